Context: an optimization exercise on an open-source flow, tuned for small area and a short achievable clock period. The choices shown serve that exercise and are no tape-out recipe. RTL that was checked went through simulation tests only; none was proved equivalent to the original. Runs are listed by start time; runs that overlapped did not see each other's results, and the first one shown may already differ from the original design. The series may have gaps, and a smaller design here may also do less where the tests do not look. The RTL of runs 4, 7 to 9, 11 to 14, 17 and 18 was laid out without a check of its function. No driver is modelled on the clock port, so clocking that relies on it looks cheaper here than on a real chip. No activity file was given, so power comes from the tool's default toggle rates.

<file path="flow/design.v">
module dma_desc_sched #(
    parameter int NUM_CH = 4,
    parameter int DESC_DEPTH = 4,
    parameter int ALIGN_CHECK = 1,
    localparam int CW = (NUM_CH > 1) ? $clog2(NUM_CH) : 1,
    localparam int PW = $clog2(DESC_DEPTH),
    localparam int DW = 96,
    localparam int EW = 35,
    localparam int OffsetWidth = 2
) (
    input  logic                 clk,
    input  logic                 rst,
    input  logic [NUM_CH-1:0]    push_valid_i,
    input  logic [NUM_CH*DW-1:0] push_desc_i,
    output logic [NUM_CH-1:0]    push_ready_o,
    output logic                 eng_valid_o,
    input  logic                 eng_ready_i,
    output logic [DW-1:0]        eng_desc_o,
    output logic [CW-1:0]        eng_ch_o,
    input  logic                 eng_done_i,
    input  logic [EW-1:0]        eng_err_i,
    input  logic [NUM_CH-1:0]    clr_i,
    output logic [NUM_CH-1:0]    ch_active_o,
    output logic [NUM_CH-1:0]    ch_done_o,
    output logic [NUM_CH-1:0]    ch_err_o,
    output logic [EW-1:0]        err_info_o,
    output logic                 irq_o
);
    localparam logic [1:0] IDLE = 2'd0, ISSUE = 2'd1, WAIT = 2'd2;
    localparam logic [1:0] DMA_NO_ERR = 2'd0, DMA_UNALIGNED_ERR = 2'd3;
    logic [1:0]           r_state, w_state_nx;
    logic [DW-1:0]        r_mem [NUM_CH*DESC_DEPTH];
    logic [PW-1:0]        r_wp [NUM_CH];
    logic [PW-1:0]        r_rp [NUM_CH];
    logic [PW:0]          r_cnt [NUM_CH];
    logic [CW-1:0]        r_ptr, w_ptr_nx, r_ch, w_g;
    logic [CW:0]          w_k;
    logic [DW-1:0]        r_desc, w_head;
    logic [31:0]          w_head_src, w_head_dst, w_head_len;
    logic [NUM_CH-1:0]    r_done, r_err, w_elig, w_push, w_pop, w_flush, w_set_done, w_set_err;
    logic [31:0]          r_err_addr, w_err_addr;
    logic [1:0]           r_err_src, w_err_src;
    logic                 w_any, w_err_ld, w_ld_desc, w_src_bad, w_dst_bad;
    logic                 w_eng_err_valid;
    logic [1:0]           w_eng_err_src;
    logic [31:0]          w_eng_err_addr;
    assign w_eng_err_valid = eng_err_i[34];
    assign w_eng_err_src   = eng_err_i[33:32];
    assign w_eng_err_addr  = eng_err_i[31:0];
    always_comb begin
        for (int c = 0; c < NUM_CH; c++) begin
            w_elig[c] = (r_cnt[c] != '0) && !r_err[c];
            push_ready_o[c] = (r_cnt[c] < (PW+1)'(DESC_DEPTH)) && !r_err[c];
            w_push[c] = push_valid_i[c] && push_ready_o[c];
            ch_active_o[c] = (r_cnt[c] != '0) || (r_state != IDLE && r_ch == CW'(c));
        end
    end
    always_comb begin
        w_any = 1'b0;
        w_g = '0;
        w_k = '0;
        for (int i = NUM_CH - 1; i >= 0; i--) begin
            w_k = {1'b0, r_ptr} + (CW+1)'(i);
            if (w_k >= (CW+1)'(NUM_CH)) w_k = w_k - (CW+1)'(NUM_CH);
            if (w_elig[w_k[CW-1:0]]) begin
                w_any = 1'b1;
                w_g = w_k[CW-1:0];
            end
        end
    end
    assign w_head = r_mem[w_g*DESC_DEPTH + r_rp[w_g]];
    assign w_head_src = w_head[95:64];
    assign w_head_dst = w_head[63:32];
    assign w_head_len = w_head[31:0];
    assign w_src_bad = (ALIGN_CHECK != 0) && (w_head_src[OffsetWidth-1:0] != '0);
    assign w_dst_bad = (ALIGN_CHECK != 0) && (w_head_dst[OffsetWidth-1:0] != '0);
    always_comb begin
        w_state_nx = r_state;
        w_ptr_nx = r_ptr;
        w_pop = '0;
        w_flush = '0;
        w_set_done = '0;
        w_set_err = '0;
        w_err_ld = 1'b0;
        w_err_addr = r_err_addr;
        w_err_src = r_err_src;
        w_ld_desc = 1'b0;
        case (r_state)
            IDLE: if (w_any) begin
                w_pop[w_g] = 1'b1;
                w_ptr_nx = (w_g == CW'(NUM_CH - 1)) ? '0 : w_g + 1'b1;
                if (w_head_len == '0) begin
                    w_set_done[w_g] = 1'b1;
                end else if (w_src_bad || w_dst_bad) begin
                    w_flush[w_g] = 1'b1;
                    w_set_err[w_g] = 1'b1;
                    w_err_ld = 1'b1;
                    w_err_src = DMA_UNALIGNED_ERR;
                    w_err_addr = w_src_bad ? w_head_src : w_head_dst;
                end else begin
                    w_ld_desc = 1'b1;
                    w_state_nx = ISSUE;
                end
            end
            ISSUE: w_state_nx = eng_ready_i ? WAIT : ISSUE;
            WAIT: if (w_eng_err_valid) begin
                w_flush[r_ch] = 1'b1;
                w_set_err[r_ch] = 1'b1;
                w_err_ld = 1'b1;
                w_err_src = w_eng_err_src;
                w_err_addr = w_eng_err_addr;
                w_state_nx = IDLE;
            end else if (eng_done_i) begin
                w_set_done[r_ch] = 1'b1;
                w_state_nx = IDLE;
            end
            default: w_state_nx = IDLE;
        endcase
    end
    always_ff @(posedge clk) begin
        for (int c = 0; c < NUM_CH; c++)
            if (w_push[c]) r_mem[c*DESC_DEPTH + r_wp[c]] <= push_desc_i[c*DW +: DW];
    end
    always_ff @(posedge clk) begin
        if (rst) begin
            r_state <= IDLE;
            r_ptr <= '0;
            r_ch <= '0;
            r_desc <= '0;
            r_done <= '0;
            r_err <= '0;
            r_err_addr <= '0;
            r_err_src <= DMA_NO_ERR;
            for (int c = 0; c < NUM_CH; c++) begin
                r_wp[c] <= '0;
                r_rp[c] <= '0;
                r_cnt[c] <= '0;
            end
        end else begin
            r_state <= w_state_nx;
            r_ptr <= w_ptr_nx;
            if (w_ld_desc) begin
                r_desc <= w_head;
                r_ch <= w_g;
            end
            r_done <= w_set_done | (r_done & ~clr_i);
            r_err <= w_set_err | (r_err & ~clr_i);
            if (w_err_ld) begin
                r_err_addr <= w_err_addr;
                r_err_src <= w_err_src;
            end
            for (int c = 0; c < NUM_CH; c++) begin
                if (w_flush[c]) begin
                    r_rp[c] <= r_wp[c];
                    r_cnt[c] <= '0;
                end else begin
                    if (w_push[c]) r_wp[c] <= r_wp[c] + 1'b1;
                    if (w_pop[c]) r_rp[c] <= r_rp[c] + 1'b1;
                    r_cnt[c] <= r_cnt[c] + (PW+1)'(w_push[c]) - (PW+1)'(w_pop[c]);
                end
            end
        end
    end
    assign eng_valid_o = (r_state == ISSUE);
    assign eng_desc_o = r_desc;
    assign eng_ch_o = r_ch;
    assign ch_done_o = r_done;
    assign ch_err_o = r_err;
    assign err_info_o = {|r_err, r_err_src, r_err_addr};
    assign irq_o = |(r_done | r_err);
endmodule
</file>
<file path="flow/run.sh">
#!/bin/bash
# synth_recipe.tcl (not shown) runs the flow's synth.tcl, then flattens the netlist and writes it again
# the make line also repeats each setting of config.mk as NAME=value (left out here)
make -C /OpenROAD-flow-scripts/flow DESIGN_CONFIG=/design/flow/config.mk WORK_HOME=/design/flow/orfs CLKGATE_MAP_FILE= SYNTH_SCRIPT=/design/flow/synth_recipe.tcl finish
</file>
<file path="flow/config.mk">
export PLATFORM = sky130hd
export DESIGN_NAME = dma_desc_sched
export DESIGN_NICKNAME = dma_desc_sched
export VERILOG_FILES = /design/flow/design.v
export SDC_FILE = /design/flow/constraint.sdc
export NUM_CORES = 4
export LEC_CHECK = 0
export CAP_MARGIN = 20
export CORE_MARGIN = 2
export CORE_UTILIZATION = 40
export SLEW_MARGIN = 20
</file>
<file path="flow/constraint.sdc">
create_clock -name core_clock -period 6.5 [get_ports {clk}]
set_input_delay 1.3000 -clock core_clock [delete_from_list [all_inputs] [get_ports {clk}]]
set_output_delay 1.3000 -clock core_clock [all_outputs]
set_load 0.01 [all_outputs]
</file>
==> impl_metrics.env, run 1 <==
export IMPL_status="timing/DRC/antenna clean"
export IMPL_critPathMostFrequentCell="buf_4"
export IMPL_cts_root_buf="clkbuf_16"
export IMPL_crit_path_max_incr_delay_ns=0.61
export IMPL_synth_area_mux_share=0.0259
export IMPL_yosys_area_share_simple=0.164
export IMPL_cts_tree="done"
export IMPL_min_path_type="reg -> reg"
export IMPL_yosysUniqueCellTypes=89
export IMPL_crit_required_ns=7.21
export IMPL_post_synth_fa_ha_maj_area_fraction=0.00593
export IMPL_synth_async_reset_ratio=0
export IMPL_drive_above_1_share=0.0843
export IMPL_die_w_microns=417
export IMPL_vias=46900
export IMPL_grt_total_usage=0.268
export IMPL_hold_violations=0
export IMPL_die_y_microns=417
export IMPL_endpoint_kind="flop"
export IMPL_finalWorstPathRequiredPeriod_ns=6.23
export IMPL_post_route_drc_count=0
export IMPL_synth_compound_area_share=0.0519
export IMPL_critPathLaunchType="flop"
export IMPL_worst_r2r_path_depth=20
export IMPL_syn_inst=5341
export IMPL_dpl_hpwl_mm=154
export IMPL_core_area_sq_um=169000
export IMPL_synth_comb_area_leader="simple AND/OR/NAND/NOR gates"
export IMPL_grt_antenna_before_repair=82
export IMPL_cts_buffer_depth=3
export IMPL_wirelength_mm=239
export IMPL_rsz0062_at_grt="no"
export IMPL_numPortBuffers=581
export IMPL_synth_flop_cell="edfxtp_1"
export IMPL_maxSlewViolCount=0
export IMPL_crit_type="reg -> reg"
export IMPL_clk_latency_ns=0.84
export IMPL_finalClockSkew_ns=0.0384
export IMPL_numCtsBuffers=182
export IMPL_final_nets=6352
export IMPL_grt_overflow_total=0
export IMPL_cp_top_family="simple AND/OR/NAND/NOR gates"
export IMPL_ys_seq_area_frac=0.726
export IMPL_critical_path_slowest_cell="buf_4"
export IMPL_via_per_inst=5.64
export IMPL_synth_area_sq_um=68300
export IMPL_grt_pass1_vias=44600
export IMPL_final_setup_viol_count=0
export IMPL_yosys_warnings=4
export IMPL_die_area_sq_um=174000
export IMPL_fmax_mhz=160
export IMPL_cp_depth=20
export IMPL_firstDrtPassIters=6
export IMPL_start_util=0.403
export IMPL_synth_edf_count=1536
export IMPL_critical_path_max_fanout=50
export IMPL_htreeDepth=4
export IMPL_arrival_ns=6.94
export IMPL_grt_pass1_wl_mm=333
export IMPL_synth_area_per_cell_sq_um=12.8
export IMPL_ys_seq_elements=1708
export IMPL_grt_max_degree=203
export IMPL_hold_depth=2
export IMPL_gp_congestion=0.886
export IMPL_numClockSinks=1708
export IMPL_wl_per_cell_microns=28.7
export IMPL_synthXorXnorAreaFrac=0.00218
export IMPL_drtIter0Drc=5130
export IMPL_relSlewSlack=0.271
export IMPL_maxCapViolCount=0
export IMPL_clkSlewWorstSetupHoldPaths_ns=0.06
export IMPL_areaGrowthSynthToFinish_pct=21.7
export IMPL_ant_nets=0
export IMPL_fin_tns_setup_ns=0
export IMPL_num_rows=151
export IMPL_path_cells="or3_1 > a211oi_1 > o21a_2 > nor2_8 > ha_1 > and2_2 > or3_4 > nand3_4 > buf_12 > buf_4 > buf_4 > buf_4 > buf_4 > nand3_1 > nand3_1 > nand4_1 > mux2i_1 > a211oi_1 > o21ai_0 > nand2_1"
export IMPL_ios=582
export IMPL_min_period_over_period=0.959
export IMPL_critPathBufInv=5
export IMPL_tightest_slew_ns=1.09
[worst paths after layout]
check / start / to / slack, ns
min: r_desc[63]$_SDFFE_PP0P_ / r_desc[63]$_SDFFE_PP0P_ / 0.45
min reg2reg: r_desc[63]$_SDFFE_PP0P_ / r_desc[63]$_SDFFE_PP0P_ / 0.45
max reg2reg: r_cnt[3][1]$_SDFF_PP0_ / r_err_addr[31]$_SDFFE_PP0P_ / 0.27
max: r_cnt[3][1]$_SDFF_PP0_ / r_err_addr[31]$_SDFFE_PP0P_ / 0.27
[per-layer routing]
layer	up-vias	wire, microns	track usage
met5	-	277	0
met4	42	17200	0.181
met3	548	17100	0.0520
met2	2070	114000	0.433
met1	23400	89700	0.325
li1	20800	-	-
[state kept, by name (all words and copies together), names as in the netlist]
name and count:
r_err_src 2, r_ptr 2, r_mem 1536, r_cnt 12, r_done 4, r_rp 8
r_err 4, r_desc 96, r_ch 2, r_err_addr 32, r_state 2, r_wp 8
[kinds of logic (layout without fill, tap and decap cells)]
kind of cell / Yosys count / in the layout
AND/OR/NAND/NOR: 2539 / 2539
flip-flops: 1708 / 1708
AO/OA/AOI/OAI: 488 / 488
buffers and inverters: 393 / 1102
multiplexers: 166 / 166
adder cells (fa/ha/maj): 30 / 30
XOR/XNOR: 17 / 17
other: 0 / 50
[synth_stat cells, types with 12 or more instances]
cell / count / share of area
a31oi_1: 23 / 0.0021
o31ai_1: 16 / 0.0018
a211oi_1: 63 / 0.0069
o21ai_0: 60 / 0.0044
buf_4: 12 / 0.0013
clkbuf_1: 254 / 0.014
nand3_1: 801 / 0.059
nor3_1: 28 / 0.0021
a311oi_1: 16 / 0.0021
and2_1: 21 / 0.0019
buf_1: 37 / 0.0020
edfxtp_1: 1536 / 0.68
a32oi_1: 32 / 0.0041
buf_6: 16 / 0.0026
a21oi_1: 103 / 0.0075
mux2_2: 18 / 0.0030
dfxtp_1: 172 / 0.050
nand2_1: 1413 / 0.078
or3_1: 14 / 0.0013
o2111ai_1: 37 / 0.0047
and3_1: 36 / 0.0033
nand4_1: 69 / 0.0063
nor2_1: 99 / 0.0054
buf_2: 41 / 0.0030
mux2i_1: 141 / 0.021
inv_1: 30 / 0.0016
a221oi_1: 15 / 0.0019
ha_1: 26 / 0.0048
[repair_timing]
item / CTS / global route
gates resized for setup: 0 / 3
setup buffers: 0 / 3
setup endpoints to repair: 0 / 130
hold endpoints to repair: 0 / 0
hold buffers: 0 / 0
[cells in the final DEF, fill, tap and decap left out, types with 27 or more instances in the layout]
cell type,instances
nor2_1,97
nand4_1,69
nand3_1,801
o21ai_0,60
clkbuf_16,187
edfxtp_1,1536
mux2i_1,141
nor3_1,27
a21oi_1,102
a211oi_1,63
dfxtp_1,171
clkinv_1,38
inv_1,29
clkinv_2,37
diode_2,50
o2111ai_1,37
clkbuf_1,31
a32oi_1,32
clkdlybuf4s50_1,580
buf_4,119
nand2_1,1412
[final cells by class]
class	instances	area (sq um)
antenna	50	125
clock buffer	232	4990
clock inverter	111	1040
fill	14700	86400
inverter	33	128
multi-input combinational	3240	17300
sequential	1708	49600
tap	2218	2780
timing repair buffer	726	7220
[worst register-to-register path, stage by stage (launching register included)]
cell and delay [ns]:
dfxtp_1 0.36, or3_1 0.41, a211oi_1 0.42, o21a_2 0.29
nor2_8 0.09, ha_1 0.30, and2_2 0.25, or3_4 0.47
nand3_4 0.28, buf_12 0.27, buf_4 0.24, buf_4 0.17
buf_4 0.58, buf_4 0.67, nand3_1 0.19, nand3_1 0.15
nand4_1 0.38, mux2i_1 0.33, a211oi_1 0.11, o21ai_0 0.11
nand2_1 0.06
[metrics by stage]
stage	worst slack [ns]	instances	cell area, sq um	hold WS (ns)	utilization
4_1_cts	0.231	8265	82900	0.453	0.489
6_report	0.269	8318	83100	0.454	0.490
5_1_grt	0.0385	8305	83100	0.475	0.490
3_3_place_gp	0.402	7922	76900	0.448	0.454
3_5_place_dp	0.284	7922	76900	0.446	0.454
2_1_floorplan	1.62	5341	68300	0.476	-
Power of run 1 is not shown: the default activity estimate is doubtful for this run.
==> run 2: changes to the inputs <==
==> flow/design.v (replaced) <==
module dma_desc_sched #(
    parameter int NUM_CH = 4,
    parameter int DESC_DEPTH = 4,
    parameter int ALIGN_CHECK = 1,
    localparam int CW = (NUM_CH > 1) ? $clog2(NUM_CH) : 1,
    localparam int PW = $clog2(DESC_DEPTH),
    localparam int DW = 96,
    localparam int EW = 35,
    localparam int OffsetWidth = 2
) (
    input  logic                 clk,
    input  logic                 rst,
    input  logic [NUM_CH-1:0]    push_valid_i,
    input  logic [NUM_CH*DW-1:0] push_desc_i,
    output logic [NUM_CH-1:0]    push_ready_o,
    output logic                 eng_valid_o,
    input  logic                 eng_ready_i,
    output logic [DW-1:0]        eng_desc_o,
    output logic [CW-1:0]        eng_ch_o,
    input  logic                 eng_done_i,
    input  logic [EW-1:0]        eng_err_i,
    input  logic [NUM_CH-1:0]    clr_i,
    output logic [NUM_CH-1:0]    ch_active_o,
    output logic [NUM_CH-1:0]    ch_done_o,
    output logic [NUM_CH-1:0]    ch_err_o,
    output logic [EW-1:0]        err_info_o,
    output logic                 irq_o
);
    localparam int SW = 95;    
    localparam int LW = 92;    
    logic [SW-1:0]     r_mem [16];
    logic [1:0]        r_wp [4];
    logic [1:0]        r_rp [4];
    logic [2:0]        r_cnt [4];
    logic              r_issue, r_wait;
    logic [1:0]        r_ptr, r_ch;
    logic [LW-1:0]     r_desc;
    logic [3:0]        r_done, r_err;
    logic [31:0]       r_err_addr;
    logic [1:0]        r_err_src;
    logic [3:0]        r_ready, r_active;
    logic              r_errany, r_irq;
    logic [SW-1:0]     w_enc [4];
    logic [3:0]        w_full, w_push;
    always_comb begin
        for (int c = 0; c < 4; c++) begin
            logic [95:0] d;
            logic sb;
            d = push_desc_i[c*DW +: DW];
            sb = d[65:64] != 2'b00;
            w_enc[c] = {d[95:66], d[63:34], d[31:0], sb ? d[65:64] : d[33:32], sb};
            w_full[c] = r_cnt[c][2];
            w_push[c] = push_valid_i[c] && r_ready[c];
        end
    end
    always_ff @(posedge clk) begin
        for (int c = 0; c < 4; c++)
            if (!w_full[c]) r_mem[c*4 + r_wp[c]] <= w_enc[c];
    end
    logic [SW-1:0]     w_head [4];
    logic [3:0]        w_hzero, w_hbad, w_elig;
    always_comb begin
        for (int c = 0; c < 4; c++) begin
            w_head[c] = r_mem[c*4 + r_rp[c]];
            w_hzero[c] = w_head[c][34:3] == 32'd0;
            w_hbad[c] = w_head[c][2:1] != 2'b00;
            w_elig[c] = r_cnt[c] != 3'd0;
        end
    end
    logic [3:0] w_gsel;
    logic [1:0] w_g;
    logic       w_any;
    always_comb begin
        logic [3:0] rot;
        logic [1:0] off;
        for (int i = 0; i < 4; i++) rot[i] = w_elig[(i + r_ptr) & 3];
        w_any = |rot;
        off = rot[0] ? 2'd0 : rot[1] ? 2'd1 : rot[2] ? 2'd2 : 2'd3;
        w_g = r_ptr + off;
        w_gsel = '0;
        w_gsel[w_g] = w_any;
    end
    logic [SW-1:0] w_sel;
    always_comb begin
        w_sel = '0;
        for (int c = 0; c < 4; c++)
            if (w_gsel[c]) w_sel = w_sel | w_head[c];
    end
    logic w_idle, w_pick, w_zero, w_bad, w_ld;
    assign w_idle = !r_issue && !r_wait;
    assign w_pick = w_idle && w_any;
    assign w_zero = |(w_gsel & w_hzero);
    assign w_bad  = |(w_gsel & w_hbad);
    assign w_ld   = w_pick && !w_zero && !w_bad;
    logic w_eerr, w_edone;
    assign w_eerr  = r_wait && eng_err_i[34];
    assign w_edone = r_wait && !eng_err_i[34] && eng_done_i;
    logic [3:0] w_chsel, w_pop, w_flush, w_set_done, w_set_err;
    always_comb begin
        w_chsel = '0;
        w_chsel[r_ch] = 1'b1;
        w_pop = w_idle ? w_gsel : 4'b0;
        w_set_done = (w_pick && w_zero ? w_gsel : 4'b0) | (w_edone ? w_chsel : 4'b0);
        w_set_err = (w_pick && !w_zero && w_bad ? w_gsel : 4'b0) | (w_eerr ? w_chsel : 4'b0);
        w_flush = w_set_err;
    end
    logic       w_issue_nx, w_wait_nx;
    logic [1:0] w_ch_nx;
    logic [3:0] w_done_nx, w_err_nx;
    logic [2:0] w_cnt_nx [4];
    always_comb begin
        w_issue_nx = w_ld || (r_issue && !eng_ready_i);
        w_wait_nx = (r_issue && eng_ready_i) || (r_wait && !eng_err_i[34] && !eng_done_i);
        w_ch_nx = w_ld ? w_g : r_ch;
        w_done_nx = w_set_done | (r_done & ~clr_i);
        w_err_nx = w_set_err | (r_err & ~clr_i);
        for (int c = 0; c < 4; c++)
            w_cnt_nx[c] = w_flush[c] ? 3'd0 : r_cnt[c] + {2'b0, w_push[c]} - {2'b0, w_pop[c]};
    end
    always_ff @(posedge clk) begin
        if (rst) begin
            r_issue <= 1'b0;
            r_wait <= 1'b0;
            r_ptr <= '0;
            r_ch <= '0;
            r_desc <= '0;
            r_done <= '0;
            r_err <= '0;
            r_err_addr <= '0;
            r_err_src <= '0;
            r_ready <= 4'hf;
            r_active <= '0;
            r_errany <= 1'b0;
            r_irq <= 1'b0;
            for (int c = 0; c < 4; c++) begin
                r_wp[c] <= '0;
                r_rp[c] <= '0;
                r_cnt[c] <= '0;
            end
        end else begin
            r_issue <= w_issue_nx;
            r_wait <= w_wait_nx;
            if (w_pick) r_ptr <= w_g + 2'd1;
            r_ch <= w_ch_nx;
            if (w_ld) r_desc <= {w_sel[94:35], w_sel[34:3]};
            r_done <= w_done_nx;
            r_err <= w_err_nx;
            if (w_eerr) begin
                r_err_addr <= eng_err_i[31:0];
                r_err_src <= eng_err_i[33:32];
            end else if (w_pick && !w_zero && w_bad) begin
                r_err_addr <= {w_sel[0] ? w_sel[94:65] : w_sel[64:35], w_sel[2:1]};
                r_err_src <= 2'd3;
            end
            r_errany <= |w_err_nx;
            r_irq <= |(w_done_nx | w_err_nx);
            for (int c = 0; c < 4; c++) begin
                r_cnt[c] <= w_cnt_nx[c];
                r_ready[c] <= !w_cnt_nx[c][2] && !w_err_nx[c];
                r_active[c] <= (w_cnt_nx[c] != 3'd0) ||
                               ((w_issue_nx || w_wait_nx) && w_ch_nx == 2'(c));
                if (w_flush[c]) begin
                    r_rp[c] <= r_wp[c];
                end else begin
                    if (w_push[c]) r_wp[c] <= r_wp[c] + 2'd1;
                    if (w_pop[c]) r_rp[c] <= r_rp[c] + 2'd1;
                end
            end
        end
    end
    assign push_ready_o = r_ready;
    assign eng_valid_o = r_issue;
    assign eng_desc_o = {r_desc[91:62], 2'b00, r_desc[61:32], 2'b00, r_desc[31:0]};
    assign eng_ch_o = r_ch;
    assign ch_active_o = r_active;
    assign ch_done_o = r_done;
    assign ch_err_o = r_err;
    assign err_info_o = {r_errany, r_err_src, r_err_addr};
    assign irq_o = r_irq;
endmodule
==> run 2 against run 1 <==
Net effect: utilization decreased by 0.14 points; sequential share of layout area is 2.4 points higher; non-clock buffer count shrank 81; synthesized area decreased by 4.5%; routed wire length is 17% lower; clock skew fell by 0.0038 ns; design area is 4.4% lower; worst setup slack gained 0.67 ns; first-iteration DRC count fell by 35%; register-to-register slack improved by 0.67 ns; critical path type unchanged.
==> impl_metrics.env, run 2 <==
export IMPL_status="timing/DRC/antenna clean"
export IMPL_final_nets=4382
export IMPL_synth_top_area_frac=0.700
export IMPL_ys_seq_area_frac=0.755
export IMPL_yosys_warnings=7
export IMPL_synth_area_leaders="edfxtp_1 (70%), mux4_2 (13%), dfxtp_1 (5.5%)"
export IMPL_finalClockSkew_ns=0.0346
export IMPL_synth_top_area_cell="edfxtp_1"
export IMPL_tightest_slew_ns=1.12
export IMPL_hold_buffers=0
export IMPL_gp_congestion=0.923
export IMPL_drtIter0Drc=3320
export IMPL_syn_inst=3284
export IMPL_numPortBuffers=577
export IMPL_finalWorstPathRequiredPeriod_ns=5.56
export IMPL_grt_overflow_total=0
export IMPL_fin_tns_setup_ns=0
export IMPL_drive_above_1_share=0.195
export IMPL_grt_pass1_vias=35300
export IMPL_place_ws_ns=1.09
export IMPL_cts_setup_buffers=0
export IMPL_synth_flop_cell="edfxtp_1"
export IMPL_cts_root_buf="clkbuf_16"
export IMPL_ios=582
export IMPL_areaGrowthSynthToFinish_pct=21.8
export IMPL_final_cells=6275
export IMPL_via_per_inst=5.56
export IMPL_min_path_type="reg -> reg"
export IMPL_synth_async_reset_ratio=0
export IMPL_yosysUniqueCellTypes=58
export IMPL_largest_register_ffs=1520
export IMPL_grt_total_usage=0.235
export IMPL_cts_tree="done"
export IMPL_grt_max_degree=94
export IMPL_clk_latency_ns=0.83
export IMPL_post_route_drc_count=0
export IMPL_wirelength_mm=197
export IMPL_crit_type="reg -> reg"
export IMPL_dpl_hpwl_mm=133
export IMPL_vias=34900
export IMPL_relSlewSlack=0.256
export IMPL_htreeDepth=4
export IMPL_start_util=0.402
export IMPL_dp_cells=5914
export IMPL_synth_most_common_cell="edfxtp_1"
export IMPL_die_area_sq_um=166000
export IMPL_ant_nets=0
export IMPL_layout_common_cells="edfxtp_1 (1520), clkdlybuf4s50_1 (576), mux4_2 (367)"
export IMPL_clkSlewWorstSetupHoldPaths_ns=0.07
export IMPL_rsz0062_at_grt="no"
export IMPL_synth_area_sq_um=65200
export IMPL_wl_per_cell_microns=31.5
export IMPL_cts_resized=0
export IMPL_grt_pass1_wl_mm=274
export IMPL_critPathLaunchType="flop"
export IMPL_maxSlewViolCount=0
export IMPL_numClockSinks=1700
export IMPL_arrival_ns=6.24
export IMPL_min_period_over_period=0.855
export IMPL_synth_area_per_cell_sq_um=19.9
export IMPL_setup_slack_ns=0.940
export IMPL_layout_commonest_cell="edfxtp_1"
export IMPL_grt_antenna_before_repair=58
export IMPL_crit_required_ns=7.18
export IMPL_num_rows=148
export IMPL_ys_seq_elements=1700
export IMPL_fmax_mhz=180
export IMPL_numCtsBuffers=180
export IMPL_synth_common_cells="edfxtp_1 (1520), mux4_2 (367), nor2_1 (191)"
export IMPL_cts_buffer_depth=3
export IMPL_core_area_sq_um=162000
export IMPL_synth_edf_count=1520
export IMPL_firstDrtPassIters=8
export IMPL_die_y_microns=408
export IMPL_critical_path_max_fanout=36
export IMPL_endpoint_kind="flop"
export IMPL_hold_violations=0
export IMPL_final_setup_viol_count=0
export IMPL_die_w_microns=408
export IMPL_maxCapViolCount=0
## run 2: worst paths after layout
check / from / end / slack [ns] / cells after the start
hold / removal: r_desc[50]$_SDFFE_PP0N_ / r_desc[50]$_SDFFE_PP0N_ / 0.50 / 2
hold reg to reg: r_desc[50]$_SDFFE_PP0N_ / r_desc[50]$_SDFFE_PP0N_ / 0.50 / 2
setup reg to reg: r_cnt[2][2]$_SDFF_PP0_ / r_desc[88]$_SDFFE_PP0N_ / 0.94 / 16
setup / recovery: r_cnt[2][2]$_SDFF_PP0_ / r_desc[88]$_SDFFE_PP0N_ / 0.94 / 16
## run 2: metrics by stage
stage                     hold WS [ns]  cell area, sq um   util
after floorplan                  0.487             65200      -
after global routing             0.520             79400  0.489
final                            0.496             79400  0.489
after detailed placement         0.489             73500  0.453
after global placement           0.483             73500  0.453
after CTS                        0.498             79300  0.489
## run 2: layer usage
metal	track usage	vias to the layer above	part of all wire	routed length, microns
li1	-	14800	-	-
met1	0.300	18400	0.39	77800
met4	0.0753	62	0.030	5900
met3	0.0664	311	0.083	16500
met5	0	-	0.0020	396
met2	0.388	1396	0.49	96900
## run 2: critical path, cell delays in order (launching register included)
cell and delay, ns:
dfxtp_1 0.46, nor3_2 0.54, o21ai_0 0.16, nand3_1 0.11, o211ai_1 0.09, ha_1 0.47, inv_1 0.14, ha_1 0.44
nor2b_1 0.24, a221oi_1 0.34, a211oi_2 0.09, buf_4 0.22, nor3_1 0.40, nand2_2 0.51, buf_4 0.46, nor2_1 0.63
nor3_1 0.09
## run 2: cell families after synthesis
kind of cell	synth area share
buf+inv	0.0177
mux	0.143
compound gates	0.0351
simple gates	0.0397
xor+xnor	0.00282
flops	0.755
fa+ha+maj	0.00622
other cells	0.0000575
## run 2: layout make-up
class                           count  area [sq um]
Clock inverter                     95           976
Antenna cell                       28          70.1
Clock buffer                      238          4830
Multi-Input combinational cell   1353         15000
Tap cell                         2175          2720
Timing Repair Buffer              645          6400
Fill cell                       13400         83000
Sequential cell                  1700         49300
Inverter                           41           154
Power of run 2 is not shown: the default activity estimate is doubtful for this run.
==> run 3: changes to the inputs <==
==> flow/flow/run.sh (new file) <==
#!/bin/bash
# Standard ORFS layout with plain buffers on the ports and no CTS dummy loads.
set -euo pipefail
export BUFFER_PORTS_ARGS="-buffer_cell sky130_fd_sc_hd__buf_2"
export CTS_ARGS="-sink_clustering_enable -repair_clock_nets -dont_use_dummy_load"
bash standard.sh > standard.log 2>&1
==> flow/standard.sh (new file) <==
#!/bin/bash
# synth_recipe.tcl (not shown) runs the flow's synth.tcl, then flattens the netlist and writes it again
# the make line also repeats each setting of config.mk as NAME=value (left out here)
make -C /OpenROAD-flow-scripts/flow DESIGN_CONFIG=/design/flow/config.mk WORK_HOME=/design/flow/orfs CLKGATE_MAP_FILE= SYNTH_SCRIPT=/design/flow/synth_recipe.tcl "${@:-finish}"
removed: flow/run.sh
==> run 3 against run 2 <==
Net effect: via count shrank 0.87%; non-clock buffer count shrank 8; die area is the same; design area shrank 5.3%; clock skew grew 0.027 ns; critical path depth grew 4; routed wire length grew 0.24%; hold slack lost 0.0074 ns; synthesized cell count is the same; final cell count shrank 2.3%; synthesized area is the same; worst setup slack gained 0.29 ns; highest routed layer unchanged.
==> impl_metrics.env, run 3 <==
export IMPL_fin_tns_setup_ns=0
export IMPL_gp_congestion=0.883
export IMPL_syn_inst=3284
export IMPL_wirelength_mm=198
export IMPL_endpoint_kind="flop"
export IMPL_synth_area_sq_um=65200
export IMPL_grt_pass1_vias=34900
export IMPL_final_nets=4373
export IMPL_start_util=0.402
export IMPL_final_util=0.463
export IMPL_synth_async_reset_ratio=0
export IMPL_htreeDepth=4
export IMPL_arrival_ns=5.92
export IMPL_die_y_microns=408
export IMPL_num_rows=148
export IMPL_ios=582
export IMPL_via_per_inst=5.64
export IMPL_synth_top_area_frac=0.700
export IMPL_synth_flop_cell="edfxtp_1"
export IMPL_timing_reg2reg_setup_slack_ns=1.23
export IMPL_finalWorstPathRequiredPeriod_ns=5.27
export IMPL_drtIter0Drc=3518
export IMPL_tightest_slew_ns=1.02
export IMPL_cts_tree="done"
export IMPL_grt_antenna_before_repair=131
export IMPL_synth_top_area_cell="edfxtp_1"
export IMPL_grt_total_usage=0.237
export IMPL_fmax_mhz=190
export IMPL_whs_ns=0.489
export IMPL_critPathLaunchType="flop"
export IMPL_clkSlewWorstSetupHoldPaths_ns=0.05
export IMPL_yosys_warnings=7
export IMPL_core_area_sq_um=162000
export IMPL_post_route_drc_count=0
export IMPL_min_path_type="reg -> reg"
export IMPL_numCtsBuffers=179
export IMPL_numClockSinks=1700
export IMPL_areaGrowthSynthToFinish_pct=15.3
export IMPL_yosysUniqueCellTypes=58
export IMPL_cts_resized=0
export IMPL_layout_commonest_cell="edfxtp_1"
export IMPL_die_area_sq_um=166000
export IMPL_numPortBuffers=577
export IMPL_synth_common_cells="edfxtp_1 (1520), mux4_2 (367), nor2_1 (191)"
export IMPL_maxCapViolCount=0
export IMPL_crit_type="reg -> reg"
export IMPL_synth_most_common_cell="edfxtp_1"
export IMPL_hold_violations=0
export IMPL_largest_register_ffs=1520
export IMPL_min_period_over_period=0.811
export IMPL_ys_seq_elements=1700
export IMPL_wl_per_cell_microns=32.3
export IMPL_synth_edf_count=1520
export IMPL_dpl_hpwl_mm=137
export IMPL_finalClockSkew_ns=0.0619
export IMPL_cts_setup_buffers=0
export IMPL_status="timing/DRC/antenna clean"
export IMPL_vias=34600
export IMPL_ant_nets=0
export IMPL_drive_above_1_share=0.330
export IMPL_clk_latency_ns=0.81
export IMPL_synth_area_per_cell_sq_um=19.9
export IMPL_maxSlewViolCount=0
export IMPL_ys_seq_area_frac=0.755
export IMPL_cts_buffer_depth=3
export IMPL_final_setup_viol_count=0
export IMPL_relSlewSlack=0.318
export IMPL_cts_root_buf="clkbuf_16"
export IMPL_hold_buffers=0
export IMPL_layout_common_cells="edfxtp_1 (1520), buf_2 (576), mux4_2 (367)"
export IMPL_die_w_microns=408
export IMPL_grt_max_degree=85
export IMPL_grt_overflow_total=0
export IMPL_critical_path_max_fanout=35
export IMPL_rsz0062_at_grt="no"
export IMPL_synth_area_leaders="edfxtp_1 (70%), mux4_2 (13%), dfxtp_1 (5.5%)"
export IMPL_crit_required_ns=7.15
export IMPL_grt_pass1_wl_mm=275
export IMPL_firstDrtPassIters=6
## run 3: cell count changes in the layout (fill, tap and decap cells not counted), moves of 7 or more
cell             before  now
buf_2                 0  576
diode_2              28   43
clkbuf_8              7    0
buf_4                59   48
clkinv_16             8    0
clkinv_1             34    0
clkdlybuf4s50_1     576    0
clkbuf_1             49    0
clkinv_2             29    0
clkinvlp_4            7    0
bufinv_16            10    0
## run 3: worst max-delay path, cell delays in order, from the launching register on
cell	delay, ns
dfxtp_1	0.44
nor3_2	0.55
o21ai_0	0.15
nand3_1	0.10
o211ai_1	0.10
ha_1	0.49
inv_1	0.13
ha_1	0.43
nor2b_1	0.32
and2_4	0.49
nand2_1	0.19
inv_1	0.13
ha_1	0.23
inv_1	0.05
ha_1	0.13
inv_1	0.05
fa_1	0.39
xor2_1	0.16
xnor2_1	0.26
nand3b_1	0.13
a32o_1	0.22
## run 3: worst paths after layout
kind                                               from                       to  cells past startpoint
worst min-delay path            r_desc[45]$_SDFFE_PP0N_  r_desc[45]$_SDFFE_PP0N_                      2
worst max-delay path             r_cnt[2][2]$_SDFF_PP0_   r_active[0]$_SDFF_PP0_                     20
worst max register to register   r_cnt[2][2]$_SDFF_PP0_   r_active[0]$_SDFF_PP0_                     20
worst min register to register  r_desc[45]$_SDFFE_PP0N_  r_desc[45]$_SDFFE_PP0N_                      2
## run 3: layout make-up
cell class                      instances  area [sq um]
Clock buffer                          179          4480
Sequential cell                      1700         49300
Inverter                               41           154
Multi-Input combinational cell       1353         15000
Tap cell                             2175          2720
Fill cell                           13800         87200
Antenna cell                           43           108
Timing Repair Buffer                  637          3490
## run 3: cells by family after synthesis
group	count (synthesis)	share of synthesized area
AO/OA/AOI/OAI	330	0.0351
XOR/XNOR	21	0.00282
adder cells (fa/ha/maj)	30	0.00622
buffers and inverters	234	0.0177
flip-flops	1700	0.755
multiplexers	449	0.143
other	1	0.0000575
AND/OR/NAND/NOR	519	0.0397
## run 3: per-layer routing
metal,global-route usage,part of all wire,vias up
li1,-,-,14600
met1,0.291,0.37,18000
met2,0.394,0.49,1445
met3,0.0858,0.099,442
met4,0.0660,0.029,100
met5,0,0.0033,-
## run 3: per-stage QoR
stage | std cells | cell area (sq um) | setup WS [ns]
detailed placement | 5906 | 70600 | 1.21
CTS | 6085 | 75100 | 1.17
finish | 6128 | 75200 | 1.23
global route | 6092 | 75100 | 0.747
global placement | 5906 | 70600 | 1.22
floorplan | 3287 | 65200 | 1.17
Power of run 3 is not shown: the default activity estimate is doubtful for this run.
==> run 4: changes to the inputs <==
--- a/flow/design.v
+++ b/flow/design.v
@@ -29,7 +29,8 @@
     localparam int SW = 95;    
     localparam int LW = 92;    
     logic [SW-1:0]     r_mem [16];
-    logic [1:0]        r_wp [4];
+    logic [3:0]        r_wen [4];     
+    logic [3:0]        r_wen_n [4];   
     logic [1:0]        r_rp [4];
     logic [2:0]        r_cnt [4];
     logic              r_issue, r_wait;
@@ -41,7 +42,7 @@
     logic [3:0]        r_ready, r_active;
     logic              r_errany, r_irq;
     logic [SW-1:0]     w_enc [4];
-    logic [3:0]        w_full, w_push;
+    logic [3:0]        w_push;
     always_comb begin
         for (int c = 0; c < 4; c++) begin
             logic [95:0] d;
@@ -49,13 +50,13 @@
             d = push_desc_i[c*DW +: DW];
             sb = d[65:64] != 2'b00;
             w_enc[c] = {d[95:66], d[63:34], d[31:0], sb ? d[65:64] : d[33:32], sb};
-            w_full[c] = r_cnt[c][2];
             w_push[c] = push_valid_i[c] && r_ready[c];
         end
     end
     always_ff @(posedge clk) begin
         for (int c = 0; c < 4; c++)
-            if (!w_full[c]) r_mem[c*4 + r_wp[c]] <= w_enc[c];
+            for (int i = 0; i < 4; i++)
+                r_mem[c*4 + i] <= (w_enc[c] & {SW{r_wen[c][i]}}) | (r_mem[c*4 + i] & {SW{r_wen_n[c][i]}});
     end
     logic [SW-1:0]     w_head [4];
     logic [3:0]        w_hzero, w_hbad, w_elig;
@@ -108,14 +109,22 @@
     logic [1:0] w_ch_nx;
     logic [3:0] w_done_nx, w_err_nx;
     logic [2:0] w_cnt_nx [4];
+    logic [1:0] w_rp_nx [4];
+    logic [3:0] w_wen_nx [4];
     always_comb begin
         w_issue_nx = w_ld || (r_issue && !eng_ready_i);
         w_wait_nx = (r_issue && eng_ready_i) || (r_wait && !eng_err_i[34] && !eng_done_i);
         w_ch_nx = w_ld ? w_g : r_ch;
         w_done_nx = w_set_done | (r_done & ~clr_i);
         w_err_nx = w_set_err | (r_err & ~clr_i);
-        for (int c = 0; c < 4; c++)
+        for (int c = 0; c < 4; c++) begin
+            logic [1:0] wp, wp_nx;
+            wp = r_cnt[c][2] ? r_rp[c] : {r_wen[c][3] | r_wen[c][2], r_wen[c][3] | r_wen[c][1]};
             w_cnt_nx[c] = w_flush[c] ? 3'd0 : r_cnt[c] + {2'b0, w_push[c]} - {2'b0, w_pop[c]};
+            w_rp_nx[c] = w_flush[c] ? wp : r_rp[c] + {1'b0, w_pop[c]};
+            wp_nx = wp + {1'b0, w_push[c] && !w_flush[c]};
+            w_wen_nx[c] = w_cnt_nx[c][2] ? 4'b0000 : 4'b0001 << wp_nx;
+        end
     end
     always_ff @(posedge clk) begin
         if (rst) begin
@@ -133,7 +142,8 @@
             r_errany <= 1'b0;
             r_irq <= 1'b0;
             for (int c = 0; c < 4; c++) begin
-                r_wp[c] <= '0;
+                r_wen[c] <= 4'b0001;
+                r_wen_n[c] <= 4'b1110;
                 r_rp[c] <= '0;
                 r_cnt[c] <= '0;
             end
@@ -159,12 +169,9 @@
                 r_ready[c] <= !w_cnt_nx[c][2] && !w_err_nx[c];
                 r_active[c] <= (w_cnt_nx[c] != 3'd0) ||
                                ((w_issue_nx || w_wait_nx) && w_ch_nx == 2'(c));
-                if (w_flush[c]) begin
-                    r_rp[c] <= r_wp[c];
-                end else begin
-                    if (w_push[c]) r_wp[c] <= r_wp[c] + 2'd1;
-                    if (w_pop[c]) r_rp[c] <= r_rp[c] + 2'd1;
-                end
+                r_rp[c] <= w_rp_nx[c];
+                r_wen[c] <= w_wen_nx[c];
+                r_wen_n[c] <= ~w_wen_nx[c];
             end
         end
     end
==> flow/run.sh (new file) <==
#!/bin/bash
# synth_recipe.tcl (not shown) runs the flow's synth.tcl, then flattens the netlist and writes it again
# the make line also repeats each setting of config.mk as NAME=value (left out here)
make -C /OpenROAD-flow-scripts/flow DESIGN_CONFIG=/design/flow/config.mk WORK_HOME=/design/flow/orfs CLKGATE_MAP_FILE= SYNTH_SCRIPT=/design/flow/synth_recipe.tcl finish
removed: flow/flow/run.sh
removed: flow/standard.sh
==> run 4 against run 3 <==
Net effect: still clean on timing, DRC and antenna; die area down 0.15%; via count up 42%; flip-flop and latch count up 22; worst setup slack worse by 0.10 ns; synthesized cell count up 55%; highest routed layer unchanged.
==> impl_metrics.env, run 4 <==
export IMPL_r2r_end="r_wen[2][3]$_SDFF_PP0_"
export IMPL_grt_max_degree=94
export IMPL_grt_pass1_vias=46700
export IMPL_critical_path_max_fanout=12
export IMPL_synth_flop_cell="dfxtp_1"
export IMPL_yosys_area_share_simple=0.0267
export IMPL_fill_cells=14200
export IMPL_arrival_ns=6.07
export IMPL_maxCapViolCount=0
export IMPL_final_cells=7716
export IMPL_gp_congestion=0.911
export IMPL_cts_root_buf="clkbuf_16"
export IMPL_synth_async_reset_ratio=0
export IMPL_synth_comb_area_leader="compound AO/OA/AOI/OAI gates"
export IMPL_min_path_type="reg -> reg"
export IMPL_numCtsBuffers=181
export IMPL_crit_start="r_cnt[1][2]$_SDFF_PP0_"
export IMPL_clk_latency_ns=0.82
export IMPL_synth_top_area_cell="dfxtp_1"
export IMPL_via_per_inst=6.37
export IMPL_ant_nets=0
export IMPL_wl_per_cell_microns=31.1
export IMPL_wirelength_mm=240
export IMPL_final_setup_viol_count=0
export IMPL_core_area_sq_um=162000
export IMPL_multi_input_area_sq_um=28200
export IMPL_cts_resized=0
export IMPL_post_route_drc_count=0
export IMPL_hold_violations=0
export IMPL_die_y_microns=407
export IMPL_maxSlewViolCount=0
export IMPL_layout_common_cells="dfxtp_1 (1682), a22o_1 (1581), clkdlybuf4s50_1 (576)"
export IMPL_synth_common_cells="dfxtp_1 (1722), a22o_1 (1581), mux4_2 (380)"
export IMPL_grt_overflow_total=0
export IMPL_drtIter0Drc=6163
export IMPL_vias=49200
export IMPL_synth_top_area_frac=0.529
export IMPL_cts_setup_buffers=0
export IMPL_final_util=0.483
export IMPL_numPortBuffers=577
export IMPL_min_period_over_period=0.827
export IMPL_wl_met3_mm=25.1
export IMPL_yosys_warnings=11
export IMPL_yosysUniqueCellTypes=67
export IMPL_regArea_sq_um=34600
export IMPL_layout_commonest_cell="dfxtp_1"
export IMPL_synth_area_sq_um=65100
export IMPL_timing_reg2reg_setup_slack_ns=1.13
export IMPL_start_util=0.401
export IMPL_synth_area_leaders="dfxtp_1 (53%), a22o_1 (21%), mux4_2 (13%)"
export IMPL_grt_pass1_wl_mm=346
export IMPL_ys_seq_elements=1722
export IMPL_met2_length_mm=102
export IMPL_finalWorstPathRequiredPeriod_ns=5.37
export IMPL_firstDrtPassIters=11
export IMPL_synth_area_mux_share=0.142
export IMPL_cts_tree="done"
export IMPL_dpl_hpwl_mm=157
export IMPL_post_synth_fa_ha_maj_area_fraction=0.00469
export IMPL_rsz0062_at_grt="no"
export IMPL_critPathLaunchType="flop"
export IMPL_synth_compound_area_share=0.256
export IMPL_hp_start="r_mem[14][31]$_DFF_P_"
export IMPL_status="timing/DRC/antenna clean"
export IMPL_die_w_microns=407
export IMPL_fmax_mhz=186
export IMPL_worst_r2r_path_depth=18
export IMPL_synth_area_per_cell_sq_um=12.8
export IMPL_grt_antenna_before_repair=97
export IMPL_met1_length_mm=106
export IMPL_htreeDepth=4
export IMPL_ys_seq_area_frac=0.529
export IMPL_hold_buffers=0
export IMPL_ios=582
export IMPL_relSlewSlack=0.263
export IMPL_numClockSinks=1722
export IMPL_min_to="r_mem[14][31]$_DFF_P_"
export IMPL_tightest_slew_ns=1.11
export IMPL_die_area_sq_um=166000
export IMPL_fin_tns_setup_ns=0
export IMPL_synth_edf_count=0
export IMPL_synth_most_common_cell="dfxtp_1"
export IMPL_areaGrowthSynthToFinish_pct=20.3
export IMPL_num_rows=148
export IMPL_clkSlewWorstSetupHoldPaths_ns=0.06
export IMPL_crit_type="reg -> reg"
export IMPL_cts_buffer_depth=3
export IMPL_top_layer="met5"
export IMPL_endpoint_kind="flop"
export IMPL_largest_register_ffs=1520
export IMPL_syn_inst=5080
export IMPL_grt_total_usage=0.278
export IMPL_drive_above_1_share=0.157
export IMPL_final_nets=5810
export IMPL_hold_depth=1
export IMPL_finalClockSkew_ns=0.0302
export IMPL_reg2reg_from="r_cnt[1][2]$_SDFF_PP0_"
export IMPL_dp_cells=7349
export IMPL_crit_required_ns=7.20
export IMPL_synthXorXnorAreaFrac=0.00202
[run 4: kinds of logic after synthesis]
| logic type | count (synthesis) |
|---|---|
| AO/OA/AOI/OAI | 1920 |
| AND/OR/NAND/NOR | 358 |
| buffers and inverters | 591 |
| adder cells (fa/ha/maj) | 22 |
| other | 1 |
| multiplexers | 451 |
| flip-flops | 1722 |
| XOR/XNOR | 15 |
[run 4: worst max-delay path by stage]
stage / depth (start not counted) / endpoint / slack, ns
floorplan: 21 / r_wen[2][3]$_SDFF_PP0_ / 2.02
global route: 18 / r_wen[2][3]$_SDFF_PP0_ / 0.62
finish: 18 / r_wen[2][3]$_SDFF_PP0_ / 1.13
CTS: 18 / r_wen[2][3]$_SDFF_PP0_ / 1.21
detailed placement: 18 / r_wen[2][3]$_SDFF_PP0_ / 1.23
global placement: 18 / r_wen[2][3]$_SDFF_PP0_ / 1.32
[run 4: layer usage]
| metal | track usage | vias to the layer above |
|---|---|---|
| li1 | - | 20800 |
| met1 | 0.406 | 25400 |
| met2 | 0.397 | 2437 |
| met3 | 0.0828 | 435 |
| met4 | 0.0784 | 102 |
| met5 | 0 | - |
[run 4: area by class of cell]
class,count,share of cell area
Antenna cell,33,0.00105
Clock buffer,248,0.0673
Clock inverter,86,0.0124
Inverter,38,0.00182
Multi-Input combinational cell,2770,0.360
Sequential cell,1722,0.442
Tap cell,2175,0.0347
Timing Repair Buffer,644,0.0809
[run 4: worst max-delay path: stages, from the launching register on]
cell and delay (ns):
dfxtp_1 0.41, nor3_4 0.43, nor3_1 0.12, a311oi_1 0.25, o21ai_0 0.12, ha_1 0.43, inv_1 0.17, ha_1 0.41
nor3b_1 0.28, o41a_2 0.25, a22oi_1 0.09, o21ai_0 0.16, or2_0 0.58, a31oi_2 0.40, and2_1 0.29, ha_1 0.19
xor2_1 0.40, inv_1 0.11, and3_1 0.17
[run 4: through the flow]
step | worst slack (ns) | hold WS, ns | cell area, sq um
after floorplan | 2.02 | 0.434 | 65100
after CTS | 1.21 | 0.469 | 78300
final | 1.13 | 0.468 | 78400
after global routing | 0.619 | 0.476 | 78300
after detailed placement | 1.23 | 0.449 | 72000
after global placement | 1.32 | 0.447 | 72000
Power of run 4 is not shown: the default activity estimate is doubtful for this run.
==> run 5: changes to the inputs <==
==> flow/design.v (replaced) <==
module dma_desc_sched #(
    parameter int NUM_CH = 4,
    parameter int DESC_DEPTH = 4,
    parameter int ALIGN_CHECK = 1,
    localparam int CW = (NUM_CH > 1) ? $clog2(NUM_CH) : 1,
    localparam int PW = $clog2(DESC_DEPTH),
    localparam int DW = 96,
    localparam int EW = 35,
    localparam int OffsetWidth = 2
) (
    input  logic                 clk,
    input  logic                 rst,
    input  logic [NUM_CH-1:0]    push_valid_i,
    input  logic [NUM_CH*DW-1:0] push_desc_i,
    output logic [NUM_CH-1:0]    push_ready_o,
    output logic                 eng_valid_o,
    input  logic                 eng_ready_i,
    output logic [DW-1:0]        eng_desc_o,
    output logic [CW-1:0]        eng_ch_o,
    input  logic                 eng_done_i,
    input  logic [EW-1:0]        eng_err_i,
    input  logic [NUM_CH-1:0]    clr_i,
    output logic [NUM_CH-1:0]    ch_active_o,
    output logic [NUM_CH-1:0]    ch_done_o,
    output logic [NUM_CH-1:0]    ch_err_o,
    output logic [EW-1:0]        err_info_o,
    output logic                 irq_o
);
    localparam int SW = 96;    
    localparam int LW = 92;    
    logic [SW-1:0]     r_mem [16];
    logic [3:0]        r_wen [4];     
    logic [3:0]        r_wen_n [4];   
    logic [3:0]        r_rp [4];      
    logic [3:0]        r_cnt [4];     
    logic              r_idle, r_issue, r_wait;
    logic [3:0]        r_ptr;         
    logic [1:0]        r_ch;
    logic [3:0]        r_ch1h;        
    logic [LW-1:0]     r_desc;
    logic [3:0]        r_done, r_err;
    logic [31:0]       r_err_addr;
    logic [1:0]        r_err_src;
    logic [3:0]        r_ready, r_active;
    logic              r_errany, r_irq;
    logic [SW-1:0]     w_enc [4];
    logic [3:0]        w_push;
    always_comb begin
        for (int c = 0; c < 4; c++) begin
            logic [95:0] d;
            logic sb;
            d = push_desc_i[c*DW +: DW];
            sb = d[65:64] != 2'b00;
            w_enc[c] = {d[95:66], d[63:34], d[31:0], sb ? d[65:64] : d[33:32], sb, d[31:0] == 32'd0};
            w_push[c] = push_valid_i[c] && r_ready[c];
        end
    end
    always_ff @(posedge clk) begin
        for (int c = 0; c < 4; c++)
            for (int i = 0; i < 4; i++)
                r_mem[c*4 + i] <= (w_enc[c] & {SW{r_wen[c][i]}}) | (r_mem[c*4 + i] & {SW{r_wen_n[c][i]}});
    end
    logic [SW-1:0]     w_head [4];
    logic [3:0]        w_hzero, w_hbad;
    always_comb begin
        for (int c = 0; c < 4; c++) begin
            w_head[c] = '0;
            for (int i = 0; i < 4; i++)
                w_head[c] = w_head[c] | (r_mem[c*4 + i] & {SW{r_rp[c][i]}});
            w_hzero[c] = w_head[c][0];
            w_hbad[c] = w_head[c][3:2] != 2'b00;
        end
    end
    logic [3:0] w_gsel, w_ne;
    always_comb begin
        for (int c = 0; c < 4; c++) w_ne[c] = r_cnt[c][0];
        for (int c = 0; c < 4; c++)
            w_gsel[c] = w_ne[c] && (r_ptr[c] ||
                        (r_ptr[(c+3)%4] && !w_ne[(c+3)%4]) ||
                        (r_ptr[(c+2)%4] && !w_ne[(c+2)%4] && !w_ne[(c+3)%4]) ||
                        (r_ptr[(c+1)%4] && !w_ne[(c+1)%4] && !w_ne[(c+2)%4] && !w_ne[(c+3)%4]));
    end
    logic [3:0] w_ldc, w_errc, w_errc_s, w_errc_d, w_zc, w_pop;
    logic       w_ld, w_perr, w_pick;
    always_comb begin
        for (int c = 0; c < 4; c++) begin
            w_pop[c] = r_idle && w_gsel[c];
            w_ldc[c] = w_pop[c] && !w_hzero[c] && !w_hbad[c];
            w_errc[c] = w_pop[c] && !w_hzero[c] && w_hbad[c];
            w_errc_s[c] = w_errc[c] && w_head[c][1];
            w_errc_d[c] = w_errc[c] && !w_head[c][1];
            w_zc[c] = w_pop[c] && w_hzero[c];
        end
        w_ld = |w_ldc;
        w_perr = |w_errc;
        w_pick = r_idle && (|w_ne);
    end
    logic [LW-1:0] w_desc_nx;
    logic [31:0]   w_paddr;
    always_comb begin
        w_desc_nx = r_desc & {LW{!w_ld}};
        w_paddr = '0;
        for (int c = 0; c < 4; c++) begin
            w_desc_nx = w_desc_nx | (w_head[c][95:4] & {LW{w_ldc[c]}});
            w_paddr = w_paddr | ({w_head[c][95:66], w_head[c][3:2]} & {32{w_errc_s[c]}})
                              | ({w_head[c][65:36], w_head[c][3:2]} & {32{w_errc_d[c]}});
        end
    end
    logic w_eerr, w_edone;
    assign w_eerr  = r_wait && eng_err_i[34];
    assign w_edone = r_wait && !eng_err_i[34] && eng_done_i;
    logic [3:0] w_flush, w_set_done, w_set_err;
    always_comb begin
        w_set_done = w_zc | (w_edone ? r_ch1h : 4'b0);
        w_set_err = w_errc | (w_eerr ? r_ch1h : 4'b0);
        w_flush = w_set_err;
    end
    logic       w_idle_nx, w_issue_nx, w_wait_nx;
    logic [3:0] w_ch1h_nx, w_done_nx, w_err_nx;
    logic [3:0] w_cnt_nx [4];
    logic [3:0] w_rp_nx [4];
    logic [3:0] w_wen_nx [4];
    always_comb begin
        w_issue_nx = w_ld || (r_issue && !eng_ready_i);
        w_wait_nx = (r_issue && eng_ready_i) || (r_wait && !eng_err_i[34] && !eng_done_i);
        w_idle_nx = (r_idle && !w_ld) || (r_wait && (eng_err_i[34] || eng_done_i));
        w_ch1h_nx = w_ld ? w_ldc : r_ch1h;
        w_done_nx = w_set_done | (r_done & ~clr_i);
        w_err_nx = w_set_err | (r_err & ~clr_i);
        for (int c = 0; c < 4; c++) begin
            logic [3:0] wp, wp_nx;
            wp = r_cnt[c][3] ? r_rp[c] : r_wen[c];
            if (w_flush[c]) w_cnt_nx[c] = 4'b0000;
            else if (w_push[c] && !w_pop[c]) w_cnt_nx[c] = {r_cnt[c][2:0], 1'b1};
            else if (!w_push[c] && w_pop[c]) w_cnt_nx[c] = {1'b0, r_cnt[c][3:1]};
            else w_cnt_nx[c] = r_cnt[c];
            w_rp_nx[c] = w_flush[c] ? wp : w_pop[c] ? {r_rp[c][2:0], r_rp[c][3]} : r_rp[c];
            wp_nx = (w_push[c] && !w_flush[c]) ? {wp[2:0], wp[3]} : wp;
            w_wen_nx[c] = w_cnt_nx[c][3] ? 4'b0000 : wp_nx;
        end
    end
    always_ff @(posedge clk) begin
        if (rst) begin
            r_idle <= 1'b1;
            r_issue <= 1'b0;
            r_wait <= 1'b0;
            r_ptr <= 4'b0001;
            r_ch <= '0;
            r_ch1h <= 4'b0001;
            r_desc <= '0;
            r_done <= '0;
            r_err <= '0;
            r_err_addr <= '0;
            r_err_src <= '0;
            r_ready <= 4'hf;
            r_active <= '0;
            r_errany <= 1'b0;
            r_irq <= 1'b0;
            for (int c = 0; c < 4; c++) begin
                r_wen[c] <= 4'b0001;
                r_wen_n[c] <= 4'b1110;
                r_rp[c] <= 4'b0001;
                r_cnt[c] <= '0;
            end
        end else begin
            r_idle <= w_idle_nx;
            r_issue <= w_issue_nx;
            r_wait <= w_wait_nx;
            if (w_pick) r_ptr <= {w_gsel[2:0], w_gsel[3]};
            r_ch1h <= w_ch1h_nx;
            r_ch <= {w_ch1h_nx[3] | w_ch1h_nx[2], w_ch1h_nx[3] | w_ch1h_nx[1]};
            r_desc <= w_desc_nx;
            r_done <= w_done_nx;
            r_err <= w_err_nx;
            if (w_eerr) begin
                r_err_addr <= eng_err_i[31:0];
                r_err_src <= eng_err_i[33:32];
            end else if (w_perr) begin
                r_err_addr <= w_paddr;
                r_err_src <= 2'd3;
            end
            r_errany <= |w_err_nx;
            r_irq <= |(w_done_nx | w_err_nx);
            for (int c = 0; c < 4; c++) begin
                r_cnt[c] <= w_cnt_nx[c];
                r_ready[c] <= !w_cnt_nx[c][3] && !w_err_nx[c];
                r_active[c] <= w_cnt_nx[c][0] || (!w_idle_nx && w_ch1h_nx[c]);
                r_rp[c] <= w_rp_nx[c];
                r_wen[c] <= w_wen_nx[c];
                r_wen_n[c] <= ~w_wen_nx[c];
            end
        end
    end
    assign push_ready_o = r_ready;
    assign eng_valid_o = r_issue;
    assign eng_desc_o = {r_desc[91:62], 2'b00, r_desc[61:32], 2'b00, r_desc[31:0]};
    assign eng_ch_o = r_ch;
    assign ch_active_o = r_active;
    assign ch_done_o = r_done;
    assign ch_err_o = r_err;
    assign err_info_o = {r_errany, r_err_src, r_err_addr};
    assign irq_o = r_irq;
endmodule
==> flow/flow/run.sh (new file) <==
#!/bin/bash
# Standard ORFS layout with plain buffers on the ports and a CTS with larger sink clusters
# and no dummy loads.
set -euo pipefail
export BUFFER_PORTS_ARGS="-buffer_cell sky130_fd_sc_hd__buf_2"
export CTS_ARGS="-sink_clustering_enable -repair_clock_nets -dont_use_dummy_load -sink_clustering_size 24 -sink_clustering_max_diameter 100"
bash standard.sh > standard.log 2>&1
==> flow/standard.sh (new file) <==
#!/bin/bash
# synth_recipe.tcl (not shown) runs the flow's synth.tcl, then flattens the netlist and writes it again
# the make line also repeats each setting of config.mk as NAME=value (left out here)
make -C /OpenROAD-flow-scripts/flow DESIGN_CONFIG=/design/flow/config.mk WORK_HOME=/design/flow/orfs CLKGATE_MAP_FILE= SYNTH_SCRIPT=/design/flow/synth_recipe.tcl "${@:-finish}"
--- a/flow/config.mk
+++ b/flow/config.mk
@@ -7,5 +7,6 @@
 export LEC_CHECK = 0
 export CAP_MARGIN = 20
 export CORE_MARGIN = 2
-export CORE_UTILIZATION = 40
+export CORE_UTILIZATION = 55
+export SETUP_SLACK_MARGIN = 4.0
 export SLEW_MARGIN = 20
removed: flow/run.sh
==> run 5 against run 4 <==
Net effect: still clean; maximum frequency rose by 97%; flip-flop and latch count increased by 35; final cell count rose by 4.4%; count of clock-buffer cells in the layout is 165 lower; sequential share of layout area rose by 1.4 points; critical path depth fell by 10; routed wire length grew 20%; first-iteration DRC count increased by 61%; critical path type unchanged.
==> impl_metrics.env, run 5 <==
export IMPL_layout_commonest_cell="a22o_1"
export IMPL_areaGrowthSynthToFinish_pct=19.1
export IMPL_largest_register_ffs=1536
export IMPL_wirelength_mm=287
export IMPL_wl_per_cell_microns=35.7
export IMPL_grt_total_usage=0.431
export IMPL_crit_path_max_incr_delay_ns=0.45
export IMPL_start_util=0.556
export IMPL_finalClockSkew_ns=0.0479
export IMPL_p_seq_frac=0.415
export IMPL_clkSlewWorstSetupHoldPaths_ns=0.10
export IMPL_drive_above_1_share=0.241
export IMPL_cts_buffer_depth=3
export IMPL_path_cells="buf_16 > buf_4 > a22o_1 > a221oi_4 > mux2i_1 > a31oi_1 > nand4_1 > a32o_1"
export IMPL_final_nets=6917
export IMPL_rsz0062_at_grt="yes"
export IMPL_switchingPower_uw=19600
export IMPL_grt_overflow_total=0
export IMPL_syn_inst=6076
export IMPL_htreeDepth=3
export IMPL_critical_path_max_fanout=7
export IMPL_ios=582
export IMPL_ys_seq_area_frac=0.535
export IMPL_synth_most_common_cell="dfxtp_1"
export IMPL_grt_antenna_before_repair=69
export IMPL_post_synth_fa_ha_maj_area_fraction=0.00152
export IMPL_synth_common_cells="dfxtp_1 (1757), a22o_1 (1724), clkbuf_1 (505)"
export IMPL_ys_seq_elements=1757
export IMPL_yosys_area_share_simple=0.0430
export IMPL_synth_edf_count=0
export IMPL_regArea_sq_um=35700
export IMPL_grt_pass1_wl_mm=392
export IMPL_cts_tree="done"
export IMPL_yosysUniqueCellTypes=69
export IMPL_die_y_microns=350
export IMPL_final_setup_viol_count=0
export IMPL_fmax_mhz=366
export IMPL_relSlewSlack=0.300
export IMPL_critical_path_slowest_cell="a221oi_4"
export IMPL_ant_nets=0
export IMPL_tightest_slew_ns=1.05
export IMPL_maxCapViolCount=0
export IMPL_grt_max_degree=114
export IMPL_min_period_over_period=0.420
export IMPL_final_util=0.662
export IMPL_firstDrtPassIters=9
export IMPL_fill_cells=9180
export IMPL_p_leak_uw=0.0319
export IMPL_synth_compound_area_share=0.365
export IMPL_gp_congestion=0.980
export IMPL_endpoint_kind="flop"
export IMPL_synth_area_leaders="dfxtp_1 (54%), a22o_1 (23%), a22oi_1 (4.7%)"
export IMPL_swShare=0.417
export IMPL_die_w_microns=350
export IMPL_core_area_sq_um=118000
export IMPL_numCtsBuffers=83
export IMPL_vias=60300
export IMPL_crit_required_ns=7.11
export IMPL_post_route_drc_count=0
export IMPL_synthXorXnorAreaFrac=0
export IMPL_dpl_hpwl_mm=169
export IMPL_synth_top_area_frac=0.535
export IMPL_numClockSinks=1757
export IMPL_final_area_sq_um=78300
export IMPL_synth_area_mux_share=0.0138
export IMPL_p_int_uw=27300
export IMPL_p_comb_frac=0.462
export IMPL_arrival_ns=3.34
export IMPL_synth_top_area_cell="dfxtp_1"
export IMPL_synth_area_sq_um=65700
export IMPL_maxSlewViolCount=0
export IMPL_grt_pass1_vias=53300
export IMPL_layout_common_cells="a22o_1 (1722), dfxtp_1 (1556), buf_2 (458)"
export IMPL_drtIter0Drc=9941
export IMPL_cp_top_family="compound AO/OA/AOI/OAI gates"
export IMPL_p_clk_frac=0.123
export IMPL_fin_tns_setup_ns=0
export IMPL_finalWorstPathRequiredPeriod_ns=2.73
export IMPL_num_rows=126
export IMPL_peakVddDrop_uv=305
export IMPL_status="timing/DRC/antenna clean"
export IMPL_via_per_inst=7.48
export IMPL_critPathBufInv=2
export IMPL_synth_flop_cell="dfxtp_1"
export IMPL_clk_latency_ns=0.72
export IMPL_min_path_type="reg -> reg"
export IMPL_numPortBuffers=577
export IMPL_synth_comb_area_leader="compound AO/OA/AOI/OAI gates"
export IMPL_total_power_uw=46900
export IMPL_crit_type="reg -> reg"
export IMPL_synth_area_per_cell_sq_um=10.8
export IMPL_die_area_sq_um=122000
export IMPL_multi_input_area_sq_um=29900
export IMPL_yosys_warnings=11
export IMPL_cellPowerDensity_nw_per_um2=599
export IMPL_place_area_sq_um=69200
export IMPL_cts_root_buf="clkbuf_16"
export IMPL_critPathLaunchType="flop"
export IMPL_synth_async_reset_ratio=0
export IMPL_hold_violations=0
run 5: power groups by stage:
stage               sequential (uW)  combinational (uW)  clock (uW)
global route                  19800               22100        6140
CTS                           19100               18900        5780
finish                        19500               21600        5780
global placement              19600               15300           0
floorplan                     17500               10600           0
detailed placement            19600               15500           0
run 5: worst paths after layout:
kind,startpoint,to,slack (ns),cells after the start
hold / removal,r_desc[23]$_SDFF_PP0_,r_desc[23]$_SDFF_PP0_,0.47,2
setup / recovery,r_rp[0][2]$_SDFFE_PP0P_,r_err_addr[6]$_SDFFE_PP0P_,3.77,8
setup reg to reg,r_rp[0][2]$_SDFFE_PP0P_,r_err_addr[6]$_SDFFE_PP0P_,3.77,8
hold reg to reg,r_desc[23]$_SDFF_PP0_,r_desc[23]$_SDFF_PP0_,0.47,2
run 5: final cells by class:
class / instances / share of cell area
well taps: 1536 / 0.0245
inverters: 21 / 0.00101
clock buffers: 83 / 0.0265
diodes: 46 / 0.00147
flip-flops and latches: 1757 / 0.456
multi-input cells: 3640 / 0.381
repair buffers: 975 / 0.109
run 5: metrics by stage:
stage / hold slack (ns) / setup WS (ns) / cells
after floorplan: 0.442 / 3.98 / 6079
after detailed placement: 0.448 / 2.52 / 7627
after global routing: 0.482 / 3.82 / 8040
after global placement: 0.444 / 2.59 / 7623
after CTS: 0.468 / 3.93 / 7877
final: 0.467 / 3.77 / 8058
run 5: cells by family (layout without fill, tap and decap cells):
kind of cell	count (synthesis)	after routing
AOI/OAI and AO/OA	2917	2922
and+or+nand+nor	615	618
muxes	88	88
adders and majority gates	8	8
other	1	50
buffers and inverters	690	1079
DFF	1757	1757
run 5: layer usage:
layer,global-route usage,share of wire,vias up
met1,0.607,0.39,29800
met5,0,0.00089,-
met2,0.601,0.41,4637
met3,0.151,0.15,835
met4,0.170,0.054,40
li1,-,-,24900
run 5: timing repair:
action,4_1_cts,5_1_grt
setup endpoints to repair,349,256
pin swaps,53,65
setup buffers,148,108
gates cloned,19,27
hold buffers,0,0
gates resized for setup,576,177
run 5: worst min-delay path: cells and delay by family, from the launching register on:
kind	cells	cell delay, ns
simple gates	1	0.05
flops	1	0.33
compound gates	1	0.06
==> run 6: changes to the inputs <==
--- a/flow/design.v
+++ b/flow/design.v
@@ -33,6 +33,7 @@
     logic [3:0]        r_wen_n [4];   
     logic [3:0]        r_rp [4];      
     logic [3:0]        r_cnt [4];     
+    logic [3:0]        r_ne, r_full;
     logic              r_idle, r_issue, r_wait;
     logic [3:0]        r_ptr;         
     logic [1:0]        r_ch;
@@ -71,29 +72,26 @@
             w_hbad[c] = w_head[c][3:2] != 2'b00;
         end
     end
-    logic [3:0] w_gsel, w_ne;
-    always_comb begin
-        for (int c = 0; c < 4; c++) w_ne[c] = r_cnt[c][0];
+    logic [3:0] w_gsel;
+    always_comb begin
         for (int c = 0; c < 4; c++)
-            w_gsel[c] = w_ne[c] && (r_ptr[c] ||
-                        (r_ptr[(c+3)%4] && !w_ne[(c+3)%4]) ||
-                        (r_ptr[(c+2)%4] && !w_ne[(c+2)%4] && !w_ne[(c+3)%4]) ||
-                        (r_ptr[(c+1)%4] && !w_ne[(c+1)%4] && !w_ne[(c+2)%4] && !w_ne[(c+3)%4]));
-    end
-    logic [3:0] w_ldc, w_errc, w_errc_s, w_errc_d, w_zc, w_pop;
+            w_gsel[c] = r_ne[c] && (r_ptr[c] ||
+                        (r_ptr[(c+3)%4] && !r_ne[(c+3)%4]) ||
+                        (r_ptr[(c+2)%4] && !r_ne[(c+2)%4] && !r_ne[(c+3)%4]) ||
+                        (r_ptr[(c+1)%4] && !r_ne[(c+1)%4] && !r_ne[(c+2)%4] && !r_ne[(c+3)%4]));
+    end
+    logic [3:0] w_ldc, w_errc, w_zc, w_pop;
     logic       w_ld, w_perr, w_pick;
     always_comb begin
         for (int c = 0; c < 4; c++) begin
             w_pop[c] = r_idle && w_gsel[c];
             w_ldc[c] = w_pop[c] && !w_hzero[c] && !w_hbad[c];
             w_errc[c] = w_pop[c] && !w_hzero[c] && w_hbad[c];
-            w_errc_s[c] = w_errc[c] && w_head[c][1];
-            w_errc_d[c] = w_errc[c] && !w_head[c][1];
             w_zc[c] = w_pop[c] && w_hzero[c];
         end
         w_ld = |w_ldc;
         w_perr = |w_errc;
-        w_pick = r_idle && (|w_ne);
+        w_pick = r_idle && (|r_ne);
     end
     logic [LW-1:0] w_desc_nx;
     logic [31:0]   w_paddr;
@@ -102,8 +100,8 @@
         w_paddr = '0;
         for (int c = 0; c < 4; c++) begin
             w_desc_nx = w_desc_nx | (w_head[c][95:4] & {LW{w_ldc[c]}});
-            w_paddr = w_paddr | ({w_head[c][95:66], w_head[c][3:2]} & {32{w_errc_s[c]}})
-                              | ({w_head[c][65:36], w_head[c][3:2]} & {32{w_errc_d[c]}});
+            w_paddr = w_paddr | ({w_head[c][1] ? w_head[c][95:66] : w_head[c][65:36], w_head[c][3:2]}
+                                 & {32{w_errc[c]}});
         end
     end
     logic w_eerr, w_edone;
@@ -129,7 +127,7 @@
         w_err_nx = w_set_err | (r_err & ~clr_i);
         for (int c = 0; c < 4; c++) begin
             logic [3:0] wp, wp_nx;
-            wp = r_cnt[c][3] ? r_rp[c] : r_wen[c];
+            wp = r_full[c] ? r_rp[c] : r_wen[c];
             if (w_flush[c]) w_cnt_nx[c] = 4'b0000;
             else if (w_push[c] && !w_pop[c]) w_cnt_nx[c] = {r_cnt[c][2:0], 1'b1};
             else if (!w_push[c] && w_pop[c]) w_cnt_nx[c] = {1'b0, r_cnt[c][3:1]};
@@ -156,6 +154,8 @@
             r_active <= '0;
             r_errany <= 1'b0;
             r_irq <= 1'b0;
+            r_ne <= '0;
+            r_full <= '0;
             for (int c = 0; c < 4; c++) begin
                 r_wen[c] <= 4'b0001;
                 r_wen_n[c] <= 4'b1110;
@@ -183,6 +183,8 @@
             r_irq <= |(w_done_nx | w_err_nx);
             for (int c = 0; c < 4; c++) begin
                 r_cnt[c] <= w_cnt_nx[c];
+                r_ne[c] <= w_cnt_nx[c][0];
+                r_full[c] <= w_cnt_nx[c][3];
                 r_ready[c] <= !w_cnt_nx[c][3] && !w_err_nx[c];
                 r_active[c] <= w_cnt_nx[c][0] || (!w_idle_nx && w_ch1h_nx[c]);
                 r_rp[c] <= w_rp_nx[c];
--- a/flow/config.mk
+++ b/flow/config.mk
@@ -7,6 +7,6 @@
 export LEC_CHECK = 0
 export CAP_MARGIN = 20
 export CORE_MARGIN = 2
-export CORE_UTILIZATION = 55
+export CORE_UTILIZATION = 65
 export SETUP_SLACK_MARGIN = 4.0
 export SLEW_MARGIN = 20
==> run 6 against run 5 <==
Net effect: sequential power is essentially flat; count of clock-buffer cells in the layout is the same; final cell count shrank 2.8%; synthesized cell count grew 1.6%; critical endpoint is now r_err_addr[8]$_SDFFE_PP0P_; clock skew grew 0.00072 ns.
==> impl_metrics.env, run 6 <==
export IMPL_status="timing/DRC/antenna clean"
export IMPL_crit_type="reg -> reg"
export IMPL_grt_total_usage=0.514
export IMPL_ys_seq_area_frac=0.533
export IMPL_clkSlewWorstSetupHoldPaths_ns=0.09
export IMPL_final_setup_viol_count=0
export IMPL_numCtsBuffers=83
export IMPL_rsz0062_at_grt="yes"
export IMPL_die_w_microns=323
export IMPL_core_area_sq_um=100000
export IMPL_dp_cells=7558
export IMPL_synth_area_leaders="dfxtp_1 (53%), a22o_1 (23%), a22oi_1 (6.1%)"
export IMPL_cellPowerDensity_nw_per_um2=588
export IMPL_tightest_slew_ns=1.22
export IMPL_hold_buffers=0
export IMPL_arrival_ns=3.39
export IMPL_grt_antenna_before_repair=49
export IMPL_areaGrowthSynthToFinish_pct=15.6
export IMPL_syn_inst=6176
export IMPL_ios=582
export IMPL_start_util=0.658
export IMPL_wl_per_cell_microns=36.2
export IMPL_synth_area_per_cell_sq_um=10.7
export IMPL_final_area_sq_um=76200
export IMPL_htreeDepth=3
export IMPL_finalWorstPathRequiredPeriod_ns=2.77
export IMPL_place_area_sq_um=69300
export IMPL_p_leak_uw=0.0313
export IMPL_timing_reg2reg_setup_slack_ns=3.73
export IMPL_final_cells=7829
export IMPL_maxSlewViolCount=0
export IMPL_total_power_uw=44800
export IMPL_critical_path_max_fanout=13
export IMPL_critPathLaunchType="flop"
export IMPL_firstDrtPassIters=10
export IMPL_yosysUniqueCellTypes=60
export IMPL_synth_area_sq_um=66000
export IMPL_synth_top_area_frac=0.533
export IMPL_drive_above_1_share=0.217
export IMPL_min_path_type="reg -> reg"
export IMPL_relSlewSlack=0.184
export IMPL_worst_r2r_path_depth=8
export IMPL_gp_congestion=1.17
export IMPL_crit_start="r_rp[2][2]$_SDFFE_PP0P_"
export IMPL_vias=61000
export IMPL_wirelength_mm=283
export IMPL_numPortBuffers=577
export IMPL_reg2reg_from="r_rp[2][2]$_SDFFE_PP0P_"
export IMPL_num_rows=116
export IMPL_maxCapViolCount=0
export IMPL_synth_edf_count=0
export IMPL_finalClockSkew_ns=0.0486
export IMPL_endpoint_kind="flop"
export IMPL_r2r_end="r_err_addr[8]$_SDFFE_PP0P_"
export IMPL_hold_depth=1
export IMPL_numClockSinks=1757
export IMPL_layout_common_cells="a22o_1 (1714), dfxtp_1 (1556), a22oi_1 (525)"
export IMPL_cts_tree="done"
export IMPL_yosys_warnings=11
export IMPL_synth_async_reset_ratio=0
export IMPL_final_nets=6880
export IMPL_crit_required_ns=7.13
export IMPL_synth_flop_cell="dfxtp_1"
export IMPL_grt_max_degree=94
export IMPL_grt_pass1_wl_mm=394
export IMPL_fill_cells=6657
export IMPL_synth_most_common_cell="dfxtp_1"
export IMPL_die_y_microns=323
export IMPL_fin_tns_setup_ns=0
export IMPL_min_period_over_period=0.425
export IMPL_grt_overflow_total=0
export IMPL_clk_latency_ns=0.72
export IMPL_worstSetupEndpoint="r_err_addr[8]$_SDFFE_PP0P_"
export IMPL_cts_buffer_depth=3
export IMPL_hold_violations=0
export IMPL_via_per_inst=7.79
export IMPL_synth_common_cells="dfxtp_1 (1757), a22o_1 (1718), a22oi_1 (535)"
export IMPL_fmax_mhz=362
export IMPL_largest_register_ffs=1536
export IMPL_ys_seq_elements=1757
export IMPL_final_util=0.760
export IMPL_post_route_drc_count=0
export IMPL_layout_commonest_cell="a22o_1"
export IMPL_drtIter0Drc=10900
export IMPL_peakVddDrop_uv=353
export IMPL_grt_pass1_vias=54600
export IMPL_die_area_sq_um=104000
export IMPL_dpl_hpwl_mm=183
export IMPL_cts_root_buf="clkbuf_16"
export IMPL_ant_nets=0
export IMPL_synth_top_area_cell="dfxtp_1"
## run 6: cell types whose count changed in the layout (fill, tap and decap cells not counted), sizes merged, moves of 29 or more
cell     change
nor2        +62
o31ai       +29
nor3        +38
inv         +39
a221oi      -92
nand4       -31
o2111ai     -60
nand2b      -32
o21ai       +46
a22oi      +122
a32o        -29
mux2i       +58
buf        -111
a21oi       -29
## run 6: critical path, stage by stage (launching register included)
cell,delay (ns)
dfxtp_4,0.39
buf_4,0.15
a22o_1,0.23
a221oi_4,0.30
buf_4,0.37
mux2i_1,0.83
nand3_1,0.14
nor4bb_1,0.17
o22ai_1,0.13
## run 6: power by group
group / internal, uW / total [uW] / leakage, uW / switching, uW
logic: 8030 / 19900 / 0.0155 / 11900
registers: 15500 / 19200 / 0.0148 / 3740
clock network: 2290 / 5710 / 0.00102 / 3420
## run 6: how the worst min path moves through the flow
stage	to	from
CTS	r_err_addr[25]$_SDFFE_PP0P_	r_err_addr[25]$_SDFFE_PP0P_
finish	r_mem[12][80]$_DFF_P_	r_mem[12][80]$_DFF_P_
global placement	r_mem[8][86]$_DFF_P_	r_mem[8][86]$_DFF_P_
detailed placement	r_mem[5][72]$_DFF_P_	r_mem[5][72]$_DFF_P_
floorplan	r_mem[14][36]$_DFF_P_	r_mem[14][36]$_DFF_P_
global route	r_mem[4][26]$_DFF_P_	r_mem[4][26]$_DFF_P_
## run 6: through the flow
| stage | hold slack (ns) | setup WS (ns) |
|---|---|---|
| 2_1_floorplan | 0.442 | 3.98 |
| 3_3_place_gp | 0.455 | 2.45 |
| 3_5_place_dp | 0.455 | 2.47 |
| 4_1_cts | 0.479 | 3.93 |
| 5_1_grt | 0.490 | 3.73 |
| 6_report | 0.483 | 3.73 |
## run 6: area by class of cell
cell class / instances / area (sq um) / area share
flip-flops and latches: 1757 / 35800 / 0.469
multi-input cells: 3706 / 29900 / 0.392
repair buffers: 833 / 6510 / 0.0854
clock buffers: 83 / 2080 / 0.0272
well taps: 1357 / 1700 / 0.0223
inverters: 60 / 235 / 0.00309
diodes: 33 / 82.6 / 0.00108
## run 6: kinds of logic (layout without fill, tap and decap cells)
logic type | after synthesis | in the layout | share of synthesized area
AOI/OAI and AO/OA | 2907 | 2910 | 0.357
muxes | 139 | 139 | 0.0214
DFF | 1757 | 1757 | 0.533
other | 1 | 37 | 0.0000568
and+or+nand+nor | 645 | 645 | 0.0447
buffers and inverters | 719 | 976 | 0.0418
adders and majority gates | 8 | 8 | 0.00152
## run 6: per-layer routing
metal  part of all wire  track usage  vias to the layer above
li1                   -            -                    24700
met2               0.40        0.704                     5405
met3               0.16        0.221                     1000
met5             0.0026       0.0125                        -
met1               0.35        0.645                    29800
met4              0.088        0.361                       44
## run 6: repair_timing
action,CTS,global route
setup endpoints to repair,354,292
setup buffers,86,58
gates resized for setup,647,125
cloned,4,7
pin swaps,21,18
==> run 7: changes to the inputs <==
--- a/flow/design.v
+++ b/flow/design.v
@@ -33,7 +33,6 @@
     logic [3:0]        r_wen_n [4];   
     logic [3:0]        r_rp [4];      
     logic [3:0]        r_cnt [4];     
-    logic [3:0]        r_ne, r_full;
     logic              r_idle, r_issue, r_wait;
     logic [3:0]        r_ptr;         
     logic [1:0]        r_ch;
@@ -61,24 +60,25 @@
             for (int i = 0; i < 4; i++)
                 r_mem[c*4 + i] <= (w_enc[c] & {SW{r_wen[c][i]}}) | (r_mem[c*4 + i] & {SW{r_wen_n[c][i]}});
     end
-    logic [SW-1:0]     w_head [4];
+    logic [3:0]        w_head [4];    
     logic [3:0]        w_hzero, w_hbad;
     always_comb begin
         for (int c = 0; c < 4; c++) begin
             w_head[c] = '0;
             for (int i = 0; i < 4; i++)
-                w_head[c] = w_head[c] | (r_mem[c*4 + i] & {SW{r_rp[c][i]}});
+                w_head[c] = w_head[c] | (r_mem[c*4 + i][3:0] & {4{r_rp[c][i]}});
             w_hzero[c] = w_head[c][0];
             w_hbad[c] = w_head[c][3:2] != 2'b00;
         end
     end
-    logic [3:0] w_gsel;
-    always_comb begin
+    logic [3:0] w_gsel, w_ne;
+    always_comb begin
+        for (int c = 0; c < 4; c++) w_ne[c] = r_cnt[c][0];
         for (int c = 0; c < 4; c++)
-            w_gsel[c] = r_ne[c] && (r_ptr[c] ||
-                        (r_ptr[(c+3)%4] && !r_ne[(c+3)%4]) ||
-                        (r_ptr[(c+2)%4] && !r_ne[(c+2)%4] && !r_ne[(c+3)%4]) ||
-                        (r_ptr[(c+1)%4] && !r_ne[(c+1)%4] && !r_ne[(c+2)%4] && !r_ne[(c+3)%4]));
+            w_gsel[c] = w_ne[c] && (r_ptr[c] ||
+                        (r_ptr[(c+3)%4] && !w_ne[(c+3)%4]) ||
+                        (r_ptr[(c+2)%4] && !w_ne[(c+2)%4] && !w_ne[(c+3)%4]) ||
+                        (r_ptr[(c+1)%4] && !w_ne[(c+1)%4] && !w_ne[(c+2)%4] && !w_ne[(c+3)%4]));
     end
     logic [3:0] w_ldc, w_errc, w_zc, w_pop;
     logic       w_ld, w_perr, w_pick;
@@ -91,19 +91,19 @@
         end
         w_ld = |w_ldc;
         w_perr = |w_errc;
-        w_pick = r_idle && (|r_ne);
+        w_pick = r_idle && (|w_ne);
+    end
+    logic [SW-1:0] w_pe;
+    always_comb begin
+        w_pe = '0;
+        for (int c = 0; c < 4; c++)
+            for (int i = 0; i < 4; i++)
+                w_pe = w_pe | (r_mem[c*4 + i] & {SW{w_gsel[c] && r_rp[c][i]}});
     end
     logic [LW-1:0] w_desc_nx;
     logic [31:0]   w_paddr;
-    always_comb begin
-        w_desc_nx = r_desc & {LW{!w_ld}};
-        w_paddr = '0;
-        for (int c = 0; c < 4; c++) begin
-            w_desc_nx = w_desc_nx | (w_head[c][95:4] & {LW{w_ldc[c]}});
-            w_paddr = w_paddr | ({w_head[c][1] ? w_head[c][95:66] : w_head[c][65:36], w_head[c][3:2]}
-                                 & {32{w_errc[c]}});
-        end
-    end
+    assign w_desc_nx = w_ld ? w_pe[95:4] : r_desc;
+    assign w_paddr = {w_pe[1] ? w_pe[95:66] : w_pe[65:36], w_pe[3:2]};
     logic w_eerr, w_edone;
     assign w_eerr  = r_wait && eng_err_i[34];
     assign w_edone = r_wait && !eng_err_i[34] && eng_done_i;
@@ -127,7 +127,7 @@
         w_err_nx = w_set_err | (r_err & ~clr_i);
         for (int c = 0; c < 4; c++) begin
             logic [3:0] wp, wp_nx;
-            wp = r_full[c] ? r_rp[c] : r_wen[c];
+            wp = r_cnt[c][3] ? r_rp[c] : r_wen[c];
             if (w_flush[c]) w_cnt_nx[c] = 4'b0000;
             else if (w_push[c] && !w_pop[c]) w_cnt_nx[c] = {r_cnt[c][2:0], 1'b1};
             else if (!w_push[c] && w_pop[c]) w_cnt_nx[c] = {1'b0, r_cnt[c][3:1]};
@@ -154,8 +154,6 @@
             r_active <= '0;
             r_errany <= 1'b0;
             r_irq <= 1'b0;
-            r_ne <= '0;
-            r_full <= '0;
             for (int c = 0; c < 4; c++) begin
                 r_wen[c] <= 4'b0001;
                 r_wen_n[c] <= 4'b1110;
@@ -183,8 +181,6 @@
             r_irq <= |(w_done_nx | w_err_nx);
             for (int c = 0; c < 4; c++) begin
                 r_cnt[c] <= w_cnt_nx[c];
-                r_ne[c] <= w_cnt_nx[c][0];
-                r_full[c] <= w_cnt_nx[c][3];
                 r_ready[c] <= !w_cnt_nx[c][3] && !w_err_nx[c];
                 r_active[c] <= w_cnt_nx[c][0] || (!w_idle_nx && w_ch1h_nx[c]);
                 r_rp[c] <= w_rp_nx[c];
--- a/flow/config.mk
+++ b/flow/config.mk
@@ -7,6 +7,6 @@
 export LEC_CHECK = 0
 export CAP_MARGIN = 20
 export CORE_MARGIN = 2
-export CORE_UTILIZATION = 65
+export CORE_UTILIZATION = 55
 export SETUP_SLACK_MARGIN = 4.0
 export SLEW_MARGIN = 20
==> run 7 against run 6 <==
Net effect: critical path depth is 5 higher; non-clock buffer count is 222 higher; die area is 14% higher; sequential power is 3% higher; synthesized area is 3.3% lower; sequential share of layout area is 1.6 points lower; via count is 1.1% lower; flip-flop and latch count stayed put; maximum frequency is 4.9% lower.
==> impl_metrics.env, run 7 <==
export IMPL_synth_flop_cell="dfxtp_1"
export IMPL_gp_congestion=1.00
export IMPL_synth_compound_area_share=0.349
export IMPL_grt_pass1_vias=54400
export IMPL_met1_length_mm=103
export IMPL_layout_commonest_cell="a22o_1"
export IMPL_cts_root_buf="clkbuf_16"
export IMPL_synthXorXnorAreaFrac=0
export IMPL_grt_total_usage=0.480
export IMPL_wl_met3_mm=36.3
export IMPL_synth_area_leaders="dfxtp_1 (55%), a22o_1 (22%), a22oi_1 (3.6%)"
export IMPL_synth_most_common_cell="dfxtp_1"
export IMPL_cts_tree="done"
export IMPL_final_nets=6843
export IMPL_relSlewSlack=0.128
export IMPL_arrival_ns=3.48
export IMPL_wirelength_mm=307
export IMPL_die_area_sq_um=119000
export IMPL_finalClockSkew_ns=0.0493
export IMPL_clkSlewWorstSetupHoldPaths_ns=0.10
export IMPL_ios=582
export IMPL_cts_buffer_depth=3
export IMPL_synth_comb_area_leader="compound AO/OA/AOI/OAI gates"
export IMPL_numCtsBuffers=83
export IMPL_die_w_microns=345
export IMPL_maxSlewViolCount=0
export IMPL_synth_area_mux_share=0.00376
export IMPL_wl_per_cell_microns=38.6
export IMPL_areaGrowthSynthToFinish_pct=23.2
export IMPL_crit_required_ns=7.07
export IMPL_via_per_inst=7.57
export IMPL_numPortBuffers=577
export IMPL_syn_inst=5875
export IMPL_min_path_type="reg -> reg"
export IMPL_status="timing/DRC/antenna clean"
export IMPL_post_route_drc_count=0
export IMPL_yosys_warnings=11
export IMPL_multi_input_area_sq_um=29100
export IMPL_endpoint_kind="flop"
export IMPL_min_period_over_period=0.447
export IMPL_fin_tns_setup_ns=0
export IMPL_critical_path_max_fanout=8
export IMPL_ys_seq_elements=1757
export IMPL_synth_area_per_cell_sq_um=10.9
export IMPL_die_y_microns=345
export IMPL_regArea_sq_um=35600
export IMPL_met2_length_mm=130
export IMPL_top_layer="met5"
export IMPL_setup_slack_ns=3.59
export IMPL_synth_edf_count=0
export IMPL_dpl_hpwl_mm=186
export IMPL_clk_latency_ns=0.75
export IMPL_vias=60300
export IMPL_synth_top_area_cell="dfxtp_1"
export IMPL_final_setup_viol_count=0
export IMPL_p_leak_uw=0.0322
export IMPL_crit_type="reg -> reg"
export IMPL_hold_buffers=0
export IMPL_rsz0062_at_grt="yes"
export IMPL_synth_area_sq_um=63800
export IMPL_drtIter0Drc=10200
export IMPL_fill_cells=8601
export IMPL_core_area_sq_um=115000
export IMPL_whs_ns=0.472
export IMPL_maxCapViolCount=0
export IMPL_hold_violations=0
export IMPL_critPathLaunchType="flop"
export IMPL_cellPowerDensity_nw_per_um2=593
export IMPL_fmax_mhz=344
export IMPL_largest_register_ffs=1536
export IMPL_ys_seq_area_frac=0.551
export IMPL_grt_max_degree=153
export IMPL_yosysUniqueCellTypes=76
export IMPL_yosys_area_share_simple=0.0539
export IMPL_start_util=0.557
export IMPL_synth_top_area_frac=0.551
export IMPL_htreeDepth=3
export IMPL_final_util=0.686
export IMPL_peakVddDrop_uv=340
export IMPL_final_area_sq_um=78600
export IMPL_post_synth_fa_ha_maj_area_fraction=0.00157
export IMPL_tightest_slew_ns=1.31
export IMPL_synth_common_cells="dfxtp_1 (1757), a22o_1 (1631), clkbuf_1 (445)"
export IMPL_layout_common_cells="a22o_1 (1628), dfxtp_1 (1565), buf_2 (450)"
export IMPL_ant_nets=0
export IMPL_num_rows=124
export IMPL_synth_async_reset_ratio=0
export IMPL_firstDrtPassIters=10
export IMPL_grt_antenna_before_repair=56
export IMPL_grt_pass1_wl_mm=411
export IMPL_grt_overflow_total=0
export IMPL_place_ws_ns=2.25
export IMPL_numClockSinks=1757
export IMPL_place_area_sq_um=67400
export IMPL_drive_above_1_share=0.284
export IMPL_finalWorstPathRequiredPeriod_ns=2.91
run 7: cell count changes after synthesis, moves of 36 or more:
cell | previous run | this run
a222oi_1 | 6 | 153
a22o_1 | 1718 | 1631
a22oi_1 | 535 | 306
clkbuf_1 | 518 | 445
mux2i_1 | 125 | 15
nand2_1 | 284 | 189
nor2_1 | 143 | 279
nor3_1 | 51 | 87
run 7: cell families after synthesis:
logic type,Yosys count
AO/OA/AOI/OAI,2668
flip-flops,1757
AND/OR/NAND/NOR,758
buffers and inverters,660
multiplexers,23
adder cells (fa/ha/maj),8
other,1
run 7: metal layers:
| layer | track usage | up-vias |
|---|---|---|
| li1 | - | 24300 |
| met3 | 0.103 | 1368 |
| met2 | 0.714 | 5115 |
| met1 | 0.571 | 29600 |
| met5 | 0.000801 | - |
| met4 | 0.471 | 18 |
run 7: timing repair:
item,CTS,global route
endpoints found under the setup margin,352,284
cloned,24,32
gates resized for setup,785,357
setup buffers,173,152
pin swaps,186,249
run 7: worst paths after layout:
check                                             endpoint  cells after the start  slack, ns                  start
worst min register to register        r_mem[0][76]$_DFF_P_                      1       0.47   r_mem[0][76]$_DFF_P_
worst max-delay path            r_err_addr[8]$_SDFFE_PP0P_                     13       3.59  r_ptr[2]$_SDFFE_PP0P_
worst min-delay path                  r_mem[0][76]$_DFF_P_                      1       0.47   r_mem[0][76]$_DFF_P_
worst max register to register  r_err_addr[8]$_SDFFE_PP0P_                     13       3.59  r_ptr[2]$_SDFFE_PP0P_
run 7: area by class of cell:
cell class              count  share of cell area
diodes                     55             0.00175
clock buffers              83              0.0264
inverters                  38             0.00253
multi-input cells        3469               0.370
flip-flops and latches   1757               0.453
well taps                1512              0.0241
repair buffers           1055               0.122
run 7: critical path, stage by stage, from the launching register on:
cell and delay, ns:
dfxtp_1 0.47, and2b_4 0.27, o21ai_4 0.07, buf_12 0.15, buf_8 0.12, a211oi_4 0.50
nor2_1 0.14, nand4b_1 0.26, buf_12 0.20, clkinv_16 0.08, buf_12 0.12, buf_4 0.12
a21oi_1 0.15, a211oi_1 0.10
run 7: where the power goes:
part | switching [uW] | internal, uW
registers | 4080 | 15600
clock network | 3520 | 2290
logic | 11500 | 9620
run 7: through the flow:
stage	cells	power, uW
floorplan	5878	27000
global route	7938	47500
CTS	7727	42600
detailed placement	7447	33400
global placement	7447	33100
finish	7969	46600
==> run 8: changes to the inputs <==
--- a/flow/design.v
+++ b/flow/design.v
@@ -44,7 +44,6 @@
     logic [3:0]        r_ready, r_active;
     logic              r_errany, r_irq;
     logic [SW-1:0]     w_enc [4];
-    logic [3:0]        w_push;
     always_comb begin
         for (int c = 0; c < 4; c++) begin
             logic [95:0] d;
@@ -52,7 +51,6 @@
             d = push_desc_i[c*DW +: DW];
             sb = d[65:64] != 2'b00;
             w_enc[c] = {d[95:66], d[63:34], d[31:0], sb ? d[65:64] : d[33:32], sb, d[31:0] == 32'd0};
-            w_push[c] = push_valid_i[c] && r_ready[c];
         end
     end
     always_ff @(posedge clk) begin
@@ -60,13 +58,13 @@
             for (int i = 0; i < 4; i++)
                 r_mem[c*4 + i] <= (w_enc[c] & {SW{r_wen[c][i]}}) | (r_mem[c*4 + i] & {SW{r_wen_n[c][i]}});
     end
-    logic [3:0]        w_head [4];    
+    logic [SW-1:0]     w_head [4];
     logic [3:0]        w_hzero, w_hbad;
     always_comb begin
         for (int c = 0; c < 4; c++) begin
             w_head[c] = '0;
             for (int i = 0; i < 4; i++)
-                w_head[c] = w_head[c] | (r_mem[c*4 + i][3:0] & {4{r_rp[c][i]}});
+                w_head[c] = w_head[c] | (r_mem[c*4 + i] & {SW{r_rp[c][i]}});
             w_hzero[c] = w_head[c][0];
             w_hbad[c] = w_head[c][3:2] != 2'b00;
         end
@@ -80,62 +78,74 @@
                         (r_ptr[(c+2)%4] && !w_ne[(c+2)%4] && !w_ne[(c+3)%4]) ||
                         (r_ptr[(c+1)%4] && !w_ne[(c+1)%4] && !w_ne[(c+2)%4] && !w_ne[(c+3)%4]));
     end
-    logic [3:0] w_ldc, w_errc, w_zc, w_pop;
+    logic [3:0] w_ldc, w_errc, w_errc_s, w_errc_d, w_zc, w_pop;
     logic       w_ld, w_perr, w_pick;
     always_comb begin
         for (int c = 0; c < 4; c++) begin
             w_pop[c] = r_idle && w_gsel[c];
             w_ldc[c] = w_pop[c] && !w_hzero[c] && !w_hbad[c];
             w_errc[c] = w_pop[c] && !w_hzero[c] && w_hbad[c];
+            w_errc_s[c] = w_errc[c] && w_head[c][1];
+            w_errc_d[c] = w_errc[c] && !w_head[c][1];
             w_zc[c] = w_pop[c] && w_hzero[c];
         end
         w_ld = |w_ldc;
         w_perr = |w_errc;
         w_pick = r_idle && (|w_ne);
     end
-    logic [SW-1:0] w_pe;
-    always_comb begin
-        w_pe = '0;
-        for (int c = 0; c < 4; c++)
-            for (int i = 0; i < 4; i++)
-                w_pe = w_pe | (r_mem[c*4 + i] & {SW{w_gsel[c] && r_rp[c][i]}});
-    end
     logic [LW-1:0] w_desc_nx;
     logic [31:0]   w_paddr;
-    assign w_desc_nx = w_ld ? w_pe[95:4] : r_desc;
-    assign w_paddr = {w_pe[1] ? w_pe[95:66] : w_pe[65:36], w_pe[3:2]};
-    logic w_eerr, w_edone;
-    assign w_eerr  = r_wait && eng_err_i[34];
-    assign w_edone = r_wait && !eng_err_i[34] && eng_done_i;
-    logic [3:0] w_flush, w_set_done, w_set_err;
-    always_comb begin
-        w_set_done = w_zc | (w_edone ? r_ch1h : 4'b0);
-        w_set_err = w_errc | (w_eerr ? r_ch1h : 4'b0);
-        w_flush = w_set_err;
-    end
-    logic       w_idle_nx, w_issue_nx, w_wait_nx;
-    logic [3:0] w_ch1h_nx, w_done_nx, w_err_nx;
+    always_comb begin
+        w_desc_nx = r_desc & {LW{!w_ld}};
+        w_paddr = '0;
+        for (int c = 0; c < 4; c++) begin
+            w_desc_nx = w_desc_nx | (w_head[c][95:4] & {LW{w_ldc[c]}});
+            w_paddr = w_paddr | ({w_head[c][95:66], w_head[c][3:2]} & {32{w_errc_s[c]}})
+                              | ({w_head[c][65:36], w_head[c][3:2]} & {32{w_errc_d[c]}});
+        end
+    end
+    logic       w_e, w_d;
+    logic [3:0] w_wc;                      
+    assign w_e = eng_err_i[34];
+    assign w_d = eng_done_i;
+    assign w_wc = r_ch1h & {4{r_wait}};
     logic [3:0] w_cnt_nx [4];
     logic [3:0] w_rp_nx [4];
     logic [3:0] w_wen_nx [4];
+    logic [3:0] w_ready_nx, w_active_nx, w_done_nx, w_err_nx;
+    always_comb begin
+        for (int c = 0; c < 4; c++) begin
+            logic [3:0] wp, cnt_psh, cnt_nop, wen_psh, wen_nop, rp_kept;
+            logic       pv, ef, full_psh, full_nop, keep_active;
+            pv = push_valid_i[c] && r_ready[c];
+            ef = w_wc[c] && w_e;                  
+            wp = r_cnt[c][3] ? r_rp[c] : r_wen[c];
+            cnt_psh = w_errc[c] ? 4'b0000 : w_pop[c] ? r_cnt[c] : {r_cnt[c][2:0], 1'b1};
+            cnt_nop = w_errc[c] ? 4'b0000 : w_pop[c] ? {1'b0, r_cnt[c][3:1]} : r_cnt[c];
+            full_psh = !w_errc[c] && !w_pop[c] && r_cnt[c][2];
+            full_nop = !w_errc[c] && !w_pop[c] && r_cnt[c][3];
+            wen_psh = w_errc[c] ? wp : full_psh ? 4'b0000 : {wp[2:0], wp[3]};
+            wen_nop = w_errc[c] ? wp : full_nop ? 4'b0000 : wp;
+            rp_kept = w_errc[c] ? wp : w_pop[c] ? {r_rp[c][2:0], r_rp[c][3]} : r_rp[c];
+            keep_active = w_ldc[c] || (r_issue && r_ch1h[c]);
+            w_cnt_nx[c] = ef ? 4'b0000 : pv ? cnt_psh : cnt_nop;
+            w_wen_nx[c] = ef ? wp : pv ? wen_psh : wen_nop;
+            w_rp_nx[c] = ef ? wp : rp_kept;
+            w_err_nx[c] = w_errc[c] || ef || (r_err[c] && !clr_i[c]);
+            w_done_nx[c] = w_zc[c] || (w_wc[c] && !w_e && w_d) || (r_done[c] && !clr_i[c]);
+            w_ready_nx[c] = !(w_errc[c] || ef || (r_err[c] && !clr_i[c]) || (pv ? full_psh : full_nop));
+            w_active_nx[c] = !ef && ((pv ? cnt_psh[0] : cnt_nop[0]) || keep_active || (w_wc[c] && !w_d));
+        end
+    end
+    logic w_issue_nx, w_wait_nx, w_idle_nx, w_irq_nx, w_errany_nx;
+    logic [3:0] w_ch1h_nx;
     always_comb begin
         w_issue_nx = w_ld || (r_issue && !eng_ready_i);
-        w_wait_nx = (r_issue && eng_ready_i) || (r_wait && !eng_err_i[34] && !eng_done_i);
-        w_idle_nx = (r_idle && !w_ld) || (r_wait && (eng_err_i[34] || eng_done_i));
+        w_wait_nx = (r_issue && eng_ready_i) || (r_wait && !w_e && !w_d);
+        w_idle_nx = (r_idle && !w_ld) || (r_wait && (w_e || w_d));
         w_ch1h_nx = w_ld ? w_ldc : r_ch1h;
-        w_done_nx = w_set_done | (r_done & ~clr_i);
-        w_err_nx = w_set_err | (r_err & ~clr_i);
-        for (int c = 0; c < 4; c++) begin
-            logic [3:0] wp, wp_nx;
-            wp = r_cnt[c][3] ? r_rp[c] : r_wen[c];
-            if (w_flush[c]) w_cnt_nx[c] = 4'b0000;
-            else if (w_push[c] && !w_pop[c]) w_cnt_nx[c] = {r_cnt[c][2:0], 1'b1};
-            else if (!w_push[c] && w_pop[c]) w_cnt_nx[c] = {1'b0, r_cnt[c][3:1]};
-            else w_cnt_nx[c] = r_cnt[c];
-            w_rp_nx[c] = w_flush[c] ? wp : w_pop[c] ? {r_rp[c][2:0], r_rp[c][3]} : r_rp[c];
-            wp_nx = (w_push[c] && !w_flush[c]) ? {wp[2:0], wp[3]} : wp;
-            w_wen_nx[c] = w_cnt_nx[c][3] ? 4'b0000 : wp_nx;
-        end
+        w_irq_nx = (|w_zc) || w_perr || (r_wait && (w_e || w_d)) || (|((r_done | r_err) & ~clr_i));
+        w_errany_nx = w_perr || (r_wait && w_e) || (|(r_err & ~clr_i));
     end
     always_ff @(posedge clk) begin
         if (rst) begin
@@ -170,19 +180,19 @@
             r_desc <= w_desc_nx;
             r_done <= w_done_nx;
             r_err <= w_err_nx;
-            if (w_eerr) begin
+            if (r_wait && w_e) begin
                 r_err_addr <= eng_err_i[31:0];
                 r_err_src <= eng_err_i[33:32];
             end else if (w_perr) begin
                 r_err_addr <= w_paddr;
                 r_err_src <= 2'd3;
             end
-            r_errany <= |w_err_nx;
-            r_irq <= |(w_done_nx | w_err_nx);
+            r_errany <= w_errany_nx;
+            r_irq <= w_irq_nx;
+            r_ready <= w_ready_nx;
+            r_active <= w_active_nx;
             for (int c = 0; c < 4; c++) begin
                 r_cnt[c] <= w_cnt_nx[c];
-                r_ready[c] <= !w_cnt_nx[c][3] && !w_err_nx[c];
-                r_active[c] <= w_cnt_nx[c][0] || (!w_idle_nx && w_ch1h_nx[c]);
                 r_rp[c] <= w_rp_nx[c];
                 r_wen[c] <= w_wen_nx[c];
                 r_wen_n[c] <= ~w_wen_nx[c];
==> flow/flow/run.sh (replaced) <==
#!/bin/bash
# Standard ORFS layout with plain buffers on the ports and a two-level clock tree built by
# flow/cts_pre.tcl (with flow/mcts_gen.py) in place of TritonCTS.
set -euo pipefail
export BUFFER_PORTS_ARGS="-buffer_cell sky130_fd_sc_hd__buf_1"
export PRE_CTS_TCL="$PWD/flow/cts_pre.tcl"
bash standard.sh > standard.log 2>&1
==> flow/flow/cts_pre.tcl (new file) <==
# Clock tree built in place of TritonCTS: the clock port drives NROOT root clkbuf_16 cells,
# each drives a group of leaf clkbuf_16 cells, and each leaf drives a cluster of nearby
# flip-flop clock pins. Every flip-flop is reached through exactly two buffers, so the tree
# is balanced; it has one level fewer than the H-tree TritonCTS builds for this design.
set mcts_dir [file dirname [file normalize [info script]]]
set mcts_block [ord::get_db_block]
set mcts_clk [$mcts_block findNet clk]
set mcts_sinks $::env(OBJECTS_DIR)/mcts_sinks.txt
set mcts_tcl $::env(OBJECTS_DIR)/mcts_build.tcl
set f [open $mcts_sinks w]
foreach it [$mcts_clk getITerms] {
  set inst [$it getInst]
  set bb [$inst getBBox]
  puts $f "[$inst getName] CLK [expr {([$bb xMin]+[$bb xMax])/2}] [expr {([$bb yMin]+[$bb yMax])/2}] [[$inst getMaster] getName]"
}
close $f
puts [exec /usr/bin/python3 $mcts_dir/mcts_gen.py $mcts_sinks $mcts_tcl 68 4 2>@1]
source $mcts_tcl
puts "manual clock tree: [llength [$mcts_clk getITerms]] cells on the clock port net"

# cts.tcl calls clock_tree_synthesis next; the tree is already built, so only mark the
# clock as propagated, as clock_tree_synthesis does.
rename clock_tree_synthesis mcts_unused_clock_tree_synthesis
proc clock_tree_synthesis {args} {
  puts "clock_tree_synthesis skipped: manual clock tree in place"
  set_propagated_clock [all_clocks]
}
==> flow/flow/mcts_gen.py (new file) <==
#!/usr/bin/env python3
"""Cluster the clock sinks and write a Tcl script that builds a two-level clock tree:
clk port -> NROOT root clkbuf_16 -> NLEAF leaf clkbuf_16 -> flip-flop clock pins."""
import sys, random, math
sinks_file, out_tcl, nleaf, nroot = sys.argv[1], sys.argv[2], int(sys.argv[3]), int(sys.argv[4])
S = []
for line in open(sinks_file):
    p = line.split()
    if len(p) < 5: continue
    S.append((p[0], float(p[2]), float(p[3])))

def kmeans(pts, k, iters=30, cap=None, seed=1):
    rnd = random.Random(seed)
    cent = [pts[i][1:3] for i in rnd.sample(range(len(pts)), k)]
    for _ in range(iters):
        # capacity-limited greedy assignment: points sorted by distance-to-best
        groups = [[] for _ in range(k)]
        if cap is None:
            for p in pts:
                j = min(range(k), key=lambda j: (p[1]-cent[j][0])**2 + (p[2]-cent[j][1])**2)
                groups[j].append(p)
        else:
            pairs = sorted(((p[1]-c[0])**2 + (p[2]-c[1])**2, i, j) for i, p in enumerate(pts) for j, c in enumerate(cent))
            done = set(); cnt = [0]*k
            for d, i, j in pairs:
                if i in done or cnt[j] >= cap: continue
                done.add(i); cnt[j] += 1; groups[j].append(pts[i])
        newc = []
        for j, g in enumerate(groups):
            if g: newc.append((sum(p[1] for p in g)/len(g), sum(p[2] for p in g)/len(g)))
            else: newc.append(cent[j])
        cent = newc
    return cent, groups

cap = math.ceil(len(S)/nleaf*1.08)
lc, lg = kmeans(S, nleaf, cap=cap)
L = [("leaf%d" % j, lc[j][0], lc[j][1]) for j in range(nleaf) if lg[j]]
rc, rg = kmeans(L, nroot, cap=math.ceil(len(L)/nroot))
with open(out_tcl, "w") as f:
    f.write("set block [ord::get_db_block]\n")
    f.write("set m [[ord::get_db] findMaster sky130_fd_sc_hd__clkbuf_16]\n")
    f.write("set clknet [$block findNet clk]\n")
    f.write("proc mkbuf {name x y} {\n  global block m\n  set i [odb::dbInst_create $block $m $name]\n"
            "  $i setLocation [expr {int($x)}] [expr {int($y)}]\n  $i setPlacementStatus PLACED\n  return $i\n}\n")
    for r in range(nroot):
        if not rg[r]: continue
        f.write(f"set r [mkbuf mcts_root_{r} {rc[r][0]-5000} {rc[r][1]-1360}]\n")
        f.write(f"[$r findITerm A] connect $clknet\n")
        f.write(f"set rn [odb::dbNet_create $block mcts_rootnet_{r}]\n$rn setSigType CLOCK\n[$r findITerm X] connect $rn\n")
        for (name, x, y) in rg[r]:
            j = int(name[4:])
            f.write(f"set l [mkbuf mcts_leaf_{j} {x-5000} {y-1360}]\n[$l findITerm A] connect $rn\n")
            f.write(f"set ln [odb::dbNet_create $block mcts_leafnet_{j}]\n$ln setSigType CLOCK\n[$l findITerm X] connect $ln\n")
            for (inst, sx, sy) in lg[j]:
                f.write("set it [[$block findInst {%s}] findITerm CLK]\n$it disconnect\n$it connect $ln\n" % inst)
print("leaves", len(L), "cap", cap, "sizes", sorted(len(g) for g in lg), "roots", [len(g) for g in rg], file=sys.stderr)
==> run 8 against run 7 <==
Net effect: synthesized cell count rose by 4.3%; the run now fails in clock tree synthesis (4_1_cts); synthesized area is 2.5% higher.
==> impl_metrics.env, run 8 <==
export IMPL_status="did not finish"
export IMPL_stop_stage="clock tree synthesis (4_1_cts)"
export IMPL_firstError="Error: cts.tcl, 6 can't read \"block\": no such variable"
export IMPL_gp_congestion=0.985
export IMPL_synth_top_area_cell="dfxtp_1"
export IMPL_place_ws_ns=2.73
export IMPL_ys_seq_elements=1757
export IMPL_yosysUniqueCellTypes=63
export IMPL_yosys_warnings=11
export IMPL_numPortBuffers=577
export IMPL_die_w_microns=349
export IMPL_synth_area_sq_um=65400
export IMPL_synth_common_cells="a22o_1 (1778), dfxtp_1 (1757), clkbuf_1 (510)"
export IMPL_syn_inst=6126
export IMPL_num_rows=126
export IMPL_start_util=0.554
export IMPL_synth_area_leaders="dfxtp_1 (54%), a22o_1 (24%), a22oi_1 (3.9%)"
export IMPL_synth_edf_count=0
export IMPL_die_y_microns=349
export IMPL_dpl_hpwl_mm=177
export IMPL_synth_most_common_cell="a22o_1"
export IMPL_synth_flop_cell="dfxtp_1"
export IMPL_synth_area_per_cell_sq_um=10.7
export IMPL_synth_async_reset_ratio=0
export IMPL_ios=582
export IMPL_synth_top_area_frac=0.538
export IMPL_place_area_sq_um=68200
export IMPL_ys_seq_area_frac=0.538
run 8: cell types whose count changed after synthesis, sizes merged, moves of 24 or more:
cell / change
a22oi: +35
a221oi: +147
clkbuf: +65
a22o: +147
nor3: -24
nor2: -131
a31oi: +40
a211oi: -26
buf: -25
nand2: +135
mux2i: +24
a222oi: -149
o21ai: +52
o22ai: +56
run 8: metrics by stage:
stage          hold slack, ns  std cells   util
2_1_floorplan           0.442       6129      -
3_3_place_gp            0.455       7703  0.577
3_5_place_dp            0.455       7708  0.578
run 8: logic make-up after synthesis:
family / Yosys count / share of synthesized area
mux: 61 / 0.00975
other cells: 1 / 0.0000573
flops: 1757 / 0.538
simple gates: 692 / 0.0469
buf+inv: 681 / 0.0401
compound gates: 2934 / 0.366
run 8: how the worst min path moves through the flow:
stage                          startpoint                     to  slack, ns  depth (start not counted)
detailed placement   r_mem[2][35]$_DFF_P_   r_mem[2][35]$_DFF_P_       0.45                          1
global placement    r_mem[14][75]$_DFF_P_  r_mem[14][75]$_DFF_P_       0.46                          1
floorplan            r_mem[0][11]$_DFF_P_   r_mem[0][11]$_DFF_P_       0.44                          1
==> run 9: changes to the inputs <==
==> flow/flow/run.sh (replaced) <==
#!/bin/bash
# Standard ORFS layout with plain buffers on the ports and a CTS with larger sink clusters
# and no dummy loads.
set -euo pipefail
export BUFFER_PORTS_ARGS="-buffer_cell sky130_fd_sc_hd__buf_1"
export CTS_ARGS="-sink_clustering_enable -repair_clock_nets -dont_use_dummy_load -sink_clustering_size 24 -sink_clustering_max_diameter 100"
bash standard.sh > standard.log 2>&1
--- a/flow/config.mk
+++ b/flow/config.mk
@@ -10,3 +10,4 @@
 export CORE_UTILIZATION = 55
 export SETUP_SLACK_MARGIN = 4.0
 export SLEW_MARGIN = 20
+export TNS_END_PERCENT = 10
removed: flow/flow/cts_pre.tcl
removed: flow/flow/mcts_gen.py
==> run 9 against run 8 <==
Net effect: synthesized area unchanged; the run now finishes clean; synthesized cell count unchanged.
==> impl_metrics.env, run 9 <==
export IMPL_timing_reg2reg_setup_slack_ns=3.78
export IMPL_post_route_drc_count=0
export IMPL_critical_path_max_fanout=36
export IMPL_p_int_uw=24200
export IMPL_place_ws_ns=2.51
export IMPL_syn_inst=6126
export IMPL_ant_nets=0
export IMPL_grt_overflow_total=0
export IMPL_clkSlewWorstSetupHoldPaths_ns=0.11
export IMPL_setup_slack_ns=3.78
export IMPL_synth_flop_cell="dfxtp_1"
export IMPL_r2r_end="r_err_addr[9]$_SDFFE_PP0P_"
export IMPL_core_area_sq_um=118000
export IMPL_die_w_microns=349
export IMPL_num_rows=126
export IMPL_min_to="r_mem[4][6]$_DFF_P_"
export IMPL_reg2reg_from="r_rp[1][1]$_SDFFE_PP0P_"
export IMPL_start_util=0.554
export IMPL_p_clk_frac=0.144
export IMPL_critPathLaunchType="flop"
export IMPL_grt_pass1_wl_mm=393
export IMPL_fin_tns_setup_ns=0
export IMPL_synth_top_area_cell="dfxtp_1"
export IMPL_tightest_slew_ns=1.13
export IMPL_vias=59400
export IMPL_dpl_hpwl_mm=182
export IMPL_synth_area_per_cell_sq_um=10.7
export IMPL_fmax_mhz=368
export IMPL_die_y_microns=349
export IMPL_crit_start="r_rp[1][1]$_SDFFE_PP0P_"
export IMPL_areaGrowthSynthToFinish_pct=13.1
export IMPL_grt_antenna_before_repair=61
export IMPL_drtIter0Drc=9599
export IMPL_gp_congestion=1.02
export IMPL_critPathBufInv=1
export IMPL_yosys_warnings=11
export IMPL_hold_depth=1
export IMPL_wl_per_cell_microns=35.7
export IMPL_cts_buffer_depth=3
export IMPL_synth_most_common_cell="a22o_1"
export IMPL_ys_seq_elements=1757
export IMPL_yosysUniqueCellTypes=63
export IMPL_switchingPower_uw=15600
export IMPL_numClockSinks=1757
export IMPL_whs_ns=0.481
export IMPL_final_setup_viol_count=0
export IMPL_synth_async_reset_ratio=0
export IMPL_cp_top_family="compound AO/OA/AOI/OAI gates"
export IMPL_drive_above_1_share=0.116
export IMPL_critical_path_slowest_cell="a221oi_1"
export IMPL_grt_max_degree=81
export IMPL_ys_seq_area_frac=0.538
export IMPL_worst_r2r_path_depth=7
export IMPL_synth_area_leaders="dfxtp_1 (54%), a22o_1 (24%), a22oi_1 (3.9%)"
export IMPL_path_cells="buf_12 > a22o_1 > a221oi_1 > nor3_1 > a2111oi_4 > and3_1 > o21ai_0"
export IMPL_maxCapViolCount=0
export IMPL_synth_common_cells="a22o_1 (1778), dfxtp_1 (1757), clkbuf_1 (510)"
export IMPL_numPortBuffers=577
export IMPL_htreeDepth=3
export IMPL_clk_latency_ns=0.72
export IMPL_grt_pass1_vias=52700
export IMPL_hp_start="r_mem[4][6]$_DFF_P_"
export IMPL_synth_edf_count=0
export IMPL_cts_tree="done"
export IMPL_maxSlewViolCount=0
export IMPL_cts_root_buf="clkbuf_16"
export IMPL_hold_buffers=0
export IMPL_relSlewSlack=0.245
export IMPL_crit_type="reg -> reg"
export IMPL_p_leak_uw=0.0292
export IMPL_min_period_over_period=0.419
export IMPL_rsz0062_at_grt="yes"
export IMPL_synth_top_area_frac=0.538
export IMPL_wirelength_mm=283
export IMPL_cellPowerDensity_nw_per_um2=538
export IMPL_arrival_ns=3.32
export IMPL_grt_total_usage=0.436
export IMPL_swShare=0.392
export IMPL_p_comb_frac=0.387
export IMPL_synth_area_sq_um=65400
export IMPL_endpoint_kind="flop"
export IMPL_p_seq_frac=0.469
export IMPL_largest_register_ffs=1536
export IMPL_die_area_sq_um=122000
export IMPL_layout_common_cells="a22o_1 (1777), dfxtp_1 (1639), buf_1 (522)"
export IMPL_crit_path_max_incr_delay_ns=0.79
export IMPL_status="timing/DRC/antenna clean"
export IMPL_via_per_inst=7.49
export IMPL_min_path_type="reg -> reg"
export IMPL_finalWorstPathRequiredPeriod_ns=2.72
export IMPL_firstDrtPassIters=6
export IMPL_crit_required_ns=7.10
export IMPL_finalClockSkew_ns=0.0451
export IMPL_numCtsBuffers=83
export IMPL_hold_violations=0
export IMPL_layout_commonest_cell="a22o_1"
export IMPL_final_nets=6792
export IMPL_peakVddDrop_uv=316
export IMPL_ios=582
## run 9: per-stage QoR
step | cells | area (sq um) | utilization | power, uW
after floorplan | 6129 | 65500 | - | 25700
after global placement | 7701 | 68200 | 0.577 | 30900
after detailed placement | 7705 | 68200 | 0.577 | 31200
after CTS | 7867 | 72500 | 0.614 | 38200
after global routing | 7924 | 74000 | 0.627 | 40900
final | 7933 | 74000 | 0.627 | 39800
## run 9: what timing repair did
| action | in CTS | in global routing |
|---|---|---|
| gates cloned | 10 | 10 |
| pin swaps | 14 | 26 |
| gates resized for setup | 294 | 241 |
| setup endpoints to repair | 354 | 328 |
| setup buffers | 69 | 17 |
## run 9: routing by layer
layer	wire, microns	vias to the layer above	track usage	share of wire
met1	111000	29700	0.606	0.39
met2	113000	4425	0.585	0.40
met3	41200	687	0.156	0.15
li1	-	24600	-	-
met5	163	-	0	0.00058
met4	18000	24	0.236	0.064
## run 9: cell families after synthesis
family | share of synthesized area
compound gates | 0.366
flops | 0.538
simple gates | 0.0469
buf+inv | 0.0401
mux | 0.00975
other cells | 0.0000573
## run 9: how the worst max path moves through the flow
stage                     depth (start not counted)                     endpoint  slack (ns)
after floorplan                                   7     r_wen_n[3][3]$_SDFF_PP1_        3.94
after global placement                           10        r_desc[76]$_SDFF_PP0_        2.54
after detailed placement                          9  r_err_addr[26]$_SDFFE_PP0P_        2.51
after CTS                                         6        r_desc[27]$_SDFF_PP0_        3.84
after global routing                              7  r_err_addr[12]$_SDFFE_PP0P_        3.80
final                                             7   r_err_addr[9]$_SDFFE_PP0P_        3.78
## run 9: final cells by class
cell class / instances / area, sq um
inverters: 19 / 71.3
clock buffers: 83 / 2080
multi-input cells: 3691 / 29300
flip-flops and latches: 1757 / 35500
well taps: 1536 / 1920
repair buffers: 809 / 5100
fillers: 9839 / 44100
diodes: 38 / 95.1
## run 9: power groups by stage
stage | logic, uW | clock network, uW | registers (uW)
floorplan | 8470 | 0 | 17300
global placement | 12300 | 0 | 18600
detailed placement | 12500 | 0 | 18700
CTS | 14000 | 5750 | 18400
global route | 15800 | 6110 | 19000
finish | 15400 | 5750 | 18700
==> run 10: changes to the inputs <==
==> flow/design.v: back to that of run 5 <==
==> run 10 against run 9 <==
Net effect: largest cell class unchanged; critical endpoint is now r_desc[8]$_SDFF_PP0_; non-clock buffer count rose by 30; via count shrank 0.95%; highest routed layer unchanged; register-to-register slack better by 0.04 ns; design area about the same; critical path type unchanged; critical path depth unchanged; still clean; die area up 0.45%.
==> impl_metrics.env, run 10 <==
export IMPL_cts_tree="done"
export IMPL_grt_pass1_vias=53200
export IMPL_arrival_ns=3.31
export IMPL_grt_total_usage=0.424
export IMPL_synth_edf_count=0
export IMPL_critical_path_max_fanout=17
export IMPL_drive_above_1_share=0.112
export IMPL_cellPowerDensity_nw_per_um2=591
export IMPL_clk_latency_ns=0.72
export IMPL_min_period_over_period=0.412
export IMPL_hold_buffers=0
export IMPL_die_w_microns=350
export IMPL_reg2reg_from="r_cnt[3][0]$_SDFF_PP0_"
export IMPL_synth_area_per_cell_sq_um=10.8
export IMPL_numClockSinks=1757
export IMPL_htreeDepth=3
export IMPL_crit_required_ns=7.13
export IMPL_finalWorstPathRequiredPeriod_ns=2.68
export IMPL_grt_antenna_before_repair=66
export IMPL_grt_overflow_total=0
export IMPL_synth_common_cells="dfxtp_1 (1757), a22o_1 (1724), clkbuf_1 (505)"
export IMPL_largest_register_ffs=1536
export IMPL_wirelength_mm=274
export IMPL_firstDrtPassIters=7
export IMPL_layout_commonest_cell="a22o_1"
export IMPL_synth_top_area_frac=0.535
export IMPL_endpoint_kind="flop"
export IMPL_hold_violations=0
export IMPL_r2r_end="r_desc[8]$_SDFF_PP0_"
export IMPL_relSlewSlack=0.266
export IMPL_synth_top_area_cell="dfxtp_1"
export IMPL_syn_inst=6076
export IMPL_p_leak_uw=0.0290
export IMPL_die_y_microns=350
export IMPL_numPortBuffers=577
export IMPL_worstSetupEndpoint="r_desc[8]$_SDFF_PP0_"
export IMPL_die_area_sq_um=122000
export IMPL_rsz0062_at_grt="yes"
export IMPL_maxSlewViolCount=0
export IMPL_drtIter0Drc=9059
export IMPL_num_rows=126
export IMPL_status="timing/DRC/antenna clean"
export IMPL_yosys_warnings=11
export IMPL_ys_seq_area_frac=0.535
export IMPL_gp_congestion=0.971
export IMPL_critPathLaunchType="flop"
export IMPL_via_per_inst=7.44
export IMPL_finalClockSkew_ns=0.0479
export IMPL_synth_area_leaders="dfxtp_1 (54%), a22o_1 (23%), a22oi_1 (4.7%)"
export IMPL_clkSlewWorstSetupHoldPaths_ns=0.11
export IMPL_worst_r2r_path_depth=7
export IMPL_grt_pass1_wl_mm=387
export IMPL_synth_most_common_cell="dfxtp_1"
export IMPL_crit_type="reg -> reg"
export IMPL_total_power_uw=43700
export IMPL_ios=582
export IMPL_timing_reg2reg_setup_slack_ns=3.82
export IMPL_wl_per_cell_microns=34.7
export IMPL_post_route_drc_count=0
export IMPL_fmax_mhz=374
export IMPL_final_setup_viol_count=0
export IMPL_synth_flop_cell="dfxtp_1"
export IMPL_vias=58800
export IMPL_core_area_sq_um=118000
export IMPL_fin_tns_setup_ns=0
export IMPL_dpl_hpwl_mm=169
export IMPL_ant_nets=0
export IMPL_layout_common_cells="a22o_1 (1724), dfxtp_1 (1646), buf_1 (526)"
export IMPL_crit_start="r_cnt[3][0]$_SDFF_PP0_"
export IMPL_grt_max_degree=77
export IMPL_yosysUniqueCellTypes=69
export IMPL_peakVddDrop_uv=369
export IMPL_ys_seq_elements=1757
export IMPL_tightest_slew_ns=1.10
export IMPL_final_nets=6779
export IMPL_areaGrowthSynthToFinish_pct=12.5
export IMPL_numCtsBuffers=83
export IMPL_maxCapViolCount=0
export IMPL_min_path_type="reg -> reg"
export IMPL_synth_async_reset_ratio=0
export IMPL_synth_area_sq_um=65700
export IMPL_cts_root_buf="clkbuf_16"
export IMPL_cts_buffer_depth=3
export IMPL_start_util=0.556
run 10: changes by cell type after synthesis, sizes merged, moves of 54 or more:
cell     previous run  this run
a21oi             126       193
a22o             1778      1724
nor2              151        81
o2111ai             2        62
a22oi             341       414
o21ai              96         2
run 10: how the worst min path moves through the flow:
| stage | start | end | cells past startpoint |
|---|---|---|---|
| final | r_desc[26]$_SDFF_PP0_ | r_desc[26]$_SDFF_PP0_ | 2 |
| after global routing | r_err_addr[31]$_SDFFE_PP0P_ | r_err_addr[31]$_SDFFE_PP0P_ | 1 |
| after CTS | r_desc[70]$_SDFF_PP0_ | r_desc[70]$_SDFF_PP0_ | 2 |
| after detailed placement | r_desc[70]$_SDFF_PP0_ | r_desc[70]$_SDFF_PP0_ | 2 |
| after global placement | r_desc[37]$_SDFF_PP0_ | r_desc[37]$_SDFF_PP0_ | 2 |
| after floorplan | r_mem[0][11]$_DFF_P_ | r_mem[0][11]$_DFF_P_ | 1 |
run 10: timing repair:
item | 4_1_cts | 5_1_grt
setup buffers | 76 | 66
cloned | 11 | 7
pin swaps | 25 | 28
endpoints found under the setup margin | 356 | 323
resized for setup | 268 | 104
run 10: logic make-up (layout without fill, tap and decap cells):
group | count (synthesis) | count (layout) | share of synthesized area
buffers and inverters | 690 | 943 | 0.0410
AOI/OAI and AO/OA | 2917 | 2922 | 0.365
adders and majority gates | 8 | 8 | 0.00152
other | 1 | 40 | 0.0000571
muxes | 88 | 88 | 0.0138
DFF | 1757 | 1757 | 0.535
and+or+nand+nor | 615 | 616 | 0.0430
run 10: layout make-up:
| cell class | instances | area, sq um |
|---|---|---|
| Antenna cell | 36 | 90.1 |
| Clock buffer | 83 | 2080 |
| Fill cell | 9668 | 44300 |
| Inverter | 21 | 86.3 |
| Multi-Input combinational cell | 3638 | 29000 |
| Sequential cell | 1757 | 35500 |
| Tap cell | 1536 | 1920 |
| Timing Repair Buffer | 839 | 5270 |
run 10: through the flow:
step	setup WS [ns]	cells	hold slack, ns	utilization	instance area (sq um)
finish	3.82	7910	0.465	0.625	73900
global route	3.85	7905	0.485	0.625	73900
global placement	2.93	7631	0.443	0.579	68500
CTS	3.89	7801	0.468	0.615	72700
floorplan	3.97	6079	0.442	-	65900
detailed placement	2.83	7631	0.453	0.579	68500
run 10: metal layers:
layer / global-route usage / wire (microns)
met2: 0.584 / 112000
met3: 0.161 / 39300
met4: 0.161 / 12000
met1: 0.596 / 111000
met5: 0 / 272
run 10: critical path: stages (launching register included):
cell and delay [ns]:
dfxtp_4 0.40, or2_1 0.26, o21bai_4 0.24, a2111o_2 0.55, buf_12 0.18, o22ai_1 0.65
a211oi_1 0.11, a21oi_1 0.17
run 10: power breakdown:
group | total, uW | internal (uW) | switching (uW)
logic | 18700 | 7760 | 11000
registers | 19200 | 15500 | 3680
clock network | 5780 | 2290 | 3480
total | 43700 | 25600 | 18100
==> run 11: changes to the inputs <==
==> flow/design.v (replaced) <==
module dma_desc_sched #(
    parameter int NUM_CH = 4,
    parameter int DESC_DEPTH = 4,
    parameter int ALIGN_CHECK = 1,
    localparam int CW = (NUM_CH > 1) ? $clog2(NUM_CH) : 1,
    localparam int PW = $clog2(DESC_DEPTH),
    localparam int DW = 96,
    localparam int EW = 35,
    localparam int OffsetWidth = 2
) (
    input  logic                 clk,
    input  logic                 rst,
    input  logic [NUM_CH-1:0]    push_valid_i,
    input  logic [NUM_CH*DW-1:0] push_desc_i,
    output logic [NUM_CH-1:0]    push_ready_o,
    output logic                 eng_valid_o,
    input  logic                 eng_ready_i,
    output logic [DW-1:0]        eng_desc_o,
    output logic [CW-1:0]        eng_ch_o,
    input  logic                 eng_done_i,
    input  logic [EW-1:0]        eng_err_i,
    input  logic [NUM_CH-1:0]    clr_i,
    output logic [NUM_CH-1:0]    ch_active_o,
    output logic [NUM_CH-1:0]    ch_done_o,
    output logic [NUM_CH-1:0]    ch_err_o,
    output logic [EW-1:0]        err_info_o,
    output logic                 irq_o
);
    localparam int SW = 95;    
    localparam int LW = 92;    
    logic [SW-1:0]     r_mem [16];
    logic [3:0]        r_wen [4];     
    logic [3:0]        r_wen_n [4];   
    logic [3:0]        r_rp [4];      
    logic [3:0]        r_cnt [4];     
    logic              r_idle, r_issue, r_wait;
    logic [3:0]        r_ptr;         
    logic [3:0]        r_gsel;        
    logic [1:0]        r_ch;
    logic [3:0]        r_ch1h;        
    logic [LW-1:0]     r_desc;
    logic [3:0]        r_done, r_err;
    logic [31:0]       r_err_addr;
    logic [1:0]        r_err_src;
    logic [3:0]        r_ready, r_active;
    logic              r_errany, r_irq;
    logic [SW-1:0]     w_enc [4];
    always_comb begin
        for (int c = 0; c < 4; c++) begin
            logic [95:0] d;
            logic sb;
            logic [1:0] lo;
            d = push_desc_i[c*DW +: DW];
            sb = d[65:64] != 2'b00;
            lo = sb ? d[65:64] : d[33:32];
            w_enc[c] = {d[95:66], d[63:34], d[31:1], (lo != 2'b00) ? sb : d[0], lo, d[31:0] == 32'd0};
        end
    end
    always_ff @(posedge clk) begin
        for (int c = 0; c < 4; c++)
            for (int i = 0; i < 4; i++)
                r_mem[c*4 + i] <= (w_enc[c] & {SW{r_wen[c][i]}}) | (r_mem[c*4 + i] & {SW{r_wen_n[c][i]}});
    end
    logic [SW-1:0]     w_head [4];
    logic [3:0]        w_hzero, w_hbad;
    always_comb begin
        for (int c = 0; c < 4; c++) begin
            w_head[c] = '0;
            for (int i = 0; i < 4; i++)
                w_head[c] = w_head[c] | (r_mem[c*4 + i] & {SW{r_rp[c][i]}});
            w_hzero[c] = w_head[c][0];
            w_hbad[c] = w_head[c][2:1] != 2'b00;
        end
    end
    function automatic logic [3:0] rr_pick(input logic [3:0] ne, input logic [3:0] ptr);
        for (int c = 0; c < 4; c++)
            rr_pick[c] = ne[c] && (ptr[c] ||
                         (ptr[(c+3)%4] && !ne[(c+3)%4]) ||
                         (ptr[(c+2)%4] && !ne[(c+2)%4] && !ne[(c+3)%4]) ||
                         (ptr[(c+1)%4] && !ne[(c+1)%4] && !ne[(c+2)%4] && !ne[(c+3)%4]));
    endfunction
    logic [3:0] w_gsel;
    assign w_gsel = r_gsel;
    logic [3:0] w_ldc, w_errc, w_errc_s, w_errc_d, w_zc, w_pop;
    logic       w_ld, w_perr, w_pick;
    always_comb begin
        for (int c = 0; c < 4; c++) begin
            w_pop[c] = r_idle && w_gsel[c];
            w_ldc[c] = w_pop[c] && !w_hzero[c] && !w_hbad[c];
            w_errc[c] = w_pop[c] && !w_hzero[c] && w_hbad[c];
            w_errc_s[c] = w_errc[c] && w_head[c][3];
            w_errc_d[c] = w_errc[c] && !w_head[c][3];
            w_zc[c] = w_pop[c] && w_hzero[c];
        end
        w_ld = |w_ldc;
        w_perr = |w_errc;
        w_pick = r_idle && (|r_gsel);
    end
    logic [LW-1:0] w_desc_nx;
    logic [31:0]   w_paddr;
    always_comb begin
        w_desc_nx = r_desc & {LW{!w_ld}};
        w_paddr = '0;
        for (int c = 0; c < 4; c++) begin
            w_desc_nx = w_desc_nx | (w_head[c][94:3] & {LW{w_ldc[c]}});
            w_paddr = w_paddr | ({w_head[c][94:65], w_head[c][2:1]} & {32{w_errc_s[c]}})
                              | ({w_head[c][64:35], w_head[c][2:1]} & {32{w_errc_d[c]}});
        end
    end
    logic       w_e, w_d;
    logic [3:0] w_wc;                      
    assign w_e = eng_err_i[34];
    assign w_d = eng_done_i;
    assign w_wc = r_ch1h & {4{r_wait}};
    logic [3:0] w_cnt_nx [4];
    logic [3:0] w_rp_nx [4];
    logic [3:0] w_wen_nx [4];
    logic [3:0] w_ready_nx, w_active_nx, w_done_nx, w_err_nx;
    always_comb begin
        for (int c = 0; c < 4; c++) begin
            logic [3:0] wp, cnt_psh, cnt_nop, wen_psh, wen_nop, rp_kept;
            logic       pv, ef, full_psh, full_nop, keep_active;
            pv = push_valid_i[c] && r_ready[c];
            ef = w_wc[c] && w_e;                  
            wp = r_cnt[c][3] ? r_rp[c] : r_wen[c];
            cnt_psh = w_errc[c] ? 4'b0000 : w_pop[c] ? r_cnt[c] : {r_cnt[c][2:0], 1'b1};
            cnt_nop = w_errc[c] ? 4'b0000 : w_pop[c] ? {1'b0, r_cnt[c][3:1]} : r_cnt[c];
            full_psh = !w_errc[c] && !w_pop[c] && r_cnt[c][2];
            full_nop = !w_errc[c] && !w_pop[c] && r_cnt[c][3];
            wen_psh = w_errc[c] ? wp : full_psh ? 4'b0000 : {wp[2:0], wp[3]};
            wen_nop = w_errc[c] ? wp : full_nop ? 4'b0000 : wp;
            rp_kept = w_errc[c] ? wp : w_pop[c] ? {r_rp[c][2:0], r_rp[c][3]} : r_rp[c];
            keep_active = w_ldc[c] || (r_issue && r_ch1h[c]);
            w_cnt_nx[c] = ef ? 4'b0000 : pv ? cnt_psh : cnt_nop;
            w_wen_nx[c] = ef ? wp : pv ? wen_psh : wen_nop;
            w_rp_nx[c] = ef ? wp : rp_kept;
            w_err_nx[c] = w_errc[c] || ef || (r_err[c] && !clr_i[c]);
            w_done_nx[c] = w_zc[c] || (w_wc[c] && !w_e && w_d) || (r_done[c] && !clr_i[c]);
            w_ready_nx[c] = !(w_errc[c] || ef || (r_err[c] && !clr_i[c]) || (pv ? full_psh : full_nop));
            w_active_nx[c] = !ef && ((pv ? cnt_psh[0] : cnt_nop[0]) || keep_active || (w_wc[c] && !w_d));
        end
    end
    logic [3:0] w_ptr_nx;
    assign w_ptr_nx = w_pick ? {w_gsel[2:0], w_gsel[3]} : r_ptr;
    logic w_issue_nx, w_wait_nx, w_idle_nx, w_irq_nx, w_errany_nx;
    logic [3:0] w_ch1h_nx;
    always_comb begin
        w_issue_nx = w_ld || (r_issue && !eng_ready_i);
        w_wait_nx = (r_issue && eng_ready_i) || (r_wait && !w_e && !w_d);
        w_idle_nx = (r_idle && !w_ld) || (r_wait && (w_e || w_d));
        w_ch1h_nx = w_ld ? w_ldc : r_ch1h;
        w_irq_nx = (|w_zc) || w_perr || (r_wait && (w_e || w_d)) || (|((r_done | r_err) & ~clr_i));
        w_errany_nx = w_perr || (r_wait && w_e) || (|(r_err & ~clr_i));
    end
    always_ff @(posedge clk) begin
        if (rst) begin
            r_idle <= 1'b1;
            r_issue <= 1'b0;
            r_wait <= 1'b0;
            r_ptr <= 4'b0001;
            r_gsel <= 4'b0000;
            r_ch <= '0;
            r_ch1h <= 4'b0001;
            r_desc <= '0;
            r_done <= '0;
            r_err <= '0;
            r_err_addr <= '0;
            r_err_src <= '0;
            r_ready <= 4'hf;
            r_active <= '0;
            r_errany <= 1'b0;
            r_irq <= 1'b0;
            for (int c = 0; c < 4; c++) begin
                r_wen[c] <= 4'b0001;
                r_wen_n[c] <= 4'b1110;
                r_rp[c] <= 4'b0001;
                r_cnt[c] <= '0;
            end
        end else begin
            r_idle <= w_idle_nx;
            r_issue <= w_issue_nx;
            r_wait <= w_wait_nx;
            r_ptr <= w_ptr_nx;
            r_gsel <= rr_pick({w_cnt_nx[3][0], w_cnt_nx[2][0], w_cnt_nx[1][0], w_cnt_nx[0][0]}, w_ptr_nx);
            r_ch1h <= w_ch1h_nx;
            r_ch <= {w_ch1h_nx[3] | w_ch1h_nx[2], w_ch1h_nx[3] | w_ch1h_nx[1]};
            r_desc <= w_desc_nx;
            r_done <= w_done_nx;
            r_err <= w_err_nx;
            if (r_wait && w_e) begin
                r_err_addr <= eng_err_i[31:0];
                r_err_src <= eng_err_i[33:32];
            end else if (w_perr) begin
                r_err_addr <= w_paddr;
                r_err_src <= 2'd3;
            end
            r_errany <= w_errany_nx;
            r_irq <= w_irq_nx;
            r_ready <= w_ready_nx;
            r_active <= w_active_nx;
            for (int c = 0; c < 4; c++) begin
                r_cnt[c] <= w_cnt_nx[c];
                r_rp[c] <= w_rp_nx[c];
                r_wen[c] <= w_wen_nx[c];
                r_wen_n[c] <= ~w_wen_nx[c];
            end
        end
    end
    assign push_ready_o = r_ready;
    assign eng_valid_o = r_issue;
    assign eng_desc_o = {r_desc[91:62], 2'b00, r_desc[61:32], 2'b00, r_desc[31:0]};
    assign eng_ch_o = r_ch;
    assign ch_active_o = r_active;
    assign ch_done_o = r_done;
    assign ch_err_o = r_err;
    assign err_info_o = {r_errany, r_err_src, r_err_addr};
    assign irq_o = r_irq;
endmodule
==> run 11 against run 10 <==
Net effect: synthesized area decreased by 0.42%; hold slack improved by 0.0013 ns; largest power group unchanged; clock power decreased by 1%; total power decreased by 9.4%; still clean on timing, DRC and antenna; highest routed layer unchanged.
==> impl_metrics.env, run 11 <==
export IMPL_vias=58300
export IMPL_multi_input_area_sq_um=29500
export IMPL_numClockSinks=1745
export IMPL_fin_tns_setup_ns=0
export IMPL_synth_top_area_frac=0.534
export IMPL_peakVddDrop_uv=293
export IMPL_layout_common_cells="a22o_1 (1783), dfxtp_1 (1627), buf_1 (540)"
export IMPL_clk_latency_ns=0.72
export IMPL_cts_tree="done"
export IMPL_maxCapViolCount=0
export IMPL_grt_pass1_wl_mm=395
export IMPL_dpl_hpwl_mm=178
export IMPL_yosys_warnings=11
export IMPL_critical_path_max_fanout=25
export IMPL_hp_start="r_desc[63]$_SDFF_PP0_"
export IMPL_crit_type="reg -> reg"
export IMPL_status="timing/DRC/antenna clean"
export IMPL_start_util=0.554
export IMPL_cellPowerDensity_nw_per_um2=539
export IMPL_p_comb_frac=0.380
export IMPL_min_path_type="reg -> reg"
export IMPL_path_cells="buf_4 > buf_12 > a22o_1 > a221oi_1 > mux2i_1 > nand2_1 > nor4bb_2 > o21ai_1"
export IMPL_areaGrowthSynthToFinish_pct=12.2
export IMPL_finalClockSkew_ns=0.0546
export IMPL_synth_flop_cell="dfxtp_1"
export IMPL_crit_start="r_rp[3][0]$_SDFFE_PP1P_"
export IMPL_synth_edf_count=0
export IMPL_largest_register_ffs=1520
export IMPL_cp_top_family="compound AO/OA/AOI/OAI gates"
export IMPL_p_seq_frac=0.476
export IMPL_post_route_drc_count=0
export IMPL_reg2reg_from="r_rp[3][0]$_SDFFE_PP1P_"
export IMPL_final_nets=6707
export IMPL_gp_congestion=1.01
export IMPL_die_w_microns=349
export IMPL_hold_violations=0
export IMPL_cts_buffer_depth=3
export IMPL_regArea_sq_um=35200
export IMPL_synth_area_sq_um=65500
export IMPL_htreeDepth=3
export IMPL_wirelength_mm=280
export IMPL_rsz0062_at_grt="yes"
export IMPL_grt_antenna_before_repair=33
export IMPL_drtIter0Drc=9107
export IMPL_die_y_microns=349
export IMPL_grt_pass1_vias=53200
export IMPL_numCtsBuffers=82
export IMPL_synth_common_cells="a22o_1 (1783), dfxtp_1 (1745), clkbuf_1 (460)"
export IMPL_ios=582
export IMPL_core_area_sq_um=118000
export IMPL_final_setup_viol_count=0
export IMPL_crit_path_max_incr_delay_ns=0.71
export IMPL_grt_max_degree=81
export IMPL_tightest_slew_ns=1.30
export IMPL_arrival_ns=3.36
export IMPL_drive_above_1_share=0.122
export IMPL_firstDrtPassIters=6
export IMPL_synth_most_common_cell="a22o_1"
export IMPL_crit_required_ns=7.09
export IMPL_finalWorstPathRequiredPeriod_ns=2.77
export IMPL_syn_inst=6041
export IMPL_grt_total_usage=0.438
export IMPL_cts_root_buf="clkbuf_16"
export IMPL_p_int_uw=24000
export IMPL_ys_seq_area_frac=0.534
export IMPL_relSlewSlack=0.133
export IMPL_p_leak_uw=0.0287
export IMPL_synth_top_area_cell="dfxtp_1"
export IMPL_place_ws_ns=2.82
export IMPL_clkSlewWorstSetupHoldPaths_ns=0.11
export IMPL_swShare=0.394
export IMPL_yosysUniqueCellTypes=74
export IMPL_numPortBuffers=577
export IMPL_fill_cells=9759
export IMPL_p_clk_frac=0.144
export IMPL_min_period_over_period=0.427
export IMPL_setup_slack_ns=3.73
export IMPL_die_area_sq_um=122000
export IMPL_via_per_inst=7.44
export IMPL_num_rows=126
export IMPL_endpoint_kind="flop"
export IMPL_fmax_mhz=361
export IMPL_critPathLaunchType="flop"
export IMPL_switchingPower_uw=15600
export IMPL_critPathBufInv=2
export IMPL_ys_seq_elements=1745
export IMPL_synth_area_leaders="dfxtp_1 (53%), a22o_1 (24%), a221oi_1 (3.7%)"
export IMPL_grt_overflow_total=0
export IMPL_ant_nets=0
export IMPL_layout_commonest_cell="a22o_1"
export IMPL_synth_async_reset_ratio=0
export IMPL_wl_per_cell_microns=35.8
export IMPL_synth_area_per_cell_sq_um=10.8
export IMPL_critical_path_slowest_cell="a221oi_1"
export IMPL_maxSlewViolCount=0
run 11: cell families after synthesis:
group | Yosys count | share of synthesized area
xor+xnor | 2 | 0.000268
compound gates | 2976 | 0.374
simple gates | 579 | 0.0415
buf+inv | 687 | 0.0426
other cells | 1 | 0.0000573
flops | 1745 | 0.534
mux | 51 | 0.00797
run 11: power by group through the flow:
stage | Combinational (uW) | Clock [uW] | Sequential, uW
global route | 15600 | 6090 | 19200
finish | 15000 | 5710 | 18800
global placement | 12500 | 0 | 18900
CTS | 14200 | 5710 | 18600
detailed placement | 12700 | 0 | 18900
floorplan | 9040 | 0 | 17100
run 11: final timing paths:
kind	end	slack [ns]	depth (start not counted)
max	r_err_addr[4]$_SDFFE_PP0P_	3.73	8
min	r_desc[63]$_SDFF_PP0_	0.47	2
max reg2reg	r_err_addr[4]$_SDFFE_PP0P_	3.73	8
min reg2reg	r_desc[63]$_SDFF_PP0_	0.47	2
run 11: routing by layer:
metal	part of all wire	global-route usage	wire length, microns
met5	0.00066	0	186
met4	0.066	0.243	18600
met3	0.13	0.126	36700
met2	0.41	0.619	115000
met1	0.39	0.600	109000
run 11: worst min-delay path, cell delays in order (launching register included):
cell and delay (ns):
dfxtp_1 0.32, nand2_1 0.05, a21oi_1 0.06
run 11: layout make-up:
class	count	share of cell area
multi-input combinational	3623	0.401
timing repair buffer	804	0.0635
antenna	21	0.000715
tap	1536	0.0262
sequential	1745	0.480
clock buffer	82	0.0279
inverter	20	0.00102
run 11: timing repair:
item | in CTS | in global routing
cloned | 10 | 2
pin swaps | 15 | 13
gates resized for setup | 342 | 104
setup buffers | 72 | 31
setup endpoints to repair | 326 | 311
hold buffers | 0 | 0
run 11: stage by stage:
stage | hold slack, ns | total power [uW] | std cells | utilization | cell area (sq um)
finish | 0.467 | 39600 | 7831 | 0.622 | 73500
global route | 0.476 | 40800 | 7822 | 0.622 | 73400
CTS | 0.465 | 38400 | 7775 | 0.615 | 72700
detailed placement | 0.454 | 31600 | 7611 | 0.576 | 68000
global placement | 0.444 | 31400 | 7604 | 0.576 | 68000
floorplan | 0.442 | 26200 | 6044 | - | 65500
==> run 12: changes to the inputs <==
--- a/flow/config.mk
+++ b/flow/config.mk
@@ -5,9 +5,9 @@
 export SDC_FILE = /design/flow/constraint.sdc
 export NUM_CORES = 4
 export LEC_CHECK = 0
-export CAP_MARGIN = 20
+export CAP_MARGIN = 40
 export CORE_MARGIN = 2
 export CORE_UTILIZATION = 55
 export SETUP_SLACK_MARGIN = 4.0
-export SLEW_MARGIN = 20
+export SLEW_MARGIN = 60
 export TNS_END_PERCENT = 10
==> run 12 against run 11 <==
Net effect: critical path depth stayed put; non-clock buffer count is 144 higher; synthesized area stayed put; flip-flop and latch count stayed put; total power is 2.1% higher; count of clock-buffer cells in the layout stayed put; sequential power hardly changed; critical endpoint is now r_err_addr[25]$_SDFFE_PP0P_; via count is 0.60% higher; design area is 3.6% higher; combinational power is 7% higher; largest cell class unchanged; hold slack better by 0.011 ns.
==> impl_metrics.env, run 12 <==
export IMPL_status="timing/DRC/antenna clean"
export IMPL_p_int_uw=24700
export IMPL_fmax_mhz=380
export IMPL_critPathBufInv=3
export IMPL_maxCapViolCount=0
export IMPL_dp_cells=7744
export IMPL_die_w_microns=349
export IMPL_peakVddDrop_uv=317
export IMPL_grt_pass1_wl_mm=389
export IMPL_swShare=0.389
export IMPL_gp_congestion=1.01
export IMPL_met3_usage=0.117
export IMPL_reg2reg_from="r_rp[3][3]$_SDFFE_PP0P_"
export IMPL_use_met2=0.598
export IMPL_grt_max_degree=77
export IMPL_vias=58600
export IMPL_yosys_warnings=11
export IMPL_finalClockSkew_ns=0.0549
export IMPL_critPathLaunchType="flop"
export IMPL_htreeDepth=3
export IMPL_switchingPower_uw=15700
export IMPL_met1_usage=0.592
export IMPL_syn_inst=6041
export IMPL_relSlewSlack=0.482
export IMPL_regArea_sq_um=35300
export IMPL_grt_antenna_before_repair=34
export IMPL_crit_type="reg -> reg"
export IMPL_finalWorstPathRequiredPeriod_ns=2.63
export IMPL_cts_root_buf="clkbuf_16"
export IMPL_grt_pass1_vias=53900
export IMPL_maxSlewViolCount=0
export IMPL_synth_top_area_cell="dfxtp_1"
export IMPL_start_util=0.554
export IMPL_min_to="r_desc[81]$_SDFF_PP0_"
export IMPL_top_usage_layer="met2"
export IMPL_numPortBuffers=577
export IMPL_num_rows=126
export IMPL_core_area_sq_um=118000
export IMPL_fill_cells=9475
export IMPL_die_y_microns=349
export IMPL_via_per_inst=7.35
export IMPL_ant_nets=0
export IMPL_synth_area_per_cell_sq_um=10.8
export IMPL_endpoint_kind="flop"
export IMPL_cts_buffer_depth=3
export IMPL_synth_async_reset_ratio=0
export IMPL_die_area_sq_um=122000
export IMPL_synth_area_sq_um=65500
export IMPL_ios=582
export IMPL_synth_area_leaders="dfxtp_1 (53%), a22o_1 (24%), a221oi_1 (3.7%)"
export IMPL_crit_required_ns=7.09
export IMPL_worst_r2r_path_depth=8
export IMPL_grt_overflow_total=0
export IMPL_min_path_type="reg -> reg"
export IMPL_p_comb_frac=0.397
export IMPL_tightest_slew_ns=0.778
export IMPL_cts_tree="done"
export IMPL_hold_violations=0
export IMPL_critical_path_slowest_cell="a221oi_2"
export IMPL_critPathMostFrequentCell="buf_12"
export IMPL_ys_seq_elements=1745
export IMPL_final_setup_viol_count=0
export IMPL_hold_buffers=0
export IMPL_cellPowerDensity_nw_per_um2=531
export IMPL_yosysUniqueCellTypes=74
export IMPL_drive_above_1_share=0.162
export IMPL_ys_seq_area_frac=0.534
export IMPL_synth_common_cells="a22o_1 (1783), dfxtp_1 (1745), clkbuf_1 (460)"
export IMPL_clkSlewWorstSetupHoldPaths_ns=0.10
export IMPL_synth_top_area_frac=0.534
export IMPL_cp_top_family="compound AO/OA/AOI/OAI gates"
export IMPL_dpl_hpwl_mm=186
export IMPL_crit_path_max_incr_delay_ns=0.50
export IMPL_firstDrtPassIters=9
export IMPL_drtIter0Drc=8434
export IMPL_wirelength_mm=274
export IMPL_layout_commonest_cell="a22o_1"
export IMPL_hp_start="r_desc[81]$_SDFF_PP0_"
export IMPL_min_period_over_period=0.405
export IMPL_fin_tns_setup_ns=0
export IMPL_layout_common_cells="a22o_1 (1783), dfxtp_1 (1589), buf_1 (522)"
export IMPL_wl_per_cell_microns=34.4
export IMPL_timing_reg2reg_setup_slack_ns=3.87
export IMPL_numClockSinks=1745
export IMPL_hold_depth=2
export IMPL_multi_input_area_sq_um=30000
export IMPL_post_route_drc_count=0
export IMPL_final_nets=6843
export IMPL_synth_most_common_cell="a22o_1"
export IMPL_grt_total_usage=0.428
export IMPL_arrival_ns=3.22
export IMPL_areaGrowthSynthToFinish_pct=16.3
export IMPL_largest_register_ffs=1520
export IMPL_critical_path_max_fanout=22
export IMPL_numCtsBuffers=82
export IMPL_p_leak_uw=0.0301
export IMPL_p_seq_frac=0.462
export IMPL_synth_edf_count=0
export IMPL_rsz0062_at_grt="yes"
export IMPL_p_clk_frac=0.141
export IMPL_synth_flop_cell="dfxtp_1"
export IMPL_r2r_end="r_err_addr[25]$_SDFFE_PP0P_"
export IMPL_clk_latency_ns=0.73
export IMPL_final_cells=7968
export IMPL_path_cells="buf_4 > buf_12 > buf_12 > a221oi_2 > mux2i_1 > a32o_1 > a211oi_2 > o221ai_1"
run 12: cell type report:
| type | instances | area share |
|---|---|---|
| inverter | 20 | 0.00102 |
| clock buffer | 82 | 0.0270 |
| tap | 1536 | 0.0252 |
| antenna | 22 | 0.000723 |
| sequential | 1745 | 0.464 |
| timing repair buffer | 948 | 0.0872 |
| multi-input combinational | 3615 | 0.395 |
run 12: kinds of logic after synthesis:
group                  count (synthesis)  share of synthesized area
flip-flops                          1745                      0.534
AND/OR/NAND/NOR                      579                     0.0415
other                                  1                  0.0000573
multiplexers                          51                    0.00797
XOR/XNOR                               2                   0.000268
buffers and inverters                687                     0.0426
AO/OA/AOI/OAI                       2976                      0.374
run 12: worst max-delay path by stage:
stage	from	endpoint	slack, ns	cells past startpoint
after floorplan	eng_err_i[34]	r_wen_n[1][3]$_SDFF_PP1_	3.97	6
final	r_rp[3][3]$_SDFFE_PP0P_	r_err_addr[25]$_SDFFE_PP0P_	3.87	8
after detailed placement	eng_err_i[34]	r_gsel[0]$_SDFF_PP0_	3.17	6
after CTS	r_desc[32]$_SDFF_PP0_	eng_desc_o[34]	3.89	1
after global routing	r_err_addr[13]$_SDFFE_PP0P_	err_info_o[13]	3.89	1
after global placement	r_rp[0][0]$_SDFFE_PP1P_	r_err_addr[8]$_SDFFE_PP0P_	2.87	7
run 12: power groups by stage:
stage          sequential (uW)  clock (uW)  combinational, uW
2_1_floorplan            17100           0               9040
3_3_place_gp             18900           0              12500
3_5_place_dp             18600           0              14500
4_1_cts                  18400        5710              15000
5_1_grt                  19000        6080              16600
6_report                 18700        5700              16000
run 12: worst reg2reg max path, delay by kind of cell, from the launching register on:
kind | cells | cell delay [ns]
AOI/OAI and AO/OA | 4 | 1.36
buffers and inverters | 3 | 0.59
DFF | 1 | 0.38
muxes | 1 | 0.18
run 12: metrics by stage:
step	hold WS, ns	instance area (sq um)	total power [uW]	util	worst slack (ns)
global route	0.488	76100	41700	0.644	3.89
floorplan	0.442	65500	26200	-	3.97
finish	0.478	76100	40400	0.645	3.87
global placement	0.444	68000	31400	0.576	2.87
detailed placement	0.454	71700	33100	0.607	3.17
CTS	0.468	74900	39200	0.634	3.89
run 12: routing by layer:
metal	wire, microns	up-vias
li1	-	24700
met1	108000	29300
met2	114000	3885
met3	34000	640
met4	18300	22
met5	152	-
run 12: what timing repair did:
item,4_1_cts,5_1_grt
hold endpoints to repair,0,0
gates resized for setup,284,121
pin swaps,14,15
setup endpoints to repair,307,250
gates cloned,3,7
setup buffers,49,24
==> run 13: changes to the inputs <==
==> flow/config.mk (replaced) <==
export PLATFORM = sky130hd
export DESIGN_NAME = dma_desc_sched
export DESIGN_NICKNAME = dma_desc_sched
export VERILOG_FILES = /design/flow/design.v
export SDC_FILE = /design/flow/constraint.sdc
export NUM_CORES = 4
export LEC_CHECK = 0
export CAP_MARGIN = 20
export CORE_MARGIN = 2
export CORE_UTILIZATION = 55
export SETUP_SLACK_MARGIN = 3.9
export SLEW_MARGIN = 40
export TNS_END_PERCENT = 10
==> run 13 against run 12 <==
Net effect: design area down 4.1%; routed wire length up 1.5%; combinational power down 8%; clock skew down 0.012 ns; clock power about the same; critical endpoint is now r_desc[27]$_SDFF_PP0_.
==> impl_metrics.env, run 13 <==
export IMPL_status="timing/DRC/antenna clean"
export IMPL_layout_common_cells="a22o_1 (1783), dfxtp_1 (1634), buf_1 (556)"
export IMPL_relSlewSlack=0.299
export IMPL_ios=582
export IMPL_clkSlewWorstSetupHoldPaths_ns=0.09
export IMPL_grt_antenna_before_repair=37
export IMPL_core_area_sq_um=118000
export IMPL_critPathLaunchType="flop"
export IMPL_drive_above_1_share=0.115
export IMPL_finalWorstPathRequiredPeriod_ns=2.79
export IMPL_maxCapViolCount=0
export IMPL_synth_area_per_cell_sq_um=10.8
export IMPL_min_period_over_period=0.429
export IMPL_numClockSinks=1745
export IMPL_worst_r2r_path_depth=6
export IMPL_ys_seq_elements=1745
export IMPL_synth_top_area_cell="dfxtp_1"
export IMPL_cellPowerDensity_nw_per_um2=538
export IMPL_crit_required_ns=7.06
export IMPL_vias=58200
export IMPL_endpoint_kind="flop"
export IMPL_grt_overflow_total=0
export IMPL_setup_slack_ns=3.71
export IMPL_layout_commonest_cell="a22o_1"
export IMPL_ys_seq_area_frac=0.534
export IMPL_grt_max_degree=81
export IMPL_yosys_warnings=11
export IMPL_fmax_mhz=359
export IMPL_path_cells="buf_4 > a22o_1 > a221oi_1 > o22ai_2 > a2111oi_2 > nor2_1"
export IMPL_final_cells=7881
export IMPL_start_util=0.554
export IMPL_hold_violations=0
export IMPL_fill_cells=9819
export IMPL_synth_async_reset_ratio=0
export IMPL_synth_edf_count=0
export IMPL_final_util=0.618
export IMPL_cts_buffer_depth=3
export IMPL_min_path_type="reg -> reg"
export IMPL_post_route_drc_count=0
export IMPL_crit_start="r_rp[3][2]$_SDFFE_PP0P_"
export IMPL_largest_register_ffs=1520
export IMPL_grt_pass1_wl_mm=392
export IMPL_p_leak_uw=0.0286
export IMPL_wl_per_cell_microns=35.3
export IMPL_synth_common_cells="a22o_1 (1783), dfxtp_1 (1745), clkbuf_1 (460)"
export IMPL_reg2reg_from="r_rp[3][2]$_SDFFE_PP0P_"
export IMPL_tightest_slew_ns=1.05
export IMPL_fin_tns_setup_ns=0
export IMPL_die_y_microns=349
export IMPL_timing_reg2reg_setup_slack_ns=3.71
export IMPL_finalClockSkew_ns=0.0432
export IMPL_die_area_sq_um=122000
export IMPL_ant_nets=0
export IMPL_clk_latency_ns=0.73
export IMPL_maxSlewViolCount=0
export IMPL_syn_inst=6041
export IMPL_worstSetupEndpoint="r_desc[27]$_SDFF_PP0_"
export IMPL_synth_top_area_frac=0.534
export IMPL_dpl_hpwl_mm=181
export IMPL_place_ws_ns=3.06
export IMPL_critical_path_slowest_cell="a221oi_1"
export IMPL_via_per_inst=7.38
export IMPL_htreeDepth=3
export IMPL_firstDrtPassIters=6
export IMPL_grt_total_usage=0.435
export IMPL_critPathBufInv=1
export IMPL_dp_cells=7693
export IMPL_arrival_ns=3.35
export IMPL_numPortBuffers=577
export IMPL_synth_flop_cell="dfxtp_1"
export IMPL_rsz0062_at_grt="yes"
export IMPL_synth_area_sq_um=65500
export IMPL_final_nets=6748
export IMPL_hold_buffers=0
export IMPL_crit_type="reg -> reg"
export IMPL_synth_area_leaders="dfxtp_1 (53%), a22o_1 (24%), a221oi_1 (3.7%)"
export IMPL_num_rows=126
export IMPL_r2r_end="r_desc[27]$_SDFF_PP0_"
export IMPL_areaGrowthSynthToFinish_pct=11.5
export IMPL_wirelength_mm=278
export IMPL_numCtsBuffers=82
export IMPL_peakVddDrop_uv=313
export IMPL_crit_path_max_incr_delay_ns=0.65
export IMPL_cts_root_buf="clkbuf_16"
export IMPL_cp_top_family="compound AO/OA/AOI/OAI gates"
export IMPL_cts_tree="done"
export IMPL_grt_pass1_vias=52600
export IMPL_critical_path_max_fanout=55
export IMPL_cp_depth=6
export IMPL_gp_congestion=0.986
export IMPL_final_setup_viol_count=0
export IMPL_die_w_microns=349
export IMPL_drtIter0Drc=8333
export IMPL_synth_most_common_cell="a22o_1"
export IMPL_yosysUniqueCellTypes=74
==> run 13: worst register-to-register path: stages, from the launching register on <==
cell       delay, ns
dfxtp_4         0.45
buf_4           0.41
a22o_1          0.38
a221oi_1        0.65
o22ai_2         0.37
a2111oi_2       0.30
nor2_1          0.07
==> run 13: metrics by stage <==
| stage | area, sq um | hold WS (ns) | power [uW] |
|---|---|---|---|
| after floorplan | 65500 | 0.442 | 26200 |
| after global placement | 68200 | 0.448 | 31500 |
| after detailed placement | 68900 | 0.455 | 32100 |
| after CTS | 72100 | 0.479 | 38300 |
| after global routing | 72900 | 0.492 | 40600 |
| final | 73000 | 0.476 | 39300 |
==> run 13: area by class of cell <==
| class | count | area (sq um) | share of cell area |
|---|---|---|---|
| Timing Repair Buffer | 851 | 4630 | 0.0635 |
| Sequential cell | 1745 | 35200 | 0.482 |
| Antenna cell | 30 | 75.1 | 0.00103 |
| Tap cell | 1536 | 1920 | 0.0263 |
| Inverter | 20 | 75.1 | 0.00103 |
| Clock buffer | 82 | 2050 | 0.0281 |
| Multi-Input combinational cell | 3617 | 29000 | 0.398 |
==> run 13: how the worst min path moves through the flow <==
| stage | from | to | slack [ns] | depth (start not counted) |
|---|---|---|---|---|
| 6_report | r_mem[13][87]$_DFF_P_ | r_mem[13][87]$_DFF_P_ | 0.48 | 1 |
| 4_1_cts | r_cnt[2][1]$_SDFFE_PP0P_ | r_cnt[2][1]$_SDFFE_PP0P_ | 0.48 | 2 |
| 3_5_place_dp | r_mem[6][77]$_DFF_P_ | r_mem[6][77]$_DFF_P_ | 0.45 | 1 |
| 2_1_floorplan | r_cnt[2][1]$_SDFFE_PP0P_ | r_cnt[2][1]$_SDFFE_PP0P_ | 0.44 | 2 |
| 5_1_grt | r_desc[91]$_SDFF_PP0_ | r_desc[91]$_SDFF_PP0_ | 0.49 | 2 |
| 3_3_place_gp | r_desc[38]$_SDFF_PP0_ | r_desc[38]$_SDFF_PP0_ | 0.45 | 2 |
==> run 13: power breakdown <==
part | switching, uW | internal (uW)
Combinational | 8260 | 6420
Sequential | 3680 | 15200
Clock | 3460 | 2270
==> run 13: kinds of logic after synthesis <==
group,Yosys count,synth area share
flops,1745,0.534
simple gates,579,0.0415
mux,51,0.00797
other cells,1,0.0000573
compound gates,2976,0.374
buf+inv,687,0.0426
xor+xnor,2,0.000268
==> run 13: metal layers <==
layer	track usage	part of all wire
met2	0.612	0.41
met1	0.596	0.39
met5	0	0.00046
met4	0.236	0.064
met3	0.130	0.13
==> run 13: what timing repair did <==
item,in CTS,in global routing
pin swaps,9,10
resized for setup,159,100
endpoints found under the setup margin,291,273
setup buffers,33,31
cloned,5,2
==> run 14: changes to the inputs <==
==> flow/config.mk (replaced) <==
export PLATFORM = sky130hd
export DESIGN_NAME = dma_desc_sched
export DESIGN_NICKNAME = dma_desc_sched
export VERILOG_FILES = /design/flow/design.v
export SDC_FILE = /design/flow/constraint.sdc
export NUM_CORES = 4
export LEC_CHECK = 0
export CAP_MARGIN = 40
export CORE_MARGIN = 2
export CORE_UTILIZATION = 55
export SETUP_SLACK_MARGIN = 3.85
export SLEW_MARGIN = 60
export TNS_END_PERCENT = 5
==> run 14 against run 13 <==
Net effect: clock power hardly changed; synthesized area stayed put; die area stayed put; utilization is 0.91 points higher; critical path depth is 5 lower; first-iteration DRC count is 2.6% lower; flip-flop and latch count stayed put; worst setup slack better by 0.015 ns; via count is 0.64% lower; final cell count hardly changed; maximum frequency is 0.56% higher; critical endpoint is now err_info_o[17]; largest cell class unchanged; largest power group unchanged.
==> impl_metrics.env, run 14 <==
export IMPL_numCtsBuffers=82
export IMPL_cellPowerDensity_nw_per_um2=532
export IMPL_grt_pass1_vias=52800
export IMPL_synth_flop_cell="dfxtp_1"
export IMPL_htreeDepth=3
export IMPL_synth_top_area_frac=0.534
export IMPL_core_area_sq_um=118000
export IMPL_layout_commonest_cell="a22o_1"
export IMPL_synth_top_area_cell="dfxtp_1"
export IMPL_multi_input_area_sq_um=29400
export IMPL_synth_common_cells="a22o_1 (1783), dfxtp_1 (1745), clkbuf_1 (460)"
export IMPL_whs_ns=0.465
export IMPL_die_w_microns=349
export IMPL_cp_top_family="flip-flops"
export IMPL_via_per_inst=7.34
export IMPL_cts_tree="done"
export IMPL_synth_most_common_cell="a22o_1"
export IMPL_crit_path_max_incr_delay_ns=0.53
export IMPL_areaGrowthSynthToFinish_pct=13.2
export IMPL_crit_type="reg -> out"
export IMPL_ios=582
export IMPL_grt_overflow_total=0
export IMPL_endpoint_kind="primary output"
export IMPL_regArea_sq_um=35100
export IMPL_peakVddDrop_uv=306
export IMPL_hold_violations=0
export IMPL_critPathLaunchType="flop"
export IMPL_total_power_uw=39400
export IMPL_vias=57800
export IMPL_numPortBuffers=577
export IMPL_fill_cells=9696
export IMPL_crit_required_ns=5.20
export IMPL_final_nets=6752
export IMPL_synth_area_sq_um=65500
export IMPL_cts_root_buf="clkbuf_16"
export IMPL_finalClockSkew_ns=0.0399
export IMPL_wl_per_cell_microns=34.6
export IMPL_arrival_ns=1.47
export IMPL_syn_inst=6041
export IMPL_layout_common_cells="a22o_1 (1783), dfxtp_1 (1689), buf_1 (583)"
export IMPL_final_cells=7875
export IMPL_hold_buffers=0
export IMPL_critPathBufInv=1
export IMPL_timing_reg2reg_setup_slack_ns=3.76
export IMPL_wirelength_mm=272
export IMPL_gp_congestion=1.00
export IMPL_rsz0062_at_grt="yes"
export IMPL_largest_register_ffs=1520
export IMPL_ys_seq_elements=1745
export IMPL_synth_area_per_cell_sq_um=10.8
export IMPL_p_leak_uw=0.0291
export IMPL_critical_path_max_fanout=2
export IMPL_tightest_slew_ns=0.746
export IMPL_grt_pass1_wl_mm=387
export IMPL_min_period_over_period=0.427
export IMPL_synth_edf_count=0
export IMPL_status="timing/DRC/antenna clean"
export IMPL_critical_path_slowest_cell="dfxtp_1"
export IMPL_ant_nets=0
export IMPL_fmax_mhz=361
export IMPL_min_path_type="reg -> reg"
export IMPL_hp_start="r_desc[79]$_SDFF_PP0_"
export IMPL_grt_max_degree=77
export IMPL_num_rows=126
export IMPL_firstDrtPassIters=8
export IMPL_numClockSinks=1745
export IMPL_synth_area_leaders="dfxtp_1 (53%), a22o_1 (24%), a221oi_1 (3.7%)"
export IMPL_dp_cells=7735
export IMPL_maxSlewViolCount=0
export IMPL_die_area_sq_um=122000
export IMPL_synth_async_reset_ratio=0
export IMPL_dpl_hpwl_mm=187
export IMPL_clkSlewWorstSetupHoldPaths_ns=0.11
export IMPL_path_cells="buf_1"
export IMPL_grt_total_usage=0.427
export IMPL_ys_seq_area_frac=0.534
export IMPL_clk_latency_ns=0.72
export IMPL_fin_tns_setup_ns=0
export IMPL_reg2reg_from="r_rp[3][0]$_SDFFE_PP1P_"
export IMPL_final_setup_viol_count=0
export IMPL_yosysUniqueCellTypes=74
export IMPL_drtIter0Drc=8116
export IMPL_crit_start="r_err_addr[17]$_SDFFE_PP0P_"
export IMPL_finalWorstPathRequiredPeriod_ns=2.77
export IMPL_maxCapViolCount=0
export IMPL_post_route_drc_count=0
export IMPL_final_util=0.627
export IMPL_relSlewSlack=0.503
export IMPL_grt_antenna_before_repair=36
export IMPL_die_y_microns=349
export IMPL_cts_buffer_depth=3
export IMPL_drive_above_1_share=0.117
export IMPL_start_util=0.554
export IMPL_yosys_warnings=11
-- run 14: path summary, 6_finish.rpt --
check | end | cells past startpoint
setup / recovery | err_info_o[17] | 1
hold / removal | r_desc[79]$_SDFF_PP0_ | 2
setup reg to reg | r_desc[19]$_SDFF_PP0_ | 8
hold reg to reg | r_desc[79]$_SDFF_PP0_ | 2
-- run 14: cell type report --
| type | instances | area share |
|---|---|---|
| antenna | 20 | 0.000676 |
| sequential | 1745 | 0.474 |
| tap | 1536 | 0.0259 |
| clock buffer | 82 | 0.0277 |
| timing repair buffer | 859 | 0.0730 |
| inverter | 20 | 0.00101 |
| multi-input combinational | 3613 | 0.397 |
-- run 14: per-stage QoR --
stage,cell area [sq um],worst slack (ns)
after floorplan,65500,3.90
after global placement,68000,2.94
after detailed placement,71300,2.99
after CTS,73500,3.68
after global routing,74000,3.71
final,74100,3.73
-- run 14: routing by layer --
layer,track usage,routed length [microns],vias to the layer above
met1,0.577,108000,29000
li1,-,-,24500
met2,0.605,114000,3660
met4,0.234,16900,28
met3,0.134,33700,601
met5,0,176,-
-- run 14: cells by family after synthesis --
group / synth area share
compound gates: 0.374
xor+xnor: 0.000268
buf+inv: 0.0426
flops: 0.534
mux: 0.00797
other cells: 0.0000573
simple gates: 0.0415
-- run 14: what timing repair did --
item                       in CTS  in global routing
gates cloned                    0                  1
resized for setup              29                 58
pin swaps                       7                  5
setup endpoints to repair     242                209
setup buffers                  15                  6
-- run 14: worst register-to-register path, cell delays in order (launching register included) --
cell       delay (ns)
dfxtp_4          0.42
buf_6            0.24
a22oi_4          0.24
and3_2           0.37
nand3_4          0.38
buf_16           0.33
o22ai_2          0.52
a2111oi_2        0.08
nor2_1           0.12
-- run 14: power breakdown --
| part | switching, uW | total [uW] | internal (uW) |
|---|---|---|---|
| combinational | 8490 | 15100 | 6630 |
| sequential | 3420 | 18600 | 15200 |
| clock | 3440 | 5710 | 2270 |
| total | 15300 | 39400 | 24100 |
==> run 15: changes to the inputs <==
==> flow/design.v: back to that of run 5 <==
--- a/flow/config.mk
+++ b/flow/config.mk
@@ -8,6 +8,6 @@
 export CAP_MARGIN = 40
 export CORE_MARGIN = 2
 export CORE_UTILIZATION = 55
-export SETUP_SLACK_MARGIN = 3.85
+export SETUP_SLACK_MARGIN = 4.0
 export SLEW_MARGIN = 60
-export TNS_END_PERCENT = 5
+export TNS_END_PERCENT = 10
==> run 15 against run 14 <==
Net effect: total power grew 12%; clock power grew 1%; first-iteration DRC count grew 12%; sequential power grew 2%; critical path type unchanged; count of clock-buffer cells in the layout grew 1; critical path depth is the same; still clean on timing, DRC and antenna; combinational power grew 28%.
==> impl_metrics.env, run 15 <==
export IMPL_status="timing/DRC/antenna clean"
export IMPL_hp_start="r_desc[26]$_SDFF_PP0_"
export IMPL_synth_most_common_cell="dfxtp_1"
export IMPL_r2r_end="r_active[2]$_SDFF_PP0_"
export IMPL_fin_tns_setup_ns=0
export IMPL_grt_pass1_wl_mm=382
export IMPL_arrival_ns=1.33
export IMPL_firstDrtPassIters=7
export IMPL_endpoint_kind="primary output"
export IMPL_wl_per_cell_microns=33.9
export IMPL_die_area_sq_um=122000
export IMPL_htreeDepth=3
export IMPL_whs_ns=0.470
export IMPL_min_to="r_desc[26]$_SDFF_PP0_"
export IMPL_synth_common_cells="dfxtp_1 (1757), a22o_1 (1724), clkbuf_1 (505)"
export IMPL_synth_flop_cell="dfxtp_1"
export IMPL_clk_latency_ns=0.71
export IMPL_drtIter0Drc=9080
export IMPL_grt_total_usage=0.417
export IMPL_grt_max_degree=77
export IMPL_finalClockSkew_ns=0.0480
export IMPL_synth_top_area_cell="dfxtp_1"
export IMPL_worst_r2r_path_depth=8
export IMPL_cellPowerDensity_nw_per_um2=587
export IMPL_maxSlewViolCount=0
export IMPL_critPathLaunchType="flop"
export IMPL_final_area_sq_um=75300
export IMPL_yosys_warnings=11
export IMPL_layout_common_cells="a22o_1 (1723), dfxtp_1 (1650), buf_1 (560)"
export IMPL_min_period_over_period=0.404
export IMPL_dpl_hpwl_mm=173
export IMPL_ys_seq_area_frac=0.535
export IMPL_critical_path_slowest_cell="dfxtp_2"
export IMPL_post_route_drc_count=0
export IMPL_via_per_inst=7.38
export IMPL_timing_reg2reg_setup_slack_ns=3.88
export IMPL_fill_cells=9579
export IMPL_drive_above_1_share=0.119
export IMPL_final_cells=8004
export IMPL_die_w_microns=350
export IMPL_path_cells="buf_1"
export IMPL_maxCapViolCount=0
export IMPL_synth_edf_count=0
export IMPL_numCtsBuffers=83
export IMPL_relSlewSlack=0.547
export IMPL_final_setup_viol_count=0
export IMPL_critical_path_max_fanout=2
export IMPL_cp_top_family="flip-flops"
export IMPL_reg2reg_from="r_ptr[3]$_SDFFE_PP0P_"
export IMPL_gp_congestion=0.971
export IMPL_crit_path_max_incr_delay_ns=0.45
export IMPL_ant_nets=0
export IMPL_numPortBuffers=577
export IMPL_crit_required_ns=5.20
export IMPL_cts_root_buf="clkbuf_16"
export IMPL_min_path_type="reg -> reg"
export IMPL_peakVddDrop_uv=363
export IMPL_rsz0062_at_grt="yes"
export IMPL_numClockSinks=1757
export IMPL_synth_area_per_cell_sq_um=10.8
export IMPL_vias=59100
export IMPL_final_nets=6868
export IMPL_num_rows=126
export IMPL_crit_type="reg -> out"
export IMPL_grt_antenna_before_repair=70
export IMPL_grt_overflow_total=0
export IMPL_layout_commonest_cell="a22o_1"
export IMPL_grt_pass1_vias=53300
export IMPL_dp_cells=7718
export IMPL_syn_inst=6076
export IMPL_hold_depth=2
export IMPL_synth_area_sq_um=65700
export IMPL_p_leak_uw=0.0296
export IMPL_cts_tree="done"
export IMPL_clkSlewWorstSetupHoldPaths_ns=0.09
export IMPL_synth_area_leaders="dfxtp_1 (54%), a22o_1 (23%), a22oi_1 (4.7%)"
export IMPL_yosysUniqueCellTypes=69
export IMPL_ys_seq_elements=1757
export IMPL_start_util=0.556
export IMPL_fmax_mhz=381
export IMPL_ios=582
export IMPL_synth_async_reset_ratio=0
export IMPL_critPathBufInv=1
export IMPL_wirelength_mm=272
export IMPL_finalWorstPathRequiredPeriod_ns=2.63
export IMPL_hold_violations=0
export IMPL_areaGrowthSynthToFinish_pct=14.6
export IMPL_tightest_slew_ns=0.679
export IMPL_cts_buffer_depth=3
export IMPL_place_area_sq_um=70200
export IMPL_die_y_microns=350
export IMPL_largest_register_ffs=1536
export IMPL_synth_top_area_frac=0.535
export IMPL_core_area_sq_um=118000
run 15: cell type report:
cell class	instances	area, sq um	share of cell area
sequential	1757	35500	0.471
multi-input combinational	3633	29100	0.386
timing repair buffer	933	6560	0.0872
clock buffer	83	2080	0.0276
tap	1536	1920	0.0255
antenna	41	103	0.00136
inverter	21	82.6	0.00110
run 15: per-layer routing:
layer	up-vias	part of all wire	routed length [microns]	track usage
met5	-	0.0012	321	0
met2	4220	0.41	110000	0.570
met4	50	0.045	12300	0.165
met3	667	0.14	38900	0.143
met1	29300	0.40	110000	0.596
li1	24800	-	-	-
run 15: cells by family (layout without fill, tap and decap cells):
kind of cell	count (synthesis)	count (layout)	synth area share
simple gates	615	616	0.0430
buf+inv	690	1037	0.0410
other cells	1	45	0.0000571
flops	1757	1757	0.535
compound gates	2917	2917	0.365
mux	88	88	0.0138
fa+ha+maj	8	8	0.00152
run 15: where the power goes:
| group | switching [uW] | leakage (uW) | total [uW] | internal [uW] |
|---|---|---|---|---|
| sequential | 3520 | 0.0147 | 19000 | 15500 |
| clock | 3480 | 0.00102 | 5770 | 2290 |
| combinational | 11200 | 0.0139 | 19400 | 8230 |
run 15: stage by stage:
stage / total power (uW) / util / setup WS [ns]
floorplan: 28200 / - / 3.97
global placement: 34500 / 0.579 / 2.93
detailed placement: 35600 / 0.594 / 3.10
CTS: 42300 / 0.624 / 3.88
global route: 45500 / 0.637 / 3.87
finish: 44200 / 0.637 / 3.87
run 15: repair_timing:
item | 4_1_cts | 5_1_grt
pin swaps | 29 | 36
endpoints found under the setup margin | 335 | 317
hold buffers | 0 | 0
setup buffers | 64 | 53
cloned | 8 | 13
resized for setup | 223 | 74
hold endpoints to repair | 0 | 0
run 15: how the worst max path moves through the flow:
stage | startpoint | end | depth (start not counted) | slack [ns]
6_report | r_err[2]$_SDFF_PP0_ | ch_err_o[2] | 1 | 3.87
5_1_grt | r_err_addr[3]$_SDFFE_PP0P_ | err_info_o[3] | 1 | 3.87
4_1_cts | r_err_addr[5]$_SDFFE_PP0P_ | err_info_o[5] | 1 | 3.88
3_5_place_dp | eng_err_i[34] | r_wen[1][0]$_SDFF_PP1_ | 7 | 3.10
3_3_place_gp | r_rp[3][1]$_SDFFE_PP0P_ | r_err_addr[15]$_SDFFE_PP0P_ | 6 | 2.93
2_1_floorplan | r_ptr[2]$_SDFFE_PP0P_ | r_wen_n[1][2]$_SDFF_PP1_ | 10 | 3.97
==> run 16: changes to the inputs <==
--- a/flow/config.mk
+++ b/flow/config.mk
@@ -5,9 +5,9 @@
 export SDC_FILE = /design/flow/constraint.sdc
 export NUM_CORES = 4
 export LEC_CHECK = 0
-export CAP_MARGIN = 40
+export CAP_MARGIN = 20
 export CORE_MARGIN = 2
-export CORE_UTILIZATION = 55
+export CORE_UTILIZATION = 62
 export SETUP_SLACK_MARGIN = 4.0
-export SLEW_MARGIN = 60
+export SLEW_MARGIN = 20
 export TNS_END_PERCENT = 10
==> run 16 against run 15 <==
Net effect: clock skew fell by 0.0097 ns; combinational power fell by 2%; clock power barely moved; count of clock-buffer cells in the layout did not move; still clean on timing, DRC and antenna; routed wire length fell by 0.50%; utilization rose by 6.5 points; largest cell class unchanged; first-iteration DRC count rose by 11%; flip-flop and latch count did not move; non-clock buffer count fell by 114; critical path depth rose by 6; final cell count fell by 3.1%; via count rose by 1.8%.
==> impl_metrics.env, run 16 <==
export IMPL_dp_cells=7479
export IMPL_ant_nets=0
export IMPL_synth_area_leaders="dfxtp_1 (54%), a22o_1 (23%), a22oi_1 (4.7%)"
export IMPL_grt_pass1_wl_mm=379
export IMPL_synth_top_area_frac=0.535
export IMPL_peakVddDrop_uv=393
export IMPL_endpoint_kind="flop"
export IMPL_synth_area_sq_um=65700
export IMPL_synth_most_common_cell="dfxtp_1"
export IMPL_start_util=0.624
export IMPL_yosysUniqueCellTypes=69
export IMPL_cts_root_buf="clkbuf_16"
export IMPL_yosys_warnings=11
export IMPL_maxCapViolCount=0
export IMPL_firstDrtPassIters=6
export IMPL_ios=582
export IMPL_synth_flop_cell="dfxtp_1"
export IMPL_whs_ns=0.467
export IMPL_final_cells=7752
export IMPL_hold_violations=0
export IMPL_clk_latency_ns=0.71
export IMPL_vias=60100
export IMPL_ys_seq_area_frac=0.535
export IMPL_synth_area_per_cell_sq_um=10.8
export IMPL_largest_register_ffs=1536
export IMPL_final_setup_viol_count=0
export IMPL_grt_overflow_total=0
export IMPL_grt_antenna_before_repair=71
export IMPL_core_area_sq_um=105000
export IMPL_numPortBuffers=577
export IMPL_wirelength_mm=270
export IMPL_rsz0062_at_grt="yes"
export IMPL_relSlewSlack=0.201
export IMPL_finalClockSkew_ns=0.0382
export IMPL_crit_required_ns=7.11
export IMPL_final_nets=6757
export IMPL_finalWorstPathRequiredPeriod_ns=2.67
export IMPL_synth_common_cells="dfxtp_1 (1757), a22o_1 (1724), clkbuf_1 (505)"
export IMPL_critical_path_max_fanout=31
export IMPL_maxSlewViolCount=0
export IMPL_fin_tns_setup_ns=0
export IMPL_layout_common_cells="a22o_1 (1724), dfxtp_1 (1625), buf_1 (509)"
export IMPL_synth_async_reset_ratio=0
export IMPL_place_ws_ns=2.96
export IMPL_syn_inst=6076
export IMPL_die_w_microns=330
export IMPL_layout_commonest_cell="a22o_1"
export IMPL_status="timing/DRC/antenna clean"
export IMPL_num_rows=119
export IMPL_min_period_over_period=0.410
export IMPL_cellPowerDensity_nw_per_um2=596
export IMPL_ys_seq_elements=1757
export IMPL_hold_buffers=0
export IMPL_die_area_sq_um=109000
export IMPL_drtIter0Drc=10100
export IMPL_post_route_drc_count=0
export IMPL_tightest_slew_ns=1.20
export IMPL_cts_buffer_depth=3
export IMPL_setup_slack_ns=3.83
export IMPL_p_leak_uw=0.0291
export IMPL_crit_type="reg -> reg"
export IMPL_clkSlewWorstSetupHoldPaths_ns=0.10
export IMPL_numCtsBuffers=83
export IMPL_grt_total_usage=0.464
export IMPL_htreeDepth=3
export IMPL_wl_per_cell_microns=34.9
export IMPL_grt_max_degree=79
export IMPL_gp_congestion=1.05
export IMPL_synth_edf_count=0
export IMPL_min_path_type="reg -> reg"
export IMPL_fmax_mhz=375
export IMPL_dpl_hpwl_mm=163
export IMPL_cts_tree="done"
export IMPL_synth_top_area_cell="dfxtp_1"
export IMPL_via_per_inst=7.75
export IMPL_die_y_microns=330
export IMPL_areaGrowthSynthToFinish_pct=12.4
export IMPL_numClockSinks=1757
export IMPL_grt_pass1_vias=53800
export IMPL_drive_above_1_share=0.114
export IMPL_critPathLaunchType="flop"
export IMPL_arrival_ns=3.28
## run 16: final timing paths
| kind | from | end | slack (ns) | cells past startpoint |
|---|---|---|---|---|
| min | r_desc[20]$_SDFF_PP0_ | r_desc[20]$_SDFF_PP0_ | 0.47 | 2 |
| max | r_rp[0][2]$_SDFFE_PP0P_ | r_err_addr[3]$_SDFFE_PP0P_ | 3.83 | 7 |
| min reg2reg | r_desc[20]$_SDFF_PP0_ | r_desc[20]$_SDFF_PP0_ | 0.47 | 2 |
| max reg2reg | r_rp[0][2]$_SDFFE_PP0P_ | r_err_addr[3]$_SDFFE_PP0P_ | 3.83 | 7 |
## run 16: per-stage QoR
step | power [uW] | util | area (sq um)
after floorplan | 28200 | - | 65900
after global placement | 34200 | 0.648 | 68200
after global routing | 45100 | 0.702 | 73900
after detailed placement | 34500 | 0.648 | 68200
final | 44000 | 0.702 | 73900
after CTS | 41900 | 0.690 | 72600
## run 16: repair_timing
action,4_1_cts,5_1_grt
gates cloned,14,11
hold endpoints to repair,0,0
pin swaps,23,29
setup buffers,67,53
resized for setup,333,114
setup endpoints to repair,348,309
## run 16: report_power, final
part | leakage, uW | internal [uW] | switching [uW] | total, uW
Combinational | 0.0133 | 7880 | 11100 | 19000
Clock | 0.00102 | 2290 | 3450 | 5740
Sequential | 0.0147 | 15500 | 3810 | 19300
Total | 0.0291 | 25700 | 18300 | 44000
## run 16: area by class of cell
| class | count | area [sq um] |
|---|---|---|
| Sequential cell | 1757 | 35500 |
| Fill cell | 7936 | 31400 |
| Multi-Input combinational cell | 3636 | 29000 |
| Timing Repair Buffer | 819 | 5410 |
| Clock buffer | 83 | 2080 |
| Tap cell | 1391 | 1740 |
| Antenna cell | 45 | 113 |
| Inverter | 21 | 88.8 |
## run 16: worst max-delay path, stage by stage (launching register included)
cell and delay, ns:
dfxtp_4 0.42, buf_16 0.20, a22o_1 0.23, a221oi_1 0.83, mux2i_1 0.17, a31oi_1 0.23
nand4_1 0.18, a32o_1 0.29
## run 16: logic make-up after synthesis
group	synth area share
other	0.0000571
and+or+nand+nor	0.0430
muxes	0.0138
DFF	0.535
buffers and inverters	0.0410
adders and majority gates	0.00152
AOI/OAI and AO/OA	0.365
## run 16: layer usage
layer / global-route usage / wire [microns]
met5: 0 / 373
met4: 0.195 / 14100
met3: 0.197 / 44400
met2: 0.635 / 109000
met1: 0.638 / 102000
==> run 17: changes to the inputs <==
--- a/flow/design.v
+++ b/flow/design.v
@@ -26,7 +26,7 @@
     output logic [EW-1:0]        err_info_o,
     output logic                 irq_o
 );
-    localparam int SW = 96;    
+    localparam int SW = 95;    
     localparam int LW = 92;    
     logic [SW-1:0]     r_mem [16];
     logic [3:0]        r_wen [4];     
@@ -49,9 +49,11 @@
         for (int c = 0; c < 4; c++) begin
             logic [95:0] d;
             logic sb;
+            logic [1:0] lo;
             d = push_desc_i[c*DW +: DW];
             sb = d[65:64] != 2'b00;
-            w_enc[c] = {d[95:66], d[63:34], d[31:0], sb ? d[65:64] : d[33:32], sb, d[31:0] == 32'd0};
+            lo = sb ? d[65:64] : d[33:32];
+            w_enc[c] = {d[95:66], d[63:34], d[31:1], (lo != 2'b00) ? sb : d[0], lo, d[31:0] == 32'd0};
             w_push[c] = push_valid_i[c] && r_ready[c];
         end
     end
@@ -68,7 +70,7 @@
             for (int i = 0; i < 4; i++)
                 w_head[c] = w_head[c] | (r_mem[c*4 + i] & {SW{r_rp[c][i]}});
             w_hzero[c] = w_head[c][0];
-            w_hbad[c] = w_head[c][3:2] != 2'b00;
+            w_hbad[c] = w_head[c][2:1] != 2'b00;
         end
     end
     logic [3:0] w_gsel, w_ne;
@@ -87,8 +89,8 @@
             w_pop[c] = r_idle && w_gsel[c];
             w_ldc[c] = w_pop[c] && !w_hzero[c] && !w_hbad[c];
             w_errc[c] = w_pop[c] && !w_hzero[c] && w_hbad[c];
-            w_errc_s[c] = w_errc[c] && w_head[c][1];
-            w_errc_d[c] = w_errc[c] && !w_head[c][1];
+            w_errc_s[c] = w_errc[c] && w_head[c][3];
+            w_errc_d[c] = w_errc[c] && !w_head[c][3];
             w_zc[c] = w_pop[c] && w_hzero[c];
         end
         w_ld = |w_ldc;
@@ -101,9 +103,9 @@
         w_desc_nx = r_desc & {LW{!w_ld}};
         w_paddr = '0;
         for (int c = 0; c < 4; c++) begin
-            w_desc_nx = w_desc_nx | (w_head[c][95:4] & {LW{w_ldc[c]}});
-            w_paddr = w_paddr | ({w_head[c][95:66], w_head[c][3:2]} & {32{w_errc_s[c]}})
-                              | ({w_head[c][65:36], w_head[c][3:2]} & {32{w_errc_d[c]}});
+            w_desc_nx = w_desc_nx | (w_head[c][94:3] & {LW{w_ldc[c]}});
+            w_paddr = w_paddr | ({w_head[c][94:65], w_head[c][2:1]} & {32{w_errc_s[c]}})
+                              | ({w_head[c][64:35], w_head[c][2:1]} & {32{w_errc_d[c]}});
         end
     end
     logic w_eerr, w_edone;
--- a/flow/config.mk
+++ b/flow/config.mk
@@ -5,9 +5,9 @@
 export SDC_FILE = /design/flow/constraint.sdc
 export NUM_CORES = 4
 export LEC_CHECK = 0
-export CAP_MARGIN = 20
+export CAP_MARGIN = 40
 export CORE_MARGIN = 2
-export CORE_UTILIZATION = 62
+export CORE_UTILIZATION = 55
 export SETUP_SLACK_MARGIN = 4.0
-export SLEW_MARGIN = 20
+export SLEW_MARGIN = 60
 export TNS_END_PERCENT = 10
==> run 17 against run 16 <==
Net effect: synthesized cell count shrank 4.2%; critical path depth increased by 1; sequential power is essentially flat; global-route usage shrank 6.9 points; maximum frequency up 1.0%.
==> impl_metrics.env, run 17 <==
export IMPL_p_seq_frac=0.428
export IMPL_maxSlewViolCount=0
export IMPL_synth_top_area_frac=0.538
export IMPL_switchingPower_uw=18100
export IMPL_areaGrowthSynthToFinish_pct=16.7
export IMPL_ant_nets=0
export IMPL_cts_root_buf="clkbuf_16"
export IMPL_synth_most_common_cell="a22o_1"
export IMPL_layout_commonest_cell="a22o_1"
export IMPL_relSlewSlack=0.468
export IMPL_cellPowerDensity_nw_per_um2=589
export IMPL_clkSlewWorstSetupHoldPaths_ns=0.10
export IMPL_synth_flop_cell="dfxtp_1"
export IMPL_grt_pass1_wl_mm=362
export IMPL_numClockSinks=1741
export IMPL_die_area_sq_um=121000
export IMPL_reg2reg_from="r_rp[3][2]$_SDFFE_PP0P_"
export IMPL_synth_async_reset_ratio=0
export IMPL_htreeDepth=3
export IMPL_crit_start="r_rp[3][2]$_SDFFE_PP0P_"
export IMPL_dpl_hpwl_mm=163
export IMPL_hold_depth=1
export IMPL_num_rows=125
export IMPL_synth_common_cells="a22o_1 (1918), dfxtp_1 (1741), clkbuf_1 (507)"
export IMPL_p_int_uw=26400
export IMPL_arrival_ns=3.26
export IMPL_p_clk_frac=0.128
export IMPL_synth_edf_count=0
export IMPL_critPathLaunchType="flop"
export IMPL_min_path_type="reg -> reg"
export IMPL_drive_above_1_share=0.162
export IMPL_ios=582
export IMPL_finalClockSkew_ns=0.0444
export IMPL_final_setup_viol_count=0
export IMPL_post_route_drc_count=0
export IMPL_maxCapViolCount=0
export IMPL_ys_seq_elements=1741
export IMPL_worst_r2r_path_depth=8
export IMPL_wl_per_cell_microns=33.0
export IMPL_largest_register_ffs=1520
export IMPL_fin_tns_setup_ns=0
export IMPL_fill_cells=9066
export IMPL_grt_antenna_before_repair=58
export IMPL_firstDrtPassIters=6
export IMPL_crit_required_ns=7.12
export IMPL_rsz0062_at_grt="yes"
export IMPL_grt_total_usage=0.395
export IMPL_ys_seq_area_frac=0.538
export IMPL_synth_area_per_cell_sq_um=11.1
export IMPL_cts_buffer_depth=3
export IMPL_p_leak_uw=0.0299
export IMPL_p_comb_frac=0.444
export IMPL_die_y_microns=347
export IMPL_finalWorstPathRequiredPeriod_ns=2.64
export IMPL_numPortBuffers=577
export IMPL_numCtsBuffers=82
export IMPL_grt_overflow_total=0
export IMPL_synth_area_leaders="dfxtp_1 (54%), a22o_1 (26%), a221oi_1 (5.0%)"
export IMPL_via_per_inst=7.35
export IMPL_clk_latency_ns=0.72
export IMPL_grt_max_degree=95
export IMPL_gp_congestion=0.931
export IMPL_drtIter0Drc=7723
export IMPL_fmax_mhz=379
export IMPL_hp_start="r_mem[2][12]$_DFF_P_"
export IMPL_vias=56600
export IMPL_hold_buffers=0
export IMPL_yosys_warnings=11
export IMPL_wirelength_mm=254
export IMPL_yosysUniqueCellTypes=65
export IMPL_critical_path_max_fanout=42
export IMPL_hold_violations=0
export IMPL_syn_inst=5823
export IMPL_peakVddDrop_uv=333
export IMPL_min_period_over_period=0.406
export IMPL_start_util=0.556
export IMPL_cts_tree="done"
export IMPL_total_power_uw=44500
export IMPL_status="timing/DRC/antenna clean"
export IMPL_die_w_microns=347
export IMPL_tightest_slew_ns=0.798
export IMPL_swShare=0.406
export IMPL_layout_common_cells="a22o_1 (1917), dfxtp_1 (1619), buf_1 (518)"
export IMPL_endpoint_kind="flop"
export IMPL_core_area_sq_um=117000
export IMPL_crit_type="reg -> reg"
export IMPL_grt_pass1_vias=51100
export IMPL_synth_top_area_cell="dfxtp_1"
export IMPL_final_nets=6576
export IMPL_synth_area_sq_um=64800
run 17: changes by cell type after synthesis, sizes merged, moves of 29 or more:
| cell | change |
|---|---|
| nand2 | -248 |
| mux2i | +60 |
| a22oi | -371 |
| a21oi | -154 |
| nor2 | +123 |
| o2111ai | -61 |
| a211oi | +31 |
| o22ai | +91 |
| a22o | +194 |
| a32o | -29 |
| a221oi | +152 |
| nand3 | -31 |
run 17: cell families (layout without fill, tap and decap cells):
logic type / count (synthesis) / count (layout) / synth area share
other: 1 / 39 / 0.0000578
and+or+nand+nor: 407 / 409 / 0.0286
adders and majority gates: 8 / 8 / 0.00154
buffers and inverters: 692 / 999 / 0.0416
AOI/OAI and AO/OA: 2828 / 2828 / 0.368
muxes: 146 / 146 / 0.0229
DFF: 1741 / 1741 / 0.538
run 17: area by class of cell:
cell class | count | area, sq um | area share
diodes | 35 | 87.6 | 0.00116
clock buffers | 82 | 2050 | 0.0271
inverters | 23 | 88.8 | 0.00117
multi-input cells | 3395 | 30200 | 0.399
flip-flops and latches | 1741 | 35200 | 0.465
well taps | 1524 | 1910 | 0.0252
repair buffers | 894 | 6110 | 0.0808
run 17: final timing paths:
check	to	slack, ns
max reg2reg	r_err_addr[9]$_SDFFE_PP0P_	3.86
min reg2reg	r_mem[2][12]$_DFF_P_	0.48
min	r_mem[2][12]$_DFF_P_	0.48
max	r_err_addr[9]$_SDFFE_PP0P_	3.86
run 17: power groups by stage:
stage          clock, uW  sequential (uW)  combinational, uW
3_3_place_gp           0            19100              15000
2_1_floorplan          0            17300              10800
3_5_place_dp           0            19100              16600
4_1_cts             5710            18900              17900
6_report            5680            19100              19800
5_1_grt             6080            19400              20500
run 17: critical path, stage by stage (launching register included):
cell and delay (ns):
dfxtp_4 0.46, buf_12 0.22, buf_8 0.22, a22o_1 0.27, a221oi_2 0.43, mux2i_1 0.16, a32oi_1 0.40, a31oi_1 0.16
a22o_1 0.19
run 17: metrics by stage:
stage	hold slack (ns)	setup WS (ns)	cell area (sq um)	instances	utilization
4_1_cts	0.479	3.90	73400	7561	0.630
3_3_place_gp	0.448	2.83	67500	7347	0.579
6_report	0.480	3.86	75700	7694	0.649
3_5_place_dp	0.454	3.18	69800	7421	0.599
2_1_floorplan	0.442	3.82	65000	5826	-
5_1_grt	0.492	3.86	75600	7683	0.649
run 17: layer usage:
layer	vias to the layer above	GRT usage	wire (microns)
met5	-	0	230
met4	34	0.124	8970
met3	469	0.148	35900
met2	3583	0.526	102000
met1	28500	0.583	107000
li1	24000	-	-
run 17: what timing repair did:
item / CTS / global route
gates cloned: 7 / 9
pin swaps: 25 / 48
hold endpoints to repair: 0 / 0
resized for setup: 266 / 235
setup buffers: 51 / 25
endpoints found under the setup margin: 329 / 310
==> run 18: changes to the inputs <==
--- a/flow/config.mk
+++ b/flow/config.mk
@@ -8,6 +8,7 @@
 export CAP_MARGIN = 40
 export CORE_MARGIN = 2
 export CORE_UTILIZATION = 55
+export PLACE_DENSITY = 0.72
 export SETUP_SLACK_MARGIN = 4.0
 export SLEW_MARGIN = 60
 export TNS_END_PERCENT = 10
==> run 18 against run 17 <==
Net effect: count of clock-buffer cells in the layout stayed put; critical path depth stayed put; register-to-register slack hardly changed; die area stayed put; sequential share of layout area is 0.89 points higher; clock power hardly changed; total power is 2.4% lower; worst setup slack better by 0.015 ns; first-iteration DRC count is 22% higher; hold slack worse by 0.0020 ns; sequential power hardly changed.
==> impl_metrics.env, run 18 <==
export IMPL_critPathLaunchType="flop"
export IMPL_critical_path_max_fanout=32
export IMPL_min_path_type="reg -> reg"
export IMPL_start_util=0.556
export IMPL_die_y_microns=347
export IMPL_arrival_ns=3.21
export IMPL_htreeDepth=3
export IMPL_timing_reg2reg_setup_slack_ns=3.88
export IMPL_wirelength_mm=248
export IMPL_total_power_uw=43500
export IMPL_numPortBuffers=577
export IMPL_fill_cells=9025
export IMPL_place_area_sq_um=69600
export IMPL_core_area_sq_um=117000
export IMPL_synth_top_area_cell="dfxtp_1"
export IMPL_switchingPower_uw=17500
export IMPL_ys_seq_area_frac=0.538
export IMPL_cp_top_family="compound AO/OA/AOI/OAI gates"
export IMPL_maxCapViolCount=0
export IMPL_crit_start="r_rp[0][3]$_SDFFE_PP0P_"
export IMPL_ys_seq_elements=1741
export IMPL_p_leak_uw=0.0295
export IMPL_die_w_microns=347
export IMPL_synth_most_common_cell="a22o_1"
export IMPL_grt_overflow_total=0
export IMPL_clk_latency_ns=0.71
export IMPL_syn_inst=5823
export IMPL_synth_area_leaders="dfxtp_1 (54%), a22o_1 (26%), a221oi_1 (5.0%)"
export IMPL_synth_area_sq_um=64800
export IMPL_critical_path_slowest_cell="a221oi_2"
export IMPL_layout_commonest_cell="a22o_1"
export IMPL_hold_buffers=0
export IMPL_via_per_inst=7.48
export IMPL_tightest_slew_ns=0.671
export IMPL_synthXorXnorAreaFrac=0
export IMPL_ios=582
export IMPL_synth_flop_cell="dfxtp_1"
export IMPL_min_period_over_period=0.404
export IMPL_crit_path_max_incr_delay_ns=0.60
export IMPL_post_route_drc_count=0
export IMPL_grt_total_usage=0.387
export IMPL_critPathBufInv=3
export IMPL_maxSlewViolCount=0
export IMPL_status="timing/DRC/antenna clean"
export IMPL_drive_above_1_share=0.146
export IMPL_vias=57500
export IMPL_num_rows=125
export IMPL_regArea_sq_um=35200
export IMPL_areaGrowthSynthToFinish_pct=14.6
export IMPL_synth_edf_count=0
export IMPL_crit_required_ns=7.09
export IMPL_p_int_uw=25900
export IMPL_synth_async_reset_ratio=0
export IMPL_drtIter0Drc=9392
export IMPL_multi_input_area_sq_um=29300
export IMPL_numCtsBuffers=82
export IMPL_hp_start="r_err_src[0]$_SDFFE_PP0P_"
export IMPL_grt_max_degree=75
export IMPL_grt_antenna_before_repair=69
export IMPL_cts_root_buf="clkbuf_16"
export IMPL_yosys_area_share_simple=0.0286
export IMPL_critPathMostFrequentCell="a31oi_1"
export IMPL_p_seq_frac=0.442
export IMPL_cts_tree="done"
export IMPL_p_comb_frac=0.428
export IMPL_synth_top_area_frac=0.538
export IMPL_synth_compound_area_share=0.368
export IMPL_firstDrtPassIters=8
export IMPL_final_area_sq_um=74300
export IMPL_hold_violations=0
export IMPL_fin_tns_setup_ns=0
export IMPL_finalWorstPathRequiredPeriod_ns=2.62
export IMPL_rsz0062_at_grt="yes"
export IMPL_synth_common_cells="a22o_1 (1918), dfxtp_1 (1741), clkbuf_1 (507)"
export IMPL_grt_pass1_vias=52300
export IMPL_numClockSinks=1741
export IMPL_fmax_mhz=381
export IMPL_synth_comb_area_leader="compound AO/OA/AOI/OAI gates"
export IMPL_gp_congestion=0.926
export IMPL_layout_common_cells="a22o_1 (1918), dfxtp_1 (1612), buf_1 (519)"
export IMPL_clkSlewWorstSetupHoldPaths_ns=0.10
export IMPL_die_area_sq_um=121000
export IMPL_yosys_warnings=11
export IMPL_final_nets=6556
export IMPL_crit_type="reg -> reg"
export IMPL_cts_buffer_depth=3
export IMPL_synth_area_per_cell_sq_um=11.1
export IMPL_whs_ns=0.478
export IMPL_cellPowerDensity_nw_per_um2=585
export IMPL_final_setup_viol_count=0
export IMPL_yosysUniqueCellTypes=65
export IMPL_dpl_hpwl_mm=160
export IMPL_largest_register_ffs=1520
export IMPL_peakVddDrop_uv=327
export IMPL_wl_per_cell_microns=32.3
export IMPL_swShare=0.403
export IMPL_ant_nets=0
export IMPL_path_cells="buf_8 > buf_12 > buf_16 > a221oi_2 > mux2i_1 > a31oi_1 > a31oi_1 > a22o_1"
export IMPL_synth_area_mux_share=0.0229
export IMPL_p_clk_frac=0.130
export IMPL_reg2reg_from="r_rp[0][3]$_SDFFE_PP0P_"
export IMPL_endpoint_kind="flop"
export IMPL_finalClockSkew_ns=0.0356
export IMPL_post_synth_fa_ha_maj_area_fraction=0.00154
export IMPL_grt_pass1_wl_mm=358
export IMPL_relSlewSlack=0.553
## run 18: path summary, 6_finish.rpt
path	cells past startpoint	end
max reg2reg	8	r_err_addr[22]$_SDFFE_PP0P_
min reg2reg	1	r_err_src[0]$_SDFFE_PP0P_
max	8	r_err_addr[22]$_SDFFE_PP0P_
min	1	r_err_src[0]$_SDFFE_PP0P_
## run 18: repair_timing
action	CTS	global route
resized for setup	341	71
pin swaps	15	21
gates cloned	6	1
setup endpoints to repair	311	297
setup buffers	44	28
## run 18: power by group through the flow
stage,sequential [uW],combinational (uW),clock [uW]
after floorplan,17300,10800,0
after detailed placement,19200,16200,0
after global routing,19500,19300,6020
after global placement,19100,14600,0
final,19200,18600,5660
after CTS,19000,17200,5660
## run 18: logic make-up (layout without fill, tap and decap cells)
group           count (synthesis)  after routing
flops                        1741           1741
compound gates               2828           2828
mux                           146            146
buf+inv                       692            979
fa+ha+maj                       8              8
other cells                     1             45
simple gates                  407            409
## run 18: per-layer routing
metal / global-route usage / wire length [microns] / vias up
li1: - / - / 24000
met1: 0.558 / 99800 / 28700
met2: 0.517 / 99300 / 4209
met3: 0.152 / 39100 / 574
met4: 0.143 / 9800 / 56
met5: 0 / 339 / -
## run 18: layout make-up
type,count,area share
clock buffer,82,0.0276
tap,1524,0.0257
multi-input combinational,3395,0.395
timing repair buffer,874,0.0753
antenna,41,0.00138
inverter,23,0.00123
sequential,1741,0.474
## run 18: per-stage QoR
| stage | utilization | instances | setup WS [ns] |
|---|---|---|---|
| final | 0.638 | 7680 | 3.88 |
| after global routing | 0.637 | 7667 | 3.85 |
| after CTS | 0.628 | 7553 | 3.92 |
| after detailed placement | 0.597 | 7421 | 3.12 |
| after global placement | 0.578 | 7331 | 2.97 |
| after floorplan | - | 5826 | 3.82 |
==> run 19: changes to the inputs <==
==> flow/design.v (replaced) <==
module dma_desc_sched #(
    parameter int NUM_CH = 4,
    parameter int DESC_DEPTH = 4,
    parameter int ALIGN_CHECK = 1,
    localparam int CW = (NUM_CH > 1) ? $clog2(NUM_CH) : 1,
    localparam int PW = $clog2(DESC_DEPTH),
    localparam int DW = 96,
    localparam int EW = 35,
    localparam int OffsetWidth = 2
) (
    input  logic                 clk,
    input  logic                 rst,
    input  logic [NUM_CH-1:0]    push_valid_i,
    input  logic [NUM_CH*DW-1:0] push_desc_i,
    output logic [NUM_CH-1:0]    push_ready_o,
    output logic                 eng_valid_o,
    input  logic                 eng_ready_i,
    output logic [DW-1:0]        eng_desc_o,
    output logic [CW-1:0]        eng_ch_o,
    input  logic                 eng_done_i,
    input  logic [EW-1:0]        eng_err_i,
    input  logic [NUM_CH-1:0]    clr_i,
    output logic [NUM_CH-1:0]    ch_active_o,
    output logic [NUM_CH-1:0]    ch_done_o,
    output logic [NUM_CH-1:0]    ch_err_o,
    output logic [EW-1:0]        err_info_o,
    output logic                 irq_o
);
    localparam int SW = 95;    
    localparam int LW = 92;    
    logic [SW-1:0]     r_mem [16];
    logic [3:0]        r_wen [4];     
    logic [3:0]        r_wen_n [4];   
    logic [3:0]        r_rp [4];      
    logic [3:0]        r_cnt [4];     
    logic              r_idle, r_issue, r_wait;
    logic [3:0]        r_ptr;         
    logic [3:0]        r_gsel;        
    logic [1:0]        r_ch;
    logic [3:0]        r_ch1h;        
    logic [LW-1:0]     r_desc;
    logic [3:0]        r_done, r_err;
    logic [31:0]       r_err_addr;
    logic [1:0]        r_err_src;
    logic [3:0]        r_ready, r_active;
    logic              r_errany, r_irq;
    logic [SW-1:0]     w_enc [4];
    always_comb begin
        for (int c = 0; c < 4; c++) begin
            logic [95:0] d;
            logic sb;
            logic [1:0] lo;
            d = push_desc_i[c*DW +: DW];
            sb = d[65:64] != 2'b00;
            lo = sb ? d[65:64] : d[33:32];
            w_enc[c] = {d[95:66], d[63:34], d[31:1], (lo != 2'b00) ? sb : d[0], lo, d[31:0] == 32'd0};
        end
    end
    always_ff @(posedge clk) begin
        for (int c = 0; c < 4; c++)
            for (int i = 0; i < 4; i++)
                r_mem[c*4 + i] <= (w_enc[c] & {SW{r_wen[c][i]}}) | (r_mem[c*4 + i] & {SW{r_wen_n[c][i]}});
    end
    logic [3:0]        w_head [4];    
    logic [3:0]        w_hzero, w_hbad;
    always_comb begin
        for (int c = 0; c < 4; c++) begin
            w_head[c] = '0;
            for (int i = 0; i < 4; i++)
                w_head[c] = w_head[c] | (r_mem[c*4 + i][3:0] & {4{r_rp[c][i]}});
            w_hzero[c] = w_head[c][0];
            w_hbad[c] = w_head[c][2:1] != 2'b00;
        end
    end
    function automatic logic [3:0] rr_pick(input logic [3:0] ne, input logic [3:0] ptr);
        for (int c = 0; c < 4; c++)
            rr_pick[c] = ne[c] && (ptr[c] ||
                         (ptr[(c+3)%4] && !ne[(c+3)%4]) ||
                         (ptr[(c+2)%4] && !ne[(c+2)%4] && !ne[(c+3)%4]) ||
                         (ptr[(c+1)%4] && !ne[(c+1)%4] && !ne[(c+2)%4] && !ne[(c+3)%4]));
    endfunction
    logic [3:0] w_gsel;
    assign w_gsel = r_gsel;
    logic [3:0] w_ldc, w_errc, w_zc, w_pop;
    logic       w_ld, w_perr, w_pick;
    always_comb begin
        for (int c = 0; c < 4; c++) begin
            w_pop[c] = r_idle && w_gsel[c];
            w_ldc[c] = w_pop[c] && !w_hzero[c] && !w_hbad[c];
            w_errc[c] = w_pop[c] && !w_hzero[c] && w_hbad[c];
            w_zc[c] = w_pop[c] && w_hzero[c];
        end
        w_ld = |w_ldc;
        w_perr = |w_errc;
        w_pick = r_idle && (|r_gsel);
    end
    logic [SW-1:0] w_pe;
    always_comb begin
        w_pe = '0;
        for (int c = 0; c < 4; c++)
            for (int i = 0; i < 4; i++)
                w_pe = w_pe | (r_mem[c*4 + i] & {SW{r_gsel[c] && r_rp[c][i]}});
    end
    logic [LW-1:0] w_desc_nx;
    logic [31:0]   w_paddr;
    assign w_desc_nx = w_ld ? w_pe[94:3] : r_desc;
    assign w_paddr = {w_pe[3] ? w_pe[94:65] : w_pe[64:35], w_pe[2:1]};
    logic       w_e, w_d;
    logic [3:0] w_wc;                      
    assign w_e = eng_err_i[34];
    assign w_d = eng_done_i;
    assign w_wc = r_ch1h & {4{r_wait}};
    logic [3:0] w_cnt_nx [4];
    logic [3:0] w_rp_nx [4];
    logic [3:0] w_wen_nx [4];
    logic [3:0] w_ready_nx, w_active_nx, w_done_nx, w_err_nx;
    always_comb begin
        for (int c = 0; c < 4; c++) begin
            logic [3:0] wp, cnt_psh, cnt_nop, wen_psh, wen_nop, rp_kept;
            logic       pv, ef, full_psh, full_nop, keep_active;
            pv = push_valid_i[c] && r_ready[c];
            ef = w_wc[c] && w_e;                  
            wp = r_cnt[c][3] ? r_rp[c] : r_wen[c];
            cnt_psh = w_errc[c] ? 4'b0000 : w_pop[c] ? r_cnt[c] : {r_cnt[c][2:0], 1'b1};
            cnt_nop = w_errc[c] ? 4'b0000 : w_pop[c] ? {1'b0, r_cnt[c][3:1]} : r_cnt[c];
            full_psh = !w_errc[c] && !w_pop[c] && r_cnt[c][2];
            full_nop = !w_errc[c] && !w_pop[c] && r_cnt[c][3];
            wen_psh = w_errc[c] ? wp : full_psh ? 4'b0000 : {wp[2:0], wp[3]};
            wen_nop = w_errc[c] ? wp : full_nop ? 4'b0000 : wp;
            rp_kept = w_errc[c] ? wp : w_pop[c] ? {r_rp[c][2:0], r_rp[c][3]} : r_rp[c];
            keep_active = w_ldc[c] || (r_issue && r_ch1h[c]);
            w_cnt_nx[c] = ef ? 4'b0000 : pv ? cnt_psh : cnt_nop;
            w_wen_nx[c] = ef ? wp : pv ? wen_psh : wen_nop;
            w_rp_nx[c] = ef ? wp : rp_kept;
            w_err_nx[c] = w_errc[c] || ef || (r_err[c] && !clr_i[c]);
            w_done_nx[c] = w_zc[c] || (w_wc[c] && !w_e && w_d) || (r_done[c] && !clr_i[c]);
            w_ready_nx[c] = !(w_errc[c] || ef || (r_err[c] && !clr_i[c]) || (pv ? full_psh : full_nop));
            w_active_nx[c] = !ef && ((pv ? cnt_psh[0] : cnt_nop[0]) || keep_active || (w_wc[c] && !w_d));
        end
    end
    logic [3:0] w_ptr_nx;
    assign w_ptr_nx = w_pick ? {w_gsel[2:0], w_gsel[3]} : r_ptr;
    logic w_issue_nx, w_wait_nx, w_idle_nx, w_irq_nx, w_errany_nx;
    logic [3:0] w_ch1h_nx;
    always_comb begin
        w_issue_nx = w_ld || (r_issue && !eng_ready_i);
        w_wait_nx = (r_issue && eng_ready_i) || (r_wait && !w_e && !w_d);
        w_idle_nx = (r_idle && !w_ld) || (r_wait && (w_e || w_d));
        w_ch1h_nx = w_ld ? w_ldc : r_ch1h;
        w_irq_nx = (|w_zc) || w_perr || (r_wait && (w_e || w_d)) || (|((r_done | r_err) & ~clr_i));
        w_errany_nx = w_perr || (r_wait && w_e) || (|(r_err & ~clr_i));
    end
    always_ff @(posedge clk) begin
        if (rst) begin
            r_idle <= 1'b1;
            r_issue <= 1'b0;
            r_wait <= 1'b0;
            r_ptr <= 4'b0001;
            r_gsel <= 4'b0000;
            r_ch <= '0;
            r_ch1h <= 4'b0001;
            r_desc <= '0;
            r_done <= '0;
            r_err <= '0;
            r_err_addr <= '0;
            r_err_src <= '0;
            r_ready <= 4'hf;
            r_active <= '0;
            r_errany <= 1'b0;
            r_irq <= 1'b0;
            for (int c = 0; c < 4; c++) begin
                r_wen[c] <= 4'b0001;
                r_wen_n[c] <= 4'b1110;
                r_rp[c] <= 4'b0001;
                r_cnt[c] <= '0;
            end
        end else begin
            r_idle <= w_idle_nx;
            r_issue <= w_issue_nx;
            r_wait <= w_wait_nx;
            r_ptr <= w_ptr_nx;
            r_gsel <= rr_pick({w_cnt_nx[3][0], w_cnt_nx[2][0], w_cnt_nx[1][0], w_cnt_nx[0][0]}, w_ptr_nx);
            r_ch1h <= w_ch1h_nx;
            r_ch <= {w_ch1h_nx[3] | w_ch1h_nx[2], w_ch1h_nx[3] | w_ch1h_nx[1]};
            r_desc <= w_desc_nx;
            r_done <= w_done_nx;
            r_err <= w_err_nx;
            if (r_wait && w_e) begin
                r_err_addr <= eng_err_i[31:0];
                r_err_src <= eng_err_i[33:32];
            end else if (w_perr) begin
                r_err_addr <= w_paddr;
                r_err_src <= 2'd3;
            end
            r_errany <= w_errany_nx;
            r_irq <= w_irq_nx;
            r_ready <= w_ready_nx;
            r_active <= w_active_nx;
            for (int c = 0; c < 4; c++) begin
                r_cnt[c] <= w_cnt_nx[c];
                r_rp[c] <= w_rp_nx[c];
                r_wen[c] <= w_wen_nx[c];
                r_wen_n[c] <= ~w_wen_nx[c];
            end
        end
    end
    assign push_ready_o = r_ready;
    assign eng_valid_o = r_issue;
    assign eng_desc_o = {r_desc[91:62], 2'b00, r_desc[61:32], 2'b00, r_desc[31:0]};
    assign eng_ch_o = r_ch;
    assign ch_active_o = r_active;
    assign ch_done_o = r_done;
    assign ch_err_o = r_err;
    assign err_info_o = {r_errany, r_err_src, r_err_addr};
    assign irq_o = r_irq;
endmodule
==> run 19 against run 18 <==
Net effect: still clean; die area fell by 0.43%; clock power rose by 1%; design area fell by 1.9%.
==> impl_metrics.env, run 19 <==
export IMPL_status="timing/DRC/antenna clean"
export IMPL_core_area_sq_um=116000
export IMPL_synth_area_leaders="dfxtp_1 (54%), a22o_1 (22%), a22oi_1 (5.2%)"
export IMPL_timing_reg2reg_setup_slack_ns=3.87
export IMPL_place_area_sq_um=68300
export IMPL_tightest_slew_ns=0.676
export IMPL_grt_antenna_before_repair=60
export IMPL_synth_top_area_frac=0.541
export IMPL_layout_common_cells="dfxtp_1 (1615), a22o_1 (1596), buf_1 (533)"
export IMPL_hold_violations=0
export IMPL_fmax_mhz=379
export IMPL_cellPowerDensity_nw_per_um2=541
export IMPL_r2r_end="r_err_addr[2]$_SDFFE_PP0P_"
export IMPL_critPathLaunchType="flop"
export IMPL_numCtsBuffers=82
export IMPL_synth_top_area_cell="dfxtp_1"
export IMPL_yosysUniqueCellTypes=67
export IMPL_multi_input_area_sq_um=27800
export IMPL_ys_seq_area_frac=0.541
export IMPL_dp_cells=7622
export IMPL_yosys_warnings=11
export IMPL_crit_path_max_incr_delay_ns=0.48
export IMPL_ant_nets=0
export IMPL_peakVddDrop_uv=322
export IMPL_ios=582
export IMPL_endpoint_kind="primary output"
export IMPL_fin_tns_setup_ns=0
export IMPL_vias=60300
export IMPL_final_cells=7845
export IMPL_numClockSinks=1745
export IMPL_areaGrowthSynthToFinish_pct=12.9
export IMPL_largest_register_ffs=1520
export IMPL_hold_buffers=0
export IMPL_crit_type="reg -> out"
export IMPL_relSlewSlack=0.550
export IMPL_critical_path_max_fanout=2
export IMPL_drive_above_1_share=0.123
export IMPL_die_y_microns=347
export IMPL_synth_area_per_cell_sq_um=10.7
export IMPL_crit_required_ns=5.20
export IMPL_drtIter0Drc=11500
export IMPL_critPathBufInv=1
export IMPL_htreeDepth=3
export IMPL_clk_latency_ns=0.73
export IMPL_rsz0062_at_grt="yes"
export IMPL_synth_flop_cell="dfxtp_1"
export IMPL_final_area_sq_um=72900
export IMPL_final_setup_viol_count=0
export IMPL_synth_edf_count=0
export IMPL_grt_max_degree=82
export IMPL_cts_buffer_depth=3
export IMPL_cts_tree="done"
export IMPL_clkSlewWorstSetupHoldPaths_ns=0.10
export IMPL_critical_path_slowest_cell="dfxtp_4"
export IMPL_gp_congestion=1.05
export IMPL_grt_total_usage=0.468
export IMPL_via_per_inst=7.68
export IMPL_ys_seq_elements=1745
export IMPL_post_route_drc_count=0
export IMPL_wl_per_cell_microns=37.8
export IMPL_grt_pass1_wl_mm=411
export IMPL_maxSlewViolCount=0
export IMPL_fill_cells=9515
export IMPL_synth_most_common_cell="dfxtp_1"
export IMPL_min_to="r_mem[10][28]$_DFF_P_"
export IMPL_num_rows=125
export IMPL_grt_overflow_total=0
export IMPL_cts_root_buf="clkbuf_16"
export IMPL_finalWorstPathRequiredPeriod_ns=2.64
export IMPL_finalClockSkew_ns=0.0307
export IMPL_die_area_sq_um=120000
export IMPL_start_util=0.555
export IMPL_synth_area_sq_um=64600
export IMPL_worst_r2r_path_depth=7
export IMPL_wirelength_mm=296
export IMPL_final_nets=6705
export IMPL_dpl_hpwl_mm=189
export IMPL_reg2reg_from="r_gsel[0]$_SDFF_PP0_"
export IMPL_regArea_sq_um=35300
export IMPL_syn_inst=6018
export IMPL_arrival_ns=1.34
export IMPL_firstDrtPassIters=10
export IMPL_hold_depth=1
export IMPL_synth_async_reset_ratio=0
export IMPL_grt_pass1_vias=55000
export IMPL_p_leak_uw=0.0283
export IMPL_layout_commonest_cell="dfxtp_1"
export IMPL_min_path_type="reg -> reg"
export IMPL_synth_common_cells="dfxtp_1 (1745), a22o_1 (1597), a22oi_1 (447)"
export IMPL_maxCapViolCount=0
export IMPL_path_cells="buf_6"
export IMPL_min_period_over_period=0.406
export IMPL_hp_start="r_mem[10][28]$_DFF_P_"
export IMPL_cp_top_family="flip-flops"
export IMPL_numPortBuffers=577
export IMPL_die_w_microns=347
-- run 19: changes by cell type after synthesis, moves of 82 or more --
cell / previous run / this run
mux2i_1: 127 / 45
a222oi_1: 4 / 101
a21oi_1: 39 / 232
a221oi_1: 370 / 37
clkbuf_1: 507 / 392
nand3_1: 33 / 122
nor3_1: 12 / 94
o22ai_1: 181 / 50
a22oi_1: 41 / 447
a22o_1: 1918 / 1597
-- run 19: how the worst max path moves through the flow --
| stage | to | start | slack, ns | cells after the start |
|---|---|---|---|---|
| finish | eng_desc_o[95] | r_desc[91]$_SDFFE_PP0N_ | 3.86 | 1 |
| global route | eng_desc_o[95] | r_desc[91]$_SDFFE_PP0N_ | 3.89 | 1 |
| CTS | eng_desc_o[95] | r_desc[91]$_SDFFE_PP0N_ | 3.92 | 1 |
| detailed placement | r_err_addr[24]$_SDFFE_PP0P_ | r_idle$_SDFF_PP1_ | 3.22 | 10 |
| global placement | r_desc[49]$_SDFFE_PP0N_ | r_idle$_SDFF_PP1_ | 3.06 | 8 |
| floorplan | r_wen[2][1]$_SDFF_PP0_ | eng_err_i[34] | 3.89 | 8 |
-- run 19: repair_timing --
| action | 4_1_cts | 5_1_grt |
|---|---|---|
| hold endpoints to repair | 0 | 0 |
| setup buffers | 31 | 38 |
| pin swaps | 5 | 22 |
| gates cloned | 7 | 4 |
| setup endpoints to repair | 282 | 273 |
| gates resized for setup | 300 | 99 |
-- run 19: power by group --
group          internal [uW]  switching, uW  total (uW)
logic                   6370           7920       14300
clock network           2270           3460        5730
registers              15500           3900       19400
total                  24100          15300       39400
-- run 19: cell type report --
class | count | area share
Tap cell | 1524 | 0.0262
Sequential cell | 1745 | 0.484
Timing Repair Buffer | 831 | 0.0757
Timing Repair inverter | 1 | 0.000120
Clock buffer | 82 | 0.0282
Multi-Input combinational cell | 3589 | 0.382
Antenna cell | 49 | 0.00168
Inverter | 24 | 0.00206
-- run 19: cells by family after synthesis --
logic type | Yosys count | share of synthesized area
buffers and inverters | 688 | 0.0428
other | 1 | 0.0000581
and+or+nand+nor | 800 | 0.0607
muxes | 81 | 0.0133
DFF | 1745 | 0.541
AOI/OAI and AO/OA | 2703 | 0.342
-- run 19: layer usage --
| layer | global-route usage | vias up | wire length (microns) |
|---|---|---|---|
| met1 | 0.555 | 29200 | 98600 |
| met5 | 0 | - | 371 |
| li1 | - | 24100 | - |
| met2 | 0.683 | 5549 | 124000 |
| met3 | 0.136 | 1373 | 39300 |
| met4 | 0.429 | 26 | 34000 |
-- run 19: metrics by stage --
stage	worst slack, ns	utilization	total power [uW]	hold slack (ns)
floorplan	3.89	-	26100	0.435
global placement	3.06	0.575	30700	0.452
detailed placement	3.22	0.587	31500	0.454
CTS	3.92	0.616	37800	0.481
global route	3.89	0.626	40400	0.491
finish	3.86	0.626	39400	0.484
==> run 20: changes to the inputs <==
--- a/flow/config.mk
+++ b/flow/config.mk
@@ -8,7 +8,6 @@
 export CAP_MARGIN = 40
 export CORE_MARGIN = 2
 export CORE_UTILIZATION = 55
-export PLACE_DENSITY = 0.72
 export SETUP_SLACK_MARGIN = 4.0
 export SLEW_MARGIN = 60
 export TNS_END_PERCENT = 10
==> run 20 against run 19 <==
Net effect: still clean on timing, DRC and antenna; worst setup slack better by 0.0050 ns; clock skew is 0.0093 ns higher; sequential share of layout area is 0.46 points lower; synthesized cell count stayed put; total power is 0.33% lower; global-route usage is 0.22 points lower; hold slack worse by 0.020 ns; utilization is 0.47 points higher; combinational power hardly changed; largest power group unchanged.
==> impl_metrics.env, run 20 <==
export IMPL_numCtsBuffers=82
export IMPL_critical_path_slowest_cell="and2_4"
export IMPL_relSlewSlack=0.511
export IMPL_die_w_microns=347
export IMPL_die_y_microns=347
export IMPL_reg2reg_from="r_gsel[2]$_SDFF_PP0_"
export IMPL_via_per_inst=7.46
export IMPL_synth_top_area_frac=0.541
export IMPL_tightest_slew_ns=0.734
export IMPL_areaGrowthSynthToFinish_pct=13.8
export IMPL_core_area_sq_um=116000
export IMPL_numClockSinks=1745
export IMPL_cts_tree="done"
export IMPL_critical_path_max_fanout=36
export IMPL_grt_total_usage=0.465
export IMPL_maxSlewViolCount=0
export IMPL_firstDrtPassIters=7
export IMPL_total_power_uw=39300
export IMPL_cellPowerDensity_nw_per_um2=535
export IMPL_yosysUniqueCellTypes=67
export IMPL_layout_commonest_cell="dfxtp_1"
export IMPL_num_rows=125
export IMPL_critPathBufInv=3
export IMPL_synth_top_area_cell="dfxtp_1"
export IMPL_p_leak_uw=0.0285
export IMPL_post_route_drc_count=0
export IMPL_die_area_sq_um=120000
export IMPL_synth_common_cells="dfxtp_1 (1745), a22o_1 (1597), a22oi_1 (447)"
export IMPL_fill_cells=9517
export IMPL_arrival_ns=3.26
export IMPL_crit_path_max_incr_delay_ns=0.45
export IMPL_status="timing/DRC/antenna clean"
export IMPL_wirelength_mm=296
export IMPL_final_nets=6737
export IMPL_grt_overflow_total=0
export IMPL_htreeDepth=3
export IMPL_yosys_warnings=11
export IMPL_r2r_end="r_err_addr[0]$_SDFFE_PP0P_"
export IMPL_drtIter0Drc=9589
export IMPL_fin_tns_setup_ns=0
export IMPL_critPathLaunchType="flop"
export IMPL_synth_most_common_cell="dfxtp_1"
export IMPL_synth_area_sq_um=64600
export IMPL_finalWorstPathRequiredPeriod_ns=2.63
export IMPL_rsz0062_at_grt="yes"
export IMPL_min_period_over_period=0.405
export IMPL_timing_reg2reg_setup_slack_ns=3.87
export IMPL_ys_seq_elements=1745
export IMPL_grt_max_degree=70
export IMPL_syn_inst=6018
export IMPL_peakVddDrop_uv=280
export IMPL_grt_pass1_wl_mm=408
export IMPL_cts_buffer_depth=3
export IMPL_synth_area_leaders="dfxtp_1 (54%), a22o_1 (22%), a22oi_1 (5.2%)"
export IMPL_path_cells="buf_8 > and2_4 > buf_4 > a22oi_1 > buf_2 > nand4_1 > o22a_1 > o21ai_0 > a21oi_1"
export IMPL_cp_top_family="buffers and inverters"
export IMPL_crit_required_ns=7.12
export IMPL_synth_edf_count=0
export IMPL_fmax_mhz=380
export IMPL_maxCapViolCount=0
export IMPL_gp_congestion=1.04
export IMPL_min_path_type="reg -> reg"
export IMPL_min_to="r_err_addr[23]$_SDFFE_PP0P_"
export IMPL_layout_common_cells="dfxtp_1 (1639), a22o_1 (1597), buf_1 (545)"
export IMPL_start_util=0.555
export IMPL_drive_above_1_share=0.126
export IMPL_clkSlewWorstSetupHoldPaths_ns=0.10
export IMPL_ios=582
export IMPL_synth_area_per_cell_sq_um=10.7
export IMPL_numPortBuffers=577
export IMPL_ys_seq_area_frac=0.541
export IMPL_cts_root_buf="clkbuf_16"
export IMPL_hp_start="r_err_addr[23]$_SDFFE_PP0P_"
export IMPL_endpoint_kind="flop"
export IMPL_finalClockSkew_ns=0.0400
export IMPL_grt_antenna_before_repair=69
export IMPL_ant_nets=0
export IMPL_crit_type="reg -> reg"
export IMPL_hold_depth=2
export IMPL_vias=58900
export IMPL_synth_flop_cell="dfxtp_1"
export IMPL_dpl_hpwl_mm=190
export IMPL_hold_violations=0
export IMPL_grt_pass1_vias=53900
export IMPL_final_setup_viol_count=0
export IMPL_worst_r2r_path_depth=9
export IMPL_largest_register_ffs=1520
export IMPL_synth_async_reset_ratio=0
export IMPL_clk_latency_ns=0.73
export IMPL_wl_per_cell_microns=37.6
-- run 20: worst register-to-register path, cell delays in order (launching register included) --
cell     delay (ns)
dfxtp_2        0.36
buf_8          0.35
and2_4         0.50
buf_4          0.43
a22oi_1        0.19
buf_2          0.22
nand4_1        0.11
o22a_1         0.14
o21ai_0        0.08
a21oi_1        0.16
-- run 20: kinds of logic after synthesis --
group           synth area share
mux                       0.0133
simple gates              0.0607
other cells            0.0000581
buf+inv                   0.0428
flops                      0.541
compound gates             0.342
-- run 20: final cells by class --
cell class	instances	area [sq um]	share of cell area
inverters	24	139	0.00189
flip-flops and latches	1745	35200	0.480
well taps	1524	1910	0.0260
diodes	58	145	0.00198
repair buffers	864	6020	0.0819
multi-input cells	3589	27900	0.381
clock buffers	82	2050	0.0279
-- run 20: what timing repair did --
item                       4_1_cts  5_1_grt
setup endpoints to repair      298      266
gates resized for setup        239      144
cloned                          10       10
hold endpoints to repair         0        0
hold buffers                     0        0
pin swaps                       12       34
setup buffers                   45       42
-- run 20: how the worst max path moves through the flow --
stage	start	end	depth (start not counted)
6_report	r_gsel[2]$_SDFF_PP0_	r_err_addr[0]$_SDFFE_PP0P_	9
5_1_grt	r_desc[41]$_SDFFE_PP0N_	eng_desc_o[43]	1
4_1_cts	r_desc[41]$_SDFFE_PP0N_	eng_desc_o[43]	1
3_5_place_dp	r_gsel[3]$_SDFF_PP0_	r_desc[49]$_SDFFE_PP0N_	10
3_3_place_gp	r_gsel[3]$_SDFF_PP0_	r_desc[49]$_SDFFE_PP0N_	8
2_1_floorplan	eng_err_i[34]	r_wen[2][1]$_SDFF_PP0_	8
-- run 20: through the flow --
stage / cell area (sq um) / hold slack [ns] / worst slack (ns) / util / instances
after floorplan: 64700 / 0.435 / 3.89 / - / 6021
after global placement: 67000 / 0.446 / 2.62 / 0.575 / 7552
after detailed placement: 68600 / 0.452 / 2.77 / 0.589 / 7630
after CTS: 72000 / 0.466 / 3.91 / 0.619 / 7767
after global routing: 73400 / 0.492 / 3.90 / 0.631 / 7858
final: 73400 / 0.464 / 3.87 / 0.631 / 7886
-- run 20: routing by layer --
layer  share of wire  GRT usage  vias up
met4            0.11      0.439       20
met5         0.00090          0        -
met2            0.42      0.681     4575
met3            0.11      0.105     1054
li1                -          -    24200
met1            0.35      0.565    29000
-- run 20: where the power goes --
part	internal, uW	switching (uW)	leakage (uW)
sequential	15500	3720	0.0146
combinational	6430	7920	0.0128
clock	2270	3480	0.00101
==> run 21: changes to the inputs <==
--- a/flow/config.mk
+++ b/flow/config.mk
@@ -8,6 +8,7 @@
 export CAP_MARGIN = 40
 export CORE_MARGIN = 2
 export CORE_UTILIZATION = 55
-export SETUP_SLACK_MARGIN = 4.0
+export PLACE_DENSITY = 0.72
+export SETUP_SLACK_MARGIN = 4.15
 export SLEW_MARGIN = 60
 export TNS_END_PERCENT = 10
==> run 21 against run 20 <==
Net effect: die area did not move; largest power group unchanged; flip-flop and latch count did not move; non-clock buffer count up 46; sequential power hardly changed; total power is 3.5% higher; critical path depth is 4 lower; sequential share of layout area is 0.68 points lower; design area grew 1.5%; routed wire length rose by 3.0%; maximum frequency shrank 1.4%; clock power is essentially flat; critical endpoint is now r_desc[26]$_SDFFE_PP0N_; final cell count rose by 0.66%.
==> impl_metrics.env, run 21 <==
export IMPL_place_area_sq_um=68500
export IMPL_reg2reg_from="r_gsel[0]$_SDFF_PP0_"
export IMPL_p_leak_uw=0.0290
export IMPL_wirelength_mm=305
export IMPL_numCtsBuffers=82
export IMPL_ios=582
export IMPL_regArea_sq_um=35200
export IMPL_yosysUniqueCellTypes=67
export IMPL_grt_pass1_vias=55500
export IMPL_status="timing/DRC/antenna clean"
export IMPL_finalWorstPathRequiredPeriod_ns=2.67
export IMPL_core_area_sq_um=116000
export IMPL_r2r_end="r_desc[26]$_SDFFE_PP0N_"
export IMPL_peakVddDrop_uv=272
export IMPL_arrival_ns=3.29
export IMPL_rsz0062_at_grt="yes"
export IMPL_maxCapViolCount=0
export IMPL_final_nets=6787
export IMPL_cellPowerDensity_nw_per_um2=546
export IMPL_gp_congestion=1.01
export IMPL_layout_common_cells="dfxtp_1 (1640), a22o_1 (1595), buf_1 (550)"
export IMPL_synth_common_cells="dfxtp_1 (1745), a22o_1 (1597), a22oi_1 (447)"
export IMPL_relSlewSlack=0.522
export IMPL_drive_above_1_share=0.134
export IMPL_ys_seq_area_frac=0.541
export IMPL_min_path_type="reg -> reg"
export IMPL_multi_input_area_sq_um=28200
export IMPL_cts_buffer_depth=3
export IMPL_post_route_drc_count=0
export IMPL_synth_top_area_cell="dfxtp_1"
export IMPL_finalClockSkew_ns=0.0514
export IMPL_numPortBuffers=577
export IMPL_synth_most_common_cell="dfxtp_1"
export IMPL_ys_seq_elements=1745
export IMPL_grt_pass1_wl_mm=412
export IMPL_tightest_slew_ns=0.716
export IMPL_fmax_mhz=374
export IMPL_largest_register_ffs=1520
export IMPL_hold_buffers=0
export IMPL_grt_total_usage=0.468
export IMPL_crit_start="r_gsel[0]$_SDFF_PP0_"
export IMPL_clk_latency_ns=0.75
export IMPL_crit_required_ns=7.12
export IMPL_htreeDepth=3
export IMPL_synth_flop_cell="dfxtp_1"
export IMPL_num_rows=125
export IMPL_place_ws_ns=2.89
export IMPL_maxSlewViolCount=0
export IMPL_die_w_microns=347
export IMPL_layout_commonest_cell="dfxtp_1"
export IMPL_worstSetupEndpoint="r_desc[26]$_SDFFE_PP0N_"
export IMPL_grt_antenna_before_repair=64
export IMPL_cts_tree="done"
export IMPL_cts_root_buf="clkbuf_16"
export IMPL_synth_edf_count=0
export IMPL_fin_tns_setup_ns=0
export IMPL_whs_ns=0.467
export IMPL_synth_area_per_cell_sq_um=10.7
export IMPL_synth_area_sq_um=64600
export IMPL_min_period_over_period=0.411
export IMPL_hp_start="r_err_addr[14]$_SDFFE_PP0P_"
export IMPL_syn_inst=6018
export IMPL_hold_violations=0
export IMPL_final_area_sq_um=74500
export IMPL_worst_r2r_path_depth=5
export IMPL_endpoint_kind="flop"
export IMPL_firstDrtPassIters=10
export IMPL_grt_overflow_total=0
export IMPL_start_util=0.555
export IMPL_crit_type="reg -> reg"
export IMPL_fill_cells=9194
export IMPL_final_setup_viol_count=0
export IMPL_total_power_uw=40700
export IMPL_timing_reg2reg_setup_slack_ns=3.83
export IMPL_grt_max_degree=70
export IMPL_clkSlewWorstSetupHoldPaths_ns=0.10
export IMPL_drtIter0Drc=12400
export IMPL_areaGrowthSynthToFinish_pct=15.4
export IMPL_critPathLaunchType="flop"
export IMPL_setup_slack_ns=3.83
export IMPL_synth_area_leaders="dfxtp_1 (54%), a22o_1 (22%), a22oi_1 (5.2%)"
export IMPL_die_area_sq_um=120000
export IMPL_yosys_warnings=11
export IMPL_dpl_hpwl_mm=190
export IMPL_critical_path_max_fanout=21
export IMPL_synth_top_area_frac=0.541
export IMPL_die_y_microns=347
export IMPL_wl_per_cell_microns=38.4
export IMPL_vias=61500
export IMPL_ant_nets=0
export IMPL_synth_async_reset_ratio=0
export IMPL_numClockSinks=1745
export IMPL_via_per_inst=7.75
run 21: cell counts after synthesis:
Identical to the previous run, type by type.
run 21: layout make-up:
class | count | share of cell area
sequential | 1745 | 0.473
multi-input combinational | 3593 | 0.379
timing repair buffer | 910 | 0.0908
clock buffer | 82 | 0.0275
tap | 1524 | 0.0256
inverter | 24 | 0.00212
antenna | 60 | 0.00202
run 21: report_power, final:
group	switching [uW]	internal [uW]	total, uW	leakage, uW
registers	3790	15500	19300	0.0146
logic	8680	7000	15700	0.0134
clock network	3480	2270	5740	0.00101
run 21: worst min-delay path by stage:
stage                                       end  depth (start not counted)
floorplan                  r_mem[0][71]$_DFF_P_                          1
global placement    r_err_addr[21]$_SDFFE_PP0P_                          2
CTS                 r_err_addr[14]$_SDFFE_PP0P_                          2
global route        r_err_addr[17]$_SDFFE_PP0P_                          2
finish              r_err_addr[14]$_SDFFE_PP0P_                          2
detailed placement  r_err_addr[14]$_SDFFE_PP0P_                          2
run 21: routing by layer:
layer	routed length (microns)	up-vias	global-route usage	share of wire
met5	330	-	0.00320	0.0011
met4	36200	28	0.443	0.12
met3	44600	1482	0.147	0.15
met2	123000	5843	0.666	0.40
met1	101000	29900	0.559	0.33
li1	-	24300	-	-
run 21: repair_timing:
item	in CTS	in global routing
gates cloned	11	22
gates resized for setup	259	186
setup buffers	55	73
endpoints found under the setup margin	318	284
pin swaps	21	55
run 21: logic make-up (layout without fill, tap and decap cells):
| group | Yosys count | after routing | synth area share |
|---|---|---|---|
| DFF | 1745 | 1745 | 0.541 |
| buffers and inverters | 688 | 1016 | 0.0428 |
| AOI/OAI and AO/OA | 2703 | 2703 | 0.342 |
| and+or+nand+nor | 800 | 805 | 0.0607 |
| other | 1 | 64 | 0.0000581 |
| muxes | 81 | 81 | 0.0133 |
run 21: critical path: stages (launching register included):
cell and delay [ns]:
dfxtp_4 0.56, and2_2 0.55, buf_4 0.49, a22o_1 0.50
nor3_1 0.15, a311oi_2 0.29
run 21: metrics by stage:
step / utilization / std cells
after floorplan: - / 6021
after global placement: 0.575 / 7546
after CTS: 0.620 / 7773
after detailed placement: 0.589 / 7625
after global routing: 0.640 / 7914
final: 0.640 / 7938
==> run 22: changes to the inputs <==
--- a/flow/config.mk
+++ b/flow/config.mk
@@ -7,8 +7,8 @@
 export LEC_CHECK = 0
 export CAP_MARGIN = 40
 export CORE_MARGIN = 2
-export CORE_UTILIZATION = 55
+export CORE_UTILIZATION = 60
 export PLACE_DENSITY = 0.72
-export SETUP_SLACK_MARGIN = 4.15
+export SETUP_SLACK_MARGIN = 4.0
 export SLEW_MARGIN = 60
-export TNS_END_PERCENT = 10
+export TNS_END_PERCENT = 20
==> run 22 against run 21 <==
Net effect: combinational power fell by 9%; synthesized area unchanged; die area is 8.2% lower; design area down 2.8%; sequential share of layout area grew 1.4 points; routed wire length is 4.6% lower; worst setup slack got worse by 0.00089 ns; non-clock buffer count fell by 98; critical path depth shrank 4; clock skew down 0.0047 ns; global-route usage increased by 3.2 points; via count decreased by 2.2%; critical path type is now reg -> out; highest routed layer unchanged.
==> impl_metrics.env, run 22 <==
export IMPL_status="timing/DRC/antenna clean"
export IMPL_numPortBuffers=577
export IMPL_die_area_sq_um=110000
export IMPL_final_setup_viol_count=0
export IMPL_grt_max_degree=78
export IMPL_hold_violations=0
export IMPL_finalClockSkew_ns=0.0467
export IMPL_clk_latency_ns=0.72
export IMPL_areaGrowthSynthToFinish_pct=12.2
export IMPL_cts_root_buf="clkbuf_16"
export IMPL_drtIter0Drc=10600
export IMPL_rsz0062_at_grt="yes"
export IMPL_r2r_end="r_err_addr[9]$_SDFFE_PP0P_"
export IMPL_path_cells="buf_1"
export IMPL_met1_length_mm=97.4
export IMPL_crit_type="reg -> out"
export IMPL_crit_required_ns=5.20
export IMPL_critPathBufInv=1
export IMPL_maxSlewViolCount=0
export IMPL_timing_reg2reg_setup_slack_ns=3.88
export IMPL_maxCapViolCount=0
export IMPL_synthXorXnorAreaFrac=0
export IMPL_largest_register_ffs=1520
export IMPL_synth_comb_area_leader="compound AO/OA/AOI/OAI gates"
export IMPL_wl_per_cell_microns=37.7
export IMPL_min_to="r_err_addr[16]$_SDFFE_PP0P_"
export IMPL_cp_depth=1
export IMPL_yosysUniqueCellTypes=67
export IMPL_tightest_slew_ns=0.732
export IMPL_endpoint_kind="primary output"
export IMPL_numClockSinks=1745
export IMPL_cp_top_family="flip-flops"
export IMPL_synth_top_area_frac=0.541
export IMPL_synth_compound_area_share=0.342
export IMPL_setup_slack_ns=3.83
export IMPL_synth_area_sq_um=64600
export IMPL_gp_congestion=1.06
export IMPL_synth_common_cells="dfxtp_1 (1745), a22o_1 (1597), a22oi_1 (447)"
export IMPL_grt_total_usage=0.500
export IMPL_vias=60200
export IMPL_post_synth_fa_ha_maj_area_fraction=0
export IMPL_synth_most_common_cell="dfxtp_1"
export IMPL_htreeDepth=3
export IMPL_cts_tree="done"
export IMPL_min_path_type="reg -> reg"
export IMPL_ios=582
export IMPL_relSlewSlack=0.512
export IMPL_firstDrtPassIters=13
export IMPL_die_y_microns=332
export IMPL_yosys_area_share_simple=0.0607
export IMPL_drive_above_1_share=0.115
export IMPL_yosys_warnings=11
export IMPL_fmax_mhz=374
export IMPL_ys_seq_elements=1745
export IMPL_cellPowerDensity_nw_per_um2=544
export IMPL_grt_antenna_before_repair=69
export IMPL_critPathLaunchType="flop"
export IMPL_wl_met3_mm=37.9
export IMPL_wirelength_mm=291
export IMPL_met2_length_mm=120
export IMPL_num_rows=120
export IMPL_dpl_hpwl_mm=186
export IMPL_p_leak_uw=0.0281
export IMPL_grt_overflow_total=0
export IMPL_synth_async_reset_ratio=0
export IMPL_final_nets=6687
export IMPL_clkSlewWorstSetupHoldPaths_ns=0.10
export IMPL_peakVddDrop_uv=341
export IMPL_critical_path_slowest_cell="dfxtp_1"
export IMPL_worst_r2r_path_depth=8
export IMPL_hold_buffers=0
export IMPL_finalWorstPathRequiredPeriod_ns=2.67
export IMPL_min_period_over_period=0.411
export IMPL_fin_tns_setup_ns=0
export IMPL_place_ws_ns=2.82
export IMPL_synth_area_per_cell_sq_um=10.7
export IMPL_ys_seq_area_frac=0.541
export IMPL_synth_flop_cell="dfxtp_1"
export IMPL_layout_common_cells="dfxtp_1 (1628), a22o_1 (1595), buf_1 (556)"
export IMPL_core_area_sq_um=107000
export IMPL_synth_top_area_cell="dfxtp_1"
export IMPL_via_per_inst=7.80
export IMPL_hp_start="r_err_addr[16]$_SDFFE_PP0P_"
export IMPL_syn_inst=6018
export IMPL_die_w_microns=332
export IMPL_cts_buffer_depth=3
export IMPL_top_layer="met5"
export IMPL_hold_depth=2
export IMPL_synth_edf_count=0
export IMPL_ant_nets=0
export IMPL_arrival_ns=1.37
export IMPL_critical_path_max_fanout=2
export IMPL_start_util=0.604
export IMPL_synth_area_leaders="dfxtp_1 (54%), a22o_1 (22%), a22oi_1 (5.2%)"
export IMPL_numCtsBuffers=82
export IMPL_layout_commonest_cell="dfxtp_1"
export IMPL_crit_path_max_incr_delay_ns=0.49
export IMPL_grt_pass1_vias=54600
export IMPL_grt_pass1_wl_mm=405
export IMPL_post_route_drc_count=0
export IMPL_synth_area_mux_share=0.0133
export IMPL_reg2reg_from="r_rp[2][3]$_SDFFE_PP0P_"
run 22: cell type report:
class,count,area [sq um]
multi-input combinational,3591,27900
timing repair buffer,812,5220
sequential,1745,35200
fill,8372,34500
clock buffer,82,2050
tap,1403,1760
antenna,59,148
inverter,24,130
run 22: kinds of logic after synthesis:
family,after synthesis
buffers and inverters,688
muxes,81
AOI/OAI and AO/OA,2703
other,1
DFF,1745
and+or+nand+nor,800
run 22: how the worst max path moves through the flow:
stage / startpoint / end
after floorplan: eng_err_i[34] / r_wen[2][1]$_SDFF_PP0_
final: r_desc[28]$_SDFFE_PP0N_ / eng_desc_o[28]
after detailed placement: r_gsel[0]$_SDFF_PP0_ / r_desc[23]$_SDFFE_PP0N_
after CTS: r_done[1]$_SDFF_PP0_ / ch_done_o[1]
after global routing: r_rp[2][3]$_SDFFE_PP0P_ / r_err_addr[9]$_SDFFE_PP0P_
after global placement: r_idle$_SDFF_PP1_ / r_desc[2]$_SDFFE_PP0N_
run 22: power by group:
part           total, uW  internal (uW)  switching, uW
clock               5700           2270           3430
sequential         19400          15500           3890
combinational      14300           6330           7970
run 22: metrics by stage:
step                std cells  area [sq um]  power [uW]  hold slack [ns]   util
detailed placement       7499         68000       31500            0.454  0.636
finish                   7716         72400       39400            0.470  0.678
global route             7695         72400       40300            0.482  0.677
CTS                      7612         71100       37700            0.471  0.665
floorplan                6021         64700       26100            0.435      -
global placement         7432         66800       30800            0.451  0.625
run 22: worst reg2reg max path: stages, from the launching register on:
cell and delay, ns:
dfxtp_4 0.43, buf_16 0.23, and2_2 0.37, buf_6 0.23, a222oi_1 0.37, nor4bb_2 0.39
o21ai_2 0.20, o211ai_1 0.22, a211oi_1 0.09
run 22: layer usage:
| layer | GRT usage | up-vias |
|---|---|---|
| met2 | 0.715 | 5416 |
| li1 | - | 24100 |
| met5 | 0.000434 | - |
| met3 | 0.137 | 1388 |
| met1 | 0.599 | 29300 |
| met4 | 0.495 | 22 |
run 22: timing repair:
item / 4_1_cts / 5_1_grt
resized for setup: 203 / 150
setup buffers: 21 / 29
endpoints found under the setup margin: 309 / 269
pin swaps: 10 / 14
cloned: 10 / 3
==> run 23: changes to the inputs <==
--- a/flow/config.mk
+++ b/flow/config.mk
@@ -7,8 +7,8 @@
 export LEC_CHECK = 0
 export CAP_MARGIN = 40
 export CORE_MARGIN = 2
-export CORE_UTILIZATION = 60
-export PLACE_DENSITY = 0.72
+export CORE_UTILIZATION = 64
+export PLACE_DENSITY = 0.75
 export SETUP_SLACK_MARGIN = 4.0
 export SLEW_MARGIN = 60
 export TNS_END_PERCENT = 20
==> run 23 against run 22 <==
Net effect: first-iteration DRC count up 6.6%; sequential share of layout area up 0.45 points; critical path depth unchanged; synthesized cell count unchanged; final cell count down 1.5%; die area down 6.2%; still clean; flip-flop and latch count unchanged; design area down 0.93%; via count up 0.63%; sequential power about the same; combinational power down 3%; critical path type unchanged; routed wire length down 1.5%.
==> impl_metrics.env, run 23 <==
export IMPL_place_area_sq_um=67700
export IMPL_crit_type="reg -> out"
export IMPL_critical_path_slowest_cell="dfxtp_1"
export IMPL_drive_above_1_share=0.104
export IMPL_synth_area_sq_um=64600
export IMPL_worstSetupEndpoint="eng_desc_o[1]"
export IMPL_cellPowerDensity_nw_per_um2=541
export IMPL_min_path_type="reg -> reg"
export IMPL_vias=60600
export IMPL_synth_most_common_cell="dfxtp_1"
export IMPL_yosys_warnings=11
export IMPL_crit_start="r_desc[1]$_SDFFE_PP0N_"
export IMPL_synth_top_area_cell="dfxtp_1"
export IMPL_via_per_inst=7.97
export IMPL_cts_buffer_depth=3
export IMPL_whs_ns=0.470
export IMPL_regArea_sq_um=35200
export IMPL_p_leak_uw=0.0280
export IMPL_maxCapViolCount=0
export IMPL_peakVddDrop_uv=343
export IMPL_maxSlewViolCount=0
export IMPL_path_cells="buf_1"
export IMPL_ys_seq_elements=1745
export IMPL_cts_tree="done"
export IMPL_die_area_sq_um=103000
export IMPL_dpl_hpwl_mm=183
export IMPL_final_area_sq_um=71800
export IMPL_numCtsBuffers=82
export IMPL_cp_top_family="flip-flops"
export IMPL_drtIter0Drc=11300
export IMPL_layout_common_cells="dfxtp_1 (1641), a22o_1 (1596), buf_1 (559)"
export IMPL_numClockSinks=1745
export IMPL_grt_antenna_before_repair=50
export IMPL_cts_root_buf="clkbuf_16"
export IMPL_crit_path_max_incr_delay_ns=0.46
export IMPL_start_util=0.646
export IMPL_core_area_sq_um=100000
export IMPL_critPathLaunchType="flop"
export IMPL_htreeDepth=3
export IMPL_synth_area_per_cell_sq_um=10.7
export IMPL_firstDrtPassIters=14
export IMPL_grt_max_degree=71
export IMPL_numPortBuffers=577
export IMPL_post_route_drc_count=0
export IMPL_final_util=0.718
export IMPL_crit_required_ns=5.20
export IMPL_gp_congestion=1.07
export IMPL_ios=582
export IMPL_worst_r2r_path_depth=8
export IMPL_min_period_over_period=0.409
export IMPL_status="timing/DRC/antenna clean"
export IMPL_total_power_uw=38800
export IMPL_endpoint_kind="primary output"
export IMPL_multi_input_area_sq_um=27600
export IMPL_synth_common_cells="dfxtp_1 (1745), a22o_1 (1597), a22oi_1 (447)"
export IMPL_layout_commonest_cell="dfxtp_1"
export IMPL_clk_latency_ns=0.74
export IMPL_fill_cells=7453
export IMPL_hold_violations=0
export IMPL_grt_total_usage=0.525
export IMPL_ys_seq_area_frac=0.541
export IMPL_wl_per_cell_microns=37.7
export IMPL_fin_tns_setup_ns=0
export IMPL_ant_nets=0
export IMPL_critical_path_max_fanout=2
export IMPL_die_y_microns=322
export IMPL_relSlewSlack=0.521
export IMPL_tightest_slew_ns=0.719
export IMPL_synth_top_area_frac=0.541
export IMPL_finalClockSkew_ns=0.0468
export IMPL_grt_overflow_total=0
export IMPL_grt_pass1_wl_mm=397
export IMPL_rsz0062_at_grt="yes"
export IMPL_die_w_microns=322
export IMPL_fmax_mhz=376
export IMPL_num_rows=116
export IMPL_yosysUniqueCellTypes=67
export IMPL_final_setup_viol_count=0
export IMPL_grt_pass1_vias=54600
export IMPL_synth_edf_count=0
export IMPL_areaGrowthSynthToFinish_pct=11.2
export IMPL_synth_flop_cell="dfxtp_1"
export IMPL_final_nets=6685
export IMPL_arrival_ns=1.36
export IMPL_r2r_end="r_err_addr[9]$_SDFFE_PP0P_"
export IMPL_clkSlewWorstSetupHoldPaths_ns=0.09
export IMPL_largest_register_ffs=1520
export IMPL_synth_async_reset_ratio=0
export IMPL_timing_reg2reg_setup_slack_ns=3.87
export IMPL_hold_buffers=0
export IMPL_finalWorstPathRequiredPeriod_ns=2.66
export IMPL_synth_area_leaders="dfxtp_1 (54%), a22o_1 (22%), a22oi_1 (5.2%)"
export IMPL_critPathBufInv=1
export IMPL_reg2reg_from="r_rp[2][3]$_SDFFE_PP0P_"
export IMPL_wirelength_mm=287
export IMPL_syn_inst=6018
export IMPL_cp_depth=1
-- run 23: layout make-up --
cell class / count / share of cell area
diodes: 50 / 0.00174
clock buffers: 82 / 0.0286
inverters: 24 / 0.00190
multi-input cells: 3594 / 0.385
flip-flops and latches: 1745 / 0.491
well taps: 1298 / 0.0226
repair buffers: 807 / 0.0690
-- run 23: repair_timing --
item / 4_1_cts / 5_1_grt
setup endpoints to repair: 286 / 242
pin swaps: 7 / 13
setup buffers: 24 / 37
gates resized for setup: 114 / 192
cloned: 6 / 7
-- run 23: cell families after synthesis --
| logic type | synth area share |
|---|---|
| compound gates | 0.342 |
| flops | 0.541 |
| simple gates | 0.0607 |
| buf+inv | 0.0428 |
| mux | 0.0133 |
| other cells | 0.0000581 |
-- run 23: worst min-delay path: stages (launching register included) --
cell and delay, ns:
dfxtp_1 0.32, nand2_1 0.05, a211oi_1 0.05
-- run 23: through the flow --
step	worst slack [ns]	instances
2_1_floorplan	3.89	6021
3_3_place_gp	2.53	7314
3_5_place_dp	2.96	7385
4_1_cts	3.84	7497
5_1_grt	3.85	7577
6_report	3.84	7600
-- run 23: how the worst min path moves through the flow --
stage,from,end,slack [ns],depth (start not counted)
after floorplan,r_mem[0][71]$_DFF_P_,r_mem[0][71]$_DFF_P_,0.44,1
after global placement,r_err_addr[14]$_SDFFE_PP0P_,r_err_addr[14]$_SDFFE_PP0P_,0.45,2
after detailed placement,r_err_addr[14]$_SDFFE_PP0P_,r_err_addr[14]$_SDFFE_PP0P_,0.45,2
after CTS,r_err_addr[14]$_SDFFE_PP0P_,r_err_addr[14]$_SDFFE_PP0P_,0.47,2
after global routing,r_err_addr[5]$_SDFFE_PP0P_,r_err_addr[5]$_SDFFE_PP0P_,0.49,2
final,r_err_addr[14]$_SDFFE_PP0P_,r_err_addr[14]$_SDFFE_PP0P_,0.47,2
-- run 23: layer usage --
metal	global-route usage	wire, microns	up-vias
li1	-	-	24100
met1	0.622	94000	29300
met2	0.750	118000	5751
met3	0.147	39300	1390
met4	0.525	35900	12
met5	0.00993	55	-
-- run 23: power by group --
group / internal (uW) / switching, uW / leakage [uW]
registers: 15500 / 3910 / 0.0146
logic: 6080 / 7690 / 0.0123
clock network: 2270 / 3400 / 0.00101
==> run 24: changes to the inputs <==
--- a/flow/config.mk
+++ b/flow/config.mk
@@ -7,8 +7,8 @@
 export LEC_CHECK = 0
 export CAP_MARGIN = 40
 export CORE_MARGIN = 2
-export CORE_UTILIZATION = 64
-export PLACE_DENSITY = 0.75
+export CORE_UTILIZATION = 60
+export PLACE_DENSITY = 0.72
 export SETUP_SLACK_MARGIN = 4.0
 export SLEW_MARGIN = 60
-export TNS_END_PERCENT = 20
+export TNS_END_PERCENT = 30
==> run 24 against run 23 <==
Net effect: die area rose by 6.6%; utilization fell by 3.9 points; global-route usage fell by 3.0 points; worst setup slack got worse by 0.011 ns; design area rose by 1.1%; still clean; flip-flop and latch count did not move; sequential share of layout area fell by 0.45 points.
==> impl_metrics.env, run 24 <==
export IMPL_final_nets=6685
export IMPL_numClockSinks=1745
export IMPL_die_area_sq_um=110000
export IMPL_relSlewSlack=0.483
export IMPL_path_cells="buf_6"
export IMPL_drive_above_1_share=0.117
export IMPL_cts_tree="done"
export IMPL_num_rows=120
export IMPL_grt_max_degree=77
export IMPL_critical_path_max_fanout=2
export IMPL_cellPowerDensity_nw_per_um2=540
export IMPL_cts_buffer_depth=3
export IMPL_largest_register_ffs=1520
export IMPL_critPathLaunchType="flop"
export IMPL_gp_congestion=1.08
export IMPL_synth_common_cells="dfxtp_1 (1745), a22o_1 (1597), a22oi_1 (447)"
export IMPL_rsz0062_at_grt="yes"
export IMPL_critical_path_slowest_cell="dfxtp_4"
export IMPL_p_leak_uw=0.0281
export IMPL_clkSlewWorstSetupHoldPaths_ns=0.10
export IMPL_total_power_uw=39200
export IMPL_status="timing/DRC/antenna clean"
export IMPL_crit_path_max_incr_delay_ns=0.49
export IMPL_grt_overflow_total=0
export IMPL_min_period_over_period=0.411
export IMPL_drtIter0Drc=10800
export IMPL_synth_area_per_cell_sq_um=10.7
export IMPL_grt_total_usage=0.495
export IMPL_layout_commonest_cell="dfxtp_1"
export IMPL_via_per_inst=7.77
export IMPL_post_route_drc_count=0
export IMPL_die_w_microns=332
export IMPL_final_setup_viol_count=0
export IMPL_synth_area_leaders="dfxtp_1 (54%), a22o_1 (22%), a22oi_1 (5.2%)"
export IMPL_peakVddDrop_uv=289
export IMPL_synth_top_area_frac=0.541
export IMPL_cts_root_buf="clkbuf_16"
export IMPL_synth_area_sq_um=64600
export IMPL_wl_per_cell_microns=37.4
export IMPL_maxSlewViolCount=0
export IMPL_yosys_warnings=11
export IMPL_synth_flop_cell="dfxtp_1"
export IMPL_ys_seq_area_frac=0.541
export IMPL_grt_pass1_vias=54200
export IMPL_tightest_slew_ns=0.775
export IMPL_vias=59900
export IMPL_areaGrowthSynthToFinish_pct=12.4
export IMPL_ant_nets=0
export IMPL_arrival_ns=1.37
export IMPL_yosysUniqueCellTypes=67
export IMPL_htreeDepth=3
export IMPL_final_util=0.678
export IMPL_hold_violations=0
export IMPL_ys_seq_elements=1745
export IMPL_syn_inst=6018
export IMPL_crit_required_ns=5.20
export IMPL_maxCapViolCount=0
export IMPL_cp_top_family="flip-flops"
export IMPL_core_area_sq_um=107000
export IMPL_start_util=0.604
export IMPL_setup_slack_ns=3.83
export IMPL_numCtsBuffers=82
export IMPL_endpoint_kind="primary output"
export IMPL_layout_common_cells="dfxtp_1 (1633), a22o_1 (1597), buf_1 (546)"
export IMPL_firstDrtPassIters=10
export IMPL_fin_tns_setup_ns=0
export IMPL_fmax_mhz=374
export IMPL_grt_antenna_before_repair=58
export IMPL_critPathBufInv=1
export IMPL_synth_edf_count=0
export IMPL_wirelength_mm=289
export IMPL_min_path_type="reg -> reg"
export IMPL_finalClockSkew_ns=0.0341
export IMPL_hold_buffers=0
export IMPL_place_ws_ns=3.26
export IMPL_synth_async_reset_ratio=0
export IMPL_finalWorstPathRequiredPeriod_ns=2.67
export IMPL_ios=582
export IMPL_numPortBuffers=577
export IMPL_die_y_microns=332
export IMPL_clk_latency_ns=0.73
export IMPL_grt_pass1_wl_mm=402
export IMPL_crit_type="reg -> out"
export IMPL_final_cells=7705
export IMPL_dp_cells=7494
export IMPL_dpl_hpwl_mm=186
export IMPL_synth_most_common_cell="dfxtp_1"
export IMPL_synth_top_area_cell="dfxtp_1"
## run 24: cell counts after synthesis
No cell type changed its count.
## run 24: worst paths after layout
path / startpoint / end / slack [ns] / cells after the start
setup reg to reg: r_gsel[3]$_SDFF_PP0_ / r_desc[79]$_SDFFE_PP0N_ / 3.83 / 7
setup / recovery: r_desc[64]$_SDFFE_PP0N_ / eng_desc_o[68] / 3.83 / 1
hold reg to reg: r_mem[9][32]$_DFF_P_ / r_mem[9][32]$_DFF_P_ / 0.48 / 1
hold / removal: r_mem[9][32]$_DFF_P_ / r_mem[9][32]$_DFF_P_ / 0.48 / 1
## run 24: layout make-up
type,instances,area (sq um)
Clock buffer,82,2050
Inverter,24,118
Sequential cell,1745,35300
Tap cell,1403,1760
Timing Repair Buffer,812,5310
Fill cell,8378,34400
Multi-Input combinational cell,3589,27900
Antenna cell,50,125
## run 24: kinds of logic after synthesis
family                 Yosys count  share of synthesized area
AOI/OAI and AO/OA             2703                      0.342
and+or+nand+nor                800                     0.0607
buffers and inverters          688                     0.0428
muxes                           81                     0.0133
other                            1                  0.0000581
DFF                           1745                      0.541
## run 24: power breakdown
part	internal, uW	switching, uW	total, uW
Sequential	15500	3930	19400
Clock	2270	3420	5690
Combinational	6300	7730	14000
Total	24100	15100	39200
## run 24: timing repair
action | CTS | global route
setup buffers | 22 | 38
endpoints found under the setup margin | 300 | 273
pin swaps | 10 | 14
resized for setup | 197 | 234
cloned | 3 | 3
endpoints found under the hold margin | 0 | 0
## run 24: per-stage QoR
stage | hold slack (ns) | instance area, sq um
after floorplan | 0.435 | 64700
after global placement | 0.453 | 66800
after detailed placement | 0.455 | 68100
after CTS | 0.476 | 71100
after global routing | 0.489 | 72500
final | 0.482 | 72500
## run 24: metal layers
| layer | GRT usage | share of wire | vias to the layer above |
|---|---|---|---|
| li1 | - | - | 24100 |
| met4 | 0.476 | 0.12 | 14 |
| met3 | 0.140 | 0.13 | 1294 |
| met5 | 0 | 0.00033 | - |
| met1 | 0.590 | 0.34 | 29200 |
| met2 | 0.711 | 0.41 | 5337 |

[static timing again, ports no longer ideal]
The results above use ideal ports. As a check the final layouts listed here were re-extracted and re-timed, cells and wires unchanged. Step 1 assumes that a clkbuf_16 drives the clock port and a buf_2 every other input. Step 2 times the ports against the registers' clock, not the clock port: input delays grow and output delays shrink by t, the midpoint of the rising clock arrivals with the driver on. Three values: ideal, step 1, step 2; two values: the first two.
run	t, ns	setup slack, ns	slew at the worst register clock pin (ns)
run 1	0.897	0.269 / 0.269 / 0.269	0.07 / 0.07
run 2	0.901	0.940 / 0.940 / 0.940	0.07 / 0.07
run 3	0.859	1.228 / 1.228 / 1.228	0.06 / 0.06
run 4	0.895	1.127 / 1.127 / 1.127	0.07 / 0.07
run 5	0.783	3.768 / 3.768 / 3.115	0.11 / 0.11
run 6	0.786	3.735 / 3.735 / 3.189	0.11 / 0.11
run 7	0.806	3.592 / 3.592 / 3.173	0.11 / 0.11
run 9	0.788	3.779 / 3.765 / 3.007	0.11 / 0.11
run 10	0.778	3.823 / 3.795 / 3.351	0.11 / 0.11
run 11	0.771	3.726 / 3.726 / 3.102	0.12 / 0.12
run 12	0.784	3.866 / 3.805 / 3.170	0.11 / 0.11
run 13	0.794	3.712 / 3.691 / 3.026	0.12 / 0.12
run 14	0.782	3.727 / 3.640 / 3.032	0.11 / 0.11
run 15	0.780	3.875 / 3.786 / 3.398	0.11 / 0.11
run 16	0.786	3.835 / 3.798 / 3.195	0.11 / 0.11
run 17	0.780	3.862 / 3.813 / 3.315	0.10 / 0.10
run 18	0.772	3.877 / 3.837 / 3.266	0.10 / 0.10
run 19	0.799	3.861 / 3.772 / 3.330	0.10 / 0.10
run 20	0.793	3.866 / 3.816 / 3.218	0.10 / 0.10
run 21	0.804	3.828 / 3.748 / 3.354	0.11 / 0.11
run 22	0.786	3.827 / 3.740 / 3.347	0.11 / 0.11
run 23	0.794	3.840 / 3.756 / 3.211	0.11 / 0.11
run 24	0.801	3.829 / 3.742 / 3.298	0.10 / 0.10
After both steps setup and hold are still met in every run listed. The setup slack of run 9, which loses most, moves by -0.014 ns with the drivers and by -0.772 ns with both steps.
